Background: an optimization exercise with open tools, aiming at a short achievable clock period and few clock cycles. Do not read the settings as production practice. RTL that was checked went through simulation tests only; none was proved equivalent to the original. Runs are listed by start time; runs that overlapped did not see each other's results, and the first one shown may already differ from the original design. The series may have gaps, and a smaller design here may also do less where the tests do not look. Only the layout flow was run in runs 1 to 3; the RTL was not checked for function there. Power and IR drop assume default switching activity.

`config.mk`:
```
export PLATFORM = sky130hd
export DESIGN_NAME = cpuTop
export DESIGN_NICKNAME = cpuTop
export VERILOG_FILES = /design/flow/design.v
export SDC_FILE = /design/flow/constraint.sdc
export NUM_CORES = 4
export LEC_CHECK = 0
export ABC_CLOCK_PERIOD_IN_PS = 2800
export CAP_MARGIN = 20
export CORE_MARGIN = 2
export CORE_UTILIZATION = 40
export SETUP_SLACK_MARGIN = 1.5
export SLEW_MARGIN = 20
```
`constraint.sdc`:
```
create_clock -name core_clock -period 4.4 [get_ports {clk}]
set_input_delay 0.8800 -clock core_clock [delete_from_list [all_inputs] [get_ports {clk}]]
set_output_delay 0.8800 -clock core_clock [all_outputs]
set_load 0.01 [all_outputs]
```
`design.v`:
```
package cpuPkg;
	localparam int wordWidth = 8;                   
	typedef logic [wordWidth-1:0] wordT;            
	localparam logic [3:0] opNop = 4'h0;
	localparam logic [3:0] opMov = 4'h1;            
	localparam logic [3:0] opAdd = 4'h2;
	localparam logic [3:0] opSub = 4'h3;
	localparam logic [3:0] opAnd = 4'h4;
	localparam logic [3:0] opOr  = 4'h5;
	localparam logic [3:0] opOut = 4'h6;            
	localparam logic [3:0] opIn  = 4'h7;            
	localparam logic [3:0] opLdm = 4'h8;            
	localparam logic [3:0] opLdd = 4'h9;            
	localparam logic [3:0] opStd = 4'ha;            
	localparam logic [6:0] fnAdd = 7'b0000001;
	localparam logic [6:0] fnSub = 7'b0000010;
	localparam logic [6:0] fnAnd = 7'b0000100;
	localparam logic [6:0] fnOr  = 7'b0001000;
	localparam logic [6:0] fnMov = 7'b0010000;      
	localparam logic [6:0] fnK   = 7'b0100000;      
	localparam logic [6:0] fnLd  = 7'b1000000;      
	typedef struct packed {
		logic       two;                            
		logic       mem;                            
		logic       out;
		logic       st;
		logic       isIn;
		logic [3:0] selA;                           
		logic [3:0] selB;                           
		logic [3:0] we;                             
		logic [3:0] rd;                             
		logic [6:0] fn;
	} decT;
endpackage
module fetchStage (
	input  logic         clk,
	input  logic         arstN,
	input  cpuPkg::wordT instr,                     
	input  cpuPkg::wordT nextByte,                  
	input  cpuPkg::wordT inPort,
	output cpuPkg::wordT pc,
	output logic [3:0]   exSelAA, exSelBA,          
	output logic [3:0]   exSelAB, exSelBB,
	output logic [27:0]  exWrA, exWrB,              
	output logic [3:0]   exHold,                    
	output cpuPkg::wordT exKA, exKB,                
	output logic         exOutV,
	output logic [3:0]   exOutSel,
	output logic         exStV,
	output logic [3:0]   exStSel,
	output logic [15:0]  exMemLo,                   
	output logic [15:0]  exMemHi                    
);
	cpuPkg::decT d0, d1, dL, dA, dB;
	decodeStage uDec0 (.ins(instr),    .d(d0));
	decodeStage uDec1 (.ins(nextByte), .d(d1));
	function automatic logic ok(input cpuPkg::decT a, input cpuPkg::decT b);
		ok = ~|(a.we & b.rd) && !(a.mem && b.mem) && !(a.out && b.out);
	endfunction
	logic         lv;                               
	logic         vB, keep, keepIn0, step1, immIn0;
	cpuPkg::wordT immA;
	always_comb begin
		if (!lv) begin
			dA      = d0;
			dB      = d1;
			immA    = nextByte;
			vB      = !d0.two && !d1.two && ok(d0, d1);
			keep    = !d0.two && !vB;               
			keepIn0 = 1'b0;
			step1   = 1'b0;
		end else if (dL.two) begin
			dA      = dL;
			dB      = d1;
			immA    = instr;
			vB      = !d1.two && ok(dL, d1);
			keep    = !vB;
			keepIn0 = 1'b0;
			step1   = 1'b0;
		end else begin
			dA      = dL;
			dB      = d0;
			immA    = instr;
			vB      = ok(dL, d0);
			keep    = !(vB && d0.two);
			keepIn0 = !vB;
			step1   = !vB;                          
		end
	end
	assign immIn0 = lv && dL.two;
	always_ff @(posedge clk or negedge arstN) begin
		if (!arstN) begin
			pc     <= '0;
			lv     <= 1'b0;
			exWrA  <= '0;
			exWrB  <= '0;
			exHold <= '1;
			exOutV <= 1'b0;
			exStV  <= 1'b0;
		end else begin
			pc     <= pc + (step1 ? 8'd1 : 8'd2);
			lv     <= keep;
			for (int i = 0; i < 4; i++) begin
				exWrA[7*i +: 7] <= (dA.we[i] && !(vB && dB.we[i])) ? dA.fn : 7'b0;
				exWrB[7*i +: 7] <= (vB && dB.we[i]) ? dB.fn : 7'b0;
			end
			exHold <= ~(dA.we | (vB ? dB.we : 4'b0));
			exOutV <= dA.out || (vB && dB.out);
			exStV  <= dA.st || (vB && dB.st);
		end
	end
	always_ff @(posedge clk) begin
		dL        <= keepIn0 ? d0 : d1;
		exSelAA   <= dA.selA;
		exSelBA   <= dA.selB;
		exSelAB   <= dB.selA;
		exSelBB   <= dB.selB;
		exKA      <= dA.isIn ? inPort : immA;
		exKB      <= dB.isIn ? inPort : nextByte;   
		exOutSel  <= dA.out ? dA.selB : dB.selB;
		exStSel   <= dA.st ? dA.selB : dB.selB;
		exMemLo   <= immIn0 ? (16'b1 << instr[3:0]) : (16'b1 << nextByte[3:0]);
		exMemHi   <= immIn0 ? (16'b1 << instr[7:4]) : (16'b1 << nextByte[7:4]);
	end
endmodule
module regFile (
	input  logic         clk,
	input  logic         arstN,
	input  logic [31:0]  wdata,                     
	output logic [31:0]  regs                       
);
	always_ff @(posedge clk or negedge arstN) begin
		if (!arstN) regs <= '0;
		else        regs <= wdata;
	end
endmodule
module decodeStage (
	input  cpuPkg::wordT        ins,
	output cpuPkg::decT         d
);
	logic [3:0] op, sa, sb;
	assign op = ins[7:4];
	assign sa = 4'b1 << ins[3:2];
	assign sb = 4'b1 << ins[1:0];
	always_comb begin
		d      = '0;
		d.selA = sa;
		d.selB = sb;
		case (op)
			cpuPkg::opMov: begin d.fn = cpuPkg::fnMov; d.we = sa; d.rd = sb; end
			cpuPkg::opAdd: begin d.fn = cpuPkg::fnAdd; d.we = sa; d.rd = sa | sb; end
			cpuPkg::opSub: begin d.fn = cpuPkg::fnSub; d.we = sa; d.rd = sa | sb; end
			cpuPkg::opAnd: begin d.fn = cpuPkg::fnAnd; d.we = sa; d.rd = sa | sb; end
			cpuPkg::opOr:  begin d.fn = cpuPkg::fnOr;  d.we = sa; d.rd = sa | sb; end
			cpuPkg::opOut: begin d.out = 1'b1; d.rd = sb; end
			cpuPkg::opIn:  begin d.fn = cpuPkg::fnK; d.we = sb; d.isIn = 1'b1; end
			cpuPkg::opLdm: begin d.fn = cpuPkg::fnK; d.we = sb; d.two = 1'b1; end
			cpuPkg::opLdd: begin d.fn = cpuPkg::fnLd; d.we = sb; d.two = 1'b1; d.mem = 1'b1; end
			cpuPkg::opStd: begin d.st = 1'b1; d.rd = sb; d.two = 1'b1; d.mem = 1'b1; end
			default: ;
		endcase
	end
endmodule
module executeStage (
	input  logic [31:0]  regs,
	input  logic [3:0]   selAA, selBA, selAB, selBB,
	input  logic [27:0]  wrA, wrB,                  
	input  logic [3:0]   hold,
	input  cpuPkg::wordT kA, kB,
	input  cpuPkg::wordT ldData,
	input  logic         outV,
	input  logic [3:0]   outSel,
	input  logic [3:0]   stSel,
	output logic [31:0]  wdata,
	output cpuPkg::wordT stData,
	output cpuPkg::wordT outPort,
	output logic         outEn
);
	function automatic logic [7:0] rsel(input logic [31:0] r, input logic [3:0] s);
		rsel = ({8{s[0]}} & r[7:0]) | ({8{s[1]}} & r[15:8]) |
		       ({8{s[2]}} & r[23:16]) | ({8{s[3]}} & r[31:24]);
	endfunction
	function automatic logic [7:0] pick(input logic [6:0] w, input logic [7:0] a,
	                                    input logic [7:0] b, input logic [7:0] k,
	                                    input logic [7:0] ld);
		pick = ({8{w[0]}} & (a + b)) | ({8{w[1]}} & (a - b)) |
		       ({8{w[2]}} & (a & b)) | ({8{w[3]}} & (a | b)) |
		       ({8{w[4]}} & b) | ({8{w[5]}} & k) | ({8{w[6]}} & ld);
	endfunction
	cpuPkg::wordT aA, bA, aB, bB;
	assign aA = rsel(regs, selAA);
	assign bA = rsel(regs, selBA);
	assign aB = rsel(regs, selAB);
	assign bB = rsel(regs, selBB);
	always_comb begin
		for (int i = 0; i < 4; i++) begin
			wdata[8*i +: 8] = pick(wrA[7*i +: 7], aA, bA, kA, ldData) |
			                  pick(wrB[7*i +: 7], aB, bB, kB, ldData) |
			                  ({8{hold[i]}} & regs[8*i +: 8]);
		end
	end
	assign stData = rsel(regs, stSel);
	assign outEn   = outV;
	assign outPort = rsel(regs, outSel);
endmodule
module memoryStage (
	input  logic         clk,
	input  logic         we,
	input  logic [15:0]  wlo,                       
	input  logic [15:0]  whi,                       
	input  cpuPkg::wordT wdata,
	input  logic [15:0]  rlo,                       
	input  logic [15:0]  rhi,                       
	output cpuPkg::wordT rdata
);
	cpuPkg::wordT dataMem [256];
	always_ff @(posedge clk) begin
		for (int i = 0; i < 256; i++) begin
			if (we && whi[i / 16] && wlo[i % 16]) dataMem[i] <= wdata;
		end
	end
	always_comb begin
		cpuPkg::wordT grp;
		rdata = '0;
		for (int h = 0; h < 16; h++) begin
			grp = '0;
			for (int l = 0; l < 16; l++) begin
				grp = grp | ({8{rlo[l]}} & dataMem[16*h + l]);
			end
			rdata = rdata | ({8{rhi[h]}} & grp);
		end
	end
endmodule
module cpuTop #(
	parameter int dataMemDepth = 256                
) (
	input  logic         clk,
	input  logic         arstN,
	input  cpuPkg::wordT instr,                     
	input  cpuPkg::wordT nextByte,                  
	input  cpuPkg::wordT inPort,
	output cpuPkg::wordT pc,
	output cpuPkg::wordT outPort,
	output logic         outEn
);
	logic [3:0]   selAA, selBA, selAB, selBB, hold, outSel, stSel;
	logic [27:0]  wrA, wrB;
	cpuPkg::wordT kA, kB, stData, ldData;
	logic [15:0]  memLo, memHi;
	logic         outV, stV;
	logic [31:0]  regs, wdata;
	fetchStage uFetch (
		.clk       (clk),
		.arstN     (arstN),
		.instr     (instr),
		.nextByte  (nextByte),
		.inPort    (inPort),
		.pc        (pc),
		.exSelAA   (selAA),
		.exSelBA   (selBA),
		.exSelAB   (selAB),
		.exSelBB   (selBB),
		.exWrA     (wrA),
		.exWrB     (wrB),
		.exHold    (hold),
		.exKA      (kA),
		.exKB      (kB),
		.exOutV    (outV),
		.exOutSel  (outSel),
		.exStV     (stV),
		.exStSel   (stSel),
		.exMemLo   (memLo),
		.exMemHi   (memHi)
	);
	regFile uRegFile (
		.clk   (clk),
		.arstN (arstN),
		.wdata (wdata),
		.regs  (regs)
	);
	executeStage uExecute (
		.regs    (regs),
		.selAA   (selAA),
		.selBA   (selBA),
		.selAB   (selAB),
		.selBB   (selBB),
		.wrA     (wrA),
		.wrB     (wrB),
		.hold    (hold),
		.kA      (kA),
		.kB      (kB),
		.ldData  (ldData),
		.outV    (outV),
		.outSel  (outSel),
		.stSel   (stSel),
		.wdata   (wdata),
		.stData  (stData),
		.outPort (outPort),
		.outEn   (outEn)
	);
	memoryStage uMemory (
		.clk   (clk),
		.we    (stV),
		.wlo   (memLo),
		.whi   (memHi),
		.wdata (stData),
		.rlo   (memLo),
		.rhi   (memHi),
		.rdata (ldData)
	);
endmodule
```
`run.sh`:
```
#!/bin/bash
# synth_recipe.tcl (not shown) runs the flow's synth.tcl, then flattens the netlist and writes it again
# the make line also repeats each setting of config.mk as NAME=value (left out here)
make -C /OpenROAD-flow-scripts/flow DESIGN_CONFIG=/design/flow/config.mk WORK_HOME=/design/flow/orfs CLKGATE_MAP_FILE= SYNTH_SCRIPT=/design/flow/synth_recipe.tcl finish
```
==> impl_results.md, run 1 <==
* R2R depth at 10
* Via total after detailed routing at 56.8k
* TritonCTS Buffers at 215
* Share of final-layout standard cells stronger than drive strength 1 at 0.182
* Post-synthesis sequential element count at roughly 2.2k
* Fraction of registers with async set/reset at 0.0458
* Hold crit path type: in2async
* Initial antenna violation count at 10
* Iteration count of the initial detailed-routing pass at 10
* FMAX at 0.307 GHz
* Via-per-instance ratio at 6.50
* Cts hold-fix bufs at 0
* Detailed Route WL at slightly below 300 mm
* Placement row count at 171
* Root buf cell: sky130_fd_sc_hd__clkbuf_16
* Final worst slack at between 1 and 1.5 ns
* Final hold violations at 0
* Area growth from synthesis to layout at 17.9%
* Global placement routability congestion at approximately 0.96
* Net count after synthesis at 5,543
* Endpoint required time on the critical path at 5.14 ns
* Final critical-path share of the clock period at 0.741
* Total negative setup slack at 0 ns
* Post-DRT Antenna Nets at 0
* Starting density of the core at 0.402
* Post-route minimum period at 3.26 ns
* Worst-Skew Late Latency at 0.88 ns
* Most frequently used flop master after synthesis: sky130_fd_sc_hd__edfxtp_1
* All-Layer GR Usage at 0.255
* Status: timing/DRC/antenna clean
* Global-route wire length before repair at 412 mm
* Largest net degree at the start of global routing at roughly 150
* Number of nets in the layout at 5,793
* Share of synthesized area occupied by flip-flops and latches at 0.756
* Die outline width at 471 um
* Cell type with the highest aggregate area in the netlist: sky130_fd_sc_hd__edfxtp_1
* Number of filler instances in the final layout at roughly 18k
* Number of max-slew violations in the final report at 0
* Synthesized instance count at 5,464
* I/O pin count at 43
* Starting DRC count in detailed routing at 9,042
* Relative slew slack at 0.243
* Port buffer count at 42
* Leading cell type by number of instances after synthesis: sky130_fd_sc_hd__edfxtp_1
* Max cap viols at 0
* Number of warnings printed during yosys synthesis at 6
* Type of the setup path with the least slack: reg2reg
* TritonCTS clock tree: built
* Die Y-Extent at 471 um
* Mean Syn Cell Area at approximately 16 um^2
* Post-route core utilization at 0.474
* Setup repair after global routing missed its margin: true
* End of the worst register-to-register path: uRegFile.regs[26]
* Average wire per standard cell at 33.9 um
* Number of enable-type register cells in the synthesized netlist at 2,048
* Clock Pin Slew Worst Setup and Hold Paths at 0.06 ns
* Startpoint of the most critical register-to-register path: uFetch.exMemLo[15]
* Most area-consuming cells after synthesis: sky130_fd_sc_hd__edfxtp_1 (70%), sky130_fd_sc_hd__a22oi_1 (4.5%), sky130_fd_sc_hd__a221oi_1 (3.9%)
* Post-Place Setup Slack at 0.111 ns
* Number of levels in the clock H-tree at 4
* Startpoint types: flop
* Post-synthesis cell type count at 78
* Slew @ Worst Pin at 1.14 ns
* Power per cell area at 539 nW/um^2
* Sink Count at 2,247
* Area share of the leading cell type in the synthesized netlist at 0.704
* CP arrival at 4.00 ns
* Setup slack of the most critical reg-to-reg path at 1.14 ns
* Vias in the first global route at 53.7k
* Final setup violation count at 0
* Leading cell types by count after synthesis: sky130_fd_sc_hd__edfxtp_1 (2,048), sky130_fd_sc_hd__a22oi_1 (521), sky130_fd_sc_hd__a221oi_1 (390)
* Residual DRC count at 0
* Placeable Area at 217,000 um^2
* Post-synthesis instance area at 87,300 um^2
* Full die area at 222,000 um^2
* Max VDD drop at 0.462 mV
* Buffers from clock root to sink, at most at 3
* Static Leak at 35.0 nW
* Maximum clock skew at final layout at 0.0812 ns
* Type of destination of the critical path: flop
* Total half-perimeter wirelength after legalization and detailed placement at 174 mm
* Leftover overflow at the end of global routing at 0
* Peak fanout along the critical path at 27
final cells by class:
class	count	area (um^2)	share of cell area
Sequential cell	2247	66100	0.642
Multi-Input combinational cell	2686	20800	0.202
Clock buffer	269	5700	0.0553
Timing Repair Buffer	475	5340	0.0519
Tap cell	2854	3570	0.0347
Clock inverter	125	1050	0.0102
Inverter	89	339	0.00329
Antenna cell	5	12.5	0.000122
worst max-delay path, stage by stage, from the launching register on:
cell and delay (ns):
sky130_fd_sc_hd__dfxtp_4 0.45, sky130_fd_sc_hd__buf_12 0.20, sky130_fd_sc_hd__buf_4 0.15, sky130_fd_sc_hd__buf_12 0.17
sky130_fd_sc_hd__a22o_1 0.22, sky130_fd_sc_hd__a221oi_1 0.26, sky130_fd_sc_hd__nand4_1 0.24, sky130_fd_sc_hd__a22oi_2 0.28
sky130_fd_sc_hd__nand4_1 0.42, sky130_fd_sc_hd__or3_4 0.53, sky130_fd_sc_hd__a21o_1 0.20
logic make-up after synthesis:
group / after synthesis / share of synthesized area
AND/OR/NAND/NOR: 975 / 0.0593
buffers and inverters: 531 / 0.0237
multiplexers: 32 / 0.00413
adder cells (fa/ha/maj): 53 / 0.00802
flip-flops: 2247 / 0.756
AO/OA/AOI/OAI: 1596 / 0.146
XOR/XNOR: 30 / 0.00318
repair_timing:
item | 4_1_cts | 5_1_grt
endpoints found under the setup margin | 102 | 100
resized for setup | 268 | 159
pin swaps | 103 | 99
setup buffers | 119 | 63
gates cloned | 5 | 11
hold endpoints to repair | 0 | 0
stage by stage:
step | hold slack [ns] | power, W | area [um^2] | instances
finish | 0.0196 | 0.0555 | 103000 | 8750
global route | 0.0373 | 0.0569 | 103000 | 8746
CTS | 0.165 | 0.0548 | 101000 | 8669
detailed placement | 0.430 | 0.0362 | 92100 | 8151
global placement | 0.442 | 0.0361 | 92100 | 8151
floorplan | 0.406 | 0.0319 | 87400 | 5464
worst max path at each step:
stage          slack (ns)                 to  depth (start not counted)               start
6_report             1.14  uRegFile.regs[26]                         10  uFetch.exMemLo[15]
5_1_grt              1.18  uRegFile.regs[26]                         10  uFetch.exMemLo[15]
4_1_cts              1.26   uRegFile.regs[2]                          9   uFetch.exMemLo[3]
3_5_place_dp         0.11    uFetch.exWrB[5]                          8            instr[5]
3_3_place_gp         0.09    uFetch.exWrB[5]                          8            instr[5]
2_1_floorplan        1.40       uFetch.pc[6]                         12            instr[2]
sequential cells by signal (all words and copies together) (netlist names), 8 cells and up:
register and count:
uMemory.dataMem 2048, uRegFile.regs 32, uFetch.exWrA 28, uFetch.exWrB 28, uFetch.dL 24, uFetch.exMemHi 16, uFetch.exMemLo 16, uFetch.exKA 8
uFetch.exKB 8, uFetch.pc 8
per-layer routing:
layer  global-route usage  share of wire
met5                    0        0.00019
met2                0.394           0.46
met4               0.0757          0.031
met3               0.0616           0.11
met1                0.359           0.40
where the power goes:
part	switching, W	total (W)	internal [W]	leakage [nW]
registers	0.000976	0.0269	0.0259	20.8
logic	0.00740	0.0106	0.00317	10.9
clock network	0.00809	0.0181	0.00998	3.31
placed cells by master, fill, tap and decap left out, types with 72 or more instances in the layout:
| cell | count |
|---|---|
| sky130_fd_sc_hd__a221oi_1 | 289 |
| sky130_fd_sc_hd__a221oi_2 | 101 |
| sky130_fd_sc_hd__a22o_1 | 350 |
| sky130_fd_sc_hd__a22oi_1 | 482 |
| sky130_fd_sc_hd__and3_1 | 263 |
| sky130_fd_sc_hd__buf_12 | 78 |
| sky130_fd_sc_hd__buf_4 | 297 |
| sky130_fd_sc_hd__clkbuf_16 | 230 |
| sky130_fd_sc_hd__dfxtp_1 | 72 |
| sky130_fd_sc_hd__edfxtp_1 | 2048 |
| sky130_fd_sc_hd__inv_1 | 84 |
| sky130_fd_sc_hd__nand2_1 | 151 |
| sky130_fd_sc_hd__nand3_1 | 108 |
| sky130_fd_sc_hd__nand4_1 | 166 |
| sky130_fd_sc_hd__nor2_1 | 144 |
| sky130_fd_sc_hd__o21ai_0 | 75 |
==> run 2, diff against run 1 <==
--- a/design.v
+++ b/design.v
@@ -42,6 +42,6 @@
 	output logic [3:0]   exSelAA, exSelBA,          
 	output logic [3:0]   exSelAB, exSelBB,
-	output logic [27:0]  exWrA, exWrB,              
-	output logic [3:0]   exHold,                    
+	output logic [6:0]   exFnA, exFnB,
+	output logic [3:0]   exWeA, exWeB,              
 	output cpuPkg::wordT exKA, exKB,                
 	output logic         exOutV,
@@ -93,7 +93,6 @@
 			pc     <= '0;
 			lv     <= 1'b0;
-			exWrA  <= '0;
-			exWrB  <= '0;
-			exHold <= '1;
+			exWeA  <= '0;
+			exWeB  <= '0;
 			exOutV <= 1'b0;
 			exStV  <= 1'b0;
@@ -101,9 +100,6 @@
 			pc     <= pc + (step1 ? 8'd1 : 8'd2);
 			lv     <= keep;
-			for (int i = 0; i < 4; i++) begin
-				exWrA[7*i +: 7] <= (dA.we[i] && !(vB && dB.we[i])) ? dA.fn : 7'b0;
-				exWrB[7*i +: 7] <= (vB && dB.we[i]) ? dB.fn : 7'b0;
-			end
-			exHold <= ~(dA.we | (vB ? dB.we : 4'b0));
+			exWeA  <= dA.we & ~(vB ? dB.we : 4'b0);
+			exWeB  <= vB ? dB.we : 4'b0;
 			exOutV <= dA.out || (vB && dB.out);
 			exStV  <= dA.st || (vB && dB.st);
@@ -116,4 +112,6 @@
 		exSelAB   <= dB.selA;
 		exSelBB   <= dB.selB;
+		exFnA     <= dA.fn;
+		exFnB     <= dB.fn;
 		exKA      <= dA.isIn ? inPort : immA;
 		exKB      <= dB.isIn ? inPort : nextByte;   
@@ -165,6 +163,6 @@
 	input  logic [31:0]  regs,
 	input  logic [3:0]   selAA, selBA, selAB, selBB,
-	input  logic [27:0]  wrA, wrB,                  
-	input  logic [3:0]   hold,
+	input  logic [6:0]   fnA, fnB,
+	input  logic [3:0]   weA, weB,
 	input  cpuPkg::wordT kA, kB,
 	input  cpuPkg::wordT ldData,
@@ -181,21 +179,17 @@
 		       ({8{s[2]}} & r[23:16]) | ({8{s[3]}} & r[31:24]);
 	endfunction
-	function automatic logic [7:0] pick(input logic [6:0] w, input logic [7:0] a,
-	                                    input logic [7:0] b, input logic [7:0] k,
-	                                    input logic [7:0] ld);
-		pick = ({8{w[0]}} & (a + b)) | ({8{w[1]}} & (a - b)) |
-		       ({8{w[2]}} & (a & b)) | ({8{w[3]}} & (a | b)) |
-		       ({8{w[4]}} & b) | ({8{w[5]}} & k) | ({8{w[6]}} & ld);
+	function automatic logic [7:0] alu(input logic [7:0] a, input logic [7:0] b,
+	                                   input logic [6:0] fn, input logic [7:0] k,
+	                                   input logic [7:0] ld);
+		alu = ({8{fn[0]}} & (a + b)) | ({8{fn[1]}} & (a - b)) |
+		      ({8{fn[2]}} & (a & b)) | ({8{fn[3]}} & (a | b)) |
+		      ({8{fn[4]}} & b) | ({8{fn[5]}} & k) | ({8{fn[6]}} & ld);
 	endfunction
-	cpuPkg::wordT aA, bA, aB, bB;
-	assign aA = rsel(regs, selAA);
-	assign bA = rsel(regs, selBA);
-	assign aB = rsel(regs, selAB);
-	assign bB = rsel(regs, selBB);
+	cpuPkg::wordT resA, resB;
+	assign resA = alu(rsel(regs, selAA), rsel(regs, selBA), fnA, kA, ldData);
+	assign resB = alu(rsel(regs, selAB), rsel(regs, selBB), fnB, kB, ldData);
 	always_comb begin
 		for (int i = 0; i < 4; i++) begin
-			wdata[8*i +: 8] = pick(wrA[7*i +: 7], aA, bA, kA, ldData) |
-			                  pick(wrB[7*i +: 7], aB, bB, kB, ldData) |
-			                  ({8{hold[i]}} & regs[8*i +: 8]);
+			wdata[8*i +: 8] = weB[i] ? resB : (weA[i] ? resA : regs[8*i +: 8]);
 		end
 	end
@@ -244,6 +238,6 @@
 	output logic         outEn
 );
-	logic [3:0]   selAA, selBA, selAB, selBB, hold, outSel, stSel;
-	logic [27:0]  wrA, wrB;
+	logic [3:0]   selAA, selBA, selAB, selBB, weA, weB, outSel, stSel;
+	logic [6:0]   fnA, fnB;
 	cpuPkg::wordT kA, kB, stData, ldData;
 	logic [15:0]  memLo, memHi;
@@ -261,7 +255,8 @@
 		.exSelAB   (selAB),
 		.exSelBB   (selBB),
-		.exWrA     (wrA),
-		.exWrB     (wrB),
-		.exHold    (hold),
+		.exFnA     (fnA),
+		.exFnB     (fnB),
+		.exWeA     (weA),
+		.exWeB     (weB),
 		.exKA      (kA),
 		.exKB      (kB),
@@ -285,7 +280,8 @@
 		.selAB   (selAB),
 		.selBB   (selBB),
-		.wrA     (wrA),
-		.wrB     (wrB),
-		.hold    (hold),
+		.fnA     (fnA),
+		.fnB     (fnB),
+		.weA     (weA),
+		.weB     (weB),
 		.kA      (kA),
 		.kB      (kB),
==> run 2 against run 1 <==
Effect of this change:
- wire length shrank 8.0%
- highest routed layer unchanged
- clock power hardly changed
- register-to-register slack worse by 0.03 ns
- fmax decreased by 0.76%
- sequential cell count decreased by 38
==> impl_results.md, run 2 <==
* CP arrival at ~4.0 ns
* Sequential fraction of design power at 0.488
* Maximum clock skew at final layout at 0.0610 ns
* Final worst slack at 1.11 ns
* Combinational share of power at 0.197
* Startpoint types: flop
* Type of the setup path with the least slack: reg2reg
* Post-Place Setup Slack at 0.604 ns
* Setup repair after global routing missed its margin: true
* Endpoint required time on the critical path at 5.11 ns
* Flip-flop count of the largest register after layout at 2,048
* Clock Pin Slew Worst Setup and Hold Paths at ~0.070 ns
* Hold crit path type: in2async
* Antenna diode count at 0
* Cell with the largest stage delay on the worst path: sky130_fd_sc_hd__dfxtp_4
* Starting DRC count in detailed routing at between 7k and 8k
* Max VDD drop at 0.700 mV
* Commonest cells after routing, fill and taps aside: sky130_fd_sc_hd__edfxtp_1 (2,048), sky130_fd_sc_hd__a22o_1 (513), sky130_fd_sc_hd__a221oi_1 (384)
* Average wire per standard cell at 33.1 um
* Max cap viols at 0
* Synthesized instance count at 5,007
* Delay of the slowest cell on the worst path at 0.47 ns
* Most frequently used flop master after synthesis: sky130_fd_sc_hd__edfxtp_1
* Worst-Skew Late Latency at 0.88 ns
* Buffers and inverters on the worst path at 3
* Number of nets in the layout at 5,324
* Area share of the leading cell type in the synthesized netlist at 0.723
* Post-synthesis sequential element count at about 2.2k
* Iteration count of the initial detailed-routing pass at 7
* Post-route non-filler standard cell count at 8,256
* Die Y-Extent at 465 um
* Post-synthesis instance area at roughly 85,000 um^2
* Global-route wire length before repair at 382 mm
* Via-per-instance ratio at 6.37
* Relative slew slack at 0.199
* Sw Share at 0.302
* Port buffer count at 42
* Detailed Route WL at 273 mm
* Share of synthesized area occupied by flip-flops and latches at 0.764
* Mean Syn Cell Area at 17.0 um^2
* Post-DRT Antenna Nets at 0
* Slew @ Worst Pin at 1.20 ns
* Pint at 0.0398 W
* Placeable Area at 212,000 um^2
* Share of total power in the clock network at 0.315
* Via total after detailed routing at 52.6k
* Total half-perimeter wirelength after legalization and detailed placement at 158 mm
* Final critical-path share of the clock period at 0.747
* Residual DRC count at 0
* Largest register by flop count: uMemory.dataMem
* Power per cell area at 572 nW/um^2
* Net count after synthesis at 5,086
* Number of levels in the clock H-tree at 4
* Leading cell type by number of instances after synthesis: sky130_fd_sc_hd__edfxtp_1
* Area growth from synthesis to layout at 17.2%
* Leftover overflow at the end of global routing at 0
* Post-synthesis cell type count at 70
* Status: timing/DRC/antenna clean
* Number of max-slew violations in the final report at 0
* Post-layout power at 0.0571 W
* TritonCTS clock tree: built
* Static Leak at 33.4 nW
* Placement row count at 169
* Cell type with the highest aggregate area in the netlist: sky130_fd_sc_hd__edfxtp_1
* All-Layer GR Usage at 0.244
* Root buf cell: sky130_fd_sc_hd__clkbuf_16
* Die outline width at 465 um
* Series of cell instances along the critical path: buf_12 > buf_16 > a22o_1 > a221oi_2 > nand4_1 > a22oi_2 > nand4_1 > buf_4 > o31ai_4 > a41o_1 > mux2i_1
* Final hold violations at 0
* Largest net degree at the start of global routing at 142
* I/O pin count at 43
* Fraction of registers with async set/reset at 0.0231
* Final setup violation count at 0
* Type of destination of the critical path: flop
* Global placement routability congestion at 0.870
* Most area-consuming cells after synthesis: sky130_fd_sc_hd__edfxtp_1 (72%), sky130_fd_sc_hd__a22o_1 (5.3%), sky130_fd_sc_hd__a221oi_1 (5.2%)
* Most common cell after layout, fill and taps aside: sky130_fd_sc_hd__edfxtp_1
* Buffers from clock root to sink, at most at 3
* Initial antenna violation count at 4
* TritonCTS Buffers at about 210
* Most frequent cell on the critical path: sky130_fd_sc_hd__nand4_1
* Dominant delay contributor by cell family on the critical path: compound AO/OA/AOI/OAI gates
* # placed instances at slightly below 8k
* Sink Count at 2,209
* Number of warnings printed during yosys synthesis at 6
* Post-route minimum period at 3.29 ns
* Share of final-layout standard cells stronger than drive strength 1 at 0.189
* FMAX at 0.304 GHz
* Leading cell types by count after synthesis: sky130_fd_sc_hd__edfxtp_1 (2,048), sky130_fd_sc_hd__a22o_1 (516), sky130_fd_sc_hd__a221oi_1 (501)
* Total negative setup slack at 0 ns
* Fin area at 99,700 um^2
* Full die area at 216,000 um^2
* Starting density of the core at 0.402
* Net Switching at between 0.015 and 0.02 W
* Placed cell areas at just under 90,000 um^2
* Vias in the first global route at 49.6k
* Registers with the most flip-flops: uMemory.dataMem x2048, uRegFile.regs x32, uFetch.dL x24
* Peak fanout along the critical path at 6
* Number of enable-type register cells in the synthesized netlist at slightly above 2k
[run 2: path summary, 6_finish.rpt]
check	startpoint	endpoint	slack [ns]	cells past startpoint
min in group core_clock	uFetch.dL[1]	uFetch.exFnA[1]	0.43	2
max in group asynchronous	arstN	uFetch.pc[1]	3.69	2
min	arstN	uRegFile.regs[15]	0.17	2
min reg2reg	uFetch.dL[1]	uFetch.exFnA[1]	0.43	2
max	uFetch.exMemLo[4]	uRegFile.regs[30]	1.11	11
max reg2reg	uFetch.exMemLo[4]	uRegFile.regs[30]	1.11	11
[run 2: what timing repair did]
| item | in CTS | in global routing |
|---|---|---|
| hold buffers | 0 | 0 |
| pin swaps | 84 | 65 |
| setup buffers | 95 | 37 |
| setup endpoints to repair | 41 | 52 |
| cloned | 8 | 5 |
| resized for setup | 223 | 147 |
[run 2: power groups by stage]
stage / Sequential, W / Combinational, W / Clock (W)
after floorplan: 0.0279 / 0.00577 / 0
after global placement: 0.0283 / 0.00967 / 0
after detailed placement: 0.0283 / 0.00997 / 0
after CTS: 0.0278 / 0.0107 / 0.0181
after global routing: 0.0279 / 0.0119 / 0.0189
final: 0.0278 / 0.0112 / 0.0180
[run 2: stage by stage]
stage / utilization / hold WS (ns)
5_1_grt: 0.471 / 0.201
6_report: 0.471 / 0.165
4_1_cts: 0.465 / 0.140
3_5_place_dp: 0.422 / 0.421
3_3_place_gp: 0.422 / 0.425
2_1_floorplan: - / 0.406
[run 2: final cells by class]
class | instances | area, um^2
timing repair buffer | 422 | 4750
clock inverter | 144 | 1190
inverter | 62 | 233
tap | 2821 | 3530
sequential | 2209 | 65100
multi-input combinational | 2336 | 19300
clock buffer | 262 | 5650
fill | 17800 | 112000
[run 2: cells by family after synthesis]
kind of cell | count (synthesis) | synth area share
adder cells (fa/ha/maj) | 53 | 0.00823
multiplexers | 67 | 0.00804
buffers and inverters | 462 | 0.0281
AND/OR/NAND/NOR | 725 | 0.0463
AO/OA/AOI/OAI | 1467 | 0.143
XOR/XNOR | 24 | 0.00247
flip-flops | 2209 | 0.764
[run 2: worst reg2reg max path, cell delays in order (launching register included)]
cell                       delay, ns
sky130_fd_sc_hd__dfxtp_4        0.47
sky130_fd_sc_hd__buf_12         0.25
sky130_fd_sc_hd__buf_16         0.16
sky130_fd_sc_hd__a22o_1         0.23
sky130_fd_sc_hd__a221oi_2       0.20
sky130_fd_sc_hd__nand4_1        0.44
sky130_fd_sc_hd__a22oi_2        0.34
sky130_fd_sc_hd__nand4_1        0.22
sky130_fd_sc_hd__buf_4          0.21
sky130_fd_sc_hd__o31ai_4        0.31
sky130_fd_sc_hd__a41o_1         0.23
sky130_fd_sc_hd__mux2i_1        0.07
[run 2: per-layer routing]
metal,routed length (um),global-route usage,vias to the layer above
met3,28000,0.0467,420
met4,9460,0.0831,2
li1,-,-,21500
met2,125000,0.375,3275
met1,111000,0.348,27400
met5,13,0,-
==> run 3, diff against run 2 <==
--- a/design.v
+++ b/design.v
@@ -42,6 +42,6 @@
 	output logic [3:0]   exSelAA, exSelBA,          
 	output logic [3:0]   exSelAB, exSelBB,
-	output logic [6:0]   exFnA, exFnB,
-	output logic [3:0]   exWeA, exWeB,              
+	output logic [27:0]  exWrA, exWrB,              
+	output logic [3:0]   exHold,                    
 	output cpuPkg::wordT exKA, exKB,                
 	output logic         exOutV,
@@ -93,6 +93,7 @@
 			pc     <= '0;
 			lv     <= 1'b0;
-			exWeA  <= '0;
-			exWeB  <= '0;
+			exWrA  <= '0;
+			exWrB  <= '0;
+			exHold <= '1;
 			exOutV <= 1'b0;
 			exStV  <= 1'b0;
@@ -100,6 +101,9 @@
 			pc     <= pc + (step1 ? 8'd1 : 8'd2);
 			lv     <= keep;
-			exWeA  <= dA.we & ~(vB ? dB.we : 4'b0);
-			exWeB  <= vB ? dB.we : 4'b0;
+			for (int i = 0; i < 4; i++) begin
+				exWrA[7*i +: 7] <= (dA.we[i] && !(vB && dB.we[i])) ? dA.fn : 7'b0;
+				exWrB[7*i +: 7] <= (vB && dB.we[i]) ? dB.fn : 7'b0;
+			end
+			exHold <= ~(dA.we | (vB ? dB.we : 4'b0));
 			exOutV <= dA.out || (vB && dB.out);
 			exStV  <= dA.st || (vB && dB.st);
@@ -112,6 +116,4 @@
 		exSelAB   <= dB.selA;
 		exSelBB   <= dB.selB;
-		exFnA     <= dA.fn;
-		exFnB     <= dB.fn;
 		exKA      <= dA.isIn ? inPort : immA;
 		exKB      <= dB.isIn ? inPort : nextByte;   
@@ -163,6 +165,6 @@
 	input  logic [31:0]  regs,
 	input  logic [3:0]   selAA, selBA, selAB, selBB,
-	input  logic [6:0]   fnA, fnB,
-	input  logic [3:0]   weA, weB,
+	input  logic [27:0]  wrA, wrB,                  
+	input  logic [3:0]   hold,
 	input  cpuPkg::wordT kA, kB,
 	input  cpuPkg::wordT ldData,
@@ -179,17 +181,37 @@
 		       ({8{s[2]}} & r[23:16]) | ({8{s[3]}} & r[31:24]);
 	endfunction
-	function automatic logic [7:0] alu(input logic [7:0] a, input logic [7:0] b,
-	                                   input logic [6:0] fn, input logic [7:0] k,
-	                                   input logic [7:0] ld);
-		alu = ({8{fn[0]}} & (a + b)) | ({8{fn[1]}} & (a - b)) |
-		      ({8{fn[2]}} & (a & b)) | ({8{fn[3]}} & (a | b)) |
-		      ({8{fn[4]}} & b) | ({8{fn[5]}} & k) | ({8{fn[6]}} & ld);
+	function automatic logic [7:0] ksAdd(input logic [7:0] a, input logic [7:0] b,
+	                                     input logic cin);
+		logic [7:0] p, g, gg, pp;
+		p  = a ^ b;
+		g  = a & b;
+		g[0] = g[0] | (p[0] & cin);
+		gg = g;
+		pp = p;
+		for (int d = 1; d < 8; d = d * 2) begin
+			for (int i = 7; i >= d; i--) begin
+				gg[i] = gg[i] | (pp[i] & gg[i - d]);
+				pp[i] = pp[i] & pp[i - d];
+			end
+		end
+		ksAdd = p ^ {gg[6:0], cin};
+	endfunction
+	function automatic logic [7:0] pick(input logic [6:0] w, input logic [7:0] a,
+	                                    input logic [7:0] b, input logic [7:0] k,
+	                                    input logic [7:0] ld);
+		pick = ({8{w[0]}} & ksAdd(a, b, 1'b0)) | ({8{w[1]}} & ksAdd(a, ~b, 1'b1)) |
+		       ({8{w[2]}} & (a & b)) | ({8{w[3]}} & (a | b)) |
+		       ({8{w[4]}} & b) | ({8{w[5]}} & k) | ({8{w[6]}} & ld);
 	endfunction
-	cpuPkg::wordT resA, resB;
-	assign resA = alu(rsel(regs, selAA), rsel(regs, selBA), fnA, kA, ldData);
-	assign resB = alu(rsel(regs, selAB), rsel(regs, selBB), fnB, kB, ldData);
+	cpuPkg::wordT aA, bA, aB, bB;
+	assign aA = rsel(regs, selAA);
+	assign bA = rsel(regs, selBA);
+	assign aB = rsel(regs, selAB);
+	assign bB = rsel(regs, selBB);
 	always_comb begin
 		for (int i = 0; i < 4; i++) begin
-			wdata[8*i +: 8] = weB[i] ? resB : (weA[i] ? resA : regs[8*i +: 8]);
+			wdata[8*i +: 8] = pick(wrA[7*i +: 7], aA, bA, kA, ldData) |
+			                  pick(wrB[7*i +: 7], aB, bB, kB, ldData) |
+			                  ({8{hold[i]}} & regs[8*i +: 8]);
 		end
 	end
@@ -238,6 +260,6 @@
 	output logic         outEn
 );
-	logic [3:0]   selAA, selBA, selAB, selBB, weA, weB, outSel, stSel;
-	logic [6:0]   fnA, fnB;
+	logic [3:0]   selAA, selBA, selAB, selBB, hold, outSel, stSel;
+	logic [27:0]  wrA, wrB;
 	cpuPkg::wordT kA, kB, stData, ldData;
 	logic [15:0]  memLo, memHi;
@@ -255,8 +277,7 @@
 		.exSelAB   (selAB),
 		.exSelBB   (selBB),
-		.exFnA     (fnA),
-		.exFnB     (fnB),
-		.exWeA     (weA),
-		.exWeB     (weB),
+		.exWrA     (wrA),
+		.exWrB     (wrB),
+		.exHold    (hold),
 		.exKA      (kA),
 		.exKB      (kB),
@@ -280,8 +301,7 @@
 		.selAB   (selAB),
 		.selBB   (selBB),
-		.fnA     (fnA),
-		.fnB     (fnB),
-		.weA     (weA),
-		.weB     (weB),
+		.wrA     (wrA),
+		.wrB     (wrB),
+		.hold    (hold),
 		.kA      (kA),
 		.kB      (kB),
--- a/config.mk
+++ b/config.mk
@@ -6,8 +6,8 @@
 export NUM_CORES = 4
 export LEC_CHECK = 0
-export ABC_CLOCK_PERIOD_IN_PS = 2800
+export ABC_CLOCK_PERIOD_IN_PS = 1900
 export CAP_MARGIN = 20
 export CORE_MARGIN = 2
 export CORE_UTILIZATION = 40
-export SETUP_SLACK_MARGIN = 1.5
+export SETUP_SLACK_MARGIN = 2.5
 export SLEW_MARGIN = 20
==> run 3 against run 2 <==
Effect of this change:
- register-to-register slack hardly changed
- setup slack gained 0.0060 ns
- global-route usage grew 2.5 points
- sequential cell count rose by 38
- final cell count grew 7.0%
- combinational power up 14%
- first-iteration DRC count increased by 27%
- sequential share of layout area decreased by 2.3 points
- non-clock buffer count rose by 137
- utilization up 1.4 points
- critical endpoint is now uRegFile.regs[22]
- largest power group unchanged
==> impl_results.md, run 3 <==
* Area growth from synthesis to layout at 20.4%
* Die outline width at 471 um
* Number of levels in the clock H-tree at 4
* Startpoint of the most critical register-to-register path: uFetch.exMemLo[5]
* Most frequently used flop master after synthesis: sky130_fd_sc_hd__edfxtp_1
* Placed cell areas at roughly 90,000 um^2
* Cell with the largest stage delay on the worst path: sky130_fd_sc_hd__nand4_1
* Flip-flop count of the largest register after layout at 2,048
* Setup repair after global routing missed its margin: true
* Endpoint required time on the critical path at 5.12 ns
* Startpoint types: flop
* Post-synthesis instance area at 87,300 um^2
* Commonest cells after routing, fill and taps aside: sky130_fd_sc_hd__edfxtp_1 (2,048), sky130_fd_sc_hd__a22oi_1 (512), sky130_fd_sc_hd__buf_4 (344)
* Die Y-Extent at 471 um
* Most common cell after layout, fill and taps aside: sky130_fd_sc_hd__edfxtp_1
* Power per cell area at 555 nW/um^2
* Detailed Route WL at about 320 mm
* Dominant combinational cell family by area after synthesis: compound AO/OA/AOI/OAI gates
* Type of the setup path with the least slack: reg2reg
* Post-route minimum period at 3.28 ns
* Number of nets in the layout at 5,873
* Xor and xnor area share after synthesis at 0.00317
* Series of cell instances along the critical path: buf_8 > buf_4 > a221oi_1 > nand4_1 > a22oi_1 > nand4_1 > or3_4 > a221o_1
* Static Leak at ~36 nW
* I/O pin count at 43
* Global-route wire length before repair at 429 mm
* Post-synthesis cell type count at 78
* End of the worst register-to-register path: uRegFile.regs[22]
* Via total after detailed routing at slightly below 60k
* Clock Pin Slew Worst Setup and Hold Paths at 0.07 ns
* Max cap viols at 0
* Starting DRC count in detailed routing at 9,602
* Residual DRC count at 0
* Global placement routability congestion at 0.949
* CP arrival at about 4.0 ns
* Fin area at 105,000 um^2
* Largest net degree at the start of global routing at 119
* Worst-Skew Late Latency at 0.87 ns
* Largest register by flop count: uMemory.dataMem
* Post-DRT Antenna Nets at 0
* Port buffer count at 42
* Root buf cell: sky130_fd_sc_hd__clkbuf_16
* Hold slack at 0.0389 ns
* Net count after synthesis at 5,522
* Average wire per standard cell at 36.1 um
* Post-synthesis sequential element count at 2,247
* Area share of the leading cell type in the synthesized netlist at 0.704
* Final setup violation count at 0
* Status: timing/DRC/antenna clean
* Crit path from: uFetch.exMemLo[5]
* Most frequent cell on the critical path: sky130_fd_sc_hd__nand4_1
* Peak fanout along the critical path at 15
* Placeable Area at 217,000 um^2
* Delay of the slowest cell on the worst path at 0.50 ns
* Max VDD drop at 0.435 mV
* Share of total power in the clock network at 0.319
* Placement row count at 171
* Slew @ Worst Pin at 1.10 ns
* Starting density of the core at 0.402
* Termination of the worst setup path: uRegFile.regs[22]
* Post-route core utilization at 0.485
* Hold crit path type: in2async
* Number of enable-type register cells in the synthesized netlist at 2,048
* Net Switching at 0.0182 W
* Setup slack of the most critical reg-to-reg path at 1.12 ns
* Pint at 0.0402 W
* Final hold violations at 0
* Synthesized instance count at ~5.4k
* Vias in the first global route at between 50k and 60k
* Maximum clock skew at final layout at 0.0606 ns
* Share of final-layout standard cells stronger than drive strength 1 at 0.255
* FMAX at around 0.30 GHz
* Compound-cell area share of the yosys netlist at 0.145
* Number of warnings printed during yosys synthesis at 6
* Registers with the most flip-flops: uMemory.dataMem x2048, uRegFile.regs x32
* Number of max-slew violations in the final report at 0
* Via-per-instance ratio at between 6 and 7
* Mean Syn Cell Area at 16.0 um^2
* R2R depth at 8
* Leading cell type by number of instances after synthesis: sky130_fd_sc_hd__edfxtp_1
* Relative slew slack at 0.257
* Most area-consuming cells after synthesis: sky130_fd_sc_hd__edfxtp_1 (70%), sky130_fd_sc_hd__a22oi_1 (4.8%), sky130_fd_sc_hd__a221oi_1 (3.7%)
* Post-synthesis simple-gate area fraction at 0.0575
* All-Layer GR Usage at 0.269
* Buffers from clock root to sink, at most at 3
* Leftover overflow at the end of global routing at 0
* Cell type with the highest aggregate area in the netlist: sky130_fd_sc_hd__edfxtp_1
* Post-layout power at 0.0584 W
* Combinational share of power at 0.219
* Total negative setup slack at 0 ns
* TritonCTS Buffers at 216
* Fraction of registers with async set/reset at 0.0458
* Final critical-path share of the clock period at 0.746
* Share of synthesized area occupied by flip-flops and latches at 0.756
* Full die area at 222,000 um^2
* Sequential fraction of design power at 0.462
* Initial antenna violation count at 8
* Cts hold-fix bufs at 0
* Synthesized-area fraction occupied by adder cells at 0.00803
* TritonCTS clock tree: built
* Sink Count at 2,247
* Type of destination of the critical path: flop
* Leading cell types by count after synthesis: sky130_fd_sc_hd__edfxtp_1 (2,048), sky130_fd_sc_hd__a22oi_1 (563), sky130_fd_sc_hd__a221oi_1 (368)
* Iteration count of the initial detailed-routing pass at 10
* Sw Share at 0.312
* Total half-perimeter wirelength after legalization and detailed placement at between 150 and 200 mm
* Mux contribution to synthesized area at 0.00513
==> run 3: changes by cell type after synthesis, moves of 42 or more <==
cell                       before  now
sky130_fd_sc_hd__a221oi_1     501  368
sky130_fd_sc_hd__nor2_1       102  157
sky130_fd_sc_hd__a222oi_1       2   44
sky130_fd_sc_hd__clkbuf_1     183  241
sky130_fd_sc_hd__nand3_1       21  119
sky130_fd_sc_hd__buf_1         21   85
sky130_fd_sc_hd__a22o_1       516  330
sky130_fd_sc_hd__a22oi_1      173  563
sky130_fd_sc_hd__buf_6         59   15
sky130_fd_sc_hd__dfrtp_1       51   99
==> run 3: metrics by stage <==
| stage | cells | setup slack [ns] |
|---|---|---|
| 6_report | 8831 | 1.12 |
| 5_1_grt | 8827 | 1.16 |
| 4_1_cts | 8733 | 1.18 |
| 3_5_place_dp | 8130 | 0.303 |
| 3_3_place_gp | 8130 | 0.235 |
| 2_1_floorplan | 5443 | 1.46 |
==> run 3: logic make-up after synthesis <==
group,after synthesis
buf+inv,526
fa+ha+maj,53
simple gates,944
xor+xnor,29
flops,2247
compound gates,1602
mux,42
==> run 3: critical path: cells and delay by family (launching register included) <==
family / cells / cell delay, ns
flip-flops: 1 / 0.43
AND/OR/NAND/NOR: 3 / 1.27
buffers and inverters: 2 / 0.44
AO/OA/AOI/OAI: 3 / 0.97
==> run 3: repair_timing <==
item,4_1_cts,5_1_grt
pin swaps,158,134
setup endpoints to repair,4056,1953
setup buffers,186,75
resized for setup,650,329
gates cloned,20,19
==> run 3: layout make-up <==
class	count	area, um^2
antenna	4	10.0
multi-input combinational	2689	21800
timing repair buffer	559	6230
fill	18100	112000
clock buffer	272	5790
clock inverter	125	1240
sequential	2247	66200
inverter	81	309
tap	2854	3570
==> run 3: power by group through the flow <==
| stage | Sequential (W) | Combinational [W] | Clock [W] |
|---|---|---|---|
| floorplan | 0.0268 | 0.00549 | 0 |
| finish | 0.0270 | 0.0128 | 0.0186 |
| global route | 0.0269 | 0.0131 | 0.0195 |
| detailed placement | 0.0275 | 0.00932 | 0 |
| global placement | 0.0275 | 0.00920 | 0 |
| CTS | 0.0269 | 0.0112 | 0.0186 |
==> run 3: per-layer routing <==
metal / wire, um / track usage / share of wire / vias up
li1: - / - / - / 23300
met1: 123000 / 0.377 / 0.39 / 30100
met2: 142000 / 0.412 / 0.45 / 4235
met3: 38800 / 0.0593 / 0.12 / 709
met4: 14100 / 0.0997 / 0.044 / 4
met5: 27 / 0 / 0.000085 / -
==> run 3: worst min path at each step <==
stage                              from                 to  slack, ns
after floorplan           uFetch.dL[19]  uFetch.exSelAA[0]       0.41
after global placement    uFetch.dL[19]  uFetch.exSelAA[0]       0.45
after detailed placement  uFetch.dL[19]  uFetch.exSelAA[0]       0.45
after CTS                         arstN       uFetch.pc[5]      0.009
after global routing              arstN       uFetch.pc[5]       0.06
final                             arstN       uFetch.pc[5]       0.04
==> run 4, diff against run 3 <==
--- a/design.v
+++ b/design.v
@@ -40,15 +40,17 @@
 	input  cpuPkg::wordT inPort,
 	output cpuPkg::wordT pc,
-	output logic [3:0]   exSelAA, exSelBA,          
-	output logic [3:0]   exSelAB, exSelBB,
+	output logic [3:0]   nSelAA, nSelBA,            
+	output logic [3:0]   nSelAB, nSelBB,
+	output logic [3:0]   nSelSt,                    
+	output logic [3:0]   nSelOut,                   
+	output logic         outVN,                     
 	output logic [27:0]  exWrA, exWrB,              
 	output logic [3:0]   exHold,                    
 	output cpuPkg::wordT exKA, exKB,                
-	output logic         exOutV,
-	output logic [3:0]   exOutSel,
 	output logic         exStV,
-	output logic [3:0]   exStSel,
+	output logic [15:0]  memLoN,                    
+	output logic [15:0]  memHiN,                    
 	output logic [15:0]  exMemLo,                   
-	output logic [15:0]  exMemHi                    
+	output logic [15:0]  exMemHi
 );
 	cpuPkg::decT d0, d1, dL, dA, dB;
@@ -89,4 +91,16 @@
 	end
 	assign immIn0 = lv && dL.two;
+	assign nSelAA  = dA.selA;
+	assign nSelBA  = dA.selB;
+	assign nSelAB  = dB.selA;
+	assign nSelBB  = dB.selB;
+	assign nSelSt  = dA.st ? dA.selB : dB.selB;
+	assign nSelOut = dA.out ? dA.selB : dB.selB;
+	assign outVN   = dA.out || (vB && dB.out);
+	cpuPkg::wordT pcPlus1, pcPlus2;
+	assign pcPlus1 = pc + 8'd1;
+	assign pcPlus2 = pc + 8'd2;
+	assign memLoN = immIn0 ? (16'b1 << instr[3:0]) : (16'b1 << nextByte[3:0]);
+	assign memHiN = immIn0 ? (16'b1 << instr[7:4]) : (16'b1 << nextByte[7:4]);
 	always_ff @(posedge clk or negedge arstN) begin
 		if (!arstN) begin
@@ -96,8 +110,7 @@
 			exWrB  <= '0;
 			exHold <= '1;
-			exOutV <= 1'b0;
 			exStV  <= 1'b0;
 		end else begin
-			pc     <= pc + (step1 ? 8'd1 : 8'd2);
+			pc     <= step1 ? pcPlus1 : pcPlus2;
 			lv     <= keep;
 			for (int i = 0; i < 4; i++) begin
@@ -106,5 +119,4 @@
 			end
 			exHold <= ~(dA.we | (vB ? dB.we : 4'b0));
-			exOutV <= dA.out || (vB && dB.out);
 			exStV  <= dA.st || (vB && dB.st);
 		end
@@ -112,14 +124,8 @@
 	always_ff @(posedge clk) begin
 		dL        <= keepIn0 ? d0 : d1;
-		exSelAA   <= dA.selA;
-		exSelBA   <= dA.selB;
-		exSelAB   <= dB.selA;
-		exSelBB   <= dB.selB;
 		exKA      <= dA.isIn ? inPort : immA;
 		exKB      <= dB.isIn ? inPort : nextByte;   
-		exOutSel  <= dA.out ? dA.selB : dB.selB;
-		exStSel   <= dA.st ? dA.selB : dB.selB;
-		exMemLo   <= immIn0 ? (16'b1 << instr[3:0]) : (16'b1 << nextByte[3:0]);
-		exMemHi   <= immIn0 ? (16'b1 << instr[7:4]) : (16'b1 << nextByte[7:4]);
+		exMemLo   <= memLoN;
+		exMemHi   <= memHiN;
 	end
 endmodule
@@ -163,60 +169,85 @@
 endmodule
 module executeStage (
-	input  logic [31:0]  regs,
-	input  logic [3:0]   selAA, selBA, selAB, selBB,
+	input  logic         clk,
+	input  logic         arstN,
+	input  logic [31:0]  regs,                      
 	input  logic [27:0]  wrA, wrB,                  
-	input  logic [3:0]   hold,
-	input  cpuPkg::wordT kA, kB,
-	input  cpuPkg::wordT ldData,
-	input  logic         outV,
-	input  logic [3:0]   outSel,
-	input  logic [3:0]   stSel,
-	output logic [31:0]  wdata,
-	output cpuPkg::wordT stData,
+	input  logic [3:0]   hold,                      
+	input  cpuPkg::wordT kA, kB,                    
+	input  cpuPkg::wordT ldData,                    
+	input  logic [3:0]   nSelAA, nSelBA,            
+	input  logic [3:0]   nSelAB, nSelBB,            
+	input  logic [3:0]   nSelSt,                    
+	input  logic [3:0]   nSelOut,                   
+	input  logic         outVN,                     
+	output logic [31:0]  wdata,                     
+	output cpuPkg::wordT stData,                    
 	output cpuPkg::wordT outPort,
 	output logic         outEn
 );
-	function automatic logic [7:0] rsel(input logic [31:0] r, input logic [3:0] s);
-		rsel = ({8{s[0]}} & r[7:0]) | ({8{s[1]}} & r[15:8]) |
-		       ({8{s[2]}} & r[23:16]) | ({8{s[3]}} & r[31:24]);
-	endfunction
-	function automatic logic [7:0] ksAdd(input logic [7:0] a, input logic [7:0] b,
-	                                     input logic cin);
-		logic [7:0] p, g, gg, pp;
-		p  = a ^ b;
-		g  = a & b;
-		g[0] = g[0] | (p[0] & cin);
-		gg = g;
-		pp = p;
-		for (int d = 1; d < 8; d = d * 2) begin
-			for (int i = 7; i >= d; i--) begin
-				gg[i] = gg[i] | (pp[i] & gg[i - d]);
-				pp[i] = pp[i] & pp[i - d];
-			end
+	cpuPkg::wordT aA, bA, aB, bB;                   
+	cpuPkg::wordT t [13];
+	assign t[0]  = aA + bA;
+	assign t[1]  = aA - bA;
+	assign t[2]  = aA & bA;
+	assign t[3]  = aA | bA;
+	assign t[4]  = bA;
+	assign t[5]  = kA;
+	assign t[6]  = aB + bB;
+	assign t[7]  = aB - bB;
+	assign t[8]  = aB & bB;
+	assign t[9]  = aB | bB;
+	assign t[10] = bB;
+	assign t[11] = kB;
+	assign t[12] = ldData;
+	function automatic logic [7:0] after(input logic [3:0] sel, input logic [27:0] wa,
+	                                     input logic [27:0] wb, input logic [3:0] h,
+	                                     input logic [31:0] r, input logic [7:0] t0,
+	                                     input logic [7:0] t1, input logic [7:0] t2,
+	                                     input logic [7:0] t3, input logic [7:0] t4,
+	                                     input logic [7:0] t5, input logic [7:0] t6,
+	                                     input logic [7:0] t7, input logic [7:0] t8,
+	                                     input logic [7:0] t9, input logic [7:0] t10,
+	                                     input logic [7:0] t11, input logic [7:0] t12);
+		logic [6:0] ca, cb;
+		logic [7:0] v;
+		for (int f = 0; f < 7; f++) begin
+			ca[f] = |(sel & {wa[21 + f], wa[14 + f], wa[7 + f], wa[f]});
+			cb[f] = |(sel & {wb[21 + f], wb[14 + f], wb[7 + f], wb[f]});
 		end
-		ksAdd = p ^ {gg[6:0], cin};
-	endfunction
-	function automatic logic [7:0] pick(input logic [6:0] w, input logic [7:0] a,
-	                                    input logic [7:0] b, input logic [7:0] k,
-	                                    input logic [7:0] ld);
-		pick = ({8{w[0]}} & ksAdd(a, b, 1'b0)) | ({8{w[1]}} & ksAdd(a, ~b, 1'b1)) |
-		       ({8{w[2]}} & (a & b)) | ({8{w[3]}} & (a | b)) |
-		       ({8{w[4]}} & b) | ({8{w[5]}} & k) | ({8{w[6]}} & ld);
+		v = ({8{ca[0]}} & t0) | ({8{ca[1]}} & t1) | ({8{ca[2]}} & t2) |
+		    ({8{ca[3]}} & t3) | ({8{ca[4]}} & t4) | ({8{ca[5]}} & t5) |
+		    ({8{cb[0]}} & t6) | ({8{cb[1]}} & t7) | ({8{cb[2]}} & t8) |
+		    ({8{cb[3]}} & t9) | ({8{cb[4]}} & t10) | ({8{cb[5]}} & t11) |
+		    ({8{ca[6] | cb[6]}} & t12);
+		for (int i = 0; i < 4; i++) v = v | ({8{sel[i] & h[i]}} & r[8*i +: 8]);
+		after = v;
 	endfunction
-	cpuPkg::wordT aA, bA, aB, bB;
-	assign aA = rsel(regs, selAA);
-	assign bA = rsel(regs, selBA);
-	assign aB = rsel(regs, selAB);
-	assign bB = rsel(regs, selBB);
 	always_comb begin
-		for (int i = 0; i < 4; i++) begin
-			wdata[8*i +: 8] = pick(wrA[7*i +: 7], aA, bA, kA, ldData) |
-			                  pick(wrB[7*i +: 7], aB, bB, kB, ldData) |
-			                  ({8{hold[i]}} & regs[8*i +: 8]);
+		for (int i = 0; i < 4; i++) wdata[8*i +: 8] = after(4'b1 << i, wrA, wrB, hold, regs, t[0], t[1], t[2], t[3], t[4], t[5], 
+	t[6], t[7], t[8], t[9], t[10], t[11], t[12]);
+	end
+	always_ff @(posedge clk) begin
+		aA     <= after(nSelAA, wrA, wrB, hold, regs, t[0], t[1], t[2], t[3], t[4], t[5], 
+	t[6], t[7], t[8], t[9], t[10], t[11], t[12]);
+		bA     <= after(nSelBA, wrA, wrB, hold, regs, t[0], t[1], t[2], t[3], t[4], t[5], 
+	t[6], t[7], t[8], t[9], t[10], t[11], t[12]);
+		aB     <= after(nSelAB, wrA, wrB, hold, regs, t[0], t[1], t[2], t[3], t[4], t[5], 
+	t[6], t[7], t[8], t[9], t[10], t[11], t[12]);
+		bB     <= after(nSelBB, wrA, wrB, hold, regs, t[0], t[1], t[2], t[3], t[4], t[5], 
+	t[6], t[7], t[8], t[9], t[10], t[11], t[12]);
+		stData <= after(nSelSt, wrA, wrB, hold, regs, t[0], t[1], t[2], t[3], t[4], t[5], 
+	t[6], t[7], t[8], t[9], t[10], t[11], t[12]);
+	end
+	always_ff @(posedge clk or negedge arstN) begin
+		if (!arstN) begin
+			outEn   <= 1'b0;
+			outPort <= '0;
+		end else begin
+			outEn <= outVN;
+			if (outVN) outPort <= after(nSelOut, wrA, wrB, hold, regs, t[0], t[1], t[2], t[3], t[4], t[5], 
+	t[6], t[7], t[8], t[9], t[10], t[11], t[12]);
 		end
 	end
-	assign stData = rsel(regs, stSel);
-	assign outEn   = outV;
-	assign outPort = rsel(regs, outSel);
 endmodule
 module memoryStage (
@@ -228,5 +259,5 @@
 	input  logic [15:0]  rlo,                       
 	input  logic [15:0]  rhi,                       
-	output cpuPkg::wordT rdata
+	output cpuPkg::wordT rdata                      
 );
 	cpuPkg::wordT dataMem [256];
@@ -236,14 +267,23 @@
 		end
 	end
-	always_comb begin
-		cpuPkg::wordT grp;
-		rdata = '0;
+	cpuPkg::wordT grp [16];
+	logic         fwd;                              
+	cpuPkg::wordT fwdData;
+	always_ff @(posedge clk) begin
 		for (int h = 0; h < 16; h++) begin
-			grp = '0;
+			cpuPkg::wordT g;
+			g = '0;
 			for (int l = 0; l < 16; l++) begin
-				grp = grp | ({8{rlo[l]}} & dataMem[16*h + l]);
+				g = g | ({8{rlo[l]}} & dataMem[16*h + l]);
 			end
-			rdata = rdata | ({8{rhi[h]}} & grp);
+			grp[h] <= {8{rhi[h]}} & g;
 		end
+		fwd     <= we && |(wlo & rlo) && |(whi & rhi);
+		fwdData <= wdata;
+	end
+	always_comb begin
+		rdata = '0;
+		for (int h = 0; h < 16; h++) rdata = rdata | grp[h];
+		if (fwd) rdata = fwdData;
 	end
 endmodule
@@ -260,9 +300,9 @@
 	output logic         outEn
 );
-	logic [3:0]   selAA, selBA, selAB, selBB, hold, outSel, stSel;
+	logic [3:0]   nSelAA, nSelBA, nSelAB, nSelBB, nSelSt, nSelOut, hold;
 	logic [27:0]  wrA, wrB;
 	cpuPkg::wordT kA, kB, stData, ldData;
-	logic [15:0]  memLo, memHi;
-	logic         outV, stV;
+	logic [15:0]  memLo, memHi, memLoN, memHiN;
+	logic         outVN, stV;
 	logic [31:0]  regs, wdata;
 	fetchStage uFetch (
@@ -273,8 +313,11 @@
 		.inPort    (inPort),
 		.pc        (pc),
-		.exSelAA   (selAA),
-		.exSelBA   (selBA),
-		.exSelAB   (selAB),
-		.exSelBB   (selBB),
+		.nSelAA    (nSelAA),
+		.nSelBA    (nSelBA),
+		.nSelAB    (nSelAB),
+		.nSelBB    (nSelBB),
+		.nSelSt    (nSelSt),
+		.nSelOut   (nSelOut),
+		.outVN     (outVN),
 		.exWrA     (wrA),
 		.exWrB     (wrB),
@@ -282,8 +325,7 @@
 		.exKA      (kA),
 		.exKB      (kB),
-		.exOutV    (outV),
-		.exOutSel  (outSel),
 		.exStV     (stV),
-		.exStSel   (stSel),
+		.memLoN    (memLoN),
+		.memHiN    (memHiN),
 		.exMemLo   (memLo),
 		.exMemHi   (memHi)
@@ -296,9 +338,7 @@
 	);
 	executeStage uExecute (
+		.clk     (clk),
+		.arstN   (arstN),
 		.regs    (regs),
-		.selAA   (selAA),
-		.selBA   (selBA),
-		.selAB   (selAB),
-		.selBB   (selBB),
 		.wrA     (wrA),
 		.wrB     (wrB),
@@ -307,7 +347,11 @@
 		.kB      (kB),
 		.ldData  (ldData),
-		.outV    (outV),
-		.outSel  (outSel),
-		.stSel   (stSel),
+		.nSelAA  (nSelAA),
+		.nSelBA  (nSelBA),
+		.nSelAB  (nSelAB),
+		.nSelBB  (nSelBB),
+		.nSelSt  (nSelSt),
+		.nSelOut (nSelOut),
+		.outVN   (outVN),
 		.wdata   (wdata),
 		.stData  (stData),
@@ -321,6 +365,6 @@
 		.whi   (memHi),
 		.wdata (stData),
-		.rlo   (memLo),
-		.rhi   (memHi),
+		.rlo   (memLoN),
+		.rhi   (memHiN),
 		.rdata (ldData)
 	);
--- a/config.mk
+++ b/config.mk
@@ -6,8 +6,7 @@
 export NUM_CORES = 4
 export LEC_CHECK = 0
-export ABC_CLOCK_PERIOD_IN_PS = 1900
 export CAP_MARGIN = 20
 export CORE_MARGIN = 2
 export CORE_UTILIZATION = 40
-export SETUP_SLACK_MARGIN = 2.5
+export SETUP_SLACK_MARGIN = 2.0
 export SLEW_MARGIN = 20
==> run 4 against run 3 <==
Effect of this change:
- combinational power is 62% higher
- clock power is 12% higher
- design area is 22% higher
- critical path type unchanged
- sequential share of layout area decreased by 8.8 points
- setup slack gained 0.14 ns
- synthesized cell count rose by 23%
- first-iteration DRC count increased by 53%
- hold slack improved by 0.028 ns
- synthesized area is 10% higher
- global-route usage is 10 points higher
==> impl_results.md, run 4 <==
* Status: timing/DRC/antenna clean
* Via total after detailed routing at 77.4k
* Maximum clock skew at final layout at 0.0961 ns
* Slew @ Worst Pin at 1.37 ns
* Initial antenna violation count at 39
* Max VDD drop at 0.506 mV
* Post-synthesis sequential element count at roughly 2.4k
* Type of destination of the critical path: flop
* Final setup violation count at 0
* Placeable Area at roughly 240,000 um^2
* Via-per-instance ratio at 6.96
* Total half-perimeter wirelength after legalization and detailed placement at between 200 and 300 mm
* Leftover overflow at the end of global routing at 0
* Leading cell types by count after synthesis: sky130_fd_sc_hd__edfxtp_1 (2,048), sky130_fd_sc_hd__a22oi_1 (764), sky130_fd_sc_hd__nand2_1 (485)
* Die outline width at 495 um
* Max cap viols at 0
* Area growth from synthesis to layout at 32.9%
* Final hold violations at 0
* Share of synthesized area occupied by flip-flops and latches at 0.719
* Full die area at 245,000 um^2
* Endpoint required time on the critical path at 5.16 ns
* Setup repair after global routing missed its margin: true
* Final critical-path share of the clock period at 0.713
* Relative slew slack at 0.0879
* Commonest cells after routing, fill and taps aside: sky130_fd_sc_hd__edfxtp_1 (2,048), sky130_fd_sc_hd__buf_4 (690), sky130_fd_sc_hd__a22oi_1 (602)
* Detailed Route WL at 479 mm
* Residual DRC count at 0
* Post-layout power at roughly 0.07 W
* Cell type with the highest aggregate area in the netlist: sky130_fd_sc_hd__edfxtp_1
* Number of nets in the layout at 7,770
* FMAX at around 0.32 GHz
* Synthesized instance count at 6,674
* Number of warnings printed during yosys synthesis at 8
* Root buf cell: sky130_fd_sc_hd__clkbuf_16
* Total negative setup slack at 0 ns
* Power per cell area at 548 nW/um^2
* Global-route wire length before repair at slightly above 600 mm
* Fraction of registers with async set/reset at 0.0461
* Number of enable-type register cells in the synthesized netlist at around 2k
* Flip-flop count of the largest register after layout at 2,048
* Leading cell type by number of instances after synthesis: sky130_fd_sc_hd__edfxtp_1
* I/O pin count at 43
* Register Area at 69,400 um^2
* Post-DRT Antenna Nets at 0
* All-Layer GR Usage at 0.370
* Clock Pin Slew Worst Setup and Hold Paths at around 0.060 ns
* Net count after synthesis at 6,756
* Average wire per standard cell at between 40 and 50 um
* Most area-consuming cells after synthesis: sky130_fd_sc_hd__edfxtp_1 (64%), sky130_fd_sc_hd__a22oi_1 (6.0%), sky130_fd_sc_hd__dfxtp_1 (5.2%)
* Most common cell after layout, fill and taps aside: sky130_fd_sc_hd__edfxtp_1
* Largest register by flop count: uMemory.dataMem
* Starting DRC count in detailed routing at between 10k and 15k
* Number of levels in the clock H-tree at 4
* Share of final-layout standard cells stronger than drive strength 1 at 0.330
* Port buffer count at 42
* Worst-Skew Late Latency at 0.93 ns
* TritonCTS Buffers at 238
* Vias in the first global route at 70.5k
* Hold crit path type: in2async
* Number of max-slew violations in the final report at 0
* Most frequently used flop master after synthesis: sky130_fd_sc_hd__edfxtp_1
* Die Y-Extent at 495 um
* Number of filler instances in the final layout at about 19k
* CP arrival at 3.90 ns
* Registers with the most flip-flops: uMemory.dataMem x2048, uMemory.grp x128, uRegFile.regs x32
* Cts hold-fix bufs at 0
* Type of the setup path with the least slack: reg2reg
* Sink Count at 2,408
* Post-synthesis instance area at a little under 100,000 um^2
* Iteration count of the initial detailed-routing pass at 13
* Starting density of the core at 0.401
* Buffers from clock root to sink, at most at 3
* Peak fanout along the critical path at 6
* Post-synthesis cell type count at just under 90
* Area share of the leading cell type in the synthesized netlist at 0.638
* Footprint of the multi-input gates at 30,800 um^2
* Largest net degree at the start of global routing at 148
* Mean Syn Cell Area at 14.4 um^2
* Post-route minimum period at 3.14 ns
* Placement row count at 180
* Startpoint types: flop
* TritonCTS clock tree: built
* Post-route core utilization at 0.533
* Static Leak at 45.3 nW
* Global placement routability congestion at roughly 1.0
run 4: cell types whose count changed after synthesis, sizes merged, moves of 104 or more:
cell | before | now
nand2 | 136 | 485
a22oi | 563 | 766
a22o | 330 | 131
dfxtp | 96 | 249
a222oi | 44 | 196
a221oi | 369 | 220
nand4 | 158 | 38
a31oi | 13 | 128
nor2 | 157 | 261
run 4: area by class of cell:
cell class,instances,area share
Antenna cell,33,0.000645
Clock buffer,324,0.0522
Clock inverter,128,0.0102
Inverter,95,0.00297
Multi-Input combinational cell,3671,0.240
Sequential cell,2408,0.542
Tap cell,3185,0.0311
Timing Repair Buffer,1274,0.121
run 4: worst paths after layout:
| path | from | to | slack (ns) | depth (start not counted) |
|---|---|---|---|---|
| worst max-delay path | uFetch.lv | uMemory.grp[1][6] | 1.26 | 12 |
| worst min-delay path | arstN | uFetch.pc[4] | 0.07 | 1 |
| worst max register to register | uFetch.lv | uMemory.grp[1][6] | 1.26 | 12 |
| worst min register to register | uMemory.dataMem[31][6] | uMemory.grp[1][6] | 0.50 | 2 |
| max in group asynchronous | arstN | uRegFile.regs[19] | 3.39 | 2 |
| min in group core_clock | instr[6] | uFetch.dL[25] | 0.40 | 3 |
run 4: per-stage QoR:
stage          hold WS (ns)  area [um^2]  instances  worst slack, ns
6_report             0.0667       128000      11100             1.26
5_1_grt              0.0891       128000      11100             1.31
4_1_cts              0.0601       123000      10800             1.44
3_5_place_dp          0.489       105000       9848            0.202
3_3_place_gp          0.488       105000       9847            0.136
2_1_floorplan         0.477        99300       6674             1.28
run 4: cell families (layout without fill, tap and decap cells):
family                     count (synthesis)  in the layout  share of synthesized area
other                                      0             33                          0
DFF                                     2408           2408                      0.719
buffers and inverters                    605           1821                     0.0261
and+or+nand+nor                         1396           1397                     0.0695
adders and majority gates                 56             56                    0.00759
xor gates and xnor gates                  31             31                    0.00282
AOI/OAI and AO/OA                       2091           2093                      0.165
muxes                                     87             94                    0.00975
run 4: repair_timing:
action	4_1_cts	5_1_grt
pin swaps	433	406
setup endpoints to repair	651	290
hold endpoints to repair	0	0
setup buffers	406	265
resized for setup	955	496
gates cloned	74	38
run 4: critical path, cell delays in order (launching register included):
cell and delay [ns]:
sky130_fd_sc_hd__dfrtp_2 0.43, sky130_fd_sc_hd__buf_6 0.18, sky130_fd_sc_hd__and2_4 0.22, sky130_fd_sc_hd__buf_6 0.13, sky130_fd_sc_hd__mux2i_4 0.43, sky130_fd_sc_hd__buf_6 0.16
sky130_fd_sc_hd__buf_6 0.17, sky130_fd_sc_hd__nor2_4 0.11, sky130_fd_sc_hd__buf_4 0.15, sky130_fd_sc_hd__a222oi_1 0.43, sky130_fd_sc_hd__o21ai_0 0.21, sky130_fd_sc_hd__a221oi_1 0.25
sky130_fd_sc_hd__a21oi_1 0.10
run 4: metal layers:
layer	routed length, um	up-vias	global-route usage
met5	584	-	0.00176
met4	30500	38	0.182
met1	175000	39400	0.502
li1	-	29500	-
met2	196000	7033	0.517
met3	77000	1499	0.141
run 4: where the power goes:
part	switching, W	internal (W)
clock	0.00928	0.0116
combinational	0.0140	0.00670
sequential	0.00152	0.0270
total	0.0248	0.0453
Testbench counts for the RTL of run 4, summed over its fixed seeds: cycles 16,345.
==> run 5, diff against run 4 <==
==> design.v (replaced) <==
package cpuPkg;
	localparam int wordWidth = 8;                   
	typedef logic [wordWidth-1:0] wordT;            
	localparam logic [3:0] opNop = 4'h0;
	localparam logic [3:0] opMov = 4'h1;            
	localparam logic [3:0] opAdd = 4'h2;
	localparam logic [3:0] opSub = 4'h3;
	localparam logic [3:0] opAnd = 4'h4;
	localparam logic [3:0] opOr  = 4'h5;
	localparam logic [3:0] opOut = 4'h6;            
	localparam logic [3:0] opIn  = 4'h7;            
	localparam logic [3:0] opLdm = 4'h8;            
	localparam logic [3:0] opLdd = 4'h9;            
	localparam logic [3:0] opStd = 4'ha;            
	localparam logic [6:0] fnAdd = 7'b0000001;
	localparam logic [6:0] fnSub = 7'b0000010;
	localparam logic [6:0] fnAnd = 7'b0000100;
	localparam logic [6:0] fnOr  = 7'b0001000;
	localparam logic [6:0] fnMov = 7'b0010000;      
	localparam logic [6:0] fnK   = 7'b0100000;      
	localparam logic [6:0] fnLd  = 7'b1000000;      
	typedef struct packed {
		logic       two;                            
		logic       mem;                            
		logic       out;
		logic       st;
		logic       isIn;
		logic [3:0] selA;                           
		logic [3:0] selB;                           
		logic [3:0] we;                             
		logic [3:0] rd;                             
		logic [6:0] fn;
	} decT;
endpackage
module fetchStage (
	input  logic         clk,
	input  logic         arstN,
	input  cpuPkg::wordT instr,                     
	input  cpuPkg::wordT nextByte,                  
	input  cpuPkg::wordT inPort,
	output cpuPkg::wordT pc,
	output logic [3:0]   m1SelAA, m1SelBA,          
	output logic [3:0]   m1SelAB, m1SelBB,
	output logic [3:0]   m1SelX, m1SelY,            
	output logic [3:0]   m1SelOut,                  
	output logic         m1OutV,                    
	output logic [27:0]  m1WrA, m1WrB,              
	output logic [3:0]   m1Hold,                    
	output cpuPkg::wordT m1KA, m1KB,                
	output logic         m1StV,
	output logic [3:0]   m1StSel,                   
	output logic [15:0]  m1Lo, m1Hi                 
);
	cpuPkg::decT d0, d1, dL, dA, dB;
	decodeStage uDec0 (.ins(instr),    .d(d0));
	decodeStage uDec1 (.ins(nextByte), .d(d1));
	function automatic logic ok(input cpuPkg::decT a, input cpuPkg::decT b);
		ok = ~|(a.we & b.rd) && !(a.mem && b.mem) && !(a.out && b.out) &&
		     !(|a.fn[1:0] && |b.fn[1:0]);
	endfunction
	logic         lv;                               
	logic         vB, keep, keepIn0, step1, immIn0;
	cpuPkg::wordT immA;
	logic       vA, holdL, step0;
	assign vA = 1'b1;
	always_comb begin
		holdL = 1'b0;
		step0 = 1'b0;
		if (!lv) begin
			dA      = d0;
			dB      = d1;
			immA    = nextByte;
			vB      = vA && !d0.two && !d1.two && ok(d0, d1);
			keep    = !vA || (!d0.two && !vB);      
			keepIn0 = !vA;
			step1   = !vA;
		end else if (dL.two) begin
			dA      = dL;
			dB      = d1;
			immA    = instr;
			vB      = vA && !d1.two && ok(dL, d1);
			keep    = !vB;
			keepIn0 = 1'b0;
			step1   = 1'b0;
			holdL   = !vA;
			step0   = !vA;
		end else begin
			dA      = dL;
			dB      = d0;
			immA    = instr;
			vB      = vA && ok(dL, d0);
			keep    = !(vB && d0.two);
			keepIn0 = vA && !vB;
			step1   = vA && !vB;                    
			holdL   = !vA;
			step0   = !vA;
		end
	end
	assign immIn0 = lv && dL.two;
	cpuPkg::wordT pcPlus1, pcPlus2;
	assign pcPlus1 = pc + 8'd1;
	assign pcPlus2 = pc + 8'd2;
	logic       rVA, rVB;
	logic [3:0] rWeA, rWeB;
	logic [6:0] rFnA, rFnB;
	logic       rStA, rStB, rOutA, rOutB;
	always_ff @(posedge clk or negedge arstN) begin
		if (!arstN) begin
			pc     <= '0;
			lv     <= 1'b0;
			rVA    <= 1'b0;
			rVB    <= 1'b0;
		end else begin
			pc     <= step0 ? pc : (step1 ? pcPlus1 : pcPlus2);
			lv     <= keep;
			rVA    <= vA;
			rVB    <= vB;
		end
	end
	always_ff @(posedge clk) begin
		rWeA  <= dA.we;
		rWeB  <= dB.we;
		rFnA  <= dA.fn;
		rFnB  <= dB.fn;
		rStA  <= dA.st;
		rStB  <= dB.st;
		rOutB <= dB.out;
	end
	always_comb begin
		for (int i = 0; i < 4; i++) begin
			m1WrA[7*i +: 7] = (rVA && rWeA[i] && !(rVB && rWeB[i])) ? rFnA : 7'b0;
			m1WrB[7*i +: 7] = (rVB && rWeB[i]) ? rFnB : 7'b0;
		end
		m1Hold = ~((rVA ? rWeA : 4'b0) | (rVB ? rWeB : 4'b0));
		m1StV  = (rVA && rStA) || (rVB && rStB);
		m1OutV = (rVA && rOutA) || (rVB && rOutB);
	end
	always_ff @(posedge clk) begin
		dL        <= holdL ? dL : (keepIn0 ? d0 : d1);
		m1SelAA   <= dA.selA;
		m1SelBA   <= dA.selB;
		m1SelAB   <= dB.selA;
		m1SelBB   <= dB.selB;
		m1SelX    <= |dA.fn[1:0] ? dA.selA : dB.selA;
		m1SelY    <= |dA.fn[1:0] ? dA.selB : dB.selB;
		m1SelOut  <= dA.out ? dA.selB : dB.selB;
		rOutA     <= dA.out;
		m1StSel   <= dA.st ? dA.selB : dB.selB;
		m1KA      <= dA.isIn ? inPort : immA;
		m1KB      <= dB.isIn ? inPort : nextByte;   
		m1Lo      <= immIn0 ? (16'b1 << instr[3:0]) : (16'b1 << nextByte[3:0]);
		m1Hi      <= immIn0 ? (16'b1 << instr[7:4]) : (16'b1 << nextByte[7:4]);
	end
endmodule
module regFile (
	input  logic         clk,
	input  logic         arstN,
	input  logic [31:0]  wdata,                     
	output logic [31:0]  regs                       
);
	always_ff @(posedge clk or negedge arstN) begin
		if (!arstN) regs <= '0;
		else        regs <= wdata;
	end
endmodule
module decodeStage (
	input  cpuPkg::wordT        ins,
	output cpuPkg::decT         d
);
	logic [3:0] op, sa, sb;
	assign op = ins[7:4];
	assign sa = 4'b1 << ins[3:2];
	assign sb = 4'b1 << ins[1:0];
	always_comb begin
		d      = '0;
		d.selA = sa;
		d.selB = sb;
		case (op)
			cpuPkg::opMov: begin d.fn = cpuPkg::fnMov; d.we = sa; d.rd = sb; end
			cpuPkg::opAdd: begin d.fn = cpuPkg::fnAdd; d.we = sa; d.rd = sa | sb; end
			cpuPkg::opSub: begin d.fn = cpuPkg::fnSub; d.we = sa; d.rd = sa | sb; end
			cpuPkg::opAnd: begin d.fn = cpuPkg::fnAnd; d.we = sa; d.rd = sa | sb; end
			cpuPkg::opOr:  begin d.fn = cpuPkg::fnOr;  d.we = sa; d.rd = sa | sb; end
			cpuPkg::opOut: begin d.out = 1'b1; d.rd = sb; end
			cpuPkg::opIn:  begin d.fn = cpuPkg::fnK; d.we = sb; d.isIn = 1'b1; end
			cpuPkg::opLdm: begin d.fn = cpuPkg::fnK; d.we = sb; d.two = 1'b1; end
			cpuPkg::opLdd: begin d.fn = cpuPkg::fnLd; d.we = sb; d.two = 1'b1; d.mem = 1'b1; end
			cpuPkg::opStd: begin d.st = 1'b1; d.rd = sb; d.two = 1'b1; d.mem = 1'b1; end
			default: ;
		endcase
	end
endmodule
module executeStage (
	input  logic         clk,
	input  logic         arstN,
	input  logic [31:0]  regs,                      
	input  logic [3:0]   m1SelAA, m1SelBA,          
	input  logic [3:0]   m1SelAB, m1SelBB,          
	input  logic [3:0]   m1SelX, m1SelY,            
	input  logic [3:0]   m1SelOut,                  
	input  logic         m1OutV,                    
	input  logic [27:0]  m1WrA, m1WrB,              
	input  logic [3:0]   m1Hold,                    
	input  cpuPkg::wordT m1KA, m1KB,                
	input  logic         m1StV,
	input  logic [3:0]   m1StSel,
	input  logic [15:0]  m1Lo, m1Hi,
	input  cpuPkg::wordT ldData,                    
	output logic         exStV,                     
	output logic [15:0]  exLo, exHi,
	output cpuPkg::wordT stData,
	output logic [31:0]  wdata,                     
	output cpuPkg::wordT outPort,
	output logic         outEn
);
	logic [27:0]  wrA, wrB;
	logic [3:0]   hold, stSel;
	cpuPkg::wordT kA, kB;
	always_ff @(posedge clk or negedge arstN) begin
		if (!arstN) begin
			wrA   <= '0;
			wrB   <= '0;
			hold  <= '1;
			exStV <= 1'b0;
		end else begin
			wrA   <= m1WrA;
			wrB   <= m1WrB;
			hold  <= m1Hold;
			exStV <= m1StV;
		end
	end
	always_ff @(posedge clk) begin
		kA     <= m1KA;
		kB     <= m1KB;
		stSel  <= m1StSel;
		exLo   <= m1Lo;
		exHi   <= m1Hi;
	end
	cpuPkg::wordT aA, bA, aB, bB;                   
	cpuPkg::wordT x, y;                             
	logic [3:0] colSum, colDiff, colLA, colLB, colLd;
	logic [5:2] fnA, fnB;                           
	always_comb begin
		fnA = '0;
		fnB = '0;
		for (int i = 0; i < 4; i++) begin
			colSum[i]  = wrA[7*i + 0] | wrB[7*i + 0];
			colDiff[i] = wrA[7*i + 1] | wrB[7*i + 1];
			colLA[i]   = |wrA[7*i + 2 +: 4];
			colLB[i]   = |wrB[7*i + 2 +: 4];
			colLd[i]   = wrA[7*i + 6] | wrB[7*i + 6];
			fnA = fnA | wrA[7*i + 2 +: 4];
			fnB = fnB | wrB[7*i + 2 +: 4];
		end
	end
	cpuPkg::wordT sum, diff, lresA, lresB;
	assign sum   = x + y;                           
	assign diff  = x - y;                           
	assign lresA = ({8{fnA[2]}} & (aA & bA)) | ({8{fnA[3]}} & (aA | bA)) |
	               ({8{fnA[4]}} & bA) | ({8{fnA[5]}} & kA);
	assign lresB = ({8{fnB[2]}} & (aB & bB)) | ({8{fnB[3]}} & (aB | bB)) |
	               ({8{fnB[4]}} & bB) | ({8{fnB[5]}} & kB);
	function automatic logic [7:0] after(input logic [3:0] sel);
		logic [7:0] v;
		v = ({8{|(sel & colSum)}} & sum) | ({8{|(sel & colDiff)}} & diff) |
		    ({8{|(sel & colLA)}} & lresA) | ({8{|(sel & colLB)}} & lresB) |
		    ({8{|(sel & colLd)}} & ldData);
		for (int i = 0; i < 4; i++) v = v | ({8{sel[i] & hold[i]}} & regs[8*i +: 8]);
		after = v;
	endfunction
	always_comb begin
		stData = '0;
		for (int i = 0; i < 4; i++) begin
			stData = stData | ({8{stSel[i]}} & regs[8*i +: 8]);
		end
	end
	always_comb begin
		for (int i = 0; i < 4; i++) wdata[8*i +: 8] = after(4'b1 << i);
	end
	always_ff @(posedge clk) begin
		aA <= after(m1SelAA);
		bA <= after(m1SelBA);
		aB <= after(m1SelAB);
		bB <= after(m1SelBB);
		x  <= after(m1SelX);
		y  <= after(m1SelY);
	end
	always_ff @(posedge clk or negedge arstN) begin
		if (!arstN) begin
			outEn   <= 1'b0;
			outPort <= '0;
		end else begin
			outEn   <= m1OutV;
			outPort <= after(m1SelOut);
		end
	end
endmodule
module memoryStage (
	input  logic         clk,
	input  logic         we,                        
	input  logic [15:0]  wlo, whi,                  
	input  cpuPkg::wordT wdata,
	input  logic [15:0]  rlo, rhi,                  
	output cpuPkg::wordT rdata                      
);
	cpuPkg::wordT dataMem [256];
	always_ff @(posedge clk) begin
		for (int i = 0; i < 256; i++) begin
			if (we && whi[i / 16] && wlo[i % 16]) dataMem[i] <= wdata;
		end
	end
	cpuPkg::wordT qtr [4];
	cpuPkg::wordT fwdQ;                             
	logic         hit;
	assign hit = we && |(wlo & rlo) && |(whi & rhi);
	always_ff @(posedge clk) begin
		for (int q = 0; q < 4; q++) begin
			cpuPkg::wordT g;
			g = '0;
			for (int i = 64*q; i < 64*q + 64; i++) begin
				g = g | ({8{rhi[i / 16] & rlo[i % 16]}} & dataMem[i]);
			end
			qtr[q] <= hit ? '0 : g;
		end
		fwdQ <= hit ? wdata : '0;
	end
	assign rdata = qtr[0] | qtr[1] | qtr[2] | qtr[3] | fwdQ;
endmodule
module cpuTop #(
	parameter int dataMemDepth = 256                
) (
	input  logic         clk,
	input  logic         arstN,
	input  cpuPkg::wordT instr,                     
	input  cpuPkg::wordT nextByte,                  
	input  cpuPkg::wordT inPort,
	output cpuPkg::wordT pc,
	output cpuPkg::wordT outPort,
	output logic         outEn
);
	logic [3:0]   m1SelAA, m1SelBA, m1SelAB, m1SelBB, m1Hold, m1StSel;
	logic [3:0]   m1SelX, m1SelY, m1SelOut;
	logic         m1OutV, m1StV, exStV;
	logic [27:0]  m1WrA, m1WrB;
	cpuPkg::wordT m1KA, m1KB, stData, ldData;
	logic [15:0]  m1Lo, m1Hi, exLo, exHi;
	logic [31:0]  regs, wdata;
	fetchStage uFetch (
		.clk      (clk),
		.arstN    (arstN),
		.instr    (instr),
		.nextByte (nextByte),
		.inPort   (inPort),
		.pc       (pc),
		.m1SelAA  (m1SelAA),
		.m1SelBA  (m1SelBA),
		.m1SelAB  (m1SelAB),
		.m1SelBB  (m1SelBB),
		.m1SelX   (m1SelX),
		.m1SelY   (m1SelY),
		.m1SelOut (m1SelOut),
		.m1OutV   (m1OutV),
		.m1WrA    (m1WrA),
		.m1WrB    (m1WrB),
		.m1Hold   (m1Hold),
		.m1KA     (m1KA),
		.m1KB     (m1KB),
		.m1StV    (m1StV),
		.m1StSel  (m1StSel),
		.m1Lo     (m1Lo),
		.m1Hi     (m1Hi)
	);
	regFile uRegFile (
		.clk   (clk),
		.arstN (arstN),
		.wdata (wdata),
		.regs  (regs)
	);
	executeStage uExecute (
		.clk     (clk),
		.arstN   (arstN),
		.regs    (regs),
		.m1SelAA (m1SelAA),
		.m1SelBA (m1SelBA),
		.m1SelAB (m1SelAB),
		.m1SelBB (m1SelBB),
		.m1SelX  (m1SelX),
		.m1SelY  (m1SelY),
		.m1SelOut(m1SelOut),
		.m1OutV  (m1OutV),
		.m1WrA   (m1WrA),
		.m1WrB   (m1WrB),
		.m1Hold  (m1Hold),
		.m1KA    (m1KA),
		.m1KB    (m1KB),
		.m1StV   (m1StV),
		.m1StSel (m1StSel),
		.m1Lo    (m1Lo),
		.m1Hi    (m1Hi),
		.ldData  (ldData),
		.exStV   (exStV),
		.exLo    (exLo),
		.exHi    (exHi),
		.stData  (stData),
		.wdata   (wdata),
		.outPort (outPort),
		.outEn   (outEn)
	);
	memoryStage uMemory (
		.clk   (clk),
		.we    (exStV),
		.wlo   (exLo),
		.whi   (exHi),
		.wdata (stData),
		.rlo   (m1Lo),
		.rhi   (m1Hi),
		.rdata (ldData)
	);
endmodule
--- a/config.mk
+++ b/config.mk
@@ -8,5 +8,5 @@
 export CAP_MARGIN = 20
 export CORE_MARGIN = 2
-export CORE_UTILIZATION = 40
+export CORE_UTILIZATION = 28
 export SETUP_SLACK_MARGIN = 2.0
 export SLEW_MARGIN = 20
==> run 5 against run 4 <==
Effect of this change:
- register-to-register slack improved by 0.62 ns
- clock-buffer cell count is 4 higher
- total power is 9.5% lower
- largest cell class unchanged
- global-route usage is 17 points lower
- critical endpoint is now uMemory.qtr[2][2]
- sequential share of layout area is 9.1 points higher
==> impl_results.md, run 5 <==
* Die outline width at 582 um
* Leading cell types by count after synthesis: sky130_fd_sc_hd__edfxtp_1 (2,048), sky130_fd_sc_hd__a22oi_1 (781), sky130_fd_sc_hd__clkbuf_1 (398)
* Total negative setup slack at 0 ns
* Number of nets in the layout at 6,304
* Clock Pin Slew Worst Setup and Hold Paths at 0.07 ns
* Flip-flop count of the largest register after layout at 2,048
* Number of levels in the clock H-tree at 4
* Global placement routability congestion at 0.925
* Mean Syn Cell Area at 15.3 um^2
* Starting density of the core at 0.281
* Residual DRC count at 0
* End of the worst register-to-register path: uMemory.qtr[2][2]
* Worst-Skew Late Latency at 0.97 ns
* Final setup violation count at 0
* Registers with the most flip-flops: uMemory.dataMem x2048, uMemory.qtr x32, uRegFile.regs x32
* Fraction of registers with async set/reset at 0.0465
* Initial antenna violation count at 25
* Post-synthesis sequential element count at 2,431
* Largest register by flop count: uMemory.dataMem
* Detailed Route WL at 361 mm
* TritonCTS clock tree: built
* Net count after synthesis at 6,177
* Most common cell after layout, fill and taps aside: sky130_fd_sc_hd__edfxtp_1
* Power per cell area at 575 nW/um^2
* Most area-consuming cells after synthesis: sky130_fd_sc_hd__edfxtp_1 (66%), sky130_fd_sc_hd__a22oi_1 (6.3%), sky130_fd_sc_hd__dfxtp_1 (5.8%)
* Setup slack of the most critical reg-to-reg path at approximately 1.9 ns
* Cell type with the highest aggregate area in the netlist: sky130_fd_sc_hd__edfxtp_1
* Number of max-slew violations in the final report at 0
* Iteration count of the initial detailed-routing pass at 10
* Placeable Area at ~330,000 um^2
* Global-route wire length before repair at 485 mm
* Area share of the leading cell type in the synthesized netlist at 0.657
* Post-DRT Antenna Nets at 0
* Cts hold-fix bufs at 0
* FMAX at 0.398 GHz
* Synthesized instance count at ~6.1k
* Total half-perimeter wirelength after legalization and detailed placement at 204 mm
* Hold crit path type: in2async
* I/O pin count at 43
* Max cap viols at 0
* Share of synthesized area occupied by flip-flops and latches at 0.745
* Largest net degree at the start of global routing at between 100 and 150
* Number of filler instances in the final layout at 31.9k
* Port buffer count at 42
* Startpoint types: flop
* Status: timing/DRC/antenna clean
* Via total after detailed routing at approximately 65k
* Post-synthesis instance area at 93,600 um^2
* Leading cell type by number of instances after synthesis: sky130_fd_sc_hd__edfxtp_1
* Slew @ Worst Pin at 1.15 ns
* TritonCTS Buffers at 237
* Most frequently used flop master after synthesis: sky130_fd_sc_hd__edfxtp_1
* Leftover overflow at the end of global routing at 0
* Via-per-instance ratio at 5.98
* Endpoint required time on the critical path at 5.19 ns
* Final hold violations at 0
* Maximum clock skew at final layout at between 0.1 and 0.15 ns
* Share of final-layout standard cells stronger than drive strength 1 at 0.156
* Relative slew slack at 0.229
* Vias in the first global route at 60.3k
* Number of warnings printed during yosys synthesis at 7
* Max VDD drop at 0.405 mV
* Post-synthesis cell type count at 79
* Area growth from synthesis to layout at 18.0%
* Post-route minimum period at between 2 and 3 ns
* Sink Count at 2,431
* Setup repair after global routing missed its margin: true
* All-Layer GR Usage at 0.199
* Static Leak at 37.1 nW
* Full die area at approximately 340,000 um^2
* Type of destination of the critical path: flop
* Peak fanout along the critical path at 38
* Number of enable-type register cells in the synthesized netlist at 2,048
* Startpoint of the most critical register-to-register path: uFetch.m1Lo[2]
* CP arrival at approximately 3.3 ns
* Commonest cells after routing, fill and taps aside: sky130_fd_sc_hd__edfxtp_1 (2,048), sky130_fd_sc_hd__a22oi_1 (755), sky130_fd_sc_hd__and3_1 (289)
* Crit path from: uFetch.m1Lo[2]
* Placed cell areas at 99,600 um^2
* Type of the setup path with the least slack: reg2reg
* Final critical-path share of the clock period at 0.572
* Placement row count at 212
* R2R depth at 6
* Average wire per standard cell at 33.2 um
* Die Y-Extent at 582 um
* Buffers from clock root to sink, at most at 4
* Fin area at 110,000 um^2
* Starting DRC count in detailed routing at 12.5k
* Termination of the worst setup path: uMemory.qtr[2][2]
* Root buf cell: sky130_fd_sc_hd__clkbuf_16
-- run 5: cells by family (layout without fill, tap and decap cells) --
family,after synthesis,in the layout,share of synthesized area
flops,2431,2431,0.745
compound gates,1873,1879,0.156
simple gates,1145,1154,0.0639
buf+inv,587,896,0.0240
mux,57,57,0.00634
xor+xnor,21,21,0.00197
fa+ha+maj,18,18,0.00257
other cells,1,21,0.0000401
-- run 5: final cells by class --
type                            instances  area [um^2]  area share
Clock inverter                        108         1280      0.0116
Multi-Input combinational cell       3130        22900       0.207
Antenna cell                           20         50.0    0.000453
Inverter                               56          229     0.00207
Clock buffer                          328         6550      0.0593
Timing Repair Buffer                  404         4110      0.0372
Tap cell                             4387         5490      0.0497
Sequential cell                      2431        69800       0.632
-- run 5: worst min path at each step --
stage                                      to               from  depth (start not counted)  slack, ns
final                     uExecute.outPort[0]              arstN                          1       0.09
after floorplan                uExecute.kA[0]     uFetch.m1KA[0]                          0       0.31
after detailed placement    uExecute.stSel[0]  uFetch.m1StSel[0]                          0       0.31
after global placement      uExecute.stSel[1]  uFetch.m1StSel[1]                          0       0.31
after global routing      uExecute.outPort[0]              arstN                          1       0.13
after CTS                 uExecute.outPort[0]              arstN                          1       0.09
-- run 5: power by group --
part / switching [W] / internal, W / total [W]
registers: 0.00121 / 0.0286 / 0.0298
logic: 0.00964 / 0.00315 / 0.0128
clock network: 0.00896 / 0.0119 / 0.0209
total: 0.0198 / 0.0437 / 0.0635
-- run 5: critical path, stage by stage (launching register included) --
cell	delay, ns
sky130_fd_sc_hd__dfxtp_4	0.47
sky130_fd_sc_hd__buf_4	0.20
sky130_fd_sc_hd__buf_12	0.19
sky130_fd_sc_hd__a22oi_2	0.20
sky130_fd_sc_hd__nand4_1	0.28
sky130_fd_sc_hd__a222oi_1	0.81
sky130_fd_sc_hd__a21oi_1	0.18
-- run 5: timing repair --
action	4_1_cts	5_1_grt
endpoints found under the hold margin	0	0
pin swaps	28	84
gates cloned	3	13
endpoints found under the setup margin	1016	965
resized for setup	168	183
setup buffers	81	62
-- run 5: layer usage --
layer	GRT usage	share of wire
met5	0	0.00011
met2	0.305	0.44
met4	0.0762	0.044
met3	0.0486	0.14
met1	0.271	0.37
-- run 5: through the flow --
step	setup WS (ns)	hold slack, ns	util	std cells	power, W
finish	1.88	0.0851	0.331	10900	0.0635
global route	1.90	0.132	0.331	10800	0.0646
CTS	1.83	0.0944	0.327	10800	0.0622
detailed placement	0.743	0.314	0.299	10200	0.0409
global placement	0.640	0.315	0.299	10200	0.0407
floorplan	1.73	0.310	-	6133	0.0354
Testbench counts for the RTL of run 5, summed over its fixed seeds: cycles 16,691.
==> run 6, diff against run 5 <==
--- a/design.v
+++ b/design.v
@@ -209,21 +209,16 @@
 	output logic         exStV,                     
 	output logic [15:0]  exLo, exHi,
-	output cpuPkg::wordT stData,
+	output cpuPkg::wordT stData,                    
 	output logic [31:0]  wdata,                     
 	output cpuPkg::wordT outPort,
 	output logic         outEn
 );
-	logic [27:0]  wrA, wrB;
-	logic [3:0]   hold, stSel;
+	logic [3:0]   hold;
 	cpuPkg::wordT kA, kB;
 	always_ff @(posedge clk or negedge arstN) begin
 		if (!arstN) begin
-			wrA   <= '0;
-			wrB   <= '0;
 			hold  <= '1;
 			exStV <= 1'b0;
 		end else begin
-			wrA   <= m1WrA;
-			wrB   <= m1WrB;
 			hold  <= m1Hold;
 			exStV <= m1StV;
@@ -233,5 +228,4 @@
 		kA     <= m1KA;
 		kB     <= m1KB;
-		stSel  <= m1StSel;
 		exLo   <= m1Lo;
 		exHi   <= m1Hi;
@@ -241,17 +235,38 @@
 	logic [3:0] colSum, colDiff, colLA, colLB, colLd;
 	logic [5:2] fnA, fnB;                           
+	logic [5:2] m1FnA, m1FnB;
+	logic [3:0] m1ColSum, m1ColDiff, m1ColLA, m1ColLB, m1ColLd;
 	always_comb begin
-		fnA = '0;
-		fnB = '0;
+		m1FnA = '0;
+		m1FnB = '0;
 		for (int i = 0; i < 4; i++) begin
-			colSum[i]  = wrA[7*i + 0] | wrB[7*i + 0];
-			colDiff[i] = wrA[7*i + 1] | wrB[7*i + 1];
-			colLA[i]   = |wrA[7*i + 2 +: 4];
-			colLB[i]   = |wrB[7*i + 2 +: 4];
-			colLd[i]   = wrA[7*i + 6] | wrB[7*i + 6];
-			fnA = fnA | wrA[7*i + 2 +: 4];
-			fnB = fnB | wrB[7*i + 2 +: 4];
+			m1ColSum[i]  = m1WrA[7*i + 0] | m1WrB[7*i + 0];
+			m1ColDiff[i] = m1WrA[7*i + 1] | m1WrB[7*i + 1];
+			m1ColLA[i]   = |m1WrA[7*i + 2 +: 4];
+			m1ColLB[i]   = |m1WrB[7*i + 2 +: 4];
+			m1ColLd[i]   = m1WrA[7*i + 6] | m1WrB[7*i + 6];
+			m1FnA = m1FnA | m1WrA[7*i + 2 +: 4];
+			m1FnB = m1FnB | m1WrB[7*i + 2 +: 4];
 		end
 	end
+	always_ff @(posedge clk or negedge arstN) begin
+		if (!arstN) begin
+			colSum  <= '0;
+			colDiff <= '0;
+			colLA   <= '0;
+			colLB   <= '0;
+			colLd   <= '0;
+		end else begin
+			colSum  <= m1ColSum;
+			colDiff <= m1ColDiff;
+			colLA   <= m1ColLA;
+			colLB   <= m1ColLB;
+			colLd   <= m1ColLd;
+		end
+	end
+	always_ff @(posedge clk) begin
+		fnA <= m1FnA;
+		fnB <= m1FnB;
+	end
 	cpuPkg::wordT sum, diff, lresA, lresB;
 	assign sum   = x + y;                           
@@ -270,10 +285,4 @@
 	endfunction
 	always_comb begin
-		stData = '0;
-		for (int i = 0; i < 4; i++) begin
-			stData = stData | ({8{stSel[i]}} & regs[8*i +: 8]);
-		end
-	end
-	always_comb begin
 		for (int i = 0; i < 4; i++) wdata[8*i +: 8] = after(4'b1 << i);
 	end
@@ -285,4 +294,5 @@
 		x  <= after(m1SelX);
 		y  <= after(m1SelY);
+		stData <= after(m1StSel);
 	end
 	always_ff @(posedge clk or negedge arstN) begin
==> run 6 against run 5 <==
Effect of this change:
- utilization rose by 0.17 points
- hold slack improved by 0.25 ns
- design area fell by 0.35%
- sequential cell count fell by 24
- critical path depth did not move
- largest cell class unchanged
- highest routed layer unchanged
==> impl_results.md, run 6 <==
* Detailed Route WL at 361 mm
* Number of levels in the clock H-tree at 4
* Net Switching at 0.0187 W
* Number of nets in the layout at 6,310
* Iteration count of the initial detailed-routing pass at 9
* Share of total power in the clock network at 0.331
* Post-synthesis instance area at 92,900 um^2
* Starting DRC count in detailed routing at 12.1k
* Max VDD drop at 0.532 mV
* Total half-perimeter wirelength after legalization and detailed placement at 197 mm
* Most common cell after layout, fill and taps aside: sky130_fd_sc_hd__edfxtp_1
* Post-synthesis sequential element count at about 2.4k
* Worst-Skew Late Latency at 0.94 ns
* Post-layout power at 0.0612 W
* Number of enable-type register cells in the synthesized netlist at 2,048
* Port buffer count at 42
* Leading cell types by count after synthesis: sky130_fd_sc_hd__edfxtp_1 (2,048), sky130_fd_sc_hd__a22oi_1 (851), sky130_fd_sc_hd__clkbuf_1 (402)
* Max cap viols at 0
* Startpoint of the most critical register-to-register path: uFetch.m1Lo[7]
* Startpoint types: flop
* Maximum clock skew at final layout at 0.0810 ns
* Area share of the leading cell type in the synthesized netlist at 0.662
* Commonest cells after routing, fill and taps aside: sky130_fd_sc_hd__edfxtp_1 (2,048), sky130_fd_sc_hd__a22oi_1 (834), sky130_fd_sc_hd__nand2_1 (334)
* Placed cell areas at between 90,000 and 100,000 um^2
* Static Leak at around 37 nW
* Leftover overflow at the end of global routing at 0
* Via total after detailed routing at about 65k
* Pint at 0.0425 W
* Final setup violation count at 0
* TritonCTS Buffers at 238
* Post-route minimum period at 2.72 ns
* Final worst slack at 1.68 ns
* Registers with the most flip-flops: uMemory.dataMem x2048, uMemory.qtr x32, uRegFile.regs x32
* Total negative setup slack at 0 ns
* Post-synthesis cell type count at 70
* Number of cells on the critical path at 6
* Fraction of registers with async set/reset at 0.0320
* CP arrival at 3.39 ns
* Combinational share of power at 0.189
* Leading cell type by number of instances after synthesis: sky130_fd_sc_hd__edfxtp_1
* I/O pin count at 43
* Series of cell instances along the critical path: buf_4 > buf_6 > a22oi_1 > nand3_2 > a222oi_1 > a31oi_4
* Hold crit path type: reg2reg
* Post-DRT Antenna Nets at 0
* End of the worst register-to-register path: uMemory.qtr[2][5]
* Global-route wire length before repair at slightly below 500 mm
* Via-per-instance ratio at 5.96
* Termination of the worst setup path: uMemory.qtr[2][5]
* Share of final-layout standard cells stronger than drive strength 1 at 0.153
* Final critical-path share of the clock period at 0.619
* Most area-consuming cells after synthesis: sky130_fd_sc_hd__edfxtp_1 (66%), sky130_fd_sc_hd__a22oi_1 (6.9%), sky130_fd_sc_hd__dfxtp_1 (6.1%)
* Post-Place Setup Slack at 0.781 ns
* Area growth from synthesis to layout at 18.5%
* Clock Pin Slew Worst Setup and Hold Paths at around 0.060 ns
* Buffers from clock root to sink, at most at 4
* Number of filler instances in the final layout at 31.4k
* Setup slack of the most critical reg-to-reg path at 1.68 ns
* Number of max-slew violations in the final report at 0
* Flip-flop count of the largest register after layout at 2,048
* TritonCTS clock tree: built
* Synthesized instance count at 6,143
* Cell type with the highest aggregate area in the netlist: sky130_fd_sc_hd__edfxtp_1
* All-Layer GR Usage at 0.203
* Largest net degree at the start of global routing at 230
* Final hold violations at 0
* Crit path from: uFetch.m1Lo[7]
* Starting density of the core at 0.281
* Peak fanout along the critical path at 23
* Setup repair after global routing missed its margin: true
* Slew @ Worst Pin at 1.20 ns
* Sequential fraction of design power at 0.480
* Cell with the largest stage delay on the worst path: sky130_fd_sc_hd__a222oi_1
* Post-route core utilization at 0.333
* Endpoint required time on the critical path at roughly 5.1 ns
* Full die area at 336,000 um^2
* Type of destination of the critical path: flop
* Net count after synthesis at 6,187
* Fin area at 110,000 um^2
* Type of the setup path with the least slack: reg2reg
* Sw Share at 0.306
* Largest register by flop count: uMemory.dataMem
* Global placement routability congestion at 0.907
* Root buf cell: sky130_fd_sc_hd__clkbuf_16
* Most frequently used flop master after synthesis: sky130_fd_sc_hd__edfxtp_1
* Residual DRC count at 0
* R2R depth at 6
* Initial antenna violation count at 21
* Share of synthesized area occupied by flip-flops and latches at 0.744
* Power per cell area at 556 nW/um^2
* Mean Syn Cell Area at 15.1 um^2
* Buffers and inverters on the worst path at 2
* Vias in the first global route at 59.8k
* Relative slew slack at 0.196
* FMAX at 0.367 GHz
* Dominant delay contributor by cell family on the critical path: compound AO/OA/AOI/OAI gates
* Number of warnings printed during yosys synthesis at 7
* Sink Count at 2,407
* Die outline width at 580 um
* Delay of the slowest cell on the worst path at ~0.9 ns
* Average wire per standard cell at 33.3 um
* Placement row count at 211
* Placeable Area at around 330,000 um^2
* Status: timing/DRC/antenna clean
* Die Y-Extent at 580 um
[run 6: cell count changes in the layout (fill, tap and decap cells not counted), moves of 22 or more]
cell	change
sky130_fd_sc_hd__and3_1	-64
sky130_fd_sc_hd__and3_2	+38
sky130_fd_sc_hd__buf_4	-29
sky130_fd_sc_hd__o221ai_1	-38
sky130_fd_sc_hd__dfrtp_1	-39
sky130_fd_sc_hd__inv_1	+26
sky130_fd_sc_hd__a21oi_1	-40
sky130_fd_sc_hd__a22oi_1	+79
sky130_fd_sc_hd__a221o_1	+67
sky130_fd_sc_hd__nand2_1	+87
sky130_fd_sc_hd__nand3_1	+22
[run 6: timing repair]
| item | in CTS | in global routing |
|---|---|---|
| gates cloned | 16 | 10 |
| hold buffers | 1 | 0 |
| gates resized for setup | 255 | 150 |
| setup buffers | 120 | 41 |
| pin swaps | 52 | 71 |
| endpoints found under the setup margin | 214 | 452 |
| hold endpoints to repair | 1 | 0 |
[run 6: layout make-up]
type,instances,area [um^2],area share
Multi-Input combinational cell,3118,22400,0.203
Timing Repair Buffer,422,5000,0.0454
Inverter,79,315,0.00287
Sequential cell,2407,69200,0.629
Tap cell,4366,5460,0.0496
Antenna cell,19,47.5,0.000432
Clock buffer,301,6420,0.0583
Clock inverter,129,1180,0.0108
[run 6: worst register-to-register path, cell delays in order, from the launching register on]
cell and delay [ns]:
sky130_fd_sc_hd__dfxtp_4 0.43, sky130_fd_sc_hd__buf_4 0.20, sky130_fd_sc_hd__buf_6 0.20, sky130_fd_sc_hd__a22oi_1 0.30
sky130_fd_sc_hd__nand3_2 0.15, sky130_fd_sc_hd__a222oi_1 0.89, sky130_fd_sc_hd__a31oi_4 0.33
[run 6: per-stage QoR]
step / hold WS (ns) / instances
global route: 0.336 / 10800
detailed placement: 0.323 / 10200
global placement: 0.323 / 10200
finish: 0.331 / 10800
floorplan: 0.310 / 6143
CTS: 0.333 / 10800
[run 6: logic make-up (layout without fill, tap and decap cells)]
group                    after synthesis  count (layout)  synth area share
AO/OA/AOI/OAI                       1871            1871             0.157
XOR/XNOR                              20              20           0.00189
adder cells (fa/ha/maj)               18              18           0.00259
buffers and inverters                618             931            0.0254
flip-flops                          2407            2407             0.744
multiplexers                          51              51           0.00594
other                                  1              20         0.0000404
AND/OR/NAND/NOR                     1157            1157            0.0631
[run 6: worst min path at each step]
stage                               from             end  slack, ns  cells past startpoint
final                     uFetch.m1KA[2]  uExecute.kA[2]       0.33                      0
after global routing      uFetch.m1KA[2]  uExecute.kA[2]       0.34                      0
after CTS                 uFetch.m1KA[1]  uExecute.kA[1]       0.33                      0
after detailed placement  uFetch.m1KA[0]  uExecute.kA[0]       0.32                      0
after global placement    uFetch.m1KA[2]  uExecute.kA[2]       0.32                      0
after floorplan           uFetch.m1KA[0]  uExecute.kA[0]       0.31                      0
[run 6: power groups by stage]
stage | sequential (W) | combinational [W] | clock, W
after floorplan | 0.0298 | 0.00441 | 0
after global placement | 0.0298 | 0.00950 | 0
after detailed placement | 0.0298 | 0.00964 | 0
after CTS | 0.0293 | 0.0106 | 0.0203
after global routing | 0.0294 | 0.0118 | 0.0212
final | 0.0294 | 0.0116 | 0.0203
[run 6: metal layers]
metal,vias up,GRT usage,routed length [um]
met5,-,0,55
li1,25400,-,-
met4,10,0.0850,16800
met3,907,0.0569,50200
met1,33000,0.274,137000
met2,5283,0.304,158000
Testbench counts for the RTL of run 6, summed over its fixed seeds: cycles 16,691.
==> run 7, diff against run 6 <==
--- a/design.v
+++ b/design.v
@@ -50,5 +50,6 @@
 	output logic         m1StV,
 	output logic [3:0]   m1StSel,                   
-	output logic [15:0]  m1Lo, m1Hi                 
+	output logic [15:0]  m1Lo, m1Hi,                
+	output logic         m1Hit                      
 );
 	cpuPkg::decT d0, d1, dL, dA, dB;
@@ -127,4 +128,7 @@
 		rOutB <= dB.out;
 	end
+	logic [15:0] nLo, nHi;
+	assign nLo = immIn0 ? (16'b1 << instr[3:0]) : (16'b1 << nextByte[3:0]);
+	assign nHi = immIn0 ? (16'b1 << instr[7:4]) : (16'b1 << nextByte[7:4]);
 	always_comb begin
 		for (int i = 0; i < 4; i++) begin
@@ -149,6 +153,7 @@
 		m1KA      <= dA.isIn ? inPort : immA;
 		m1KB      <= dB.isIn ? inPort : nextByte;   
-		m1Lo      <= immIn0 ? (16'b1 << instr[3:0]) : (16'b1 << nextByte[3:0]);
-		m1Hi      <= immIn0 ? (16'b1 << instr[7:4]) : (16'b1 << nextByte[7:4]);
+		m1Lo      <= nLo;
+		m1Hi      <= nHi;
+		m1Hit     <= m1StV && |(m1Lo & nLo) && |(m1Hi & nHi);
 	end
 endmodule
@@ -209,16 +214,21 @@
 	output logic         exStV,                     
 	output logic [15:0]  exLo, exHi,
-	output cpuPkg::wordT stData,                    
+	output cpuPkg::wordT stData,
 	output logic [31:0]  wdata,                     
 	output cpuPkg::wordT outPort,
 	output logic         outEn
 );
-	logic [3:0]   hold;
+	logic [27:0]  wrA, wrB;
+	logic [3:0]   hold, stSel;
 	cpuPkg::wordT kA, kB;
 	always_ff @(posedge clk or negedge arstN) begin
 		if (!arstN) begin
+			wrA   <= '0;
+			wrB   <= '0;
 			hold  <= '1;
 			exStV <= 1'b0;
 		end else begin
+			wrA   <= m1WrA;
+			wrB   <= m1WrB;
 			hold  <= m1Hold;
 			exStV <= m1StV;
@@ -228,4 +238,5 @@
 		kA     <= m1KA;
 		kB     <= m1KB;
+		stSel  <= m1StSel;
 		exLo   <= m1Lo;
 		exHi   <= m1Hi;
@@ -235,38 +246,17 @@
 	logic [3:0] colSum, colDiff, colLA, colLB, colLd;
 	logic [5:2] fnA, fnB;                           
-	logic [5:2] m1FnA, m1FnB;
-	logic [3:0] m1ColSum, m1ColDiff, m1ColLA, m1ColLB, m1ColLd;
 	always_comb begin
-		m1FnA = '0;
-		m1FnB = '0;
+		fnA = '0;
+		fnB = '0;
 		for (int i = 0; i < 4; i++) begin
-			m1ColSum[i]  = m1WrA[7*i + 0] | m1WrB[7*i + 0];
-			m1ColDiff[i] = m1WrA[7*i + 1] | m1WrB[7*i + 1];
-			m1ColLA[i]   = |m1WrA[7*i + 2 +: 4];
-			m1ColLB[i]   = |m1WrB[7*i + 2 +: 4];
-			m1ColLd[i]   = m1WrA[7*i + 6] | m1WrB[7*i + 6];
-			m1FnA = m1FnA | m1WrA[7*i + 2 +: 4];
-			m1FnB = m1FnB | m1WrB[7*i + 2 +: 4];
+			colSum[i]  = wrA[7*i + 0] | wrB[7*i + 0];
+			colDiff[i] = wrA[7*i + 1] | wrB[7*i + 1];
+			colLA[i]   = |wrA[7*i + 2 +: 4];
+			colLB[i]   = |wrB[7*i + 2 +: 4];
+			colLd[i]   = wrA[7*i + 6] | wrB[7*i + 6];
+			fnA = fnA | wrA[7*i + 2 +: 4];
+			fnB = fnB | wrB[7*i + 2 +: 4];
 		end
 	end
-	always_ff @(posedge clk or negedge arstN) begin
-		if (!arstN) begin
-			colSum  <= '0;
-			colDiff <= '0;
-			colLA   <= '0;
-			colLB   <= '0;
-			colLd   <= '0;
-		end else begin
-			colSum  <= m1ColSum;
-			colDiff <= m1ColDiff;
-			colLA   <= m1ColLA;
-			colLB   <= m1ColLB;
-			colLd   <= m1ColLd;
-		end
-	end
-	always_ff @(posedge clk) begin
-		fnA <= m1FnA;
-		fnB <= m1FnB;
-	end
 	cpuPkg::wordT sum, diff, lresA, lresB;
 	assign sum   = x + y;                           
@@ -285,4 +275,10 @@
 	endfunction
 	always_comb begin
+		stData = '0;
+		for (int i = 0; i < 4; i++) begin
+			stData = stData | ({8{stSel[i]}} & regs[8*i +: 8]);
+		end
+	end
+	always_comb begin
 		for (int i = 0; i < 4; i++) wdata[8*i +: 8] = after(4'b1 << i);
 	end
@@ -294,5 +290,4 @@
 		x  <= after(m1SelX);
 		y  <= after(m1SelY);
-		stData <= after(m1StSel);
 	end
 	always_ff @(posedge clk or negedge arstN) begin
@@ -312,4 +307,5 @@
 	input  cpuPkg::wordT wdata,
 	input  logic [15:0]  rlo, rhi,                  
+	input  logic         hit,                       
 	output cpuPkg::wordT rdata                      
 );
@@ -322,6 +318,4 @@
 	cpuPkg::wordT qtr [4];
 	cpuPkg::wordT fwdQ;                             
-	logic         hit;
-	assign hit = we && |(wlo & rlo) && |(whi & rhi);
 	always_ff @(posedge clk) begin
 		for (int q = 0; q < 4; q++) begin
@@ -351,5 +345,5 @@
 	logic [3:0]   m1SelAA, m1SelBA, m1SelAB, m1SelBB, m1Hold, m1StSel;
 	logic [3:0]   m1SelX, m1SelY, m1SelOut;
-	logic         m1OutV, m1StV, exStV;
+	logic         m1OutV, m1StV, exStV, m1Hit;
 	logic [27:0]  m1WrA, m1WrB;
 	cpuPkg::wordT m1KA, m1KB, stData, ldData;
@@ -379,5 +373,6 @@
 		.m1StSel  (m1StSel),
 		.m1Lo     (m1Lo),
-		.m1Hi     (m1Hi)
+		.m1Hi     (m1Hi),
+		.m1Hit    (m1Hit)
 	);
 	regFile uRegFile (
@@ -425,4 +420,5 @@
 		.rlo   (m1Lo),
 		.rhi   (m1Hi),
+		.hit   (m1Hit),
 		.rdata (ldData)
 	);
==> run 7 against run 6 <==
Effect of this change:
- synthesized area rose by 0.89%
- fmax is 1.2% higher
- still clean on timing, DRC and antenna
- combinational power increased by 6%
- via count rose by 2.7%
- clock power up 2%
- sequential cell count up 25
==> impl_results.md, run 7 <==
* Max VDD drop at 0.448 mV
* Number of warnings printed during yosys synthesis at 7
* Leading cell type by number of instances after synthesis: sky130_fd_sc_hd__edfxtp_1
* Post-DRT Antenna Nets at 0
* All-Layer GR Usage at 0.208
* Leftover overflow at the end of global routing at 0
* Fraction of registers with async set/reset at 0.0465
* Largest net degree at the start of global routing at approximately 160
* Placement row count at about 210
* Xor and xnor area share after synthesis at 0.00215
* Placed cell areas at 99,900 um^2
* Startpoint types: flop
* Largest register by flop count: uMemory.dataMem
* Average wire per standard cell at 34.3 um
* Post-synthesis instance area at about 94,000 um^2
* Setup repair after global routing missed its margin: true
* Static Leak at about 38 nW
* Number of enable-type register cells in the synthesized netlist at 2,048
* Type of the setup path with the least slack: reg2reg
* Post-synthesis cell type count at 83
* Cell with the largest stage delay on the worst path: sky130_fd_sc_hd__a222oi_1
* Status: timing/DRC/antenna clean
* Most area-consuming cells after synthesis: sky130_fd_sc_hd__edfxtp_1 (66%), sky130_fd_sc_hd__a22oi_1 (6.1%), sky130_fd_sc_hd__dfxtp_1 (5.8%)
* Initial antenna violation count at 25
* Commonest cells after routing, fill and taps aside: sky130_fd_sc_hd__edfxtp_1 (2,048), sky130_fd_sc_hd__a22oi_1 (729), sky130_fd_sc_hd__buf_4 (362)
* Area share of the leading cell type in the synthesized netlist at 0.656
* Post-synthesis sequential element count at ~2.4k
* Startpoint of the most critical register-to-register path: uFetch.m1Lo[0]
* Share of synthesized area occupied by flip-flops and latches at 0.744
* Dominant combinational cell family by area after synthesis: compound AO/OA/AOI/OAI gates
* Share of final-layout standard cells stronger than drive strength 1 at 0.194
* Final hold violations at 0
* Leading cell types by count after synthesis: sky130_fd_sc_hd__edfxtp_1 (2,048), sky130_fd_sc_hd__a22oi_1 (760), sky130_fd_sc_hd__clkbuf_1 (398)
* Registers with the most flip-flops: uMemory.dataMem x2048, uMemory.qtr x32, uRegFile.regs x32
* Series of cell instances along the critical path: buf_6 > a22o_1 > a221oi_2 > nand3_2 > a222oi_1 > nand4_1 > a21oi_2 > nor2_1
* Maximum clock skew at final layout at 0.119 ns
* Buffers from clock root to sink, at most at 4
* Iteration count of the initial detailed-routing pass at 15
* TritonCTS clock tree: built
* Die outline width at 583 um
* R2R depth at 8
* Number of max-slew violations in the final report at 0
* Post-layout power at 0.0620 W
* Placeable Area at 333,000 um^2
* Port buffer count at 42
* Mux contribution to synthesized area at 0.00817
* Flip-flop count of the largest register after layout at between 2k and 2.5k
* Total half-perimeter wirelength after legalization and detailed placement at 215 mm
* Final critical-path share of the clock period at 0.612
* Global-route wire length before repair at 503 mm
* Via-per-instance ratio at ~6.0
* Peak fanout along the critical path at 7
* Area growth from synthesis to layout at 20.4%
* Clock Pin Slew Worst Setup and Hold Paths at 0.06 ns
* CP arrival at 3.49 ns
* Number of levels in the clock H-tree at 4
* Starting DRC count in detailed routing at roughly 13k
* Hold slack at 0.111 ns
* Post-synthesis simple-gate area fraction at 0.0654
* Max cap viols at 0
* Starting density of the core at 0.281
* Type of destination of the critical path: flop
* Global placement routability congestion at 0.936
* Net count after synthesis at 6,174
* Number of filler instances in the final layout at 31.6k
* Detailed Route WL at 377 mm
* Power per cell area at about 550 nW/um^2
* Vias in the first global route at 61.0k
* Post-route minimum period at 2.69 ns
* FMAX at ~0.37 GHz
* Slew @ Worst Pin at 1.32 ns
* Relative slew slack at 0.121
* Number of nets in the layout at 6,460
* Worst-Skew Late Latency at 0.97 ns
* Final setup violation count at 0
* I/O pin count at 43
* Setup slack of the most critical reg-to-reg path at 1.71 ns
* Mean Syn Cell Area at 15.3 um^2
* Hold crit path type: in2async
* Most frequently used flop master after synthesis: sky130_fd_sc_hd__edfxtp_1
* Delay of the slowest cell on the worst path at about 0.65 ns
* Synthesized instance count at approximately 6.1k
* Full die area at 339,000 um^2
* Compound-cell area share of the yosys netlist at 0.153
* Cell type with the highest aggregate area in the netlist: sky130_fd_sc_hd__edfxtp_1
* Sink Count at 2,432
* Synthesized-area fraction occupied by adder cells at 0.00256
* Endpoint required time on the critical path at 5.20 ns
* TritonCTS Buffers at 238
* Fin area at between 100,000 and 150,000 um^2
* Root buf cell: sky130_fd_sc_hd__clkbuf_16
* Total negative setup slack at 0 ns
* Residual DRC count at 0
* Most common cell after layout, fill and taps aside: sky130_fd_sc_hd__edfxtp_1
* Via total after detailed routing at 66.3k
* Die Y-Extent at 583 um
* End of the worst register-to-register path: uMemory.qtr[1][4]
==> run 7: cell count changes in the layout (fill, tap and decap cells not counted), moves of 37 or more <==
| cell | before | now |
|---|---|---|
| sky130_fd_sc_hd__buf_4 | 242 | 362 |
| sky130_fd_sc_hd__nand2_1 | 334 | 216 |
| sky130_fd_sc_hd__a22oi_1 | 834 | 729 |
| sky130_fd_sc_hd__a221o_1 | 121 | 54 |
| sky130_fd_sc_hd__and3_1 | 225 | 291 |
| sky130_fd_sc_hd__and3_2 | 48 | 1 |
| sky130_fd_sc_hd__dfrtp_1 | 67 | 104 |
==> run 7: power breakdown <==
| group | switching (W) | internal (W) |
|---|---|---|
| clock | 0.00898 | 0.0117 |
| combinational | 0.00891 | 0.00338 |
| sequential | 0.00101 | 0.0280 |
| total | 0.0189 | 0.0431 |
==> run 7: area by class of cell <==
| class | instances | area, um^2 | area share |
|---|---|---|---|
| tap | 4387 | 5490 | 0.0486 |
| clock buffer | 288 | 6300 | 0.0558 |
| timing repair buffer | 567 | 6010 | 0.0533 |
| clock inverter | 144 | 1450 | 0.0128 |
| multi-input combinational | 3127 | 23500 | 0.208 |
| antenna | 18 | 45.0 | 0.000399 |
| sequential | 2432 | 69900 | 0.619 |
| inverter | 50 | 203 | 0.00180 |
==> run 7: stage by stage <==
step / setup slack, ns / cells / util
2_1_floorplan: 1.78 / 6130 / -
3_3_place_gp: 0.616 / 10300 / 0.300
3_5_place_dp: 0.622 / 10300 / 0.300
4_1_cts: 1.86 / 10900 / 0.332
5_1_grt: 1.80 / 11000 / 0.338
6_report: 1.71 / 11000 / 0.338
==> run 7: cell families after synthesis <==
group,after synthesis
other,1
buffers and inverters,581
muxes,73
AOI/OAI and AO/OA,1839
xor gates and xnor gates,23
adders and majority gates,18
DFF,2432
and+or+nand+nor,1163
==> run 7: worst max-delay path by stage <==
stage	startpoint	end	slack (ns)	cells after the start
after floorplan	instr[6]	uFetch.dL[11]	1.78	8
after global placement	instr[6]	uFetch.dL[19]	0.62	7
after detailed placement	instr[6]	uFetch.dL[19]	0.62	7
after CTS	uExecute.stSel[0]	uMemory.dataMem[84][2]	1.86	3
after global routing	uFetch.m1Lo[7]	uMemory.qtr[2][3]	1.80	6
final	uFetch.m1Lo[0]	uMemory.qtr[1][4]	1.71	8
==> run 7: critical path: cells and delay by family (launching register included) <==
family / cells / cell delay (ns)
compound gates: 4 / 1.36
flops: 1 / 0.49
buf+inv: 1 / 0.19
simple gates: 3 / 0.57
==> run 7: routing by layer <==
metal,up-vias,GRT usage,routed length [um]
met5,-,0,100
met4,16,0.0773,16500
met3,918,0.0684,57700
met2,5834,0.308,162000
met1,33800,0.283,141000
li1,25700,-,-
==> run 7: timing repair <==
action	4_1_cts	5_1_grt
resized for setup	258	281
setup buffers	159	105
hold buffers	0	0
setup endpoints to repair	619	1026
pin swaps	58	153
gates cloned	9	13
Testbench counts for the RTL of run 7, summed over its fixed seeds: cycles 16,691.
==> run 8, diff against run 7 <==
--- a/design.v
+++ b/design.v
@@ -214,21 +214,16 @@
 	output logic         exStV,                     
 	output logic [15:0]  exLo, exHi,
-	output cpuPkg::wordT stData,
+	output cpuPkg::wordT stData,                    
 	output logic [31:0]  wdata,                     
 	output cpuPkg::wordT outPort,
 	output logic         outEn
 );
-	logic [27:0]  wrA, wrB;
-	logic [3:0]   hold, stSel;
+	logic [3:0]   hold;
 	cpuPkg::wordT kA, kB;
 	always_ff @(posedge clk or negedge arstN) begin
 		if (!arstN) begin
-			wrA   <= '0;
-			wrB   <= '0;
 			hold  <= '1;
 			exStV <= 1'b0;
 		end else begin
-			wrA   <= m1WrA;
-			wrB   <= m1WrB;
 			hold  <= m1Hold;
 			exStV <= m1StV;
@@ -238,5 +233,4 @@
 		kA     <= m1KA;
 		kB     <= m1KB;
-		stSel  <= m1StSel;
 		exLo   <= m1Lo;
 		exHi   <= m1Hi;
@@ -246,17 +240,38 @@
 	logic [3:0] colSum, colDiff, colLA, colLB, colLd;
 	logic [5:2] fnA, fnB;                           
+	logic [5:2] m1FnA, m1FnB;
+	logic [3:0] m1ColSum, m1ColDiff, m1ColLA, m1ColLB, m1ColLd;
 	always_comb begin
-		fnA = '0;
-		fnB = '0;
+		m1FnA = '0;
+		m1FnB = '0;
 		for (int i = 0; i < 4; i++) begin
-			colSum[i]  = wrA[7*i + 0] | wrB[7*i + 0];
-			colDiff[i] = wrA[7*i + 1] | wrB[7*i + 1];
-			colLA[i]   = |wrA[7*i + 2 +: 4];
-			colLB[i]   = |wrB[7*i + 2 +: 4];
-			colLd[i]   = wrA[7*i + 6] | wrB[7*i + 6];
-			fnA = fnA | wrA[7*i + 2 +: 4];
-			fnB = fnB | wrB[7*i + 2 +: 4];
+			m1ColSum[i]  = m1WrA[7*i + 0] | m1WrB[7*i + 0];
+			m1ColDiff[i] = m1WrA[7*i + 1] | m1WrB[7*i + 1];
+			m1ColLA[i]   = |m1WrA[7*i + 2 +: 4];
+			m1ColLB[i]   = |m1WrB[7*i + 2 +: 4];
+			m1ColLd[i]   = m1WrA[7*i + 6] | m1WrB[7*i + 6];
+			m1FnA = m1FnA | m1WrA[7*i + 2 +: 4];
+			m1FnB = m1FnB | m1WrB[7*i + 2 +: 4];
 		end
 	end
+	always_ff @(posedge clk or negedge arstN) begin
+		if (!arstN) begin
+			colSum  <= '0;
+			colDiff <= '0;
+			colLA   <= '0;
+			colLB   <= '0;
+			colLd   <= '0;
+		end else begin
+			colSum  <= m1ColSum;
+			colDiff <= m1ColDiff;
+			colLA   <= m1ColLA;
+			colLB   <= m1ColLB;
+			colLd   <= m1ColLd;
+		end
+	end
+	always_ff @(posedge clk) begin
+		fnA <= m1FnA;
+		fnB <= m1FnB;
+	end
 	cpuPkg::wordT sum, diff, lresA, lresB;
 	assign sum   = x + y;                           
@@ -275,10 +290,4 @@
 	endfunction
 	always_comb begin
-		stData = '0;
-		for (int i = 0; i < 4; i++) begin
-			stData = stData | ({8{stSel[i]}} & regs[8*i +: 8]);
-		end
-	end
-	always_comb begin
 		for (int i = 0; i < 4; i++) wdata[8*i +: 8] = after(4'b1 << i);
 	end
@@ -290,4 +299,5 @@
 		x  <= after(m1SelX);
 		y  <= after(m1SelY);
+		stData <= after(m1StSel);
 	end
 	always_ff @(posedge clk or negedge arstN) begin
==> run 8 against run 7 <==
Effect of this change:
- still clean
- total power up 0.94%
- via count fell by 3.0%
- synthesized cell count is the same
- register-to-register slack better by 0.06 ns
- design area decreased by 2.9%
- final cell count decreased by 1.8%
- sequential cell count down 24
- first-iteration DRC count decreased by 7.1%
- clock power is essentially flat
- combinational power about the same
- clock skew fell by 0.049 ns
- wire length fell by 5.6%
- critical path type unchanged
==> impl_results.md, run 8 <==
* Status: timing/DRC/antenna clean
* Power per cell area at 571 nW/um^2
* Residual DRC count at 0
* TritonCTS clock tree: built
* Area share of the leading cell type in the synthesized netlist at 0.662
* Endpoint required time on the critical path at about 5.1 ns
* Sw Share at 0.309
* Delay of the slowest cell on the worst path at 0.76 ns
* Leftover overflow at the end of global routing at 0
* Hold crit path type: in2async
* Combinational share of power at 0.195
* Number of nets in the layout at 6,275
* Full die area at 336,000 um^2
* Most frequent cell on the critical path: sky130_fd_sc_hd__a222oi_1
* Registers with the most flip-flops: uMemory.dataMem x2048, uMemory.qtr x32, uRegFile.regs x32
* Post-synthesis sequential element count at 2,408
* Fraction of registers with async set/reset at 0.0320
* Initial antenna violation count at 17
* Via-per-instance ratio at 5.95
* Post-DRT Antenna Nets at 0
* Number of max-slew violations in the final report at 0
* Total half-perimeter wirelength after legalization and detailed placement at approximately 200 mm
* Final hold violations at 0
* Pint at 0.0432 W
* Leading cell type by number of instances after synthesis: sky130_fd_sc_hd__edfxtp_1
* Area growth from synthesis to layout at 18.0%
* Net Switching at 0.0193 W
* Cell type with the highest aggregate area in the netlist: sky130_fd_sc_hd__edfxtp_1
* Die Y-Extent at 580 um
* Peak fanout along the critical path at 1
* Worst-Skew Late Latency at ~0.93 ns
* Startpoint types: flop
* Total negative setup slack at 0 ns
* Type of destination of the critical path: flop
* TritonCTS Buffers at 243
* Slew @ Worst Pin at 1.15 ns
* CP arrival at 3.37 ns
* Post-synthesis cell type count at 74
* Final worst slack at roughly 1.8 ns
* Clock Pin Slew Worst Setup and Hold Paths at 0.07 ns
* Die outline width at 580 um
* Relative slew slack at 0.234
* Commonest cells after routing, fill and taps aside: sky130_fd_sc_hd__edfxtp_1 (2,048), sky130_fd_sc_hd__a22oi_1 (778), sky130_fd_sc_hd__nand2_1 (334)
* Flip-flop count of the largest register after layout at 2,048
* Post-Place Setup Slack at 0.632 ns
* Vias in the first global route at 59.9k
* Placement row count at 211
* Largest register by flop count: uMemory.dataMem
* Type of the setup path with the least slack: reg2reg
* Post-route minimum period at ~2.6 ns
* Setup repair after global routing missed its margin: true
* Via total after detailed routing at 64.3k
* Most area-consuming cells after synthesis: sky130_fd_sc_hd__edfxtp_1 (66%), sky130_fd_sc_hd__a22oi_1 (6.4%), sky130_fd_sc_hd__dfxtp_1 (6.1%)
* Global placement routability congestion at 0.912
* Most common cell after layout, fill and taps aside: sky130_fd_sc_hd__edfxtp_1
* Max VDD drop at 0.639 mV
* Number of warnings printed during yosys synthesis at 7
* Number of enable-type register cells in the synthesized netlist at 2,048
* Root buf cell: sky130_fd_sc_hd__clkbuf_16
* Dominant delay contributor by cell family on the critical path: compound AO/OA/AOI/OAI gates
* Leading cell types by count after synthesis: sky130_fd_sc_hd__edfxtp_1 (2,048), sky130_fd_sc_hd__a22oi_1 (786), sky130_fd_sc_hd__clkbuf_1 (415)
* Final critical-path share of the clock period at 0.598
* Static Leak at 36.7 nW
* Most frequently used flop master after synthesis: sky130_fd_sc_hd__edfxtp_1
* Post-synthesis instance area at 92,900 um^2
* Share of total power in the clock network at 0.332
* Buffers from clock root to sink, at most at 4
* Net count after synthesis at 6,174
* Share of final-layout standard cells stronger than drive strength 1 at 0.149
* Sink Count at 2,408
* Share of synthesized area occupied by flip-flops and latches at 0.744
* Placeable Area at around 330,000 um^2
* Sequential fraction of design power at 0.473
* All-Layer GR Usage at 0.201
* Mean Syn Cell Area at 15.2 um^2
* Series of cell instances along the critical path: a222oi_1 > inv_1 > a222oi_1 > nand3_1 > a221oi_4 > a21oi_1
* Starting DRC count in detailed routing at 12.4k
* Starting density of the core at 0.281
* Max cap viols at 0
* Synthesized instance count at approximately 6.1k
* Port buffer count at 42
* Iteration count of the initial detailed-routing pass at 10
* Buffers and inverters on the worst path at 1
* Detailed Route WL at 356 mm
* FMAX at 0.380 GHz
* Maximum clock skew at final layout at 0.0704 ns
* Number of levels in the clock H-tree at 4
* Largest net degree at the start of global routing at 161
* Final setup violation count at 0
* Cell with the largest stage delay on the worst path: sky130_fd_sc_hd__a222oi_1
* Global-route wire length before repair at 487 mm
* I/O pin count at 43
* Average wire per standard cell at 33.0 um
[run 8: logic make-up after synthesis]
logic type | Yosys count | share of synthesized area
adders and majority gates | 18 | 0.00259
AOI/OAI and AO/OA | 1856 | 0.157
other | 1 | 0.0000404
and+or+nand+nor | 1164 | 0.0629
xor gates and xnor gates | 20 | 0.00189
buffers and inverters | 608 | 0.0251
DFF | 2408 | 0.744
muxes | 55 | 0.00673
[run 8: metal layers]
layer,GRT usage,part of all wire,wire length [um],vias up
li1,-,-,-,25300
met4,0.0728,0.041,14500,10
met1,0.273,0.38,135000,33000
met2,0.303,0.44,157000,5185
met3,0.0571,0.14,49600,812
met5,0,0.00020,72,-
[run 8: power by group through the flow]
| stage | clock, W | sequential [W] | combinational, W |
|---|---|---|---|
| after floorplan | 0 | 0.0300 | 0.00455 |
| after global placement | 0 | 0.0300 | 0.00990 |
| after detailed placement | 0 | 0.0301 | 0.0101 |
| after CTS | 0.0208 | 0.0295 | 0.0111 |
| after global routing | 0.0217 | 0.0296 | 0.0126 |
| final | 0.0208 | 0.0296 | 0.0122 |
[run 8: through the flow]
stage | power (W) | area [um^2] | utilization | cells | hold slack, ns
global placement | 0.0399 | 98900 | 0.300 | 10200 | 0.335
global route | 0.0639 | 110000 | 0.332 | 10800 | 0.0791
finish | 0.0625 | 110000 | 0.332 | 10800 | 0.0784
CTS | 0.0614 | 109000 | 0.329 | 10800 | 0.0456
floorplan | 0.0346 | 92900 | - | 6130 | 0.310
detailed placement | 0.0401 | 99000 | 0.300 | 10200 | 0.313
[run 8: worst register-to-register path, cell delays in order, from the launching register on]
cell and delay (ns):
sky130_fd_sc_hd__edfxtp_1 0.36, sky130_fd_sc_hd__a222oi_1 0.76, sky130_fd_sc_hd__inv_1 0.21, sky130_fd_sc_hd__a222oi_1 0.54
sky130_fd_sc_hd__nand3_1 0.19, sky130_fd_sc_hd__a221oi_4 0.32, sky130_fd_sc_hd__a21oi_1 0.11
[run 8: worst paths after layout]
kind | to | start | cells after the start | slack, ns
max | uMemory.qtr[3][1] | uMemory.dataMem[220][1] | 6 | 1.77
max reg2reg | uMemory.qtr[3][1] | uMemory.dataMem[220][1] | 6 | 1.77
max in group asynchronous | uRegFile.regs[10] | arstN | 2 | 3.32
min reg2reg | uExecute.kA[1] | uFetch.m1KA[1] | 0 | 0.33
min in group core_clock | uExecute.kA[1] | uFetch.m1KA[1] | 0 | 0.33
min | uFetch.pc[6] | arstN | 1 | 0.08
[run 8: what timing repair did]
action,4_1_cts,5_1_grt
hold buffers,0,0
resized for setup,176,141
setup buffers,94,36
setup endpoints to repair,215,167
cloned,8,6
pin swaps,36,77
[run 8: layout make-up]
type | count | area, um^2
fill | 31500 | 221000
sequential | 2408 | 69300
multi-input combinational | 3115 | 22300
clock buffer | 311 | 6490
tap | 4366 | 5460
timing repair buffer | 393 | 4390
clock inverter | 135 | 1330
inverter | 70 | 278
antenna | 13 | 32.5
Testbench counts for the RTL of run 8, summed over its fixed seeds: cycles 16,691.
==> run 9, diff against run 8 <==
==> design.v: back to that of run 5 <==
--- a/config.mk
+++ b/config.mk
@@ -8,5 +8,5 @@
 export CAP_MARGIN = 20
 export CORE_MARGIN = 2
-export CORE_UTILIZATION = 28
+export CORE_UTILIZATION = 35
 export SETUP_SLACK_MARGIN = 2.0
 export SLEW_MARGIN = 20
==> run 9 against run 8 <==
Effect of this change:
- still clean
- synthesized area is 0.73% higher
- design area grew 0.30%
- utilization grew 8.2 points
- clock-buffer cell count decreased by 5
- combinational power is 9.8% higher
- die area decreased by 19%
- critical path type unchanged
- critical endpoint is now uExecute.bA[3]
- largest cell class unchanged
- largest power group unchanged
==> impl_results.md, run 9 <==
* Post-DRT Antenna Nets at 0
* Register Area at 69,800 um^2
* I/O pin count at 43
* Type of destination of the critical path: flop
* R2R depth at 7
* All-Layer GR Usage at 0.258
* Detailed Route WL at 367 mm
* Combinational share of power at 0.209
* TritonCTS clock tree: built
* Cell type with the highest aggregate area in the netlist: sky130_fd_sc_hd__edfxtp_1
* End of the worst register-to-register path: uExecute.bA[3]
* Post-route minimum period at 2.53 ns
* Fraction of registers with async set/reset at 0.0465
* Area share of the leading cell type in the synthesized netlist at 0.657
* Status: timing/DRC/antenna clean
* Port buffer count at 42
* Global-route wire length before repair at 495 mm
* Total negative setup slack at 0 ns
* Root buf cell: sky130_fd_sc_hd__clkbuf_16
* Final setup violation count at 0
* Via total after detailed routing at 65.2k
* Placed cell areas at 98,600 um^2
* Startpoint of the most critical register-to-register path: uExecute.wrA[16]
* Pint at 0.0439 W
* Net count after synthesis at about 6k
* CP arrival at roughly 3.2 ns
* Sequential fraction of design power at 0.464
* Hold crit path type: in2async
* Max cap viols at 0
* Most common cell after layout, fill and taps aside: sky130_fd_sc_hd__edfxtp_1
* Footprint of the multi-input gates at 23,200 um^2
* Post-synthesis instance area at 93,600 um^2
* Net Switching at 0.0203 W
* Sw Share at 0.316
* Power per cell area at 584 nW/um^2
* Most frequently used flop master after synthesis: sky130_fd_sc_hd__edfxtp_1
* Flip-flop count of the largest register after layout at 2,048
* Leading cell types by count after synthesis: sky130_fd_sc_hd__edfxtp_1 (2,048), sky130_fd_sc_hd__a22oi_1 (781), sky130_fd_sc_hd__clkbuf_1 (398)
* Share of total power in the clock network at 0.327
* Max VDD drop at 0.396 mV
* Most area-consuming cells after synthesis: sky130_fd_sc_hd__edfxtp_1 (66%), sky130_fd_sc_hd__a22oi_1 (6.3%), sky130_fd_sc_hd__dfxtp_1 (5.8%)
* Number of filler instances in the final layout at 23.7k
* Worst-Skew Late Latency at 0.92 ns
* Leftover overflow at the end of global routing at 0
* Number of levels in the clock H-tree at 4
* Residual DRC count at 0
* Post-synthesis cell type count at 79
* Average wire per standard cell at 36.6 um
* Starting density of the core at 0.352
* Final hold violations at 0
* Peak fanout along the critical path at 6
* Global placement routability congestion at 0.915
* Leading cell type by number of instances after synthesis: sky130_fd_sc_hd__edfxtp_1
* Relative slew slack at 0.239
* Post-synthesis sequential element count at 2,431
* Mean Syn Cell Area at roughly 15 um^2
* Type of the setup path with the least slack: reg2reg
* Clock Pin Slew Worst Setup and Hold Paths at approximately 0.06 ns
* Registers with the most flip-flops: uMemory.dataMem x2048, uMemory.qtr x32, uRegFile.regs x32
* Via-per-instance ratio at 6.50
* TritonCTS Buffers at around 240
* Setup slack of the most critical reg-to-reg path at 1.87 ns
* Largest net degree at the start of global routing at 99
* Starting DRC count in detailed routing at 12.9k
* Full die area at 271,000 um^2
* Die outline width at 521 um
* Endpoint required time on the critical path at 5.09 ns
* Buffers from clock root to sink, at most at 4
* Placeable Area at 266,000 um^2
* Final critical-path share of the clock period at 0.574
* Die Y-Extent at 521 um
* Commonest cells after routing, fill and taps aside: sky130_fd_sc_hd__edfxtp_1 (2,048), sky130_fd_sc_hd__a22oi_1 (748), sky130_fd_sc_hd__and3_1 (283)
* Setup repair after global routing missed its margin: true
* Final worst slack at roughly 1.9 ns
* Post-route core utilization at 0.414
* Number of enable-type register cells in the synthesized netlist at 2,048
* Area growth from synthesis to layout at 17.5%
* Static Leak at about 37 nW
* Number of warnings printed during yosys synthesis at 7
* Total half-perimeter wirelength after legalization and detailed placement at 206 mm
* Maximum clock skew at final layout at ~0.085 ns
* Slew @ Worst Pin at 1.14 ns
* Largest register by flop count: uMemory.dataMem
* Placement row count at approximately 190
* Synthesized instance count at 6,133
* Number of max-slew violations in the final report at 0
* Share of synthesized area occupied by flip-flops and latches at 0.745
* Iteration count of the initial detailed-routing pass at 10
* FMAX at 0.396 GHz
* Number of nets in the layout at 6,318
* Vias in the first global route at 59.6k
* Share of final-layout standard cells stronger than drive strength 1 at 0.168
* Startpoint types: flop
* Post-Place Setup Slack at 0.706 ns
* Initial antenna violation count at 31
* Fin area at 110,000 um^2
* Sink Count at between 2k and 2.5k
[run 9: stage by stage]
step                hold WS (ns)  std cells  power (W)
floorplan                  0.310       6133     0.0354
global placement           0.316       9384     0.0412
detailed placement         0.315       9384     0.0414
CTS                        0.103       9939     0.0629
global route               0.147      10000     0.0653
finish                    0.0873      10000     0.0642
[run 9: logic make-up (layout without fill, tap and decap cells)]
family / after synthesis / count (layout) / synth area share
mux: 57 / 57 / 0.00634
compound gates: 1873 / 1879 / 0.156
flops: 2431 / 2431 / 0.745
simple gates: 1145 / 1152 / 0.0639
other cells: 1 / 36 / 0.0000401
buf+inv: 587 / 915 / 0.0240
fa+ha+maj: 18 / 18 / 0.00257
xor+xnor: 21 / 21 / 0.00197
[run 9: how the worst max path moves through the flow]
stage                     cells after the start        startpoint              to
after floorplan                               7          instr[7]   uFetch.dL[19]
after global placement                        9          instr[5]    uFetch.pc[4]
after detailed placement                      9          instr[5]    uFetch.pc[6]
after CTS                                     6  uExecute.wrB[21]  uExecute.aA[1]
after global routing                          7  uExecute.wrA[16]  uExecute.bA[3]
final                                         7  uExecute.wrA[16]  uExecute.bA[3]
[run 9: repair_timing]
| action | CTS | global route |
|---|---|---|
| setup endpoints to repair | 1509 | 243 |
| resized for setup | 255 | 195 |
| cloned | 11 | 7 |
| pin swaps | 44 | 85 |
| setup buffers | 105 | 61 |
| hold buffers | 0 | 0 |
| endpoints found under the hold margin | 0 | 0 |
[run 9: power groups by stage]
stage	clock [W]	sequential, W	combinational (W)
final	0.0210	0.0298	0.0134
after global routing	0.0219	0.0298	0.0136
after CTS	0.0210	0.0297	0.0122
after detailed placement	0	0.0302	0.0111
after global placement	0	0.0302	0.0110
after floorplan	0	0.0296	0.00576
[run 9: layout make-up]
class | count | share of cell area
flip-flops and latches | 2431 | 0.635
clock buffers | 306 | 0.0583
diodes | 35 | 0.000797
inverters | 56 | 0.00198
repair buffers | 420 | 0.0385
multi-input cells | 3128 | 0.211
well taps | 3533 | 0.0402
clock inverters | 133 | 0.0133
[run 9: metal layers]
layer  GRT usage  up-vias  share of wire
li1            -    25500              -
met1       0.356    33200           0.38
met2       0.384     5561           0.44
met3      0.0738      948           0.14
met4      0.0947       14          0.045
met5           0        -        0.00078
[run 9: critical path: stages, from the launching register on]
cell                       delay (ns)
sky130_fd_sc_hd__dfrtp_1         0.39
sky130_fd_sc_hd__or4_4           0.61
sky130_fd_sc_hd__buf_6           0.15
sky130_fd_sc_hd__nand2_4         0.05
sky130_fd_sc_hd__a21boi_4        0.05
sky130_fd_sc_hd__a221o_2         0.45
sky130_fd_sc_hd__a222oi_1        0.35
sky130_fd_sc_hd__o211ai_1        0.28
Testbench counts for the RTL of run 9, summed over its fixed seeds: cycles 16,691.
==> run 10, diff against run 9 <==
--- a/design.v
+++ b/design.v
@@ -50,5 +50,6 @@
 	output logic         m1StV,
 	output logic [3:0]   m1StSel,                   
-	output logic [15:0]  m1Lo, m1Hi                 
+	output logic [15:0]  m1Lo, m1Hi,                
+	output logic         m1Hit                      
 );
 	cpuPkg::decT d0, d1, dL, dA, dB;
@@ -127,4 +128,7 @@
 		rOutB <= dB.out;
 	end
+	logic [15:0] nLo, nHi;
+	assign nLo = immIn0 ? (16'b1 << instr[3:0]) : (16'b1 << nextByte[3:0]);
+	assign nHi = immIn0 ? (16'b1 << instr[7:4]) : (16'b1 << nextByte[7:4]);
 	always_comb begin
 		for (int i = 0; i < 4; i++) begin
@@ -149,6 +153,7 @@
 		m1KA      <= dA.isIn ? inPort : immA;
 		m1KB      <= dB.isIn ? inPort : nextByte;   
-		m1Lo      <= immIn0 ? (16'b1 << instr[3:0]) : (16'b1 << nextByte[3:0]);
-		m1Hi      <= immIn0 ? (16'b1 << instr[7:4]) : (16'b1 << nextByte[7:4]);
+		m1Lo      <= nLo;
+		m1Hi      <= nHi;
+		m1Hit     <= m1StV && |(m1Lo & nLo) && |(m1Hi & nHi);
 	end
 endmodule
@@ -209,21 +214,16 @@
 	output logic         exStV,                     
 	output logic [15:0]  exLo, exHi,
-	output cpuPkg::wordT stData,
+	output cpuPkg::wordT stData,                    
 	output logic [31:0]  wdata,                     
 	output cpuPkg::wordT outPort,
 	output logic         outEn
 );
-	logic [27:0]  wrA, wrB;
-	logic [3:0]   hold, stSel;
+	logic [3:0]   hold;
 	cpuPkg::wordT kA, kB;
 	always_ff @(posedge clk or negedge arstN) begin
 		if (!arstN) begin
-			wrA   <= '0;
-			wrB   <= '0;
 			hold  <= '1;
 			exStV <= 1'b0;
 		end else begin
-			wrA   <= m1WrA;
-			wrB   <= m1WrB;
 			hold  <= m1Hold;
 			exStV <= m1StV;
@@ -233,5 +233,4 @@
 		kA     <= m1KA;
 		kB     <= m1KB;
-		stSel  <= m1StSel;
 		exLo   <= m1Lo;
 		exHi   <= m1Hi;
@@ -241,17 +240,38 @@
 	logic [3:0] colSum, colDiff, colLA, colLB, colLd;
 	logic [5:2] fnA, fnB;                           
+	logic [5:2] m1FnA, m1FnB;
+	logic [3:0] m1ColSum, m1ColDiff, m1ColLA, m1ColLB, m1ColLd;
 	always_comb begin
-		fnA = '0;
-		fnB = '0;
+		m1FnA = '0;
+		m1FnB = '0;
 		for (int i = 0; i < 4; i++) begin
-			colSum[i]  = wrA[7*i + 0] | wrB[7*i + 0];
-			colDiff[i] = wrA[7*i + 1] | wrB[7*i + 1];
-			colLA[i]   = |wrA[7*i + 2 +: 4];
-			colLB[i]   = |wrB[7*i + 2 +: 4];
-			colLd[i]   = wrA[7*i + 6] | wrB[7*i + 6];
-			fnA = fnA | wrA[7*i + 2 +: 4];
-			fnB = fnB | wrB[7*i + 2 +: 4];
+			m1ColSum[i]  = m1WrA[7*i + 0] | m1WrB[7*i + 0];
+			m1ColDiff[i] = m1WrA[7*i + 1] | m1WrB[7*i + 1];
+			m1ColLA[i]   = |m1WrA[7*i + 2 +: 4];
+			m1ColLB[i]   = |m1WrB[7*i + 2 +: 4];
+			m1ColLd[i]   = m1WrA[7*i + 6] | m1WrB[7*i + 6];
+			m1FnA = m1FnA | m1WrA[7*i + 2 +: 4];
+			m1FnB = m1FnB | m1WrB[7*i + 2 +: 4];
 		end
 	end
+	always_ff @(posedge clk or negedge arstN) begin
+		if (!arstN) begin
+			colSum  <= '0;
+			colDiff <= '0;
+			colLA   <= '0;
+			colLB   <= '0;
+			colLd   <= '0;
+		end else begin
+			colSum  <= m1ColSum;
+			colDiff <= m1ColDiff;
+			colLA   <= m1ColLA;
+			colLB   <= m1ColLB;
+			colLd   <= m1ColLd;
+		end
+	end
+	always_ff @(posedge clk) begin
+		fnA <= m1FnA;
+		fnB <= m1FnB;
+	end
 	cpuPkg::wordT sum, diff, lresA, lresB;
 	assign sum   = x + y;                           
@@ -270,10 +290,4 @@
 	endfunction
 	always_comb begin
-		stData = '0;
-		for (int i = 0; i < 4; i++) begin
-			stData = stData | ({8{stSel[i]}} & regs[8*i +: 8]);
-		end
-	end
-	always_comb begin
 		for (int i = 0; i < 4; i++) wdata[8*i +: 8] = after(4'b1 << i);
 	end
@@ -285,4 +299,5 @@
 		x  <= after(m1SelX);
 		y  <= after(m1SelY);
+		stData <= after(m1StSel);
 	end
 	always_ff @(posedge clk or negedge arstN) begin
@@ -302,4 +317,5 @@
 	input  cpuPkg::wordT wdata,
 	input  logic [15:0]  rlo, rhi,                  
+	input  logic         hit,                       
 	output cpuPkg::wordT rdata                      
 );
@@ -310,13 +326,11 @@
 		end
 	end
-	cpuPkg::wordT qtr [4];
+	cpuPkg::wordT qtr [16];
 	cpuPkg::wordT fwdQ;                             
-	logic         hit;
-	assign hit = we && |(wlo & rlo) && |(whi & rhi);
 	always_ff @(posedge clk) begin
-		for (int q = 0; q < 4; q++) begin
+		for (int q = 0; q < 16; q++) begin
 			cpuPkg::wordT g;
 			g = '0;
-			for (int i = 64*q; i < 64*q + 64; i++) begin
+			for (int i = 16*q; i < 16*q + 16; i++) begin
 				g = g | ({8{rhi[i / 16] & rlo[i % 16]}} & dataMem[i]);
 			end
@@ -325,5 +339,8 @@
 		fwdQ <= hit ? wdata : '0;
 	end
-	assign rdata = qtr[0] | qtr[1] | qtr[2] | qtr[3] | fwdQ;
+	always_comb begin
+		rdata = fwdQ;
+		for (int q = 0; q < 16; q++) rdata = rdata | qtr[q];
+	end
 endmodule
 module cpuTop #(
@@ -341,5 +358,5 @@
 	logic [3:0]   m1SelAA, m1SelBA, m1SelAB, m1SelBB, m1Hold, m1StSel;
 	logic [3:0]   m1SelX, m1SelY, m1SelOut;
-	logic         m1OutV, m1StV, exStV;
+	logic         m1OutV, m1StV, exStV, m1Hit;
 	logic [27:0]  m1WrA, m1WrB;
 	cpuPkg::wordT m1KA, m1KB, stData, ldData;
@@ -369,5 +386,6 @@
 		.m1StSel  (m1StSel),
 		.m1Lo     (m1Lo),
-		.m1Hi     (m1Hi)
+		.m1Hi     (m1Hi),
+		.m1Hit    (m1Hit)
 	);
 	regFile uRegFile (
@@ -415,4 +433,5 @@
 		.rlo   (m1Lo),
 		.rhi   (m1Hi),
+		.hit   (m1Hit),
 		.rdata (ldData)
 	);
--- a/config.mk
+++ b/config.mk
@@ -8,5 +8,5 @@
 export CAP_MARGIN = 20
 export CORE_MARGIN = 2
-export CORE_UTILIZATION = 35
-export SETUP_SLACK_MARGIN = 2.0
+export CORE_UTILIZATION = 28
+export SETUP_SLACK_MARGIN = 2.3
 export SLEW_MARGIN = 20
==> run 10 against run 9 <==
Effect of this change:
- utilization is 7.8 points lower
- die area is 25% higher
- synthesized cell count is 4.0% lower
- sequential share of layout area is 0.11 points higher
- first-iteration DRC count is 22% lower
- synthesized area hardly changed
- hold slack better by 0.064 ns
- still clean
- critical path depth is 1 lower
- sequential power is 1% higher
- critical endpoint is now uExecute.stData[7]
==> impl_results.md, run 10 <==
* Status: timing/DRC/antenna clean
* Post-route core utilization at 0.336
* Global-route wire length before repair at 451 mm
* Leftover overflow at the end of global routing at 0
* Dominant combinational cell family by area after synthesis: compound AO/OA/AOI/OAI gates
* Setup repair after global routing missed its margin: true
* Startpoint of the most critical register-to-register path: uMemory.qtr[11][7]
* Net count after synthesis at 5,929
* Cell type with the highest aggregate area in the netlist: sky130_fd_sc_hd__edfxtp_1
* Flip-flop count of the largest register after layout at 2,048
* Number of enable-type register cells in the synthesized netlist at 2,048
* Number of levels in the clock H-tree at 4
* Via total after detailed routing at 61.4k
* Most frequently used flop master after synthesis: sky130_fd_sc_hd__edfxtp_1
* Xor and xnor area share after synthesis at 0.00206
* Series of cell instances along the critical path: nor4_4 > nand4_1 > nor4_2 > buf_6 > o2111ai_1 > a221o_1
* Buffers and inverters on the worst path at 1
* Final hold violations at 0
* Number of max-slew violations in the final report at 0
* Area share of the leading cell type in the synthesized netlist at 0.657
* Relative slew slack at 0.259
* Post-synthesis simple-gate area fraction at 0.0506
* Crit path from: uMemory.qtr[11][7]
* Average wire per standard cell at 30.4 um
* DRT met1 WL at 129 mm
* Post-synthesis cell type count at 66
* Endpoint required time on the critical path at 5.13 ns
* Registers with the most flip-flops: uMemory.dataMem x2048, uMemory.qtr x128, uRegFile.regs x32
* Type of destination of the critical path: flop
* Type of the setup path with the least slack: reg2reg
* Total negative setup slack at 0 ns
* Mux contribution to synthesized area at 0.00690
* Sink Count at approximately 2.5k
* Static Leak at 36.7 nW
* CP arrival at around 3.4 ns
* DR top layer: met5
* Share of synthesized area occupied by flip-flops and latches at 0.759
* Most area-consuming cells after synthesis: sky130_fd_sc_hd__edfxtp_1 (66%), sky130_fd_sc_hd__dfxtp_1 (8.1%), sky130_fd_sc_hd__a221oi_1 (4.3%)
* Dominant delay contributor by cell family on the critical path: simple AND/OR/NAND/NOR gates
* Placement row count at approximately 210
* Net Switching at 0.0190 W
* Leading cell type by number of instances after synthesis: sky130_fd_sc_hd__edfxtp_1
* Placeable Area at between 300,000 and 400,000 um^2
* Combinational share of power at 0.197
* Share of final-layout standard cells stronger than drive strength 1 at 0.189
* Share of total power in the clock network at 0.326
* Peak fanout along the critical path at 13
* Maximum clock skew at final layout at about 0.12 ns
* Iteration count of the initial detailed-routing pass at 7
* Fin area at 112,000 um^2
* Cell with the largest stage delay on the worst path: sky130_fd_sc_hd__nor4_4
* Detailed Route WL at ~320 mm
* Pint at 0.0442 W
* All-Layer GR Usage at 0.182
* Residual DRC count at 0
* Total half-perimeter wirelength after legalization and detailed placement at 179 mm
* Sequential fraction of design power at 0.478
* Root buf cell: sky130_fd_sc_hd__clkbuf_16
* Mean Syn Cell Area at 15.9 um^2
* Max VDD drop at 0.560 mV
* TritonCTS Buffers at 239
* Post-layout power at 0.0632 W
* Commonest cells after routing, fill and taps aside: sky130_fd_sc_hd__edfxtp_1 (2,048), sky130_fd_sc_hd__a22oi_1 (470), sky130_fd_sc_hd__a221oi_1 (429)
* Number of warnings printed during yosys synthesis at 7
* Length of routed met3 wiring at 38.6 mm
* Leading cell types by count after synthesis: sky130_fd_sc_hd__edfxtp_1 (2,048), sky130_fd_sc_hd__a22oi_1 (470), sky130_fd_sc_hd__a221oi_1 (462)
* Slew @ Worst Pin at approximately 1.1 ns
* Startpoint types: flop
* Largest register by flop count: uMemory.dataMem
* Port buffer count at 42
* Full die area at 339,000 um^2
* Post-synthesis sequential element count at ~2.5k
* Global placement routability congestion at 0.917
* Worst-Skew Late Latency at roughly 0.93 ns
* Final setup violation count at 0
* Sw Share at 0.301
* Largest net degree at the start of global routing at 150
* Cts hold-fix bufs at 0
* Final critical-path share of the clock period at 0.615
* TritonCTS clock tree: built
* Synthesized instance count at approximately 5.9k
* Most common cell after layout, fill and taps aside: sky130_fd_sc_hd__edfxtp_1
* Fraction of registers with async set/reset at 0.0308
* Hold crit path type: in2async
* Max cap viols at 0
* I/O pin count at 43
* Die Y-Extent at 582 um
* Initial antenna violation count at 25
* Number of nets in the layout at 6,057
* Hold slack at 0.151 ns
* Delay of the slowest cell on the worst path at 0.68 ns
* Placed cell areas at 99,900 um^2
* Post-route minimum period at 2.71 ns
* Post-DRT Antenna Nets at 0
* Starting DRC count in detailed routing at 10.0k
* Post-synthesis instance area at between 90,000 and 100,000 um^2
* Buffers from clock root to sink, at most at 4
* Starting density of the core at 0.281
* FMAX at 0.370 GHz
* Amount of wire on met2 after detailed routing at about 140 mm
* Area growth from synthesis to layout at 19.5%
* Via-per-instance ratio at 5.78
* Vias in the first global route at 58.2k
* Clock Pin Slew Worst Setup and Hold Paths at roughly 0.070 ns
* Synthesized-area fraction occupied by adder cells at 0.00257
* Power per cell area at roughly 570 nW/um^2
* Compound-cell area share of the yosys netlist at 0.157
* Die outline width at 582 um
-- run 10: logic make-up (layout without fill, tap and decap cells) --
kind of cell             after synthesis  count (layout)
buffers and inverters                550             872
AO/OA/AOI/OAI                       1860            1860
other                                  1              28
flip-flops                          2504            2504
XOR/XNOR                              22              23
multiplexers                          60              60
adder cells (fa/ha/maj)               18              18
AND/OR/NAND/NOR                      870             870
-- run 10: path summary, 6_finish.rpt --
kind / to / slack [ns] / cells past startpoint
worst min-delay path: uRegFile.regs[17] / 0.15 / 1
min in group core_clock: uExecute.kA[0] / 0.33 / 0
worst max register to register: uExecute.stData[7] / 1.69 / 6
max in group asynchronous: uFetch.pc[3] / 3.34 / 2
worst min register to register: uExecute.kA[0] / 0.33 / 0
worst max-delay path: uExecute.stData[7] / 1.69 / 6
-- run 10: power groups by stage --
stage / combinational, W / clock, W / sequential [W]
final: 0.0124 / 0.0206 / 0.0302
after global routing: 0.0128 / 0.0216 / 0.0302
after CTS: 0.0112 / 0.0207 / 0.0302
after detailed placement: 0.00876 / 0 / 0.0307
after global placement: 0.00865 / 0 / 0.0307
after floorplan: 0.00443 / 0 / 0.0303
-- run 10: layout make-up --
cell class / instances / area (um^2)
timing repair buffer: 375 / 4420
sequential: 2504 / 71200
fill: 31600 / 221000
inverter: 61 / 236
clock buffer: 311 / 6520
clock inverter: 125 / 1210
multi-input combinational: 2832 / 22700
tap: 4387 / 5490
antenna: 27 / 67.6
-- run 10: timing repair --
item / in CTS / in global routing
pin swaps: 107 / 49
gates cloned: 14 / 0
resized for setup: 542 / 199
setup endpoints to repair: 2039 / 563
setup buffers: 103 / 35
hold endpoints to repair: 0 / 0
-- run 10: worst register-to-register path, cell delays in order (launching register included) --
cell and delay [ns]:
sky130_fd_sc_hd__dfxtp_1 0.33, sky130_fd_sc_hd__nor4_4 0.68, sky130_fd_sc_hd__nand4_1 0.45, sky130_fd_sc_hd__nor4_2 0.31, sky130_fd_sc_hd__buf_6 0.27, sky130_fd_sc_hd__o2111ai_1 0.16, sky130_fd_sc_hd__a221o_1 0.31
-- run 10: per-stage QoR --
step,setup slack [ns],cells
finish,1.69,10600
detailed placement,0.829,10000
global placement,0.825,10000
global route,1.76,10600
CTS,1.84,10600
floorplan,1.79,5885
-- run 10: metal layers --
| metal | track usage | vias to the layer above |
|---|---|---|
| li1 | - | 24600 |
| met2 | 0.280 | 4438 |
| met1 | 0.253 | 31600 |
| met3 | 0.0455 | 736 |
| met5 | 0 | - |
| met4 | 0.0503 | 4 |
Testbench counts for the RTL of run 10, summed over its fixed seeds: cycles 16,691.
==> run 11, diff against run 10 <==
--- a/design.v
+++ b/design.v
@@ -214,16 +214,21 @@
 	output logic         exStV,                     
 	output logic [15:0]  exLo, exHi,
-	output cpuPkg::wordT stData,                    
+	output cpuPkg::wordT stData,
 	output logic [31:0]  wdata,                     
 	output cpuPkg::wordT outPort,
 	output logic         outEn
 );
-	logic [3:0]   hold;
+	logic [27:0]  wrA, wrB;
+	logic [3:0]   hold, stSel;
 	cpuPkg::wordT kA, kB;
 	always_ff @(posedge clk or negedge arstN) begin
 		if (!arstN) begin
+			wrA   <= '0;
+			wrB   <= '0;
 			hold  <= '1;
 			exStV <= 1'b0;
 		end else begin
+			wrA   <= m1WrA;
+			wrB   <= m1WrB;
 			hold  <= m1Hold;
 			exStV <= m1StV;
@@ -233,4 +238,5 @@
 		kA     <= m1KA;
 		kB     <= m1KB;
+		stSel  <= m1StSel;
 		exLo   <= m1Lo;
 		exHi   <= m1Hi;
@@ -240,38 +246,17 @@
 	logic [3:0] colSum, colDiff, colLA, colLB, colLd;
 	logic [5:2] fnA, fnB;                           
-	logic [5:2] m1FnA, m1FnB;
-	logic [3:0] m1ColSum, m1ColDiff, m1ColLA, m1ColLB, m1ColLd;
 	always_comb begin
-		m1FnA = '0;
-		m1FnB = '0;
+		fnA = '0;
+		fnB = '0;
 		for (int i = 0; i < 4; i++) begin
-			m1ColSum[i]  = m1WrA[7*i + 0] | m1WrB[7*i + 0];
-			m1ColDiff[i] = m1WrA[7*i + 1] | m1WrB[7*i + 1];
-			m1ColLA[i]   = |m1WrA[7*i + 2 +: 4];
-			m1ColLB[i]   = |m1WrB[7*i + 2 +: 4];
-			m1ColLd[i]   = m1WrA[7*i + 6] | m1WrB[7*i + 6];
-			m1FnA = m1FnA | m1WrA[7*i + 2 +: 4];
-			m1FnB = m1FnB | m1WrB[7*i + 2 +: 4];
+			colSum[i]  = wrA[7*i + 0] | wrB[7*i + 0];
+			colDiff[i] = wrA[7*i + 1] | wrB[7*i + 1];
+			colLA[i]   = |wrA[7*i + 2 +: 4];
+			colLB[i]   = |wrB[7*i + 2 +: 4];
+			colLd[i]   = wrA[7*i + 6] | wrB[7*i + 6];
+			fnA = fnA | wrA[7*i + 2 +: 4];
+			fnB = fnB | wrB[7*i + 2 +: 4];
 		end
 	end
-	always_ff @(posedge clk or negedge arstN) begin
-		if (!arstN) begin
-			colSum  <= '0;
-			colDiff <= '0;
-			colLA   <= '0;
-			colLB   <= '0;
-			colLd   <= '0;
-		end else begin
-			colSum  <= m1ColSum;
-			colDiff <= m1ColDiff;
-			colLA   <= m1ColLA;
-			colLB   <= m1ColLB;
-			colLd   <= m1ColLd;
-		end
-	end
-	always_ff @(posedge clk) begin
-		fnA <= m1FnA;
-		fnB <= m1FnB;
-	end
 	cpuPkg::wordT sum, diff, lresA, lresB;
 	assign sum   = x + y;                           
@@ -290,4 +275,10 @@
 	endfunction
 	always_comb begin
+		stData = '0;
+		for (int i = 0; i < 4; i++) begin
+			stData = stData | ({8{stSel[i]}} & regs[8*i +: 8]);
+		end
+	end
+	always_comb begin
 		for (int i = 0; i < 4; i++) wdata[8*i +: 8] = after(4'b1 << i);
 	end
@@ -299,5 +290,4 @@
 		x  <= after(m1SelX);
 		y  <= after(m1SelY);
-		stData <= after(m1StSel);
 	end
 	always_ff @(posedge clk or negedge arstN) begin
==> run 11 against run 10 <==
Effect of this change:
- still clean
- non-clock buffer count fell by 15
- hold slack got worse by 0.072 ns
- wire length up 8.1%
- synthesized cell count increased by 0.49%
- critical endpoint is now uExecute.y[2]
- largest cell class unchanged
- highest routed layer unchanged
==> impl_results.md, run 11 <==
* Die Y-Extent at 585 um
* Registers with the most flip-flops: uMemory.dataMem x2048, uMemory.qtr x128, uRegFile.regs x32
* Vias in the first global route at roughly 59k
* Relative slew slack at 0.260
* Detailed Route WL at 349 mm
* Number of enable-type register cells in the synthesized netlist at slightly above 2k
* Combinational share of power at 0.190
* Flip-flop count of the largest register after layout at 2,048
* Root buf cell: sky130_fd_sc_hd__clkbuf_16
* Sink Count at 2,528
* Leftover overflow at the end of global routing at 0
* Final setup violation count at 0
* Share of total power in the clock network at 0.336
* Leading cell type by number of instances after synthesis: sky130_fd_sc_hd__edfxtp_1
* Full die area at 342,000 um^2
* Global-route wire length before repair at 479 mm
* Synthesized instance count at 5,914
* Most area-consuming cells after synthesis: sky130_fd_sc_hd__edfxtp_1 (65%), sky130_fd_sc_hd__dfxtp_1 (7.8%), sky130_fd_sc_hd__a221oi_1 (4.1%)
* Hold crit path type: in2async
* Area share of the leading cell type in the synthesized netlist at 0.651
* Most common cell after layout, fill and taps aside: sky130_fd_sc_hd__edfxtp_1
* Starting DRC count in detailed routing at 10.4k
* TritonCTS Buffers at 245
* Setup repair after global routing missed its margin: true
* Endpoint required time on the critical path at between 5 and 6 ns
* Placement row count at ~210
* Max cap viols at 0
* Number of levels in the clock H-tree at 4
* Number of nets in the layout at 6,102
* Total half-perimeter wirelength after legalization and detailed placement at 194 mm
* Commonest cells after routing, fill and taps aside: sky130_fd_sc_hd__edfxtp_1 (2,048), sky130_fd_sc_hd__a22o_1 (408), sky130_fd_sc_hd__a22oi_1 (405)
* Total negative setup slack at 0 ns
* Post-route minimum period at 2.66 ns
* Delay of the slowest cell on the worst path at ~0.48 ns
* Residual DRC count at 0
* Leading cell types by count after synthesis: sky130_fd_sc_hd__edfxtp_1 (2,048), sky130_fd_sc_hd__a221oi_1 (438), sky130_fd_sc_hd__a22oi_1 (423)
* Most frequently used flop master after synthesis: sky130_fd_sc_hd__edfxtp_1
* Max VDD drop at 0.582 mV
* Maximum clock skew at final layout at between 0.1 and 0.15 ns
* Xor and xnor area share after synthesis at 0.00232
* Post-synthesis cell type count at 75
* Placeable Area at 336,000 um^2
* Port buffer count at 42
* Startpoint types: flop
* Mux contribution to synthesized area at 0.00738
* Mean Syn Cell Area at 16.0 um^2
* Series of cell instances along the critical path: nor4_4 > nand4_1 > nor4_4 > buf_6 > buf_12 > nand2b_1 > nand4_1 > a221o_1
* Final worst slack at 1.74 ns
* Area growth from synthesis to layout at 19.3%
* Buffers from clock root to sink, at most at 4
* Post-synthesis instance area at 94,400 um^2
* Global placement routability congestion at 0.888
* Cell type with the highest aggregate area in the netlist: sky130_fd_sc_hd__edfxtp_1
* TritonCTS clock tree: built
* Dominant combinational cell family by area after synthesis: compound AO/OA/AOI/OAI gates
* Sw Share at 0.302
* Largest net degree at the start of global routing at between 100 and 150
* Static Leak at 37.4 nW
* Post-synthesis sequential element count at 2,528
* Initial antenna violation count at 42
* Via-per-instance ratio at between 5 and 6
* Pint at 0.0444 W
* Number of max-slew violations in the final report at 0
* Compound-cell area share of the yosys netlist at 0.149
* Post-Place Setup Slack at 0.719 ns
* Via total after detailed routing at 62.3k
* Share of synthesized area occupied by flip-flops and latches at 0.759
* Power per cell area at 564 nW/um^2
* Cell with the largest stage delay on the worst path: sky130_fd_sc_hd__nor4_4
* Peak fanout along the critical path at 6
* Share of final-layout standard cells stronger than drive strength 1 at 0.199
* Slew @ Worst Pin at 1.11 ns
* FMAX at 0.376 GHz
* Final critical-path share of the clock period at 0.605
* Starting density of the core at 0.281
* All-Layer GR Usage at 0.197
* Largest register by flop count: uMemory.dataMem
* Number of filler instances in the final layout at 31.9k
* Type of destination of the critical path: flop
* Worst-Skew Late Latency at 0.96 ns
* Fraction of registers with async set/reset at 0.0447
* Synthesized-area fraction occupied by adder cells at 0.00254
* Clock Pin Slew Worst Setup and Hold Paths at approximately 0.070 ns
* Post-synthesis simple-gate area fraction at 0.0583
* Hold slack at slightly below 0.08 ns
* I/O pin count at 43
* Number of warnings printed during yosys synthesis at 7
* Final hold violations at 0
* Net Switching at 0.0192 W
* Average wire per standard cell at 32.4 um
* CP arrival at 3.41 ns
* Post-layout power at 0.0636 W
* Sequential fraction of design power at 0.475
* Net count after synthesis at roughly 6k
* Status: timing/DRC/antenna clean
* Type of the setup path with the least slack: reg2reg
* Post-DRT Antenna Nets at 0
* Iteration count of the initial detailed-routing pass at 8
* Die outline width at 585 um
-- run 11: changes by cell type after synthesis, moves of 24 or more --
| cell | before | now |
|---|---|---|
| sky130_fd_sc_hd__o221ai_1 | 3 | 35 |
| sky130_fd_sc_hd__a22oi_1 | 470 | 423 |
| sky130_fd_sc_hd__dfrtp_1 | 73 | 109 |
| sky130_fd_sc_hd__a221oi_1 | 462 | 438 |
| sky130_fd_sc_hd__o2111ai_1 | 29 | 2 |
| sky130_fd_sc_hd__a21oi_1 | 63 | 96 |
| sky130_fd_sc_hd__o21ai_0 | 134 | 46 |
-- run 11: power groups by stage --
| stage | Sequential (W) | Clock (W) | Combinational [W] |
|---|---|---|---|
| 6_report | 0.0302 | 0.0213 | 0.0121 |
| 2_1_floorplan | 0.0300 | 0 | 0.00508 |
| 4_1_cts | 0.0301 | 0.0214 | 0.0113 |
| 3_5_place_dp | 0.0305 | 0 | 0.00946 |
| 3_3_place_gp | 0.0305 | 0 | 0.00929 |
| 5_1_grt | 0.0301 | 0.0223 | 0.0123 |
-- run 11: timing repair --
action / in CTS / in global routing
gates resized for setup: 541 / 195
pin swaps: 122 / 49
hold buffers: 0 / 0
endpoints found under the setup margin: 3011 / 589
gates cloned: 27 / 0
setup buffers: 130 / 17
-- run 11: kinds of logic after synthesis --
logic type                 count (synthesis)
muxes                                     67
buffers and inverters                    527
adders and majority gates                 18
AOI/OAI and AO/OA                       1756
DFF                                     2528
xor gates and xnor gates                  25
and+or+nand+nor                          992
other                                      1
-- run 11: final cells by class --
cell class / instances / area (um^2) / area share
diodes: 14 / 35.0 / 0.000311
multi-input cells: 2882 / 23000 / 0.204
repair buffers: 360 / 3950 / 0.0351
clock buffers: 326 / 6730 / 0.0597
flip-flops and latches: 2528 / 71800 / 0.637
clock inverters: 125 / 1330 / 0.0118
well taps: 4515 / 5650 / 0.0501
inverters: 41 / 154 / 0.00137
-- run 11: routing by layer --
layer | up-vias | wire, um | GRT usage
met3 | 883 | 45300 | 0.0578
li1 | 24700 | - | -
met4 | 10 | 16300 | 0.0812
met2 | 4532 | 154000 | 0.296
met5 | - | 80 | 0
met1 | 32200 | 134000 | 0.264
-- run 11: worst paths after layout --
path	startpoint	end	slack (ns)	depth (start not counted)
hold reg to reg	uFetch.m1StSel[0]	uExecute.stSel[0]	0.32	0
setup reg to reg	uMemory.qtr[9][2]	uExecute.y[2]	1.74	8
max in group asynchronous	arstN	uRegFile.regs[12]	3.35	2
setup / recovery	uMemory.qtr[9][2]	uExecute.y[2]	1.74	8
min in group core_clock	uFetch.m1StSel[0]	uExecute.stSel[0]	0.32	0
hold / removal	arstN	uExecute.outPort[6]	0.08	1
-- run 11: stage by stage --
| step | instance area, um^2 | std cells | util |
|---|---|---|---|
| 2_1_floorplan | 94500 | 5914 | - |
| 3_3_place_gp | 101000 | 10200 | 0.299 |
| 3_5_place_dp | 101000 | 10200 | 0.299 |
| 4_1_cts | 112000 | 10800 | 0.333 |
| 5_1_grt | 113000 | 10800 | 0.335 |
| 6_report | 113000 | 10800 | 0.335 |
-- run 11: worst max-delay path, delay by kind of cell (launching register included) --
family                 cells  cell delay, ns
buffers and inverters      2            0.35
AOI/OAI and AO/OA          1            0.27
DFF                        1            0.33
and+or+nand+nor            5            1.48
Testbench counts for the RTL of run 11, summed over its fixed seeds: cycles 16,691.
==> run 12, diff against run 11 <==
--- a/design.v
+++ b/design.v
@@ -50,6 +50,5 @@
 	output logic         m1StV,
 	output logic [3:0]   m1StSel,                   
-	output logic [15:0]  m1Lo, m1Hi,                
-	output logic         m1Hit                      
+	output logic [15:0]  m1Lo, m1Hi                 
 );
 	cpuPkg::decT d0, d1, dL, dA, dB;
@@ -128,7 +127,4 @@
 		rOutB <= dB.out;
 	end
-	logic [15:0] nLo, nHi;
-	assign nLo = immIn0 ? (16'b1 << instr[3:0]) : (16'b1 << nextByte[3:0]);
-	assign nHi = immIn0 ? (16'b1 << instr[7:4]) : (16'b1 << nextByte[7:4]);
 	always_comb begin
 		for (int i = 0; i < 4; i++) begin
@@ -153,7 +149,6 @@
 		m1KA      <= dA.isIn ? inPort : immA;
 		m1KB      <= dB.isIn ? inPort : nextByte;   
-		m1Lo      <= nLo;
-		m1Hi      <= nHi;
-		m1Hit     <= m1StV && |(m1Lo & nLo) && |(m1Hi & nHi);
+		m1Lo      <= immIn0 ? (16'b1 << instr[3:0]) : (16'b1 << nextByte[3:0]);
+		m1Hi      <= immIn0 ? (16'b1 << instr[7:4]) : (16'b1 << nextByte[7:4]);
 	end
 endmodule
@@ -307,5 +302,4 @@
 	input  cpuPkg::wordT wdata,
 	input  logic [15:0]  rlo, rhi,                  
-	input  logic         hit,                       
 	output cpuPkg::wordT rdata                      
 );
@@ -316,11 +310,13 @@
 		end
 	end
-	cpuPkg::wordT qtr [16];
+	cpuPkg::wordT qtr [4];
 	cpuPkg::wordT fwdQ;                             
+	logic         hit;
+	assign hit = we && |(wlo & rlo) && |(whi & rhi);
 	always_ff @(posedge clk) begin
-		for (int q = 0; q < 16; q++) begin
+		for (int q = 0; q < 4; q++) begin
 			cpuPkg::wordT g;
 			g = '0;
-			for (int i = 16*q; i < 16*q + 16; i++) begin
+			for (int i = 64*q; i < 64*q + 64; i++) begin
 				g = g | ({8{rhi[i / 16] & rlo[i % 16]}} & dataMem[i]);
 			end
@@ -329,8 +325,5 @@
 		fwdQ <= hit ? wdata : '0;
 	end
-	always_comb begin
-		rdata = fwdQ;
-		for (int q = 0; q < 16; q++) rdata = rdata | qtr[q];
-	end
+	assign rdata = qtr[0] | qtr[1] | qtr[2] | qtr[3] | fwdQ;
 endmodule
 module cpuTop #(
@@ -348,5 +341,5 @@
 	logic [3:0]   m1SelAA, m1SelBA, m1SelAB, m1SelBB, m1Hold, m1StSel;
 	logic [3:0]   m1SelX, m1SelY, m1SelOut;
-	logic         m1OutV, m1StV, exStV, m1Hit;
+	logic         m1OutV, m1StV, exStV;
 	logic [27:0]  m1WrA, m1WrB;
 	cpuPkg::wordT m1KA, m1KB, stData, ldData;
@@ -376,6 +369,5 @@
 		.m1StSel  (m1StSel),
 		.m1Lo     (m1Lo),
-		.m1Hi     (m1Hi),
-		.m1Hit    (m1Hit)
+		.m1Hi     (m1Hi)
 	);
 	regFile uRegFile (
@@ -423,5 +415,4 @@
 		.rlo   (m1Lo),
 		.rhi   (m1Hi),
-		.hit   (m1Hit),
 		.rdata (ldData)
 	);
==> run 12 against run 11 <==
Effect of this change:
- largest cell class unchanged
- via count up 7.6%
- setup slack better by 0.20 ns
- synthesized area down 0.93%
- clock skew decreased by 0.012 ns
- critical path type unchanged
- sequential cell count fell by 97
- still clean on timing, DRC and antenna
- final cell count increased by 2.6%
==> impl_results.md, run 12 <==
* Status: timing/DRC/antenna clean
* Vias in the first global route at 62.0k
* Initial antenna violation count at 21
* Via total after detailed routing at 67.1k
* Hold slack at 0.0996 ns
* Final critical-path share of the clock period at 0.560
* Commonest cells after routing, fill and taps aside: sky130_fd_sc_hd__edfxtp_1 (2,048), sky130_fd_sc_hd__a22oi_1 (690), sky130_fd_sc_hd__buf_4 (328)
* Maximum clock skew at final layout at 0.128 ns
* Share of synthesized area occupied by flip-flops and latches at 0.745
* End of the worst register-to-register path: uExecute.outPort[4]
* Hold crit path type: in2async
* Placement row count at between 200 and 250
* Post-synthesis sequential element count at 2,431
* Residual DRC count at 0
* Starting density of the core at 0.281
* Area share of the leading cell type in the synthesized netlist at 0.657
* Footprint of the multi-input gates at ~24,000 um^2
* Number of enable-type register cells in the synthesized netlist at 2,048
* Global-route wire length before repair at just over 500 mm
* Max VDD drop at around 0.41 mV
* Die outline width at 582 um
* Total negative setup slack at 0 ns
* Clock Pin Slew Worst Setup and Hold Paths at 0.06 ns
* Startpoint of the most critical register-to-register path: uExecute.wrA[23]
* Startpoint types: flop
* TritonCTS clock tree: built
* Number of warnings printed during yosys synthesis at 7
* Post-synthesis cell type count at ~80
* Most frequently used flop master after synthesis: sky130_fd_sc_hd__edfxtp_1
* Total half-perimeter wirelength after legalization and detailed placement at approximately 200 mm
* Global placement routability congestion at a little over 0.9
* Leading cell types by count after synthesis: sky130_fd_sc_hd__edfxtp_1 (2,048), sky130_fd_sc_hd__a22oi_1 (781), sky130_fd_sc_hd__clkbuf_1 (398)
* Setup repair after global routing missed its margin: true
* Mean Syn Cell Area at between 15 and 20 um^2
* Endpoint required time on the critical path at 5.09 ns
* Largest net degree at the start of global routing at 105
* Number of nets in the layout at 6,498
* Largest register by flop count: uMemory.dataMem
* I/O pin count at between 40 and 50
* Peak fanout along the critical path at 8
* Cell type with the highest aggregate area in the netlist: sky130_fd_sc_hd__edfxtp_1
* # placed instances at roughly 10k
* Final hold violations at 0
* Static Leak at 38.9 nW
* Placeable Area at 333,000 um^2
* Die Y-Extent at approximately 580 um
* Sink Count at 2,431
* Fin area at approximately 110,000 um^2
* Most area-consuming cells after synthesis: sky130_fd_sc_hd__edfxtp_1 (66%), sky130_fd_sc_hd__a22oi_1 (6.3%), sky130_fd_sc_hd__dfxtp_1 (5.8%)
* Relative slew slack at 0.240
* Post-synthesis instance area at ~94,000 um^2
* Number of filler instances in the final layout at 31.4k
* Setup slack of the most critical reg-to-reg path at between 1.5 and 2 ns
* Type of destination of the critical path: flop
* Placed cell areas at 99,600 um^2
* Synthesized instance count at 6,133
* Power per cell area at ~560 nW/um^2
* Iteration count of the initial detailed-routing pass at 10
* Full die area at about 340,000 um^2
* FMAX at ~0.4 GHz
* Leftover overflow at the end of global routing at 0
* Final setup violation count at 0
* Flip-flop count of the largest register after layout at 2,048
* Post-route non-filler standard cell count at approximately 11k
* Registers with the most flip-flops: uMemory.dataMem x2048, uMemory.qtr x32, uRegFile.regs x32
* Worst-Skew Late Latency at 0.95 ns
* Net count after synthesis at 6,177
* Area growth from synthesis to layout at 22.8%
* Share of final-layout standard cells stronger than drive strength 1 at 0.230
* Port buffer count at 42
* TritonCTS Buffers at 237
* Type of the setup path with the least slack: reg2reg
* Slew @ Worst Pin at 1.14 ns
* Number of max-slew violations in the final report at 0
* Detailed Route WL at 380 mm
* Register Area at 69,900 um^2
* Fraction of registers with async set/reset at 0.0465
* All-Layer GR Usage at 0.213
* Root buf cell: sky130_fd_sc_hd__clkbuf_16
* Leading cell type by number of instances after synthesis: sky130_fd_sc_hd__edfxtp_1
* Post-route minimum period at 2.46 ns
* Buffers from clock root to sink, at most at 4
* R2R depth at 6
* Starting DRC count in detailed routing at 12.7k
* Post-DRT Antenna Nets at 0
* Cts hold-fix bufs at 0
* Number of levels in the clock H-tree at 4
* Via-per-instance ratio at 6.06
* Average wire per standard cell at roughly 34 um
* Most common cell after layout, fill and taps aside: sky130_fd_sc_hd__edfxtp_1
* Crit path from: uExecute.wrA[23]
* Max cap viols at 0
* CP arrival at 3.15 ns
[run 12: cell count changes in the layout (fill, tap and decap cells not counted), sizes merged, moves of 46 or more]
cell | previous run | this run
a22oi | 423 | 781
a221oi | 452 | 176
buf | 339 | 561
a22o | 408 | 266
nand2 | 165 | 292
nand3 | 61 | 174
and3 | 412 | 300
dfxtp | 367 | 270
a222oi | 8 | 104
a31oi | 141 | 45
nand4 | 24 | 107
a21oi | 99 | 155
o21ai | 49 | 95
[run 12: layer usage]
metal	vias up	part of all wire	global-route usage
met3	1096	0.15	0.0637
li1	25900	-	-
met5	-	0.00032	0.00156
met1	34200	0.37	0.285
met2	5909	0.43	0.319
met4	8	0.050	0.0870
[run 12: how the worst max path moves through the flow]
stage / to / slack [ns] / cells past startpoint
global route: uExecute.aB[4] / 1.91 / 6
floorplan: uFetch.dL[19] / 1.73 / 7
finish: uExecute.outPort[4] / 1.94 / 6
detailed placement: uFetch.dL[26] / 0.74 / 11
CTS: uRegFile.regs[22] / 2.05 / 7
global placement: uFetch.dL[24] / 0.64 / 9
[run 12: worst max-delay path, cell delays in order, from the launching register on]
cell,delay (ns)
sky130_fd_sc_hd__dfrtp_1,0.38
sky130_fd_sc_hd__or4_4,0.65
sky130_fd_sc_hd__nand2_4,0.11
sky130_fd_sc_hd__a21boi_4,0.08
sky130_fd_sc_hd__a221o_2,0.45
sky130_fd_sc_hd__a222oi_1,0.39
sky130_fd_sc_hd__o2111ai_1,0.22
[run 12: cells by family (layout without fill, tap and decap cells)]
kind of cell / Yosys count / count (layout) / share of synthesized area
AO/OA/AOI/OAI: 1873 / 1881 / 0.156
other: 1 / 38 / 0.0000401
adder cells (fa/ha/maj): 18 / 18 / 0.00257
XOR/XNOR: 21 / 21 / 0.00197
flip-flops: 2431 / 2431 / 0.745
buffers and inverters: 587 / 1087 / 0.0240
multiplexers: 57 / 57 / 0.00634
AND/OR/NAND/NOR: 1145 / 1155 / 0.0639
[run 12: per-stage QoR]
| stage | power [W] | worst slack (ns) | util |
|---|---|---|---|
| floorplan | 0.0354 | 1.73 | - |
| global placement | 0.0407 | 0.640 | 0.299 |
| detailed placement | 0.0409 | 0.743 | 0.299 |
| CTS | 0.0633 | 2.05 | 0.339 |
| global route | 0.0659 | 1.91 | 0.345 |
| finish | 0.0649 | 1.94 | 0.345 |
[run 12: report_power, final]
group          leakage (nW)  switching, W  internal [W]
registers              22.6       0.00122        0.0286
clock network          3.82       0.00899        0.0119
logic                  12.5        0.0103       0.00383
total                  38.9        0.0206        0.0443
[run 12: cell type report]
| cell class | instances | area share |
|---|---|---|
| clock inverter | 108 | 0.0111 |
| clock buffer | 328 | 0.0570 |
| inverter | 56 | 0.00203 |
| sequential | 2431 | 0.608 |
| antenna | 37 | 0.000806 |
| multi-input combinational | 3133 | 0.213 |
| tap | 4387 | 0.0478 |
| timing repair buffer | 595 | 0.0602 |
[run 12: what timing repair did]
action / in CTS / in global routing
pin swaps: 204 / 192
hold endpoints to repair: 0 / 0
setup buffers: 249 / 59
gates cloned: 35 / 10
endpoints found under the setup margin: 3341 / 490
resized for setup: 658 / 295
Testbench counts for the RTL of run 12, summed over its fixed seeds: cycles 16,691.
==> run 13, diff against run 12 <==
--- a/design.v
+++ b/design.v
@@ -50,5 +50,6 @@
 	output logic         m1StV,
 	output logic [3:0]   m1StSel,                   
-	output logic [15:0]  m1Lo, m1Hi                 
+	output logic [15:0]  m1Lo, m1Hi,                
+	output logic         m1Hit                      
 );
 	cpuPkg::decT d0, d1, dL, dA, dB;
@@ -127,4 +128,7 @@
 		rOutB <= dB.out;
 	end
+	logic [15:0] nLo, nHi;
+	assign nLo = immIn0 ? (16'b1 << instr[3:0]) : (16'b1 << nextByte[3:0]);
+	assign nHi = immIn0 ? (16'b1 << instr[7:4]) : (16'b1 << nextByte[7:4]);
 	always_comb begin
 		for (int i = 0; i < 4; i++) begin
@@ -149,6 +153,7 @@
 		m1KA      <= dA.isIn ? inPort : immA;
 		m1KB      <= dB.isIn ? inPort : nextByte;   
-		m1Lo      <= immIn0 ? (16'b1 << instr[3:0]) : (16'b1 << nextByte[3:0]);
-		m1Hi      <= immIn0 ? (16'b1 << instr[7:4]) : (16'b1 << nextByte[7:4]);
+		m1Lo      <= nLo;
+		m1Hi      <= nHi;
+		m1Hit     <= m1StV && |(m1Lo & nLo) && |(m1Hi & nHi);
 	end
 endmodule
@@ -302,4 +307,5 @@
 	input  cpuPkg::wordT wdata,
 	input  logic [15:0]  rlo, rhi,                  
+	input  logic         hit,                       
 	output cpuPkg::wordT rdata                      
 );
@@ -310,13 +316,11 @@
 		end
 	end
-	cpuPkg::wordT qtr [4];
+	cpuPkg::wordT qtr [8];
 	cpuPkg::wordT fwdQ;                             
-	logic         hit;
-	assign hit = we && |(wlo & rlo) && |(whi & rhi);
 	always_ff @(posedge clk) begin
-		for (int q = 0; q < 4; q++) begin
+		for (int q = 0; q < 8; q++) begin
 			cpuPkg::wordT g;
 			g = '0;
-			for (int i = 64*q; i < 64*q + 64; i++) begin
+			for (int i = 32*q; i < 32*q + 32; i++) begin
 				g = g | ({8{rhi[i / 16] & rlo[i % 16]}} & dataMem[i]);
 			end
@@ -325,5 +329,8 @@
 		fwdQ <= hit ? wdata : '0;
 	end
-	assign rdata = qtr[0] | qtr[1] | qtr[2] | qtr[3] | fwdQ;
+	always_comb begin
+		rdata = fwdQ;
+		for (int q = 0; q < 8; q++) rdata = rdata | qtr[q];
+	end
 endmodule
 module cpuTop #(
@@ -341,5 +348,5 @@
 	logic [3:0]   m1SelAA, m1SelBA, m1SelAB, m1SelBB, m1Hold, m1StSel;
 	logic [3:0]   m1SelX, m1SelY, m1SelOut;
-	logic         m1OutV, m1StV, exStV;
+	logic         m1OutV, m1StV, exStV, m1Hit;
 	logic [27:0]  m1WrA, m1WrB;
 	cpuPkg::wordT m1KA, m1KB, stData, ldData;
@@ -369,5 +376,6 @@
 		.m1StSel  (m1StSel),
 		.m1Lo     (m1Lo),
-		.m1Hi     (m1Hi)
+		.m1Hi     (m1Hi),
+		.m1Hit    (m1Hit)
 	);
 	regFile uRegFile (
@@ -415,4 +423,5 @@
 		.rlo   (m1Lo),
 		.rhi   (m1Hi),
+		.hit   (m1Hit),
 		.rdata (ldData)
 	);
==> run 13 against run 12 <==
Effect of this change:
- still clean on timing, DRC and antenna
- wire length down 6.8%
- hold slack better by 0.067 ns
- first-iteration DRC count decreased by 4.0%
- clock skew down 0.021 ns
- combinational power decreased by 6%
- synthesized area barely moved
- sequential power decreased by 1%
- die area barely moved
- critical path depth increased by 1
- critical endpoint is now uRegFile.regs[4]
- largest cell class unchanged
==> impl_results.md, run 13 <==
* Vias in the first global route at 60.2k
* Global placement routability congestion at 0.927
* Placeable Area at 333,000 um^2
* Initial antenna violation count at 24
* Number of nets in the layout at 6,376
* Most frequently used flop master after synthesis: sky130_fd_sc_hd__edfxtp_1
* Mean Syn Cell Area at 15.4 um^2
* Average wire per standard cell at 32.4 um
* Worst-Skew Late Latency at 0.94 ns
* Largest register by flop count: uMemory.dataMem
* Register Area at 70,500 um^2
* Clock Pin Slew Worst Setup and Hold Paths at 0.08 ns
* TritonCTS clock tree: built
* Die outline width at 582 um
* Final hold violations at 0
* Setup repair after global routing missed its margin: true
* Die Y-Extent at 582 um
* Via total after detailed routing at 64.3k
* Registers with the most flip-flops: uMemory.dataMem x2048, uMemory.qtr x64, uRegFile.regs x32
* R2R depth at 7
* All-Layer GR Usage at 0.196
* Most common cell after layout, fill and taps aside: sky130_fd_sc_hd__edfxtp_1
* Hold slack at 0.167 ns
* I/O pin count at between 40 and 50
* Cell with the largest stage delay on the worst path: sky130_fd_sc_hd__or4_4
* Root buf cell: sky130_fd_sc_hd__clkbuf_16
* Type of destination of the critical path: flop
* Setup slack of the most critical reg-to-reg path at 1.90 ns
* Via-per-instance ratio at 5.88
* Cts hold-fix bufs at 0
* TritonCTS Buffers at 232
* Area share of the leading cell type in the synthesized netlist at 0.657
* Most area-consuming cells after synthesis: sky130_fd_sc_hd__edfxtp_1 (66%), sky130_fd_sc_hd__dfxtp_1 (6.5%), sky130_fd_sc_hd__a22oi_1 (6.2%)
* Post-synthesis instance area at between 90,000 and 100,000 um^2
* Hold crit path type: in2async
* Crit path from: uExecute.wrA[23]
* Synthesized instance count at 6,067
* Status: timing/DRC/antenna clean
* Number of filler instances in the final layout at roughly 31k
* Post-synthesis sequential element count at about 2.5k
* Number of max-slew violations in the final report at 0
* Detailed Route WL at 355 mm
* Delay of the slowest cell on the worst path at 0.66 ns
* Share of final-layout standard cells stronger than drive strength 1 at 0.222
* Number of cells on the critical path at 7
* Largest net degree at the start of global routing at 162
* Cell type with the highest aggregate area in the netlist: sky130_fd_sc_hd__edfxtp_1
* Final critical-path share of the clock period at 0.568
* Final setup violation count at 0
* Series of cell instances along the critical path: or4_4 > buf_4 > nand2_4 > a21boi_4 > a221o_2 > a222oi_1 > nand2_1
* Net count after synthesis at about 6.1k
* Number of levels in the clock H-tree at 4
* Leading cell types by count after synthesis: sky130_fd_sc_hd__edfxtp_1 (2,048), sky130_fd_sc_hd__a22oi_1 (773), sky130_fd_sc_hd__clkbuf_1 (383)
* Footprint of the multi-input gates at 23,600 um^2
* Starting DRC count in detailed routing at 12.2k
* Global-route wire length before repair at 477 mm
* Dominant delay contributor by cell family on the critical path: compound AO/OA/AOI/OAI gates
* Residual DRC count at 0
* Sink Count at 2,464
* Buffers and inverters on the worst path at 1
* Max VDD drop at 0.652 mV
* Maximum clock skew at final layout at ~0.11 ns
* Full die area at 339,000 um^2
* Endpoint required time on the critical path at around 5.2 ns
* Termination of the worst setup path: uRegFile.regs[4]
* Post-DRT Antenna Nets at 0
* Peak fanout along the critical path at 7
* Commonest cells after routing, fill and taps aside: sky130_fd_sc_hd__edfxtp_1 (2,048), sky130_fd_sc_hd__a22oi_1 (740), sky130_fd_sc_hd__buf_4 (303)
* Leftover overflow at the end of global routing at 0
* Power per cell area at 559 nW/um^2
* Fraction of registers with async set/reset at 0.0459
* Max cap viols at 0
* CP arrival at 3.25 ns
* Flip-flop count of the largest register after layout at 2,048
* Buffers from clock root to sink, at most at 3
* Number of warnings printed during yosys synthesis at 7
* Startpoint types: flop
* Static Leak at 38.4 nW
* Total half-perimeter wirelength after legalization and detailed placement at roughly 190 mm
* Number of enable-type register cells in the synthesized netlist at 2,048
* Leading cell type by number of instances after synthesis: sky130_fd_sc_hd__edfxtp_1
* Slew @ Worst Pin at 1.16 ns
* Total negative setup slack at 0 ns
* Post-synthesis cell type count at 78
* Iteration count of the initial detailed-routing pass at 8
* Area growth from synthesis to layout at 21.5%
* Type of the setup path with the least slack: reg2reg
* Post-layout power at 0.0636 W
* End of the worst register-to-register path: uRegFile.regs[4]
* Share of synthesized area occupied by flip-flops and latches at 0.753
* Placement row count at 212
* Relative slew slack at 0.228
* Starting density of the core at 0.281
* FMAX at 0.400 GHz
* Post-route minimum period at 2.50 ns
* Port buffer count at between 40 and 50
* Startpoint of the most critical register-to-register path: uExecute.wrA[23]
run 13: cell types whose count changed after synthesis, moves of 14 or more:
| cell | delta |
|---|---|
| sky130_fd_sc_hd__o21ai_0 | +88 |
| sky130_fd_sc_hd__nand2_1 | -56 |
| sky130_fd_sc_hd__a22o_1 | -47 |
| sky130_fd_sc_hd__a221oi_1 | +44 |
| sky130_fd_sc_hd__nand3_1 | +42 |
| sky130_fd_sc_hd__dfxtp_1 | +33 |
| sky130_fd_sc_hd__nand4_1 | -28 |
| sky130_fd_sc_hd__a21oi_1 | -25 |
| sky130_fd_sc_hd__a31oi_1 | -18 |
| sky130_fd_sc_hd__a221o_1 | -17 |
| sky130_fd_sc_hd__buf_1 | -16 |
| sky130_fd_sc_hd__clkbuf_1 | -15 |
| sky130_fd_sc_hd__o221ai_1 | -14 |
run 13: stage by stage:
stage               worst slack (ns)  cell area [um^2]  utilization  instances
finish                          1.90            114000        0.341      10900
detailed placement             0.691             99400        0.298      10200
global route                    1.84            114000        0.341      10900
floorplan                       1.74             93600            -       6067
CTS                             1.97            111000        0.335      10800
global placement               0.686             99400        0.298      10200
run 13: cells by family (layout without fill, tap and decap cells):
logic type      after synthesis  in the layout  share of synthesized area
flops                      2464           2464                      0.753
mux                          68             68                    0.00769
simple gates               1108           1118                     0.0628
buf+inv                     558           1012                     0.0231
other cells                   1             22                  0.0000401
xor+xnor                     22             22                    0.00206
compound gates             1828           1834                      0.149
fa+ha+maj                    18             18                    0.00257
run 13: layout make-up:
| cell class | count | share of cell area |
|---|---|---|
| Antenna cell | 21 | 0.000462 |
| Clock buffer | 319 | 0.0564 |
| Clock inverter | 120 | 0.0137 |
| Inverter | 51 | 0.00172 |
| Multi-Input combinational cell | 3061 | 0.207 |
| Sequential cell | 2464 | 0.620 |
| Tap cell | 4387 | 0.0483 |
| Timing Repair Buffer | 522 | 0.0520 |
run 13: worst reg2reg max path, stage by stage, from the launching register on:
cell and delay (ns):
sky130_fd_sc_hd__dfrtp_1 0.41, sky130_fd_sc_hd__or4_4 0.66, sky130_fd_sc_hd__buf_4 0.20, sky130_fd_sc_hd__nand2_4 0.06, sky130_fd_sc_hd__a21boi_4 0.06, sky130_fd_sc_hd__a221o_2 0.44
sky130_fd_sc_hd__a222oi_1 0.44, sky130_fd_sc_hd__nand2_1 0.13
run 13: how the worst min path moves through the flow:
| stage | startpoint | end | cells past startpoint |
|---|---|---|---|
| after global routing | arstN | uExecute.wrB[19] | 1 |
| after CTS | arstN | uExecute.wrB[23] | 1 |
| after global placement | uFetch.m1StSel[0] | uExecute.stSel[0] | 0 |
| after floorplan | uFetch.m1KA[0] | uExecute.kA[0] | 0 |
| final | arstN | uExecute.wrB[19] | 1 |
| after detailed placement | uFetch.m1StSel[3] | uExecute.stSel[3] | 0 |
run 13: report_power, final:
part | internal, W | total, W | switching (W) | leakage (nW)
Sequential | 0.0282 | 0.0294 | 0.00115 | 22.9
Clock | 0.0116 | 0.0208 | 0.00920 | 3.82
Combinational | 0.00382 | 0.0133 | 0.00950 | 11.7
Total | 0.0437 | 0.0636 | 0.0199 | 38.4
run 13: metal layers:
metal / GRT usage / share of wire / vias up
met3: 0.0592 / 0.14 / 753
met2: 0.294 / 0.44 / 5115
met1: 0.268 / 0.39 / 33000
met5: 0 / 0.00019 / -
li1: - / - / 25400
met4: 0.0668 / 0.036 / 10
run 13: what timing repair did:
item                                    in CTS  in global routing
gates cloned                                24                 14
setup buffers                              192                 91
pin swaps                                  136                129
endpoints found under the setup margin    3465                928
resized for setup                          586                308
Testbench counts for the RTL of run 13, summed over its fixed seeds: cycles 16,691.
==> run 14, diff against run 13 <==
--- a/design.v
+++ b/design.v
@@ -219,16 +219,11 @@
 	output logic         outEn
 );
-	logic [27:0]  wrA, wrB;
 	logic [3:0]   hold, stSel;
 	cpuPkg::wordT kA, kB;
 	always_ff @(posedge clk or negedge arstN) begin
 		if (!arstN) begin
-			wrA   <= '0;
-			wrB   <= '0;
 			hold  <= '1;
 			exStV <= 1'b0;
 		end else begin
-			wrA   <= m1WrA;
-			wrB   <= m1WrB;
 			hold  <= m1Hold;
 			exStV <= m1StV;
@@ -246,17 +241,38 @@
 	logic [3:0] colSum, colDiff, colLA, colLB, colLd;
 	logic [5:2] fnA, fnB;                           
+	logic [5:2] m1FnA, m1FnB;
+	logic [3:0] m1ColSum, m1ColDiff, m1ColLA, m1ColLB, m1ColLd;
 	always_comb begin
-		fnA = '0;
-		fnB = '0;
+		m1FnA = '0;
+		m1FnB = '0;
 		for (int i = 0; i < 4; i++) begin
-			colSum[i]  = wrA[7*i + 0] | wrB[7*i + 0];
-			colDiff[i] = wrA[7*i + 1] | wrB[7*i + 1];
-			colLA[i]   = |wrA[7*i + 2 +: 4];
-			colLB[i]   = |wrB[7*i + 2 +: 4];
-			colLd[i]   = wrA[7*i + 6] | wrB[7*i + 6];
-			fnA = fnA | wrA[7*i + 2 +: 4];
-			fnB = fnB | wrB[7*i + 2 +: 4];
+			m1ColSum[i]  = m1WrA[7*i + 0] | m1WrB[7*i + 0];
+			m1ColDiff[i] = m1WrA[7*i + 1] | m1WrB[7*i + 1];
+			m1ColLA[i]   = |m1WrA[7*i + 2 +: 4];
+			m1ColLB[i]   = |m1WrB[7*i + 2 +: 4];
+			m1ColLd[i]   = m1WrA[7*i + 6] | m1WrB[7*i + 6];
+			m1FnA = m1FnA | m1WrA[7*i + 2 +: 4];
+			m1FnB = m1FnB | m1WrB[7*i + 2 +: 4];
 		end
 	end
+	always_ff @(posedge clk or negedge arstN) begin
+		if (!arstN) begin
+			colSum  <= '0;
+			colDiff <= '0;
+			colLA   <= '0;
+			colLB   <= '0;
+			colLd   <= '0;
+		end else begin
+			colSum  <= m1ColSum;
+			colDiff <= m1ColDiff;
+			colLA   <= m1ColLA;
+			colLB   <= m1ColLB;
+			colLd   <= m1ColLd;
+		end
+	end
+	always_ff @(posedge clk) begin
+		fnA <= m1FnA;
+		fnB <= m1FnB;
+	end
 	cpuPkg::wordT sum, diff, lresA, lresB;
 	assign sum   = x + y;                           
==> run 14 against run 13 <==
Effect of this change:
- largest cell class unchanged
- hold slack lost 0.059 ns
- critical path type unchanged
- via count shrank 1.6%
- total power shrank 5.1%
- sequential cell count shrank 28
- clock skew grew 0.042 ns
- sequential share of layout area grew 0.80 points
- highest routed layer unchanged
- setup slack gained 0.091 ns
- combinational power shrank 11%
- largest power group unchanged
==> impl_results.md, run 14 <==
* Post-DRT Antenna Nets at 0
* Root buf cell: sky130_fd_sc_hd__clkbuf_16
* Number of levels in the clock H-tree at 4
* Most common cell after layout, fill and taps aside: sky130_fd_sc_hd__edfxtp_1
* Post-route non-filler standard cell count at about 11k
* Share of synthesized area occupied by flip-flops and latches at 0.756
* Clock Pin Slew Worst Setup and Hold Paths at 0.06 ns
* Total negative setup slack at 0 ns
* Static Leak at 37.4 nW
* Port buffer count at 42
* Peak fanout along the critical path at 11
* Leading cell type by number of instances after synthesis: sky130_fd_sc_hd__edfxtp_1
* Number of warnings printed during yosys synthesis at 7
* Type of the setup path with the least slack: reg2reg
* Starting DRC count in detailed routing at 11.8k
* Sink Count at 2,436
* Full die area at 334,000 um^2
* Number of enable-type register cells in the synthesized netlist at about 2.0k
* Total half-perimeter wirelength after legalization and detailed placement at 185 mm
* Global-route wire length before repair at roughly 470 mm
* Via total after detailed routing at 63.3k
* Relative slew slack at 0.140
* Iteration count of the initial detailed-routing pass at 9
* Final critical-path share of the clock period at 0.547
* Final setup violation count at 0
* Worst-Skew Late Latency at 0.94 ns
* Status: timing/DRC/antenna clean
* Placeable Area at 327,000 um^2
* Number of nets in the layout at about 6.3k
* Commonest cells after routing, fill and taps aside: sky130_fd_sc_hd__edfxtp_1 (2,048), sky130_fd_sc_hd__a22oi_1 (807), sky130_fd_sc_hd__buf_4 (272)
* I/O pin count at 43
* TritonCTS clock tree: built
* Registers with the most flip-flops: uMemory.dataMem x2048, uMemory.qtr x64, uRegFile.regs x32
* Share of final-layout standard cells stronger than drive strength 1 at 0.191
* Vias in the first global route at 58.8k
* Detailed Route WL at 343 mm
* FMAX at 0.415 GHz
* Number of max-slew violations in the final report at 0
* Slew @ Worst Pin at 1.29 ns
* Type of destination of the critical path: flop
* Fraction of registers with async set/reset at 0.0316
* Initial antenna violation count at 33
* Startpoint types: flop
* Die outline width at 578 um
* Cts hold-fix bufs at 0
* Post-route minimum period at 2.41 ns
* Area growth from synthesis to layout at 20.5%
* All-Layer GR Usage at 0.196
* CP arrival at 3.15 ns
* Leading cell types by count after synthesis: sky130_fd_sc_hd__edfxtp_1 (2,048), sky130_fd_sc_hd__a22oi_1 (841), sky130_fd_sc_hd__clkbuf_1 (380)
* # placed instances at 10.1k
* TritonCTS Buffers at 235
* Leftover overflow at the end of global routing at 0
* Post-synthesis cell type count at 74
* Hold crit path type: in2async
* Most area-consuming cells after synthesis: sky130_fd_sc_hd__edfxtp_1 (67%), sky130_fd_sc_hd__a22oi_1 (6.8%), sky130_fd_sc_hd__dfxtp_1 (6.8%)
* Max cap viols at 0
* Power per cell area at around 540 nW/um^2
* Post-synthesis sequential element count at 2,436
* Cell type with the highest aggregate area in the netlist: sky130_fd_sc_hd__edfxtp_1
* Max VDD drop at approximately 0.56 mV
* Largest register by flop count: uMemory.dataMem
* Average wire per standard cell at 31.7 um
* Buffers from clock root to sink, at most at 4
* Number of filler instances in the final layout at ~31k
* Synthesized instance count at 5,981
* Setup repair after global routing missed its margin: true
* Most frequently used flop master after synthesis: sky130_fd_sc_hd__edfxtp_1
* Largest net degree at the start of global routing at 148
* Global placement routability congestion at 0.878
* Maximum clock skew at final layout at 0.149 ns
* Post-synthesis instance area at roughly 90,000 um^2
* Die Y-Extent at 578 um
* Residual DRC count at 0
* Starting density of the core at 0.282
* Flip-flop count of the largest register after layout at 2,048
* Endpoint required time on the critical path at 5.14 ns
* Final hold violations at 0
* Area share of the leading cell type in the synthesized netlist at 0.667
* Net count after synthesis at 6,025
* Via-per-instance ratio at 5.85
* Mean Syn Cell Area at around 15 um^2
* Placement row count at 210
==> run 14: critical path, cell delays in order, from the launching register on <==
cell and delay, ns:
sky130_fd_sc_hd__dfxtp_4 0.37, sky130_fd_sc_hd__ha_2 0.21, sky130_fd_sc_hd__fa_2 0.37, sky130_fd_sc_hd__a21oi_2 0.13, sky130_fd_sc_hd__o21a_1 0.16, sky130_fd_sc_hd__o21bai_1 0.09
sky130_fd_sc_hd__a21oi_1 0.24, sky130_fd_sc_hd__xor2_1 0.10, sky130_fd_sc_hd__buf_4 0.21, sky130_fd_sc_hd__a221o_1 0.39
==> run 14: final cells by class <==
type	count	area [um^2]	area share
Sequential cell	2436	69800	0.628
Multi-Input combinational cell	3010	22200	0.200
Clock buffer	317	6470	0.0583
Timing Repair Buffer	507	6010	0.0541
Tap cell	4346	5440	0.0489
Clock inverter	100	811	0.00730
Inverter	53	201	0.00181
Antenna cell	45	113	0.00101
==> run 14: per-stage QoR <==
| stage | cell area (um^2) | total power (W) | hold WS (ns) | setup WS [ns] | utilization |
|---|---|---|---|---|---|
| final | 111000 | 0.0603 | 0.108 | 1.99 | 0.339 |
| after detailed placement | 98100 | 0.0382 | 0.312 | 0.629 | 0.300 |
| after CTS | 109000 | 0.0593 | 0.101 | 2.00 | 0.334 |
| after global routing | 111000 | 0.0616 | 0.147 | 1.96 | 0.339 |
| after global placement | 98100 | 0.0380 | 0.312 | 0.691 | 0.300 |
| after floorplan | 92200 | 0.0336 | 0.310 | 1.90 | - |
==> run 14: metal layers <==
layer | track usage | vias to the layer above | share of wire
met5 | 0 | - | 0.00018
met4 | 0.0719 | 10 | 0.040
met3 | 0.0507 | 855 | 0.14
met2 | 0.296 | 5322 | 0.44
met1 | 0.269 | 32100 | 0.38
li1 | - | 25000 | -
==> run 14: cell families after synthesis <==
group / share of synthesized area
other cells: 0.0000407
mux: 0.00756
compound gates: 0.147
simple gates: 0.0620
buf+inv: 0.0227
xor+xnor: 0.00209
fa+ha+maj: 0.00261
flops: 0.756
==> run 14: worst paths after layout <==
kind / to / cells after the start / start / slack (ns)
setup / recovery: uExecute.outPort[6] / 9 / uExecute.y[0] / 1.99
min in group core_clock: uExecute.stSel[1] / 0 / uFetch.m1StSel[1] / 0.32
hold reg to reg: uExecute.stSel[1] / 0 / uFetch.m1StSel[1] / 0.32
hold / removal: uExecute.outPort[0] / 1 / arstN / 0.11
setup reg to reg: uExecute.outPort[6] / 9 / uExecute.y[0] / 1.99
max in group asynchronous: uExecute.hold[1] / 2 / arstN / 3.33
==> run 14: timing repair <==
item | 4_1_cts | 5_1_grt
pin swaps | 119 | 133
setup endpoints to repair | 3135 | 304
gates resized for setup | 463 | 231
setup buffers | 211 | 53
cloned | 22 | 8
==> run 14: where the power goes <==
part	switching, W	total, W	leakage (nW)	internal [W]
combinational	0.00837	0.0118	11.2	0.00345
sequential	0.00120	0.0289	22.6	0.0277
clock	0.00878	0.0196	3.58	0.0108
Testbench counts for the RTL of run 14, summed over its fixed seeds: cycles 16,691.
==> run 15, diff against run 14 <==
--- a/design.v
+++ b/design.v
@@ -219,5 +219,5 @@
 	output logic         outEn
 );
-	logic [3:0]   hold, stSel;
+	logic [3:0]   hold;
 	cpuPkg::wordT kA, kB;
 	always_ff @(posedge clk or negedge arstN) begin
@@ -233,5 +233,4 @@
 		kA     <= m1KA;
 		kB     <= m1KB;
-		stSel  <= m1StSel;
 		exLo   <= m1Lo;
 		exHi   <= m1Hi;
@@ -282,4 +281,38 @@
 	assign lresB = ({8{fnB[2]}} & (aB & bB)) | ({8{fnB[3]}} & (aB | bB)) |
 	               ({8{fnB[4]}} & bB) | ({8{fnB[5]}} & kB);
+	cpuPkg::wordT rSum, rDiff, rLA, rLB, rLd;
+	logic [3:0]   rColSum, rColDiff, rColLA, rColLB, rColLd;
+	cpuPkg::wordT rcur [4];                         
+	always_ff @(posedge clk) begin
+		rSum  <= sum;
+		rDiff <= diff;
+		rLA   <= lresA;
+		rLB   <= lresB;
+		rLd   <= ldData;
+	end
+	always_ff @(posedge clk or negedge arstN) begin
+		if (!arstN) begin
+			rColSum  <= '0;
+			rColDiff <= '0;
+			rColLA   <= '0;
+			rColLB   <= '0;
+			rColLd   <= '0;
+		end else begin
+			rColSum  <= colSum;
+			rColDiff <= colDiff;
+			rColLA   <= colLA;
+			rColLB   <= colLB;
+			rColLd   <= colLd;
+		end
+	end
+	always_comb begin
+		for (int i = 0; i < 4; i++) begin
+			rcur[i] = ({8{rColSum[i]}} & rSum) | ({8{rColDiff[i]}} & rDiff) |
+			          ({8{rColLA[i]}} & rLA) | ({8{rColLB[i]}} & rLB) |
+			          ({8{rColLd[i]}} & rLd) |
+			          ({8{~(rColSum[i] | rColDiff[i] | rColLA[i] | rColLB[i] | rColLd[i])}} &
+			           regs[8*i +: 8]);
+		end
+	end
 	function automatic logic [7:0] after(input logic [3:0] sel);
 		logic [7:0] v;
@@ -287,15 +320,9 @@
 		    ({8{|(sel & colLA)}} & lresA) | ({8{|(sel & colLB)}} & lresB) |
 		    ({8{|(sel & colLd)}} & ldData);
-		for (int i = 0; i < 4; i++) v = v | ({8{sel[i] & hold[i]}} & regs[8*i +: 8]);
+		for (int i = 0; i < 4; i++) v = v | ({8{sel[i] & hold[i]}} & rcur[i]);
 		after = v;
 	endfunction
 	always_comb begin
-		stData = '0;
-		for (int i = 0; i < 4; i++) begin
-			stData = stData | ({8{stSel[i]}} & regs[8*i +: 8]);
-		end
-	end
-	always_comb begin
-		for (int i = 0; i < 4; i++) wdata[8*i +: 8] = after(4'b1 << i);
+		for (int i = 0; i < 4; i++) wdata[8*i +: 8] = rcur[i];
 	end
 	always_ff @(posedge clk) begin
@@ -306,4 +333,5 @@
 		x  <= after(m1SelX);
 		y  <= after(m1SelY);
+		stData <= after(m1StSel);
 	end
 	always_ff @(posedge clk or negedge arstN) begin
==> run 15 against run 14 <==
Effect of this change:
- total power increased by 11%
- combinational power rose by 21%
- still clean on timing, DRC and antenna
- critical path depth up 2
- highest routed layer unchanged
- sequential share of layout area is 3.5 points lower
- clock power rose by 14%
==> impl_results.md, run 15 <==
* Port buffer count at 42
* Starting density of the core at 0.282
* Detailed Route WL at 375 mm
* Setup slack of the most critical reg-to-reg path at between 1.5 and 2 ns
* Residual DRC count at 0
* CP arrival at approximately 3.2 ns
* Via total after detailed routing at around 66k
* Share of final-layout standard cells stronger than drive strength 1 at 0.293
* Via-per-instance ratio at 5.87
* Setup repair after global routing missed its margin: true
* Sequential fraction of design power at 0.453
* Leading cell types by count after synthesis: sky130_fd_sc_hd__edfxtp_1 (2,048), sky130_fd_sc_hd__a22oi_1 (688), sky130_fd_sc_hd__dfxtp_1 (354)
* Pint at 0.0464 W
* Iteration count of the initial detailed-routing pass at 10
* Post-synthesis cell type count at 83
* Global placement routability congestion at 0.939
* Initial antenna violation count at 28
* Die Y-Extent at slightly below 600 um
* Leftover overflow at the end of global routing at 0
* Root buf cell: sky130_fd_sc_hd__clkbuf_16
* Worst-Skew Late Latency at 0.93 ns
* Number of max-slew violations in the final report at 0
* Share of total power in the clock network at 0.334
* Startpoint of the most critical register-to-register path: uExecute.x[0]
* Number of enable-type register cells in the synthesized netlist at 2,048
* Cell with the largest stage delay on the worst path: sky130_fd_sc_hd__fa_2
* Post-synthesis instance area at around 94,000 um^2
* FMAX at 0.407 GHz
* Buffers and inverters on the worst path at 3
* Average wire per standard cell at between 30 and 40 um
* Max VDD drop at 0.573 mV
* Endpoint required time on the critical path at between 5 and 6 ns
* Post-layout power at 0.0671 W
* Starting DRC count in detailed routing at 11.8k
* Maximum clock skew at final layout at 0.0905 ns
* Most area-consuming cells after synthesis: sky130_fd_sc_hd__edfxtp_1 (65%), sky130_fd_sc_hd__dfxtp_1 (7.5%), sky130_fd_sc_hd__a22oi_1 (5.5%)
* Vias in the first global route at 62.2k
* TritonCTS Buffers at between 200 and 300
* Synthesized instance count at 6,084
* Series of cell instances along the critical path: inv_2 > ha_4 > fa_2 > inv_2 > a21oi_2 > o21bai_1 > a21o_1 > a21oi_4 > xnor2_4 > buf_12 > a221o_1
* Registers with the most flip-flops: uMemory.dataMem x2048, uMemory.qtr x64, uRegFile.regs x32
* Buffers from clock root to sink, at most at 4
* Fraction of registers with async set/reset at 0.0388
* Most frequent cell on the critical path: sky130_fd_sc_hd__inv_2
* Hold crit path type: in2async
* I/O pin count at 43
* Final worst slack at ~2 ns
* Dominant delay contributor by cell family on the critical path: compound AO/OA/AOI/OAI gates
* Commonest cells after routing, fill and taps aside: sky130_fd_sc_hd__edfxtp_1 (2,048), sky130_fd_sc_hd__a22oi_1 (629), sky130_fd_sc_hd__buf_4 (381)
* Most frequently used flop master after synthesis: sky130_fd_sc_hd__edfxtp_1
* Number of warnings printed during yosys synthesis at 8
* Placeable Area at 334,000 um^2
* Net Switching at 0.0207 W
* Share of synthesized area occupied by flip-flops and latches at 0.755
* Delay of the slowest cell on the worst path at 0.39 ns
* Relative slew slack at 0.214
* Most common cell after layout, fill and taps aside: sky130_fd_sc_hd__edfxtp_1
* All-Layer GR Usage at 0.207
* Final setup violation count at 0
* Type of destination of the critical path: flop
* Post-synthesis sequential element count at roughly 2.5k
* Status: timing/DRC/antenna clean
* Sw Share at 0.309
* Post-Place Setup Slack at about 0.7 ns
* Peak fanout along the critical path at 5
* Slew @ Worst Pin at around 1.2 ns
* Leading cell type by number of instances after synthesis: sky130_fd_sc_hd__edfxtp_1
* Power per cell area at 559 nW/um^2
* Static Leak at 41.1 nW
* Sink Count at roughly 2.5k
* Final hold violations at 0
* Area share of the leading cell type in the synthesized netlist at 0.654
* TritonCTS clock tree: built
* Placement row count at 212
* Area growth from synthesis to layout at 27.5%
* Total half-perimeter wirelength after legalization and detailed placement at 191 mm
* Largest net degree at the start of global routing at about 260
* Number of nets in the layout at 6,728
* Die outline width at 584 um
* Cell type with the highest aggregate area in the netlist: sky130_fd_sc_hd__edfxtp_1
* Full die area at 341,000 um^2
* Type of the setup path with the least slack: reg2reg
* Startpoint types: flop
* Mean Syn Cell Area at 15.5 um^2
* R2R depth at 11
* Combinational share of power at 0.213
* Global-route wire length before repair at 501 mm
* Number of levels in the clock H-tree at 5
* Total negative setup slack at 0 ns
* Post-route minimum period at 2.46 ns
* Largest register by flop count: uMemory.dataMem
* End of the worst register-to-register path: uExecute.outPort[6]
* Flip-flop count of the largest register after layout at 2,048
* Final critical-path share of the clock period at 0.558
* Net count after synthesis at 6,128
* Max cap viols at 0
* Post-DRT Antenna Nets at 0
* Clock Pin Slew Worst Setup and Hold Paths at 0.06 ns
run 15: cell count changes after synthesis, moves of 43 or more:
cell                       change
sky130_fd_sc_hd__a22oi_1     -153
sky130_fd_sc_hd__clkbuf_1     -54
sky130_fd_sc_hd__dfxtp_1      +43
sky130_fd_sc_hd__inv_1        +55
sky130_fd_sc_hd__nand2_1      -51
sky130_fd_sc_hd__nor2_1       +61
sky130_fd_sc_hd__o22ai_1      +60
run 15: logic make-up (layout without fill, tap and decap cells):
family / after synthesis / in the layout / synth area share
AOI/OAI and AO/OA: 1850 / 1852 / 0.151
xor gates and xnor gates: 22 / 23 / 0.00205
adders and majority gates: 18 / 18 / 0.00255
buffers and inverters: 549 / 1340 / 0.0226
DFF: 2499 / 2499 / 0.755
muxes: 55 / 55 / 0.00622
other: 1 / 44 / 0.0000399
and+or+nand+nor: 1090 / 1096 / 0.0603
run 15: cell type report:
type                    count  area (um^2)
diodes                     43          108
clock buffers             361         7560
clock inverters           120         1050
fillers                 30900       214000
inverters                 118          483
multi-input cells        3045        25100
flip-flops and latches   2499        71200
well taps                4387         5490
repair buffers            739         8950
repair inverters            2         13.8
run 15: worst register-to-register path, stage by stage (launching register included):
cell and delay [ns]:
sky130_fd_sc_hd__dfxtp_2 0.37, sky130_fd_sc_hd__inv_2 0.05, sky130_fd_sc_hd__ha_4 0.16, sky130_fd_sc_hd__fa_2 0.39, sky130_fd_sc_hd__inv_2 0.07, sky130_fd_sc_hd__a21oi_2 0.05, sky130_fd_sc_hd__o21bai_1 0.21, sky130_fd_sc_hd__a21o_1 0.21
sky130_fd_sc_hd__a21oi_4 0.09, sky130_fd_sc_hd__xnor2_4 0.17, sky130_fd_sc_hd__buf_12 0.15, sky130_fd_sc_hd__a221o_1 0.39
run 15: per-stage QoR:
| stage | hold slack (ns) | area, um^2 | cells | utilization |
|---|---|---|---|---|
| CTS | 0.0513 | 116000 | 11100 | 0.348 |
| detailed placement | 0.312 | 101000 | 10300 | 0.301 |
| global placement | 0.322 | 101000 | 10300 | 0.301 |
| global route | 0.100 | 120000 | 11300 | 0.359 |
| finish | 0.0558 | 120000 | 11300 | 0.359 |
| floorplan | 0.310 | 94400 | 6084 | - |
run 15: repair_timing:
item / in CTS / in global routing
setup buffers: 344 / 129
pin swaps: 187 / 291
hold buffers: 0 / 0
endpoints found under the setup margin: 1679 / 1524
gates cloned: 33 / 23
resized for setup: 850 / 566
run 15: worst max path at each step:
stage	from	to	slack [ns]	cells past startpoint
CTS	uExecute.x[0]	uExecute.outPort[6]	2.00	11
global route	uExecute.rColSum[1]	uExecute.y[6]	1.92	9
global placement	instr[5]	uFetch.pc[6]	0.72	8
detailed placement	instr[5]	uFetch.dL[26]	0.71	8
finish	uExecute.x[0]	uExecute.outPort[6]	1.94	11
floorplan	instr[3]	uFetch.pc[6]	1.80	8
run 15: power by group through the flow:
stage	Sequential [W]	Combinational, W	Clock, W
detailed placement	0.0308	0.00890	0
global route	0.0304	0.0145	0.0234
finish	0.0304	0.0143	0.0224
floorplan	0.0305	0.00362	0
global placement	0.0307	0.00876	0
CTS	0.0302	0.0123	0.0225
run 15: routing by layer:
metal | global-route usage | routed length (um) | up-vias
met5 | 0 | 103 | -
met4 | 0.0816 | 17900 | 14
met3 | 0.0577 | 50600 | 1004
met2 | 0.317 | 166000 | 5321
met1 | 0.275 | 140000 | 33800
li1 | - | - | 26300
Testbench counts for the RTL of run 15, summed over its fixed seeds: cycles 16,691.

[afterwards: timing with drivers on the ports]
The flow's constraints put no driver on any port. The routed layouts listed below were extracted and timed again, unchanged, in two steps. Step 1: set_driving_cell puts a clkbuf_16 on clk and a buf_2 on each other input, an assumption about the parent block. Step 2 moves the port delays by t, midway between the first and last clock arrival at a register: inputs arrive t later, outputs are due t later. That takes back most of the time a late clock gives input paths. a / b / c = no drivers / after step 1 / after step 2; a / b = the first two.
| run | t, ns | setup slack, ns | hold WS [ns] | clock arrival spread, ns |
|---|---|---|---|---|
| run 1 | 0.925 | 1.139 / 1.139 / 0.684 | 0.020 / -0.043 / 0.436 | 0.082 / 0.082 |
| run 2 | 0.954 | 1.114 / 1.114 / 0.761 | 0.165 / 0.122 / 0.435 | 0.071 / 0.070 |
| run 3 | 0.935 | 1.120 / 1.120 / 1.120 | 0.039 / -0.029 / 0.471 | 0.067 / 0.067 |
| run 4 | 0.972 | 1.264 / 1.264 / 0.551 | 0.067 / 0.006 / 0.505 | 0.100 / 0.101 |
| run 5 | 0.999 | 1.884 / 1.884 / 1.122 | 0.085 / 0.027 / 0.327 | 0.135 / 0.134 |
| run 6 | 0.988 | 1.677 / 1.677 / 1.171 | 0.331 / 0.331 / 0.331 | 0.098 / 0.098 |
| run 7 | 1.002 | 1.709 / 1.709 / 1.065 | 0.111 / 0.041 / 0.326 | 0.122 / 0.121 |
| run 8 | 0.988 | 1.768 / 1.768 / 1.094 | 0.078 / 0.009 / 0.328 | 0.075 / 0.075 |
| run 9 | 0.978 | 1.872 / 1.872 / 1.182 | 0.087 / 0.022 / 0.328 | 0.092 / 0.092 |
| run 10 | 0.950 | 1.694 / 1.694 / 1.137 | 0.151 / 0.093 / 0.325 | 0.126 / 0.127 |
| run 11 | 0.986 | 1.738 / 1.738 / 1.393 | 0.079 / 0.010 / 0.323 | 0.144 / 0.144 |
| run 12 | 0.989 | 1.938 / 1.938 / 1.394 | 0.100 / 0.029 / 0.324 | 0.139 / 0.139 |
| run 13 | 0.973 | 1.900 / 1.900 / 1.461 | 0.167 / 0.106 / 0.327 | 0.108 / 0.108 |
| run 14 | 0.974 | 1.991 / 1.914 / 1.361 | 0.108 / 0.034 / 0.322 | 0.159 / 0.159 |
| run 15 | 0.993 | 1.944 / 1.944 / 1.233 | 0.056 / -0.016 / 0.331 | 0.111 / 0.111 |
After both steps every run listed still meets setup and hold. The setup slack of run 5, which loses most, moves by 0.000 ns with the drivers and by -0.762 ns with both steps.
